This design comes from an exercise in tuning for small area, a short achievable clock period and few clock cycles per item on the open sky130 flow, not from production work.
At most, simulation tests tie the RTL to the original design; equivalence was not proved.
Order is by start time. A run may have started before the one above it ended, and the first run may already hold edits.
Some runs may be left out. An edit can pass the tests and still lose a function that they never use.
For runs 2, 3 and 7, only the layout was checked, not whether the RTL still works.
Power figures rest on the tool's default switching activity, not on a simulated workload.

`flow/run.sh`:
```
#!/bin/bash
# synth_recipe.tcl (not shown) runs the flow's synth.tcl, then flattens the netlist and writes it again
# the make line also repeats each setting of config.mk as NAME=value (left out here)
make -C /OpenROAD-flow-scripts/flow DESIGN_CONFIG=/design/flow/config.mk WORK_HOME=/design/flow/orfs CLKGATE_MAP_FILE= SYNTH_SCRIPT=/design/flow/synth_recipe.tcl finish
```
`flow/design.v`:
```
package pps_pkg;
    localparam logic OP_LOAD = 1'b0;
    localparam logic OP_TICK = 1'b1;
    localparam logic [31:0] SAT32 = 32'hFFFF_FFFF;
    typedef struct packed {
        logic        op;
        logic [3:0]  slot;
        logic [15:0] arrival;
        logic [15:0] burst_len;
        logic [7:0]  prio;
    } t_in_item;
    typedef struct packed {
        logic [31:0] tick_time;
        logic        ran;
        logic [3:0]  served_slot;
        logic        finished;
        logic [31:0] task_wait;
        logic [31:0] task_turnaround;
        logic        all_finished;
        logic [31:0] sum_wait;
        logic [31:0] sum_turnaround;
    } t_out_item;
    typedef struct packed {
        logic [15:0] arrival;
        logic [15:0] remaining;
        logic [7:0]  prio;
        logic [31:0] wait_time;
        logic [31:0] last_run;
    } t_row;
    typedef enum logic [2:0] {
        ST_IDLE,
        ST_SCAN,
        ST_SCAN_LAST,
        ST_UPD_GAP,
        ST_UPD_WAIT,
        ST_UPD_WRITE
    } t_state;
    function automatic logic [31:0] sat_add(input logic [31:0] a, input logic [31:0] b);
        logic [32:0] s;
        s = {1'b0, a} + {1'b0, b};
        sat_add = s[32] ? SAT32 : s[31:0];
    endfunction
endpackage
module pps_task_mem
#(
    parameter int DEPTH = 16,
    parameter int AW    = 4
) (
    input  logic          i_clk,
    input  logic          i_we,
    input  logic [AW-1:0] i_waddr,
    input  pps_pkg::t_row i_wrow,
    input  logic [AW-1:0] i_raddr,
    output pps_pkg::t_row o_rrow
);
    logic [103:0] r_mem [0:DEPTH-1];
    always_ff @(posedge i_clk) begin
        if (i_we) begin
            r_mem[i_waddr] <= i_wrow;
        end
    end
    always_ff @(posedge i_clk) begin
        o_rrow <= r_mem[i_raddr];
    end
endmodule
module preemptive_priority_scheduler_top
#(
    parameter int TASK_SLOTS = 16
) (
    input  logic      i_clk,
    input  logic      i_rst_n,
    input  logic      i_in_valid,
    output logic      o_in_ready,
    input  logic [44:0]  i_in_item,
    output logic         o_out_valid,
    input  logic         i_out_ready,
    output logic [166:0] o_out_item
);
    pps_pkg::t_in_item in_it;
    assign in_it = pps_pkg::t_in_item'(i_in_item);
    localparam int IW = $clog2(TASK_SLOTS);
    pps_pkg::t_state r_state, n_state;
    logic [TASK_SLOTS-1:0] r_valid;
    logic [TASK_SLOTS-1:0] r_done;
    logic [IW-1:0]         r_idx;
    logic [IW-1:0]         r_row_idx;
    logic                  r_row_vld;
    pps_pkg::t_row                  rd_row;
    logic                  r_have;
    logic [IW-1:0]         r_best_idx;
    pps_pkg::t_row                  r_best;
    logic [1:0]            r_pend;
    logic [31:0]           r_now;
    logic [31:0]           r_total_wait;
    logic [31:0]           r_total_turn;
    logic [31:0]           r_gap;
    logic [15:0]           r_rem;
    logic [31:0]           r_turn;
    logic [31:0]           r_wait_new;
    logic                  r_fin;
    logic                  r_out_valid;
    pps_pkg::t_out_item             r_out_item;
    logic                  in_acc;
    logic                  load_acc;
    logic                  tick_acc;
    logic                  load_ok;
    logic [31:0]           slot_ext;
    logic [IW-1:0]         load_addr;
    logic                  out_free;
    logic                  upd_go;
    logic                  scanning;
    logic                  mem_we;
    logic [IW-1:0]         mem_waddr;
    pps_pkg::t_row                  mem_wrow;
    logic                  row_elig;
    logic                  row_pend;
    logic                  fin_now;
    logic [31:0]           n_total_wait;
    logic [31:0]           n_total_turn;
    logic [31:0]           best_idx_ext;
    assign in_acc    = i_in_valid && o_in_ready;
    assign load_acc  = in_acc && (in_it.op == pps_pkg::OP_LOAD);
    assign tick_acc  = in_acc && (in_it.op == pps_pkg::OP_TICK);
    assign slot_ext  = {28'd0, in_it.slot};
    assign load_ok   = slot_ext < 32'(TASK_SLOTS);
    assign load_addr = slot_ext[IW-1:0];
    assign out_free  = !r_out_valid || i_out_ready;
    always_comb begin
        n_state = r_state;
        case (r_state)
            pps_pkg::ST_IDLE: begin
                if (tick_acc) n_state = pps_pkg::ST_SCAN;
            end
            pps_pkg::ST_SCAN: begin
                if (r_idx == IW'(TASK_SLOTS - 1)) n_state = pps_pkg::ST_SCAN_LAST;
            end
            pps_pkg::ST_SCAN_LAST: n_state = pps_pkg::ST_UPD_GAP;
            pps_pkg::ST_UPD_GAP:   n_state = pps_pkg::ST_UPD_WAIT;
            pps_pkg::ST_UPD_WAIT:  n_state = pps_pkg::ST_UPD_WRITE;
            pps_pkg::ST_UPD_WRITE: begin
                if (out_free) n_state = pps_pkg::ST_IDLE;
            end
            default: n_state = pps_pkg::ST_IDLE;
        endcase
    end
    always_comb begin
        o_in_ready = 1'b0;
        scanning   = 1'b0;
        upd_go     = 1'b0;
        case (r_state)
            pps_pkg::ST_IDLE:      o_in_ready = 1'b1;
            pps_pkg::ST_SCAN:      scanning   = 1'b1;
            pps_pkg::ST_UPD_WRITE: upd_go     = out_free;
            default: begin
                o_in_ready = 1'b0;
            end
        endcase
    end
    always_ff @(posedge i_clk) begin
        if (!i_rst_n) begin
            r_state <= pps_pkg::ST_IDLE;
        end else begin
            r_state <= n_state;
        end
    end
    assign fin_now      = r_have && r_fin;
    assign n_total_wait = fin_now ? pps_pkg::sat_add(r_total_wait, r_wait_new) : r_total_wait;
    assign n_total_turn = fin_now ? pps_pkg::sat_add(r_total_turn, r_turn) : r_total_turn;
    assign best_idx_ext = 32'(r_best_idx);
    always_comb begin
        mem_we    = 1'b0;
        mem_waddr = load_addr;
        mem_wrow  = '0;
        if (load_acc && load_ok) begin
            mem_we              = 1'b1;
            mem_wrow.arrival    = in_it.arrival;
            mem_wrow.remaining  = (in_it.burst_len == 16'd0) ? 16'd1
                                                                 : in_it.burst_len;
            mem_wrow.prio       = in_it.prio;
            mem_wrow.wait_time  = 32'd0;
            mem_wrow.last_run   = {16'd0, in_it.arrival};
        end else if (upd_go && r_have) begin
            mem_we              = 1'b1;
            mem_waddr           = r_best_idx;
            mem_wrow.arrival    = r_best.arrival;
            mem_wrow.remaining  = r_rem;
            mem_wrow.prio       = r_best.prio;
            mem_wrow.wait_time  = r_wait_new;
            mem_wrow.last_run   = pps_pkg::sat_add(r_now, 32'd1);
        end
    end
    pps_task_mem #(
        .DEPTH (TASK_SLOTS),
        .AW    (IW)
    ) u_mem (
        .i_clk   (i_clk),
        .i_we    (mem_we),
        .i_waddr (mem_waddr),
        .i_wrow  (mem_wrow),
        .i_raddr (r_idx),
        .o_rrow  (rd_row)
    );
    assign row_pend = r_row_vld && r_valid[r_row_idx] && !r_done[r_row_idx];
    assign row_elig = row_pend && ({16'd0, rd_row.arrival} <= r_now);
    always_ff @(posedge i_clk) begin
        if (!i_rst_n) begin
            r_valid      <= '0;
            r_now        <= 32'd0;
            r_total_wait <= 32'd0;
            r_total_turn <= 32'd0;
            r_out_valid  <= 1'b0;
            r_row_vld    <= 1'b0;
            r_idx        <= '0;
            r_have       <= 1'b0;
            r_pend       <= 2'd0;
        end else begin
            r_row_vld <= scanning;
            r_row_idx <= r_idx;
            if (scanning) begin
                r_idx <= r_idx + IW'(1);
            end
            if (load_acc && load_ok) begin
                r_valid[load_addr] <= 1'b1;
                r_done[load_addr]  <= 1'b0;
            end
            if (tick_acc) begin
                r_idx  <= '0;
                r_have <= 1'b0;
                r_pend <= 2'd0;
            end
            if (row_pend && r_pend != 2'd2) begin
                r_pend <= r_pend + 2'd1;
            end
            if (row_elig && (!r_have || rd_row.prio > r_best.prio)) begin
                r_have     <= 1'b1;
                r_best     <= rd_row;
                r_best_idx <= r_row_idx;
            end
            if (o_out_valid && i_out_ready) begin
                r_out_valid <= 1'b0;
            end
            if (upd_go) begin
                if (fin_now) begin
                    r_done[r_best_idx] <= 1'b1;
                end
                r_total_wait <= n_total_wait;
                r_total_turn <= n_total_turn;
                r_now        <= pps_pkg::sat_add(r_now, 32'd1);
                r_out_valid  <= 1'b1;
            end
        end
    end
    always_ff @(posedge i_clk) begin
        if (r_state == pps_pkg::ST_UPD_GAP) begin
            r_gap  <= (r_now >= r_best.last_run) ? (r_now - r_best.last_run) : 32'd0;
            r_rem  <= (r_best.remaining != 16'd0) ? (r_best.remaining - 16'd1) : 16'd0;
            r_turn <= r_now - {16'd0, r_best.arrival};
        end
        if (r_state == pps_pkg::ST_UPD_WAIT) begin
            r_wait_new <= pps_pkg::sat_add(r_best.wait_time, r_gap);
            r_turn     <= pps_pkg::sat_add(r_turn, 32'd1);
            r_fin      <= (r_rem == 16'd0);
        end
        if (upd_go) begin
            r_out_item.tick_time       <= r_now;
            r_out_item.ran             <= r_have;
            r_out_item.served_slot     <= r_have ? best_idx_ext[3:0] : 4'd0;
            r_out_item.finished        <= fin_now;
            r_out_item.task_wait       <= r_have ? r_wait_new : 32'd0;
            r_out_item.task_turnaround <= fin_now ? r_turn : 32'd0;
            r_out_item.all_finished    <= (r_pend == 2'd0) || ((r_pend == 2'd1) && fin_now);
            r_out_item.sum_wait        <= n_total_wait;
            r_out_item.sum_turnaround  <= n_total_turn;
        end
    end
    assign o_out_valid = r_out_valid;
    assign o_out_item  = 167'(r_out_item);
endmodule
```
`flow/config.mk`:
```
export PLATFORM = sky130hd
export DESIGN_NAME = preemptive_priority_scheduler_top
export DESIGN_NICKNAME = preemptive_priority_scheduler_top
export VERILOG_FILES = /design/flow/design.v
export SDC_FILE = /design/flow/constraint.sdc
export NUM_CORES = 4
export LEC_CHECK = 0
export CAP_MARGIN = 20
export CORE_MARGIN = 2
export CORE_UTILIZATION = 40
export SLEW_MARGIN = 20
```
`flow/constraint.sdc`:
```
create_clock -name core_clock -period 6.0 [get_ports {i_clk}]
set_input_delay 1.2000 -clock core_clock [delete_from_list [all_inputs] [get_ports {i_clk}]]
set_output_delay 1.2000 -clock core_clock [all_outputs]
set_load 0.01 [all_outputs]
```
==> results of run 1 <==
## synth_stat cells, types with 26 or more instances
cell         n
edfxtp_1  2072
mux4_2     521
dfxtp_1    228
nand2_1    205
nor2_1     203
a21oi_1    189
clkbuf_1   186
ha_1       183
inv_1      138
o21ai_0    134
xnor2_1    111
and3_1      89
nand3_1     85
xor2_1      80
a21o_1      78
o22a_1      65
o221a_2     63
and2_1      50
nor3_1      44
buf_1       41
a22o_1      33
nand4_1     31
a31oi_1     30
nor4_1      28
nand2b_1    26
## worst max path at each step
stage	depth (start not counted)	slack (ns)	from	end
2_1_floorplan	9	-1.41	i_out_ready	u_mem.r_mem[3][0]$_DFFE_PP_
3_3_place_gp	8	0.85	i_out_ready	u_mem.r_mem[0][10]$_DFFE_PP_
3_5_place_dp	8	1.02	i_out_ready	u_mem.r_mem[8][50]$_DFFE_PP_
4_1_cts	8	1.74	r_now[1]$_SDFFE_PN0P_	u_mem.r_mem[13][18]$_DFFE_PP_
5_1_grt	9	1.72	r_now[1]$_SDFFE_PN0P_	u_mem.r_mem[9][0]$_DFFE_PP_
6_report	8	1.79	i_out_ready	u_mem.r_mem[8][50]$_DFFE_PP_
## flip-flops by register name (all words and copies together) (netlist names), 104 cells and up
register	cells
r_best	104
u_mem.r_mem	1664
u_mem.o_rrow	104
r_out_item	167
## through the flow
step	power (mW)	setup WS [ns]	setup TNS, ns	utilization [%]
final	33.1	1.79	0	46.4
after global routing	34.0	1.72	0	46.4
after CTS	33.4	1.74	0	46.4
after detailed placement	18.8	1.02	0	43.0
after global placement	18.8	0.855	0	43.0
after floorplan	18.4	-1.41	-2179.88	-
## layer usage
metal	share of wire [%]	routed length, um	global-route usage, %
met2	48	120000	33.4
met1	44	110000	29.8
met4	2.3	5660	5.09
met5	0.0052	13	0
met3	6.1	15300	2.89
## cell families (layout without fill, tap and decap cells)
kind of cell / after synthesis / count (layout) / share of synthesized area (%)
buf+inv: 396 / 930 / 1.67
mux: 534 / 534 / 12.6
other cells: 0 / 9 / 0
xor+xnor: 191 / 191 / 1.77
fa+ha+maj: 188 / 188 / 2.53
simple gates: 838 / 838 / 4.39
compound gates: 811 / 811 / 6.21
flops: 2300 / 2300 / 70.8
## area by class of cell
| cell class | count | area (um^2) |
|---|---|---|
| fillers | 19800 | 126000 |
| repair buffers | 351 | 3620 |
| flip-flops and latches | 2300 | 66800 |
| well taps | 3150 | 3940 |
| inverters | 138 | 526 |
| diodes | 9 | 22.5 |
| clock buffers | 310 | 6380 |
| clock inverters | 131 | 1490 |
| multi-input cells | 2562 | 26100 |
## worst max-delay path, stage by stage
cell,delay (ns)
clkdlybuf4s50_1,0.45
nand2b_1,0.26
nand3_1,0.28
inv_8,0.11
and2_2,0.22
a31oi_1,0.37
nor2_4,0.93
buf_12,0.54
## report_power, final
| part | switching, mW | internal, mW |
|---|---|---|
| clock network | 6.24 | 8.41 |
| logic | 0.498 | 0.423 |
| registers | 0.0623 | 17.4 |
| total | 6.80 | 26.3 |
## cell usage in the layout, fill, tap and decap left out, types with 21 or more instances in the layout
| cell type | netlist | layout |
|---|---|---|
| edfxtp_1 | 2072 | 2072 |
| mux4_2 | 521 | 521 |
| clkbuf_16 | 0 | 231 |
| dfxtp_1 | 228 | 223 |
| clkdlybuf4s50_1 | 0 | 216 |
| nand2_1 | 205 | 204 |
| nor2_1 | 203 | 187 |
| a21oi_1 | 189 | 187 |
| ha_1 | 183 | 183 |
| inv_1 | 138 | 134 |
| o21ai_0 | 134 | 132 |
| xnor2_1 | 111 | 111 |
| buf_4 | 6 | 98 |
| and3_1 | 89 | 88 |
| nand3_1 | 85 | 85 |
| xor2_1 | 80 | 80 |
| a21o_1 | 78 | 78 |
| o22a_1 | 65 | 65 |
| o221a_2 | 63 | 63 |
| and2_1 | 50 | 49 |
| clkbuf_1 | 186 | 49 |
| nor3_1 | 44 | 44 |
| clkinv_1 | 0 | 38 |
| clkinv_2 | 0 | 35 |
| buf_12 | 0 | 34 |
| a22o_1 | 33 | 33 |
| nand4_1 | 31 | 31 |
| a31oi_1 | 30 | 30 |
| clkbuf_8 | 0 | 30 |
| nor4_1 | 28 | 28 |
| nand2b_1 | 26 | 26 |
| o21a_1 | 25 | 25 |
| a22oi_1 | 25 | 25 |
| nor2b_1 | 22 | 22 |
| bufinv_16 | 0 | 21 |
==> key figures, run 1 <==
Yosys
  – Area share of the largest cell type after synthesis: between 60 and 70%
  – Top FF cell, synth: edfxtp_1
  – Combined area of all synthesized cells: approximately 94000 um^2
  – Number of different library cells in the post-synthesis netlist: between 80 and 90
  – Portion of the post-synthesis area used by sequential elements: between 70% and 80%
  – Post-synth top area cell: edfxtp_1
  – Number of synthesized register bits: 2300
  – Synthesized area per cell: between 15 and 20 um^2
  – Number of enable flip-flop cells after synthesis: 2072
  – Syn Nets: around 5500
  – Post-synthesis instance total: between 5000 and 6000
  – Leading cell types by total area after synthesis: edfxtp_1, mux4_2, dfxtp_1
  – Number of warning messages in the yosys log: 2
  – Share of flip-flops with an asynchronous set or reset: 0%

Critical path
  – Startpoint of the worst-slack reg-to-reg timing path: r_now[1]$_SDFFE_PN0P_
  – Critical R2R Capture: u_mem.r_mem[15][0]$_DFFE_PP_
  – Setup crit end kind: flop
  – Slack of the worst reg-to-reg path: ~1.9 ns
  – Critical Path Fanout Max: 84
  – Required time of the critical path: 6.43 ns
  – CP arrival: ~4.6 ns
  – Critical path type: input port to flop
  – Type of element launching the critical path: input port
  – Worst Reg-to-Reg Cells: 9

Layout
  – Nets@finish: around 5800
  – Area overhead of the layout relative to synthesis: 15.5%
  – Design area: 109000 um^2
  – Layout Cells excl Fill: roughly 9000
  – Fraction of final layout cells sized beyond drive strength 1: around 20%

Place
  – HPWL reported at the end of detailed placement: between 150000 and 200000 um
  – Cell count after placement: 8500
  – Number of port buffers: roughly 220
  – Weighted congestion reported at the end of routability-driven placement: between 0.8 and 0.9
  – Placed Area: just over 100000 um^2

STA
  – Max-slew violation total from the final report: 0
  – Fin. Hold Viols: 0
  – Slew @ Worst Pin: 1.16 ns
  – Peak clock frequency supported by timing: 0.238 GHz
  – Final cycle utilization of the critical path: between 70 and 80%
  – Final critical path time including I/O delays and setup: approximately 4.2 ns
  – Unrepaired setup endpoints after global routing: false
  – Hold Slack: about 0.36 ns
  – Number of endpoints failing setup at the final stage: 0
  – Worst setup skew after layout: 0.109 ns
  – Slew headroom: between 20 and 25%

Pwr
  – Leakage dissipation: between 30 and 40 nW
  – Cell Pwr Density: slightly above 300 nW/um^2
  – Peak VDD IR: between 200 and 250 uV

Clocking
  – Post-CTS repair timing setup buffer count: 0
  – Clk root buf: clkbuf_16
  – H-tree depth: 4
  – CTS Buffer Depth: 3
  – Post-CTS resize count: 0
  – Quantity of hold-fixing buffers added after cts: 0
  – Clock slew seen by the registers of the worst setup and hold paths: roughly 0.060 ns
  – Clock latency (worst-skew pair): 0.88 ns
  – Number of buffers added by the clock tree synthesis step: 230
  – TritonCTS clock tree: done
  – Number of clock sinks: 2300

Detailed routing
  – Drt drc: 0
  – Number of vias per cell: 5.72
  – Total via count in the routed design: 51200
  – Initial DRT Pass Iterations: 8
  – Routed wire per std cell: about 28 um
  – Total length of routed wires: 251000 um
  – DRC marker count from the first detailed-route iteration: 5841
  – Remaining antenna violation count: 0

Run status
  – Status: timing/DRC/antenna clean

Job
  – Max-capacitance violation count: 0

GRT
  – Maximum number of pins on one net before global-route repair: 108
  – GRT Total Usage: between 20% and 30%
  – Number of global-route vias before repair: between 50000 and 60000
  – Wire length of the first global-routing pass: between 300000 and 400000 um
  – Antenna violations before repair: 20
  – Overflow left after global routing: 0

Hold path
  – Endpoint with the worst hold slack: r_best[35]$_DFFE_PP_
  – Instance count along the most critical hold path: 0
  – Beginning of the worst hold path: u_mem.o_rrow[35]$_DFF_P_
  – Hold WC Path Type: flop to flop

Floorplanning
  – Starting density of the core: between 40% and 50%
  – Core Footprint: 235000 um^2
  – Die extent in x: a little under 500 um
  – Total Die Area: 240000 um^2
  – Number of standard-cell rows in the floorplan: between 150 and 200
  – Die height: 490 um
  – Top-level port count: around 220
Testbench counts, summed over its fixed seeds: cycles 179,488, items 8,334.
==> run 2, diff against run 1 <==
==> flow/design.v (replaced) <==
package pps_pkg;
    localparam logic OP_LOAD = 1'b0;
    localparam logic OP_TICK = 1'b1;
    localparam logic [31:0] SAT32 = 32'hFFFF_FFFF;
    function automatic logic [31:0] sat_add(input logic [31:0] a, input logic [31:0] b);
        logic [32:0] s;
        s = {1'b0, a} + {1'b0, b};
        sat_add = s[32] ? SAT32 : s[31:0];
    endfunction
    function automatic logic ge_u8(input logic [7:0] a, input logic [7:0] b);
        logic r;
        r = 1'b1;
        for (int i = 0; i < 8; i++) r = (a[i] & ~b[i]) | (~(a[i] ^ b[i]) & r);
        ge_u8 = r;
    endfunction
    function automatic logic gt_u8(input logic [7:0] a, input logic [7:0] b);
        logic r;
        r = 1'b0;
        for (int i = 0; i < 8; i++) r = (a[i] & ~b[i]) | (~(a[i] ^ b[i]) & r);
        gt_u8 = r;
    endfunction
    function automatic logic ge_u16(input logic [15:0] a, input logic [15:0] b);
        logic r;
        r = 1'b1;
        for (int i = 0; i < 16; i++) r = (a[i] & ~b[i]) | (~(a[i] ^ b[i]) & r);
        ge_u16 = r;
    endfunction
endpackage
module pps_task_mem (
    input  logic        i_clk,
    input  logic        i_we_load,
    input  logic        i_we_rem,
    input  logic        i_we_k,
    input  logic [15:0] i_arrival,
    input  logic [7:0]  i_prio,
    input  logic [15:0] i_rem,
    input  logic [15:0] i_k,
    output logic [15:0] o_arrival,
    output logic [7:0]  o_prio,
    output logic [15:0] o_rem,
    output logic [15:0] o_k
);
    always_ff @(posedge i_clk) begin
        if (i_we_load) begin
            o_arrival <= i_arrival;
            o_prio    <= i_prio;
        end
        if (i_we_rem) o_rem <= i_rem;
        if (i_we_k)   o_k   <= i_k;
    end
endmodule
module preemptive_priority_scheduler_top
#(
    parameter int TASK_SLOTS = 16
) (
    input  logic      i_clk,
    input  logic      i_rst_n,
    input  logic      i_in_valid,
    output logic      o_in_ready,
    input  logic [44:0]  i_in_item,
    output logic         o_out_valid,
    input  logic         i_out_ready,
    output logic [166:0] o_out_item
);
    localparam int N = 16;
    logic        in_op;
    logic [3:0]  in_slot;
    logic [15:0] in_arrival;
    logic [15:0] in_burst;
    logic [7:0]  in_prio;
    assign in_op      = i_in_item[44];
    assign in_slot    = i_in_item[43:40];
    assign in_arrival = i_in_item[39:24];
    assign in_burst   = i_in_item[23:8];
    assign in_prio    = i_in_item[7:0];
    logic [N-1:0]   r_act;
    logic [N-1:0]   r_arr;
    logic [N-1:0]   r_last;
    logic [31:0]    r_now;
    logic [N*N-1:0] r_beats;    
    logic [15:0] row_arrival [0:N-1];
    logic [7:0]  row_prio    [0:N-1];
    logic [15:0] row_rem     [0:N-1];
    logic [15:0] row_k       [0:N-1];
    logic        r_valid;
    logic        r_ran;
    logic [3:0]  r_slot;
    logic        r_fin;
    logic        r_allfin;
    logic        r_sat;
    logic [15:0] r_k;
    logic [15:0] r_arrival;
    logic        b_valid;
    logic        b_ran;
    logic [3:0]  b_slot;
    logic        b_fin;
    logic        b_allfin;
    logic [31:0] b_wait;
    logic [31:0] b_turn;
    logic         o_valid;
    logic         o_first;
    logic [31:0]  o_time;
    logic         o_ran;
    logic [3:0]   o_slot;
    logic         o_fin;
    logic [31:0]  o_wait;
    logic [31:0]  o_turn;
    logic         o_allfin;
    logic [31:0]  o_sum_wait;
    logic [31:0]  o_sum_turn;
    logic go, in_acc, tick_go, load_go;
    assign go         = !o_valid || i_out_ready;
    assign o_in_ready = go;
    assign in_acc     = i_in_valid && go;
    assign tick_go    = in_acc && (in_op == pps_pkg::OP_TICK);
    assign load_go    = in_acc && (in_op == pps_pkg::OP_LOAD);
    logic [N-1:0] load_sel;
    always_comb begin
        for (int i = 0; i < N; i++) load_sel[i] = load_go && (in_slot == 4'(i));
    end
    logic [N-1:0] elig;
    logic [N-1:0] win;
    assign elig = r_act & r_arr;
    always_comb begin
        for (int i = 0; i < N; i++) begin
            win[i] = elig[i];
            for (int j = 0; j < N; j++) begin
                if (j > i) win[i] = win[i] & (!elig[j] | r_beats[i*N+j]);
                if (j < i) win[i] = win[i] & (!elig[j] | !r_beats[j*N+i]);
            end
        end
    end
    logic        ran, fin, allfin;
    logic [3:0]  win_slot;
    logic [15:0] sel_rem;
    logic [15:0] sel_k;
    logic [15:0] sel_arrival;
    always_comb begin
        win_slot    = 4'd0;
        sel_rem     = 16'd0;
        sel_k       = 16'd0;
        sel_arrival = 16'd0;
        for (int i = 0; i < N; i++) begin
            if (win[i]) win_slot = win_slot | 4'(i);
            sel_rem     = sel_rem     | (row_rem[i]     & {16{win[i]}});
            sel_k       = sel_k       | (row_k[i]       & {16{win[i]}});
            sel_arrival = sel_arrival | (row_arrival[i] & {16{win[i]}});
        end
    end
    assign ran    = |elig;
    assign fin    = |(win & r_last);
    assign allfin = ~|(r_act & ~(win & r_last));
    logic        now_sat;
    logic [31:0] now_next;
    assign now_sat  = &r_now;
    assign now_next = now_sat ? r_now : r_now + 32'd1;
    logic [15:0] bus_rem;
    logic [15:0] bus_k;
    assign bus_rem = load_go ? ((in_burst == 16'd0) ? 16'd1 : in_burst) : (sel_rem - 16'd1);
    assign bus_k   = load_go ? 16'd0 : (sel_k + 16'd1);
    genvar g;
    generate
        for (g = 0; g < N; g++) begin : g_row
            pps_task_mem u_row (
                .i_clk     (i_clk),
                .i_we_load (load_sel[g]),
                .i_we_rem  (load_sel[g] || (tick_go && win[g])),
                .i_we_k    (load_sel[g] || (tick_go && win[g] && !now_sat)),
                .i_arrival (in_arrival),
                .i_prio    (in_prio),
                .i_rem     (bus_rem),
                .i_k       (bus_k),
                .o_arrival (row_arrival[g]),
                .o_prio    (row_prio[g]),
                .o_rem     (row_rem[g]),
                .o_k       (row_k[g])
            );
        end
    endgenerate
    logic [N-1:0] in_ge, in_gt;
    always_comb begin
        for (int j = 0; j < N; j++) begin
            in_ge[j] = pps_pkg::ge_u8(in_prio, row_prio[j]);
            in_gt[j] = pps_pkg::gt_u8(in_prio, row_prio[j]);
        end
    end
    always_ff @(posedge i_clk) begin
        for (int i = 0; i < N; i++) begin
            for (int j = i + 1; j < N; j++) begin
                if (load_sel[i])      r_beats[i*N+j] <= in_ge[j];
                else if (load_sel[j]) r_beats[i*N+j] <= !in_gt[i];
            end
        end
    end
    logic in_arrived;
    assign in_arrived = (|r_now[31:16]) || pps_pkg::ge_u16(r_now[15:0], in_arrival);
    always_ff @(posedge i_clk) begin
        for (int i = 0; i < N; i++) begin
            if (load_sel[i]) begin
                r_arr[i]  <= in_arrived;
                r_last[i] <= (in_burst[15:1] == 15'd0);
            end else if (tick_go) begin
                if (row_arrival[i] == now_next[15:0]) r_arr[i] <= 1'b1;
                if (win[i]) r_last[i] <= (sel_rem == 16'd2);
            end
        end
    end
    always_ff @(posedge i_clk) begin
        if (!i_rst_n) begin
            r_act <= '0;
            r_now <= 32'd0;
        end else begin
            if (tick_go) begin
                r_act <= r_act & ~(win & r_last);
                r_now <= now_next;
            end else if (load_go) begin
                r_act <= r_act | load_sel;
            end
        end
    end
    always_ff @(posedge i_clk) begin
        if (!i_rst_n) begin
            r_valid <= 1'b0;
        end else if (go) begin
            r_valid <= tick_go;
        end
    end
    always_ff @(posedge i_clk) begin
        if (tick_go) begin
            r_ran     <= ran;
            r_slot    <= win_slot;
            r_fin     <= fin;
            r_allfin  <= allfin;
            r_sat     <= now_sat;
            r_k       <= sel_k;
            r_arrival <= sel_arrival;
        end
    end
    logic [15:0] now_lo, now_hi;
    assign now_lo = r_now[15:0];
    assign now_hi = r_now[31:16];
    logic [16:0] turn_lo;
    logic [15:0] turn_hi;
    logic [31:0] turn_v;
    assign turn_lo = {1'b0, now_lo} + {1'b0, ~r_arrival} + 17'd1 + {16'd0, r_sat};
    assign turn_hi = turn_lo[16] ? now_hi : (now_hi - 16'd1);
    assign turn_v  = (r_sat && (r_arrival == 16'd0)) ? pps_pkg::SAT32 : {turn_hi, turn_lo[15:0]};
    logic [15:0] csa_s, csa_c;
    logic [17:0] wait_lo;
    logic [15:0] wait_hi;
    assign csa_s   = now_lo ^ ~r_arrival ^ ~r_k;
    assign csa_c   = (now_lo & ~r_arrival) | (now_lo & ~r_k) | (~r_arrival & ~r_k);
    assign wait_lo = {2'b00, csa_s} + {1'b0, csa_c, 1'b1} + {17'd0, r_sat};
    assign wait_hi = wait_lo[17] ? now_hi : (wait_lo[16] ? (now_hi - 16'd1) : (now_hi - 16'd2));
    always_ff @(posedge i_clk) begin
        if (!i_rst_n) begin
            b_valid <= 1'b0;
        end else if (go) begin
            b_valid <= r_valid;
        end
    end
    always_ff @(posedge i_clk) begin
        if (go && r_valid) begin
            b_ran    <= r_ran;
            b_slot   <= r_slot;
            b_fin    <= r_fin;
            b_allfin <= r_allfin;
            b_wait   <= r_ran ? {wait_hi, wait_lo[15:0]} : 32'd0;
            b_turn   <= r_fin ? turn_v : 32'd0;
        end
    end
    logic o_load;
    assign o_load = go && b_valid;
    always_ff @(posedge i_clk) begin
        if (!i_rst_n) begin
            o_valid    <= 1'b0;
            o_first    <= 1'b1;
            o_sum_wait <= 32'd0;
            o_sum_turn <= 32'd0;
        end else begin
            if (go) o_valid <= b_valid;
            if (o_load) begin
                o_first <= 1'b0;
                if (b_fin) begin
                    o_sum_wait <= pps_pkg::sat_add(o_sum_wait, b_wait);
                    o_sum_turn <= pps_pkg::sat_add(o_sum_turn, b_turn);
                end
            end
        end
    end
    always_ff @(posedge i_clk) begin
        if (o_load) begin
            o_time   <= o_first ? 32'd0 : pps_pkg::sat_add(o_time, 32'd1);
            o_ran    <= b_ran;
            o_slot   <= b_slot;
            o_fin    <= b_fin;
            o_wait   <= b_wait;
            o_turn   <= b_turn;
            o_allfin <= b_allfin;
        end
    end
    assign o_out_valid = o_valid;
    assign o_out_item  = {o_time, o_ran, o_slot, o_fin, o_wait, o_turn, o_allfin,
                          o_sum_wait, o_sum_turn};
endmodule
==> run 2 against run 1 <==
  * Fmax decreased by 15%
  * Design area decreased by 29%
  * Sequential share of layout area decreased by 9.4 points
  * Utilization increased by 0.074 points
  * Register-to-register slack got worse by 0.79 ns
  * Cell count decreased by 11%
  * Sequential power decreased by 39%
  * Power decreased by 36%
  * Hold slack improved by 0.061 ns
  * Flip-flop and latch count decreased by 922
  * Clock power decreased by 37%
  * Critical endpoint is now g_row[8].u_row.o_k[6]$_DFFE_PP_
  * Largest cell class unchanged
  * Largest power group unchanged
==> key figures, run 2 <==
Run status
  – Status: timing/DRC/antenna clean

Yosys
  – Number of warning messages in the yosys log: 6
  – Leading cell type by number of instances after synthesis: edfxtp_1
  – Share of synthesized area spent on multiplexers: 0.0823%
  – Post-synth top area cell: edfxtp_1
  – Area share of the largest cell type after synthesis: approximately 57%
  – Share of the synthesized area in compound gates (AO/OA/AOI/OAI): around 14%
  – Main combinational cell family by area after synthesis: compound AO/OA/AOI/OAI gates
  – Number of enable flip-flop cells after synthesis: 1262
  – Commonest cells post-synth: edfxtp_1, nand2_1, o21ai_0, inv_1, ha_1
  – Combined area of all synthesized cells: about 67000 um^2
  – Fraction of synthesized cell area in xor and xnor cells: approximately 6%
  – Number of different library cells in the post-synthesis netlist: 92
  – Portion of the post-synthesis area used by sequential elements: approximately three fifths
  – Number of synthesized register bits: 1378
  – Post-synthesis simple-gate area fraction: between 10% and 20%
  – Syn Nets: between 5000 and 6000
  – Post-synthesis instance total: 5324
  – Top FF cell, synth: edfxtp_1
  – Share of synthesized cell area in full adder, half adder and majority cells: 5.29%
  – Share of flip-flops with an asynchronous set or reset: 0%
  – Leading cell types by total area after synthesis: edfxtp_1, ha_1, dfxtp_1
  – Synthesized area per cell: 12.6 um^2

Hold path
  – Instance count along the most critical hold path: 0
  – Hold WC Path Type: flop to flop
  – Beginning of the worst hold path: b_slot[1]$_DFFE_PP_
  – Endpoint with the worst hold slack: o_slot[1]$_DFFE_PP_

Clocking
  – Number of clock sinks: about 1400
  – Clock slew seen by the registers of the worst setup and hold paths: roughly 0.060 ns
  – H-tree depth: 4
  – Clock latency (worst-skew pair): between 0.8 and 0.9 ns
  – Clk root buf: clkbuf_16
  – Post-CTS repair timing setup buffer count: 0
  – CTS Buffer Depth: 3
  – Post-CTS resize count: 0
  – Number of buffers added by the clock tree synthesis step: 150
  – Quantity of hold-fixing buffers added after cts: 0
  – TritonCTS clock tree: done

STA
  – Fin. Hold Viols: 0
  – Final cycle utilization of the critical path: between 80 and 90%
  – Slew headroom: between 20% and 30%
  – Final critical path time including I/O delays and setup: 4.92 ns
  – Setup TNS: 0 ns
  – Number of endpoints failing setup at the final stage: 0
  – Slew @ Worst Pin: roughly 1.1 ns
  – Unrepaired setup endpoints after global routing: false
  – Peak clock frequency supported by timing: about 0.20 GHz
  – Worst setup skew after layout: 0.0871 ns
  – Max-slew violation total from the final report: 0

Layout
  – Filler Cell Count: around 15000
  – Most frequent standard cell in the layout excluding fill and tap cells: edfxtp_1
  – Fraction of final layout cells sized beyond drive strength 1: 9.86%
  – Nets@finish: just under 6000
  – Register area: 40200 um^2
  – Registers with the highest flip-flop counts: g_row.u_row.o_arrival: 256 flops, g_row.u_row.o_k: 256 flops, g_row.u_row.o_rem: 256 flops
  – Top library cells by usage in the layout, fill and taps aside: edfxtp_1, nand2_1, o21ai_0
  – Multi-input logic area: between 20000 and 25000 um^2
  – Design area: between 70000 and 80000 um^2
  – Area overhead of the layout relative to synthesis: 15.7%

GRT
  – Overflow left after global routing: 0
  – GRT Total Usage: approximately a quarter
  – Wire length of the first global-routing pass: 323000 um
  – Number of global-route vias before repair: between 40000 and 50000
  – Maximum number of pins on one net before global-route repair: 73
  – Antenna violations before repair: 16

Detailed routing
  – DRC marker count from the first detailed-route iteration: around 5800
  – Number of vias per cell: between 6 and 7
  – Drt drc: 0
  – Remaining antenna violation count: 0
  – Total length of routed wires: around 220000 um
  – Total via count in the routed design: 48000
  – Routed wire per std cell: 28.1 um
  – Initial DRT Pass Iterations: 7

Place
  – Placed Area: 72400 um^2
  – Number of port buffers: ~220
  – Weighted congestion reported at the end of routability-driven placement: 1.02
  – HPWL reported at the end of detailed placement: 151000 um

Critical path
  – Worst Reg-to-Reg Cells: 13
  – Critical R2R Capture: g_row[8].u_row.o_k[6]$_DFFE_PP_
  – Critical Path Fanout Max: 54
  – Required time of the critical path: ~6.5 ns
  – Type of element launching the critical path: flop
  – Setup crit end kind: flop
  – Startpoint of the worst-slack reg-to-reg timing path: r_arr[13]$_SDFFCE_PN1P_
  – Slack of the worst reg-to-reg path: about 1.1 ns
  – CP arrival: between 5 and 6 ns
  – Critical path type: flop to flop

Floorplanning
  – Die extent in x: 413 um
  – Number of standard-cell rows in the floorplan: 150
  – Total Die Area: approximately 170000 um^2
  – Core Footprint: approximately 170000 um^2
  – Die height: ~410 um
  – Starting density of the core: between 40% and 50%
  – Top-level port count: ~220

Pwr
  – Part of the total power dissipated in combinational logic: between 5 and 6%
  – Leakage dissipation: approximately 28 nW
  – Cell Pwr Density: ~270 nW/um^2
  – Cell-internal power: between 15 and 20 mW
  – Power share of the sequential group: about 51%
  – Total net switching power: between 4 and 5 mW
  – Switching portion of total power: between 20% and 30%
  – Peak VDD IR: 226 uV
  – Post-layout total power: approximately 21 mW
  – Share of power burned in the clock network: about 44%

Job
  – Max-capacitance violation count: 0
## run 2: changes by cell type after synthesis, sizes merged, moves of 72 or more
cell	change
buf	+77
nand2	+166
nand3b	+72
edfxtp	-810
o21ai	+150
a22o	+116
a221oi	+136
mux4	-521
inv	+115
nand3	+160
dfxtp	-112
xnor2	+133
xor2	+117
## run 2: stage by stage
stage	util (%)	hold slack, ns	std cells	setup slack [ns]
2_1_floorplan	-	0.400	5324	0.903
5_1_grt	46.5	0.427	7953	0.753
6_report	46.5	0.418	7954	1.08
3_5_place_dp	43.4	0.406	7675	1.18
3_3_place_gp	43.4	0.401	7673	1.11
4_1_cts	46.4	0.419	7951	1.12
## run 2: per-layer routing
| metal | global-route usage (%) | share of wire (%) | vias to the layer above |
|---|---|---|---|
| met2 | 41.7 | 47 | 2565 |
| met1 | 34.1 | 40 | 24000 |
| met4 | 9.39 | 3.9 | 18 |
| li1 | - | - | 20900 |
| met3 | 5.49 | 9.7 | 500 |
| met5 | 0 | 0.057 | - |
## run 2: logic make-up after synthesis
| family | after synthesis |
|---|---|
| compound gates | 1320 |
| xor+xnor | 441 |
| flops | 1378 |
| fa+ha+maj | 271 |
| mux | 5 |
| buf+inv | 555 |
| simple gates | 1354 |
## run 2: layout make-up
| cell class | count | area share (%) |
|---|---|---|
| Tap cell | 2204 | 3.56 |
| Timing Repair Buffer | 450 | 5.36 |
| Multi-Input combinational cell | 3391 | 31.4 |
| Sequential cell | 1378 | 51.9 |
| Inverter | 254 | 1.23 |
| Antenna cell | 1 | 0.00323 |
| Clock inverter | 88 | 1.36 |
| Clock buffer | 188 | 5.10 |
## run 2: power by group through the flow
stage / Sequential, mW / Combinational (mW) / Clock, mW
floorplan: 10.9 / 0.610 / 0
global placement: 10.9 / 1.03 / 0
detailed placement: 10.9 / 1.05 / 0
CTS: 10.7 / 1.06 / 9.42
global route: 10.7 / 1.17 / 9.79
finish: 10.7 / 1.07 / 9.30
## run 2: worst max-delay path by stage
stage / startpoint / end / slack [ns] / cells past startpoint
after CTS: b_wait[0]$_SDFFCE_PN0P_ / o_sum_wait[29]$_SDFFE_PN0P_ / 1.12 / 13
after detailed placement: r_arr[13]$_SDFFCE_PN1P_ / g_row[15].u_row.o_k[6]$_DFFE_PP_ / 1.18 / 13
after global routing: o_sum_wait[0]$_SDFFE_PN0P_ / o_sum_wait[29]$_SDFFE_PN0P_ / 0.75 / 13
after global placement: r_arr[13]$_SDFFCE_PN1P_ / g_row[6].u_row.o_k[14]$_DFFE_PP_ / 1.11 / 14
after floorplan: i_out_ready / o_sum_turn[10]$_SDFFE_PN0P_ / 0.90 / 9
final: r_arr[13]$_SDFFCE_PN1P_ / g_row[8].u_row.o_k[6]$_DFFE_PP_ / 1.08 / 13
## run 2: worst max-delay path, cell delays in order (launching register included)
cell	delay [ns]
edfxtp_1	0.48
nand2_1	0.59
o2111ai_1	0.30
nor4_4	0.38
buf_12	0.43
a22o_1	0.22
a221oi_1	0.05
and4_1	0.32
inv_1	0.11
ha_1	0.20
o21ai_0	0.23
nor4_2	0.43
xnor2_1	0.12
nor2_1	0.70
==> run 3, diff against run 2 <==
==> flow/design.v (replaced) <==
package pps_pkg;
    localparam logic OP_LOAD = 1'b0;
    localparam logic OP_TICK = 1'b1;
    localparam logic [31:0] SAT32 = 32'hFFFF_FFFF;
    function automatic logic [31:0] sat_add(input logic [31:0] a, input logic [31:0] b);
        logic [32:0] s;
        s = {1'b0, a} + {1'b0, b};
        sat_add = s[32] ? SAT32 : s[31:0];
    endfunction
    function automatic logic ge_u8(input logic [7:0] a, input logic [7:0] b);
        logic r;
        r = 1'b1;
        for (int i = 0; i < 8; i++) r = (a[i] & ~b[i]) | (~(a[i] ^ b[i]) & r);
        ge_u8 = r;
    endfunction
    function automatic logic gt_u8(input logic [7:0] a, input logic [7:0] b);
        logic r;
        r = 1'b0;
        for (int i = 0; i < 8; i++) r = (a[i] & ~b[i]) | (~(a[i] ^ b[i]) & r);
        gt_u8 = r;
    endfunction
    function automatic logic ge_u16(input logic [15:0] a, input logic [15:0] b);
        logic r;
        r = 1'b1;
        for (int i = 0; i < 16; i++) r = (a[i] & ~b[i]) | (~(a[i] ^ b[i]) & r);
        ge_u16 = r;
    endfunction
endpackage
module pps_task_mem (
    input  logic        i_clk,
    input  logic        i_we_load,
    input  logic        i_we_cnt,
    input  logic [15:0] i_arrival,
    input  logic [7:0]  i_prio,
    input  logic [15:0] i_rem,
    input  logic [16:0] i_d,
    output logic [15:0] o_arrival,
    output logic [7:0]  o_prio,
    output logic [15:0] o_rem,
    output logic [16:0] o_d
);
    always_ff @(posedge i_clk) begin
        if (i_we_load) begin
            o_arrival <= i_arrival;
            o_prio    <= i_prio;
        end
        if (i_we_cnt) begin
            o_rem <= i_rem;
            o_d   <= i_d;
        end
    end
endmodule
module preemptive_priority_scheduler_top
#(
    parameter int TASK_SLOTS = 16
) (
    input  logic      i_clk,
    input  logic      i_rst_n,
    input  logic      i_in_valid,
    output logic      o_in_ready,
    input  logic [44:0]  i_in_item,
    output logic         o_out_valid,
    input  logic         i_out_ready,
    output logic [166:0] o_out_item
);
    localparam int N = 16;
    logic        q_valid;
    logic [44:0] q_item;
    logic        in_op;
    logic [3:0]  in_slot;
    logic [15:0] in_arrival;
    logic [15:0] in_burst;
    logic [7:0]  in_prio;
    assign in_op      = q_item[44];
    assign in_slot    = q_item[43:40];
    assign in_arrival = q_item[39:24];
    assign in_burst   = q_item[23:8];
    assign in_prio    = q_item[7:0];
    logic [N-1:0]   r_act;
    logic [N-1:0]   r_arr;
    logic [N-1:0]   r_elig;     
    logic [N-1:0]   r_last;     
    logic [31:0]    r_now;
    logic [N*N-1:0] r_beats;    
    logic [15:0] row_arrival [0:N-1];
    logic [7:0]  row_prio    [0:N-1];
    logic [15:0] row_rem     [0:N-1];
    logic [16:0] row_d       [0:N-1];
    logic         w_valid;
    logic         w_load;
    logic [N-1:0] w_oh;
    logic [15:0]  w_rem;
    logic [15:0]  w_arr;
    logic         w_sat;
    logic [16:0]  w_d;
    logic [1:0]  f_cnt;
    logic        f_wp, f_rp;
    logic        f_room;
    logic        f_ran     [0:1];
    logic [3:0]  f_slot    [0:1];
    logic        f_fin     [0:1];
    logic        f_allfin  [0:1];
    logic        f_sat     [0:1];
    logic [16:0] f_d       [0:1];
    logic [15:0] f_arrival [0:1];
    logic [31:0] f_c;       
    logic        b_valid;
    logic        b_ran;
    logic [3:0]  b_slot;
    logic        b_fin;
    logic        b_allfin;
    logic [31:0] b_wait;
    logic [31:0] b_turn;
    logic         o_valid;
    logic         o_first;
    logic [31:0]  o_time;
    logic         o_ran;
    logic [3:0]   o_slot;
    logic         o_fin;
    logic [31:0]  o_wait;
    logic [31:0]  o_turn;
    logic         o_allfin;
    logic [31:0]  o_sum_wait;
    logic [31:0]  o_sum_turn;
    logic q_take, tick_go, load_go;
    assign q_take     = q_valid && ((in_op == pps_pkg::OP_LOAD) || f_room);
    assign tick_go    = q_valid && (in_op == pps_pkg::OP_TICK) && f_room;
    assign load_go    = q_valid && (in_op == pps_pkg::OP_LOAD);
    assign o_in_ready = !q_valid || q_take;
    always_ff @(posedge i_clk) begin
        if (!i_rst_n) begin
            q_valid <= 1'b0;
        end else if (o_in_ready) begin
            q_valid <= i_in_valid;
        end
    end
    always_ff @(posedge i_clk) begin
        if (o_in_ready) q_item <= i_in_item;
    end
    logic [N-1:0] load_sel;
    always_comb begin
        for (int i = 0; i < N; i++) load_sel[i] = load_go && (in_slot == 4'(i));
    end
    logic [N-1:0] win;       
    logic [N-1:0] win_tab;   
    logic [N-1:0] w_pend;
    assign w_pend = w_valid ? w_oh : '0;
    logic [N-1:0] killed;
    always_comb begin
        for (int i = 0; i < N; i++) begin
            killed[i] = 1'b0;
            for (int j = 0; j < N; j++) begin
                if (j > i) killed[i] = killed[i] | (r_elig[j] & !r_beats[i*N+j]);
                if (j < i) killed[i] = killed[i] | (r_elig[j] &  r_beats[j*N+i]);
            end
            win[i]     = r_elig[i] & !killed[i];
            win_tab[i] = r_elig[i] & !w_pend[i] & !killed[i];
        end
    end
    logic        hit_tick, hit_load;
    logic [16:0] d_fwd;
    assign hit_tick = |(win & w_pend) && !w_load;
    assign hit_load = |(win & w_pend) &&  w_load;
    assign d_fwd    = w_d + {16'd0, !w_sat};
    logic        ran, fin, allfin;
    logic [3:0]  win_slot;
    logic [16:0] sel_d;
    logic [15:0] sel_arrival;
    always_comb begin
        win_slot    = 4'd0;
        sel_d       = (hit_tick ? d_fwd : 17'd0) | (hit_load ? {1'b0, w_arr} : 17'd0);
        sel_arrival = 16'd0;
        for (int i = 0; i < N; i++) begin
            if (win[i]) win_slot = win_slot | 4'(i);
            sel_d       = sel_d       | (row_d[i]       & {17{win_tab[i]}});
            sel_arrival = sel_arrival | (row_arrival[i] & {16{win[i]}});
        end
    end
    assign ran    = |r_elig;
    assign fin    = |(win & r_last);
    assign allfin = ~|(r_act & ~(win & r_last));
    logic         w_rem_is2;
    logic [N-1:0] last_next;
    assign w_rem_is2 = (w_rem == 16'd2);
    always_comb begin
        for (int i = 0; i < N; i++) begin
            if (w_pend[i])
                last_next[i] = w_load ? w_rem_is2 : (row_rem[i] == 16'd3);
            else
                last_next[i] = (row_rem[i] == 16'd2);
        end
    end
    logic        now_sat;
    logic [31:0] now_next;
    assign now_sat  = &r_now;
    assign now_next = now_sat ? r_now : r_now + 32'd1;
    always_ff @(posedge i_clk) begin
        if (!i_rst_n) begin
            w_valid <= 1'b0;
        end else begin
            w_valid <= load_go || tick_go;
        end
    end
    always_ff @(posedge i_clk) begin
        w_load <= load_go;
        w_oh   <= load_go ? load_sel : win;
        w_rem  <= (in_burst == 16'd0) ? 16'd1 : in_burst;
        w_arr  <= in_arrival;
        w_sat  <= now_sat;
        w_d    <= sel_d;
    end
    logic [15:0] w_row_rem;
    always_comb begin
        w_row_rem = 16'd0;
        for (int i = 0; i < N; i++) w_row_rem = w_row_rem | (row_rem[i] & {16{w_oh[i]}});
    end
    logic [15:0] bus_rem;
    logic [16:0] bus_d;
    assign bus_rem = w_load ? w_rem : (w_row_rem - 16'd1);
    assign bus_d   = w_load ? {1'b0, w_arr} : d_fwd;
    genvar g;
    generate
        for (g = 0; g < N; g++) begin : g_row
            pps_task_mem u_row (
                .i_clk     (i_clk),
                .i_we_load (load_sel[g]),
                .i_we_cnt  (w_pend[g]),
                .i_arrival (in_arrival),
                .i_prio    (in_prio),
                .i_rem     (bus_rem),
                .i_d       (bus_d),
                .o_arrival (row_arrival[g]),
                .o_prio    (row_prio[g]),
                .o_rem     (row_rem[g]),
                .o_d       (row_d[g])
            );
        end
    endgenerate
    logic [N-1:0] in_ge, in_gt;
    always_comb begin
        for (int j = 0; j < N; j++) begin
            in_ge[j] = pps_pkg::ge_u8(in_prio, row_prio[j]);
            in_gt[j] = pps_pkg::gt_u8(in_prio, row_prio[j]);
        end
    end
    always_ff @(posedge i_clk) begin
        for (int i = 0; i < N; i++) begin
            for (int j = i + 1; j < N; j++) begin
                if (load_sel[i])      r_beats[i*N+j] <= in_ge[j];
                else if (load_sel[j]) r_beats[i*N+j] <= !in_gt[i];
            end
        end
    end
    logic in_arrived;
    assign in_arrived = (|r_now[31:16]) || pps_pkg::ge_u16(r_now[15:0], in_arrival);
    logic [N-1:0] act_n, arr_n;
    always_comb begin
        act_n = r_act;
        arr_n = r_arr;
        for (int i = 0; i < N; i++) begin
            if (load_sel[i]) begin
                act_n[i] = 1'b1;
                arr_n[i] = in_arrived;
            end else if (tick_go) begin
                if (win[i] && r_last[i]) act_n[i] = 1'b0;
                if (row_arrival[i] == now_next[15:0]) arr_n[i] = 1'b1;
            end
        end
    end
    always_ff @(posedge i_clk) begin
        for (int i = 0; i < N; i++) begin
            if (load_sel[i]) begin
                r_last[i] <= (in_burst[15:1] == 15'd0);
            end else if (tick_go && win[i]) begin
                r_last[i] <= last_next[i];
            end
        end
        r_arr <= arr_n;
    end
    always_ff @(posedge i_clk) begin
        if (!i_rst_n) begin
            r_act  <= '0;
            r_elig <= '0;
            r_now  <= 32'd0;
        end else begin
            r_act  <= act_n;
            r_elig <= act_n & arr_n;
            if (tick_go) r_now <= now_next;
        end
    end
    logic b_move, o_move, f_pop;
    assign o_move = !o_valid || i_out_ready;
    assign b_move = !b_valid || o_move;
    assign f_pop  = (f_cnt != 2'd0) && b_move;
    logic [1:0] f_cnt_n;
    assign f_cnt_n = f_cnt + {1'b0, tick_go} - {1'b0, f_pop};
    always_ff @(posedge i_clk) begin
        if (!i_rst_n) begin
            f_cnt  <= 2'd0;
            f_wp   <= 1'b0;
            f_rp   <= 1'b0;
            f_room <= 1'b1;
            f_c    <= 32'd1;
        end else begin
            f_cnt  <= f_cnt_n;
            f_room <= (f_cnt_n != 2'd2);
            if (tick_go) f_wp <= !f_wp;
            if (f_pop) begin
                f_rp <= !f_rp;
                f_c  <= f_sat[f_rp] ? 32'd0 : (f_c + 32'd1);
            end
        end
    end
    always_ff @(posedge i_clk) begin
        for (int e = 0; e < 2; e++) begin
            if (tick_go && (f_wp == e[0])) begin
                f_ran[e]     <= ran;
                f_slot[e]    <= win_slot;
                f_fin[e]     <= fin;
                f_allfin[e]  <= allfin;
                f_sat[e]     <= now_sat;
                f_d[e]       <= sel_d;
                f_arrival[e] <= sel_arrival;
            end
        end
    end
    logic        h_ran, h_fin, h_allfin, h_sat;
    logic [3:0]  h_slot;
    logic [16:0] h_d;
    logic [15:0] h_arrival;
    assign h_ran     = f_ran[f_rp];
    assign h_slot    = f_slot[f_rp];
    assign h_fin     = f_fin[f_rp];
    assign h_allfin  = f_allfin[f_rp];
    assign h_sat     = f_sat[f_rp];
    assign h_d       = f_d[f_rp];
    assign h_arrival = f_arrival[f_rp];
    logic [31:0] wait_v;
    logic [31:0] turn_v;
    assign wait_v = f_c + {15'h7FFF, ~h_d};
    assign turn_v = (h_sat && (h_arrival == 16'd0)) ? pps_pkg::SAT32
                                                     : (f_c - {16'd0, h_arrival});
    always_ff @(posedge i_clk) begin
        if (!i_rst_n) begin
            b_valid <= 1'b0;
        end else if (b_move) begin
            b_valid <= f_pop;
        end
    end
    always_ff @(posedge i_clk) begin
        if (f_pop) begin
            b_ran    <= h_ran;
            b_slot   <= h_slot;
            b_fin    <= h_fin;
            b_allfin <= h_allfin;
            b_wait   <= h_ran ? wait_v : 32'd0;
            b_turn   <= h_fin ? turn_v : 32'd0;
        end
    end
    logic o_load;
    assign o_load = o_move && b_valid;
    always_ff @(posedge i_clk) begin
        if (!i_rst_n) begin
            o_valid    <= 1'b0;
            o_first    <= 1'b1;
            o_sum_wait <= 32'd0;
            o_sum_turn <= 32'd0;
        end else begin
            if (o_move) o_valid <= b_valid;
            if (o_load) begin
                o_first <= 1'b0;
                if (b_fin) begin
                    o_sum_wait <= pps_pkg::sat_add(o_sum_wait, b_wait);
                    o_sum_turn <= pps_pkg::sat_add(o_sum_turn, b_turn);
                end
            end
        end
    end
    always_ff @(posedge i_clk) begin
        if (o_load) begin
            o_time   <= o_first ? 32'd0 : pps_pkg::sat_add(o_time, 32'd1);
            o_ran    <= b_ran;
            o_slot   <= b_slot;
            o_fin    <= b_fin;
            o_wait   <= b_wait;
            o_turn   <= b_turn;
            o_allfin <= b_allfin;
        end
    end
    assign o_out_valid = o_valid;
    assign o_out_item  = {o_time, o_ran, o_slot, o_fin, o_wait, o_turn, o_allfin,
                          o_sum_wait, o_sum_turn};
endmodule
--- a/flow/config.mk
+++ b/flow/config.mk
@@ -7,5 +7,6 @@
 export LEC_CHECK = 0
 export CAP_MARGIN = 20
 export CORE_MARGIN = 2
-export CORE_UTILIZATION = 40
+export CORE_UTILIZATION = 45
+export SETUP_SLACK_MARGIN = 3.3
 export SLEW_MARGIN = 20
==> run 3 against run 2 <==
  * Register-to-register slack improved by 1.5 ns
  * Sequential power increased by 26%
  * Global-route usage up 6.0 points
  * Via count increased by 22%
  * Clock skew down 0.054 ns
  * Fmax is 44% higher
  * Setup slack better by 1.5 ns
  * Highest routed layer unchanged
  * Cell count up 17%
  * Combinational power grew to 4.9 times the previous value
  * Die area fell by 0.85%
  * Flip-flop and latch count up 224
  * Power is 39% higher
==> key figures, run 3 <==
Layout
  – Area overhead of the layout relative to synthesis: 30.2%
  – Most frequent standard cell in the layout excluding fill and tap cells: edfxtp_1
  – Final cell utilization of the core: slightly below 60%
  – Top library cells by usage in the layout, fill and taps aside: edfxtp_1, buf_4, nand2_1
  – Number of flip-flops under the largest register name: between 200 and 300
  – Nets@finish: just over 7000
  – Registers with the highest flip-flop counts: g_row.u_row.o_d: 272 flops, g_row.u_row.o_arrival: 256 flops, g_row.u_row.o_rem: 256 flops
  – Register name with the most flops: g_row.u_row.o_d
  – Fraction of final layout cells sized beyond drive strength 1: about 28%

Floorplanning
  – Number of standard-cell rows in the floorplan: between 100 and 150
  – Total Die Area: 169000 um^2
  – Starting density of the core: ~45%
  – Top-level port count: around 220
  – Die height: about 410 um
  – Core Footprint: about 160000 um^2
  – Die extent in x: 411 um

GRT
  – Antenna violations before repair: 7
  – Maximum number of pins on one net before global-route repair: 90
  – Overflow left after global routing: 0
  – Number of global-route vias before repair: roughly 56000
  – GRT Total Usage: between 30% and 40%
  – Wire length of the first global-routing pass: around 400000 um

STA
  – Setup TNS: 0 ns
  – Slew @ Worst Pin: around 1.1 ns
  – Final cycle utilization of the critical path: about 57%
  – Hold Slack: around 0.37 ns
  – Max-slew violation total from the final report: 0
  – Unrepaired setup endpoints after global routing: true
  – Number of endpoints failing setup at the final stage: 0
  – Worst setup skew after layout: between 0.03 and 0.04 ns
  – Final critical path time including I/O delays and setup: approximately 3.4 ns
  – Peak clock frequency supported by timing: a little under 0.3 GHz
  – Fin. Hold Viols: 0
  – Slew headroom: between 20% and 30%

Critical path
  – Worst Reg-to-Reg Cells: 14
  – Required time of the critical path: 6.74 ns
  – Slack of the worst reg-to-reg path: ~2.6 ns
  – Startpoint of the worst-slack reg-to-reg timing path: r_now[16]$_SDFFE_PN0P_
  – Type of element launching the critical path: flop
  – CP arrival: roughly 4.2 ns
  – Critical Path Fanout Max: 7
  – Setup crit end kind: flop
  – Critical R2R Capture: r_elig[10]$_SDFF_PN0_
  – Critical path type: flop to flop

Detailed routing
  – Drt drc: 0
  – Number of vias per cell: approximately 6.3
  – Total via count in the routed design: around 59000
  – DRC marker count from the first detailed-route iteration: 7546
  – Remaining antenna violation count: 0
  – Total length of routed wires: between 200000 and 300000 um
  – Routed wire per std cell: between 30 and 40 um
  – Initial DRT Pass Iterations: 6

Clocking
  – H-tree depth: 4
  – TritonCTS clock tree: done
  – Clock latency (worst-skew pair): between 0.8 and 0.9 ns
  – Number of buffers added by the clock tree synthesis step: 174
  – Quantity of hold-fixing buffers added after cts: 0
  – Number of clock sinks: around 1600
  – CTS Buffer Depth: 3
  – Clk root buf: clkbuf_16
  – Clock slew seen by the registers of the worst setup and hold paths: roughly 0.060 ns

Yosys
  – Area share of the largest cell type after synthesis: roughly 54%
  – Synthesized area per cell: between 10 and 15 um^2
  – Portion of the post-synthesis area used by sequential elements: about three fifths
  – Commonest cells post-synth: edfxtp_1, nand2_1, o21ai_0, clkbuf_1, inv_1
  – Number of synthesized register bits: 1602
  – Number of different library cells in the post-synthesis netlist: 82
  – Leading cell type by number of instances after synthesis: edfxtp_1
  – Syn Nets: 6476
  – Post-synthesis instance total: 6191
  – Number of enable flip-flop cells after synthesis: between 1000 and 1500
  – Leading cell types by total area after synthesis: edfxtp_1, dfxtp_1, ha_1
  – Share of flip-flops with an asynchronous set or reset: 0%
  – Top FF cell, synth: edfxtp_1
  – Post-synth top area cell: edfxtp_1
  – Number of warning messages in the yosys log: 20
  – Combined area of all synthesized cells: around 75000 um^2

Hold path
  – Instance count along the most critical hold path: 0
  – Hold WC Path Type: flop to flop
  – Endpoint with the worst hold slack: w_rem[4]$_SDFF_PN0_
  – Beginning of the worst hold path: q_item[12]$_DFFE_PP_

Place
  – Weighted congestion reported at the end of routability-driven placement: roughly 1
  – Number of port buffers: around 220
  – HPWL reported at the end of detailed placement: roughly 180000 um

Pwr
  – Peak VDD IR: between 300 and 400 uV
  – Post-layout total power: slightly below 30 mW
  – Cell Pwr Density: between 300 and 400 nW/um^2
  – Leakage dissipation: ~36 nW

Run status
  – Status: timing/DRC/antenna clean

Job
  – Max-capacitance violation count: 0
## run 3: cell types whose count changed after synthesis, sizes merged, moves of 43 or more
cell	delta
a22oi	+120
buf	-119
clkbuf	+169
dfxtp	+137
edfxtp	+87
mux2i	+43
nand2	+83
nand3	-105
nand3b	-68
nor2	+125
nor4	+66
o21a	+71
o21ai	+102
## run 3: stage by stage
stage | cells | setup WS (ns) | instance area [um^2]
6_report | 9326 | 2.57 | 97200
4_1_cts | 9075 | 2.61 | 92100
3_3_place_gp | 8420 | 1.16 | 80600
5_1_grt | 9326 | 2.51 | 97200
3_5_place_dp | 8422 | 1.15 | 80600
2_1_floorplan | 6191 | 2.81 | 75900
## run 3: layout make-up
| class | instances | area [um^2] |
|---|---|---|
| Tap cell | 2189 | 2740 |
| Inverter | 276 | 1120 |
| Timing Repair inverter | 1 | 7.51 |
| Sequential cell | 1602 | 45800 |
| Clock buffer | 216 | 4710 |
| Clock inverter | 103 | 876 |
| Timing Repair Buffer | 965 | 9770 |
| Multi-Input combinational cell | 3973 | 32200 |
| Fill cell | 13100 | 67600 |
| Antenna cell | 1 | 2.50 |
## run 3: what timing repair did
item,4_1_cts,5_1_grt
setup endpoints to repair,1307,750
gates cloned,21,15
pin swaps,221,271
resized for setup,1149,680
setup buffers,313,234
## run 3: power by group
part           leakage, nW  internal, mW  switching [mW]
Sequential            14.4          13.0           0.517
Clock                 2.74          6.01            4.60
Combinational         18.9          2.28            2.98
## run 3: worst max-delay path, stage by stage, from the launching register on
cell and delay [ns]:
dfxtp_4 0.37, nand4_1 0.23, nor4_4 0.42, nand4_1 0.27
buf_6 0.22, and3_4 0.17, buf_12 0.13, xnor2_4 0.12
buf_12 0.16, buf_6 0.12, buf_8 0.13, xnor2_4 0.14
a211oi_4 0.34, nand4_1 0.28, a21boi_1 0.21
## run 3: kinds of logic after synthesis
| kind of cell | after synthesis | synth area share [%] |
|---|---|---|
| buffers and inverters | 627 | 3.19 |
| muxes | 58 | 0.801 |
| and+or+nand+nor | 1622 | 11.1 |
| AOI/OAI and AO/OA | 1641 | 15.1 |
| xor gates and xnor gates | 405 | 4.81 |
| DFF | 1602 | 61.1 |
| adders and majority gates | 236 | 4.00 |
## run 3: per-layer routing
layer	part of all wire, %	vias to the layer above	GRT usage (%)
met5	0.0046	-	0
met4	6.0	2	14.8
met3	10	882	6.19
met2	46	3580	50.8
met1	38	29000	41.7
li1	-	25200	-
## run 3: worst max-delay path by stage
| stage | start | end | slack, ns | depth (start not counted) |
|---|---|---|---|---|
| after floorplan | i_out_ready | o_sum_wait[10]$_SDFFE_PN0P_ | 2.81 | 8 |
| after global placement | r_now[12]$_SDFFE_PN0P_ | r_elig[12]$_SDFF_PN0_ | 1.16 | 10 |
| after detailed placement | r_now[12]$_SDFFE_PN0P_ | r_elig[12]$_SDFF_PN0_ | 1.15 | 10 |
| after CTS | r_now[24]$_SDFFE_PN0P_ | r_elig[11]$_SDFF_PN0_ | 2.61 | 11 |
| after global routing | f_rp$_SDFFE_PN0P_ | b_turn[18]$_SDFFCE_PN0P_ | 2.51 | 13 |
| final | r_now[16]$_SDFFE_PN0P_ | r_elig[10]$_SDFF_PN0_ | 2.57 | 14 |
==> run 4, diff against run 3 <==
--- a/flow/design.v
+++ b/flow/design.v
@@ -2,10 +2,31 @@
     localparam logic OP_LOAD = 1'b0;
     localparam logic OP_TICK = 1'b1;
     localparam logic [31:0] SAT32 = 32'hFFFF_FFFF;
+    function automatic logic [32:0] add32(input logic [31:0] a, input logic [31:0] b,
+                                          input logic cin);
+        logic [31:0] g, p, gn, pn, t;
+        t  = a ^ b;
+        g  = a & b;
+        p  = t;
+        g[0] = g[0] | (t[0] & cin);
+        for (int d = 1; d < 32; d = d * 2) begin
+            gn = g;
+            pn = p;
+            for (int i = d; i < 32; i++) begin
+                gn[i] = g[i] | (p[i] & g[i-d]);
+                pn[i] = p[i] & p[i-d];
+            end
+            g = gn;
+            p = pn;
+        end
+        add32[0] = t[0] ^ cin;
+        for (int i = 1; i < 32; i++) add32[i] = t[i] ^ g[i-1];
+        add32[32] = g[31];
+    endfunction
     function automatic logic [31:0] sat_add(input logic [31:0] a, input logic [31:0] b);
         logic [32:0] s;
-        s = {1'b0, a} + {1'b0, b};
-        sat_add = s[32] ? SAT32 : s[31:0];
+        s = add32(a, b, 1'b0);
+        sat_add = s[31:0] | {32{s[32]}};
     endfunction
     function automatic logic ge_u8(input logic [7:0] a, input logic [7:0] b);
         logic r;
@@ -81,6 +102,8 @@
     logic [N-1:0]   r_elig;     
     logic [N-1:0]   r_last;     
     logic [31:0]    r_now;
+    logic           r_nsat;     
+    logic [15:0]    r_np1;      
     logic [N*N-1:0] r_beats;    
     logic [15:0] row_arrival [0:N-1];
     logic [7:0]  row_prio    [0:N-1];
@@ -104,6 +127,7 @@
     logic [16:0] f_d       [0:1];
     logic [15:0] f_arrival [0:1];
     logic [31:0] f_c;       
+    logic        f_first;   
     logic        b_valid;
     logic        b_ran;
     logic [3:0]  b_slot;
@@ -161,7 +185,9 @@
     logic [16:0] d_fwd;
     assign hit_tick = |(win & w_pend) && !w_load;
     assign hit_load = |(win & w_pend) &&  w_load;
-    assign d_fwd    = w_d + {16'd0, !w_sat};
+    logic [32:0] d_fwd_s;
+    assign d_fwd_s  = pps_pkg::add32({15'd0, w_d}, 32'd0, !w_sat);
+    assign d_fwd    = d_fwd_s[16:0];
     logic        ran, fin, allfin;
     logic [3:0]  win_slot;
     logic [16:0] sel_d;
@@ -191,9 +217,11 @@
         end
     end
     logic        now_sat;
+    logic [32:0] now_inc;
     logic [31:0] now_next;
-    assign now_sat  = &r_now;
-    assign now_next = now_sat ? r_now : r_now + 32'd1;
+    assign now_sat  = r_nsat;
+    assign now_inc  = pps_pkg::add32(r_now, 32'd0, 1'b1);
+    assign now_next = now_sat ? r_now : now_inc[31:0];
     always_ff @(posedge i_clk) begin
         if (!i_rst_n) begin
             w_valid <= 1'b0;
@@ -216,7 +244,9 @@
     end
     logic [15:0] bus_rem;
     logic [16:0] bus_d;
-    assign bus_rem = w_load ? w_rem : (w_row_rem - 16'd1);
+    logic [32:0] rem_dec;
+    assign rem_dec = pps_pkg::add32({16'd0, w_row_rem}, 32'hFFFF_FFFF, 1'b0);
+    assign bus_rem = w_load ? w_rem : rem_dec[15:0];
     assign bus_d   = w_load ? {1'b0, w_arr} : d_fwd;
     genvar g;
     generate
@@ -263,7 +293,7 @@
                 arr_n[i] = in_arrived;
             end else if (tick_go) begin
                 if (win[i] && r_last[i]) act_n[i] = 1'b0;
-                if (row_arrival[i] == now_next[15:0]) arr_n[i] = 1'b1;
+                if (row_arrival[i] == r_np1) arr_n[i] = 1'b1;
             end
         end
     end
@@ -282,10 +312,16 @@
             r_act  <= '0;
             r_elig <= '0;
             r_now  <= 32'd0;
+            r_nsat <= 1'b0;
+            r_np1  <= 16'd1;
         end else begin
             r_act  <= act_n;
             r_elig <= act_n & arr_n;
-            if (tick_go) r_now <= now_next;
+            if (tick_go) begin
+                r_now  <= now_next;
+                r_nsat <= r_nsat || (&r_now[31:1]);
+                r_np1  <= r_np1 + 16'd1;
+            end
         end
     end
     logic b_move, o_move, f_pop;
@@ -299,18 +335,25 @@
             f_cnt  <= 2'd0;
             f_wp   <= 1'b0;
             f_rp   <= 1'b0;
-            f_room <= 1'b1;
-            f_c    <= 32'd1;
+            f_room  <= 1'b1;
+            f_first <= 1'b1;
         end else begin
             f_cnt  <= f_cnt_n;
             f_room <= (f_cnt_n != 2'd2);
             if (tick_go) f_wp <= !f_wp;
             if (f_pop) begin
-                f_rp <= !f_rp;
-                f_c  <= f_sat[f_rp] ? 32'd0 : (f_c + 32'd1);
+                f_rp    <= !f_rp;
+                f_first <= 1'b0;
             end
         end
     end
+    logic [31:0] c_eff;
+    logic [32:0] c_inc;
+    assign c_eff = f_first ? 32'd1 : f_c;
+    assign c_inc = pps_pkg::add32(c_eff, 32'd0, 1'b1);
+    always_ff @(posedge i_clk) begin
+        if (f_pop) f_c <= f_sat[f_rp] ? 32'd0 : c_inc[31:0];
+    end
     always_ff @(posedge i_clk) begin
         for (int e = 0; e < 2; e++) begin
             if (tick_go && (f_wp == e[0])) begin
@@ -335,11 +378,14 @@
     assign h_sat     = f_sat[f_rp];
     assign h_d       = f_d[f_rp];
     assign h_arrival = f_arrival[f_rp];
+    logic [32:0] wait_s;
+    logic [32:0] turn_s;
     logic [31:0] wait_v;
     logic [31:0] turn_v;
-    assign wait_v = f_c + {15'h7FFF, ~h_d};
-    assign turn_v = (h_sat && (h_arrival == 16'd0)) ? pps_pkg::SAT32
-                                                     : (f_c - {16'd0, h_arrival});
+    assign wait_s = pps_pkg::add32(c_eff, {15'h7FFF, ~h_d}, 1'b0);
+    assign turn_s = pps_pkg::add32(c_eff, {16'hFFFF, ~h_arrival}, 1'b1);
+    assign wait_v = wait_s[31:0];
+    assign turn_v = (h_sat && (h_arrival == 16'd0)) ? pps_pkg::SAT32 : turn_s[31:0];
     always_ff @(posedge i_clk) begin
         if (!i_rst_n) begin
             b_valid <= 1'b0;
@@ -361,19 +407,17 @@
     assign o_load = o_move && b_valid;
     always_ff @(posedge i_clk) begin
         if (!i_rst_n) begin
-            o_valid    <= 1'b0;
-            o_first    <= 1'b1;
-            o_sum_wait <= 32'd0;
-            o_sum_turn <= 32'd0;
+            o_valid <= 1'b0;
+            o_first <= 1'b1;
         end else begin
             if (o_move) o_valid <= b_valid;
-            if (o_load) begin
-                o_first <= 1'b0;
-                if (b_fin) begin
-                    o_sum_wait <= pps_pkg::sat_add(o_sum_wait, b_wait);
-                    o_sum_turn <= pps_pkg::sat_add(o_sum_turn, b_turn);
-                end
-            end
+            if (o_load) o_first <= 1'b0;
+        end
+    end
+    always_ff @(posedge i_clk) begin
+        if (o_load) begin
+            o_sum_wait <= pps_pkg::sat_add(o_first ? 32'd0 : o_sum_wait, b_fin ? b_wait : 32'd0);
+            o_sum_turn <= pps_pkg::sat_add(o_first ? 32'd0 : o_sum_turn, b_turn);
         end
     end
     always_ff @(posedge i_clk) begin
==> run 4 against run 3 <==
  * Synthesized cell count is 3.7% lower
  * Register-to-register slack better by 0.15 ns
  * Die area is 0.18% higher
  * Count of clock-buffer cells in the layout is 7 higher
  * First-iteration DRC count is 13% lower
  * Combinational power is 41% higher
  * Flip-flop and latch count is 18 higher
  * Global-route usage is 3.2 points lower
  * Largest power group unchanged
  * Highest routed layer unchanged
==> key figures, run 4 <==
Clocking
  – Clk root buf: clkbuf_16
  – Quantity of hold-fixing buffers added after cts: 0
  – TritonCTS clock tree: done
  – Clock latency (worst-skew pair): around 0.81 ns
  – CTS Buffer Depth: 3
  – Number of buffers added by the clock tree synthesis step: 170
  – Number of clock sinks: around 1600
  – Clock slew seen by the registers of the worst setup and hold paths: around 0.06 ns
  – H-tree depth: 4

Critical path
  – CP arrival: about 3.8 ns
  – Type of element launching the critical path: flop
  – Required time of the critical path: between 6 and 7 ns
  – Critical path type: flop to flop
  – Highest cell delay on the worst timing path: between 0.4 and 0.5 ns
  – Critical Path Fanout Max: 8
  – Critical R2R Capture: b_wait[25]$_SDFFCE_PN0P_
  – Slack of the worst reg-to-reg path: around 2.7 ns
  – Family of cells with the greatest summed delay on the critical path: compound AO/OA/AOI/OAI gates
  – Worst Reg-to-Reg Cells: 12
  – Setup crit end kind: flop
  – Critical Path, Cell by Cell: buf_12 > mux2i_4 > ha_1 > a21o_1 > a21oi_2 > o21a_1 > o31ai_4 > or4_4 > a311o_2 > nand2b_4 > xnor2_2 > nor2_1
  – Bufs and invs on worst path: 1
  – Startpoint of the worst-slack reg-to-reg timing path: f_rp$_SDFFE_PN0P_
  – Worst path slowest cell: a311o_2

Pwr
  – Peak VDD IR: ~320 uV
  – Cell Pwr Density: approximately 340 nW/um^2
  – Leakage dissipation: roughly 34 nW

GRT
  – Number of global-route vias before repair: ~53000
  – Maximum number of pins on one net before global-route repair: 86
  – Antenna violations before repair: 5
  – Met1 Track Usage GR: between 30% and 40%
  – GR met3 Demand/Resource: between 5 and 6%
  – GRT met2 Usage: 46.1%
  – Top Usage Layer GRT: met2
  – Overflow left after global routing: 0
  – GRT Total Usage: ~29%
  – Wire length of the first global-routing pass: 356000 um

Hold path
  – Hold WC Path Type: flop to flop
  – Beginning of the worst hold path: q_item[21]$_DFFE_PP_
  – Instance count along the most critical hold path: 0
  – Endpoint with the worst hold slack: w_rem[13]$_SDFF_PN0_

STA
  – Peak clock frequency supported by timing: approximately 0.3 GHz
  – Max-slew violation total from the final report: 0
  – Number of endpoints failing setup at the final stage: 0
  – Slew headroom: 25.7%
  – Unrepaired setup endpoints after global routing: true
  – Setup TNS: 0 ns
  – Worst setup skew after layout: approximately 0.032 ns
  – Slew @ Worst Pin: approximately 1.1 ns
  – Fin. Hold Viols: 0
  – Final critical path time including I/O delays and setup: ~3.3 ns
  – Final cycle utilization of the critical path: a little over half

Detailed routing
  – Drt drc: 0
  – DRC marker count from the first detailed-route iteration: 6600
  – Total via count in the routed design: between 50000 and 60000
  – Remaining antenna violation count: 0
  – Initial DRT Pass Iterations: 7
  – Routed wire per std cell: ~28 um
  – Number of vias per cell: slightly above 6
  – Total length of routed wires: ~250000 um

Floorplanning
  – Number of standard-cell rows in the floorplan: about 150
  – Die extent in x: approximately 410 um
  – Starting density of the core: 45.3%
  – Total Die Area: roughly 170000 um^2
  – Die height: roughly 410 um
  – Core Footprint: 165000 um^2
  – Top-level port count: ~220

Yosys
  – Number of enable flip-flop cells after synthesis: ~1400
  – Top FF cell, synth: edfxtp_1
  – Number of synthesized register bits: 1620
  – Number of different library cells in the post-synthesis netlist: between 100 and 150
  – Portion of the post-synthesis area used by sequential elements: roughly 63%
  – Leading cell types by total area after synthesis: edfxtp_1, dfxtp_1, xnor2_1
  – Commonest cells post-synth: edfxtp_1, nand2_1, xnor2_1, o21ai_0, a22oi_1
  – Combined area of all synthesized cells: 74800 um^2
  – Post-synthesis instance total: slightly below 6000
  – Synthesized area per cell: 12.5 um^2
  – Number of warning messages in the yosys log: 20
  – Syn Nets: about 6200
  – Area share of the largest cell type after synthesis: 58.0%
  – Share of flip-flops with an asynchronous set or reset: 0%
  – Leading cell type by number of instances after synthesis: edfxtp_1
  – Post-synth top area cell: edfxtp_1

Place
  – Weighted congestion reported at the end of routability-driven placement: 0.996
  – HPWL reported at the end of detailed placement: about 160000 um
  – Number of port buffers: approximately 220
  – Cell count after placement: roughly 8200

Layout
  – Register name with the most flops: g_row.u_row.o_d
  – Top library cells by usage in the layout, fill and taps aside: edfxtp_1, nand2_1, buf_4
  – Layout Cells excl Fill: between 9000 and 10000
  – Registers with the highest flip-flop counts: g_row.u_row.o_d: 272 flops, g_row.u_row.o_arrival: 256 flops, g_row.u_row.o_rem: 256 flops
  – Area overhead of the layout relative to synthesis: 26.4%
  – Fraction of final layout cells sized beyond drive strength 1: between 20 and 30%
  – Filler Cell Count: between 10000 and 15000
  – Number of flip-flops under the largest register name: 272
  – Most frequent standard cell in the layout excluding fill and tap cells: edfxtp_1
  – Nets@finish: about 7000

Run status
  – Status: timing/DRC/antenna clean

Job
  – Max-capacitance violation count: 0
run 4: cell count changes after synthesis, sizes merged, moves of 79 or more:
cell / change
buf: +107
xnor2: +144
nor2b: +92
edfxtp: +96
xor2: -79
clkbuf: -144
run 4: worst max-delay path by stage:
stage | start | to | cells past startpoint | slack [ns]
after global placement | o_first$_SDFFE_PN1P_ | o_sum_turn[13]$_DFFE_PP_ | 12 | 1.74
after global routing | b_fin$_DFFE_PP_ | o_sum_wait[15]$_DFFE_PP_ | 16 | 2.63
after detailed placement | o_first$_SDFFE_PN1P_ | o_sum_turn[5]$_DFFE_PP_ | 13 | 1.67
after floorplan | i_out_ready | f_room$_SDFF_PN1_ | 9 | 1.77
after CTS | f_rp$_SDFFE_PN0P_ | b_wait[25]$_SDFFCE_PN0P_ | 12 | 2.72
final | f_rp$_SDFFE_PN0P_ | b_wait[25]$_SDFFCE_PN0P_ | 12 | 2.72
run 4: power by group:
part / total (mW) / switching [mW] / internal [mW]
combinational: 7.41 / 4.08 / 3.33
sequential: 14.3 / 0.664 / 13.7
clock: 10.8 / 4.54 / 6.26
run 4: layer usage:
layer,wire length (um),share of wire [%],vias to the layer above
met1,97300,38,27200
met2,117000,46,3165
li1,-,-,23900
met4,13300,5.2,4
met5,34,0.013,-
met3,25100,9.9,750
run 4: final cells by class:
| class | instances | area (um^2) | share of cell area (%) |
|---|---|---|---|
| Timing Repair inverter | 1 | 7.51 | 0.00795 |
| Clock inverter | 92 | 973 | 1.03 |
| Clock buffer | 223 | 4720 | 5.00 |
| Multi-Input combinational cell | 3766 | 29500 | 31.2 |
| Timing Repair Buffer | 846 | 8490 | 8.98 |
| Sequential cell | 1620 | 47000 | 49.7 |
| Antenna cell | 1 | 2.50 | 0.00265 |
| Inverter | 266 | 1100 | 1.16 |
| Tap cell | 2189 | 2740 | 2.90 |
run 4: cells by family (layout without fill, tap and decap cells):
logic type | after synthesis | after routing | share of synthesized area, %
AND/OR/NAND/NOR | 1647 | 1648 | 11.5
flip-flops | 1620 | 1620 | 62.7
AO/OA/AOI/OAI | 1352 | 1356 | 12.3
buffers and inverters | 580 | 1428 | 3.22
XOR/XNOR | 470 | 470 | 5.51
adder cells (fa/ha/maj) | 237 | 237 | 4.01
multiplexers | 54 | 55 | 0.745
other | 0 | 1 | 0
run 4: repair_timing:
action                                 4_1_cts  5_1_grt
setup buffers                              285      144
pin swaps                                  144      258
resized for setup                         1091      636
cloned                                      28       20
setup endpoints to repair                 1250      720
endpoints found under the hold margin        0        0
run 4: per-stage QoR:
stage / utilization, % / cell area [um^2] / power, mW / hold slack [ns] / worst slack, ns
finish: 57.3 / 94500 / 32.5 / 0.370 / 2.72
global route: 57.3 / 94500 / 33.7 / 0.382 / 2.63
CTS: 55.1 / 90900 / 31.8 / 0.373 / 2.72
detailed placement: 48.5 / 80000 / 20.1 / 0.359 / 1.67
global placement: 48.5 / 80000 / 20.0 / 0.359 / 1.74
floorplan: - / 75200 / 17.9 / 0.400 / 1.77
Testbench counts for the RTL of run 4, summed over its fixed seeds: cycles 12,832, items 8,334.
==> run 5, diff against run 4 <==
--- a/flow/config.mk
+++ b/flow/config.mk
@@ -10,3 +10,4 @@
 export CORE_UTILIZATION = 45
 export SETUP_SLACK_MARGIN = 3.3
 export SLEW_MARGIN = 20
+export TNS_END_PERCENT = 10
==> run 5 against run 4 <==
  * Register-to-register slack lost 0.05 ns
  * Sequential share of layout area rose by 2.6 points
  * Clock power hardly changed
  * Synthesized area unchanged
  * Combinational power is 12% lower
  * Critical path type unchanged
  * Routed wire length shrank 3.7%
  * Flip-flop and latch count unchanged
==> key figures, run 5 <==
Floorplanning
  – Number of standard-cell rows in the floorplan: about 150
  – Starting density of the core: a little under half
  – Top-level port count: 218
  – Die height: between 400 and 500 um
  – Core Footprint: approximately 160000 um^2
  – Total Die Area: 169000 um^2
  – Die extent in x: ~410 um

Critical path
  – Critical Path Fanout Max: 7
  – Setup crit end kind: flop
  – Required time of the critical path: ~6.6 ns
  – Type of element launching the critical path: flop
  – Critical path type: flop to flop
  – CP arrival: 3.90 ns

Detailed routing
  – Remaining antenna violation count: 0
  – Drt drc: 0
  – DRC marker count from the first detailed-route iteration: between 6000 and 7000
  – Total length of routed wires: ~240000 um
  – Routed wire per std cell: 27.9 um
  – Initial DRT Pass Iterations: 6
  – Total via count in the routed design: 53100
  – Number of vias per cell: just over 6

Yosys
  – Number of warning messages in the yosys log: 20
  – Top FF cell, synth: edfxtp_1
  – Leading cell types by total area after synthesis: edfxtp_1, dfxtp_1, xnor2_1
  – Commonest cells post-synth: edfxtp_1, nand2_1, xnor2_1, o21ai_0, a22oi_1
  – Portion of the post-synthesis area used by sequential elements: 62.7%
  – Leading cell type by number of instances after synthesis: edfxtp_1
  – Post-synthesis instance total: 5960
  – Area share of the largest cell type after synthesis: between 50% and 60%
  – Share of flip-flops with an asynchronous set or reset: 0%
  – Post-synth top area cell: edfxtp_1
  – Combined area of all synthesized cells: around 75000 um^2
  – Number of synthesized register bits: 1620
  – Number of enable flip-flop cells after synthesis: roughly 1400
  – Synthesized area per cell: between 10 and 15 um^2
  – Number of different library cells in the post-synthesis netlist: 101
  – Syn Nets: 6246

Layout
  – Layout Cells excl Fill: 8749
  – Filler Cell Count: 13700
  – Register name with the most flops: g_row.u_row.o_d
  – Number of flip-flops under the largest register name: 272
  – Nets@finish: around 6700
  – Most frequent standard cell in the layout excluding fill and tap cells: edfxtp_1
  – Top library cells by usage in the layout, fill and taps aside: edfxtp_1, nand2_1, xnor2_1
  – Registers with the highest flip-flop counts: g_row.u_row.o_d: 272 flops, g_row.u_row.o_arrival: 256 flops, g_row.u_row.o_rem: 256 flops
  – Area overhead of the layout relative to synthesis: 20.1%
  – Fraction of final layout cells sized beyond drive strength 1: 15.8%
  – Design area: 89800 um^2

Place
  – Weighted congestion reported at the end of routability-driven placement: 0.987
  – HPWL reported at the end of detailed placement: around 160000 um
  – Pre-CTS WS: 1.57 ns
  – Cell count after placement: 8215
  – Placed Area: 79700 um^2
  – Number of port buffers: 217

Clocking
  – CTS Buffer Depth: 3
  – Number of buffers added by the clock tree synthesis step: 172
  – Number of clock sinks: approximately 1600
  – Quantity of hold-fixing buffers added after cts: 0
  – Clk root buf: clkbuf_16
  – Clock latency (worst-skew pair): ~0.85 ns
  – TritonCTS clock tree: done
  – Clock slew seen by the registers of the worst setup and hold paths: around 0.070 ns
  – H-tree depth: 4

STA
  – Peak clock frequency supported by timing: approximately 0.3 GHz
  – Final cycle utilization of the critical path: 55.5%
  – Unrepaired setup endpoints after global routing: true
  – Worst setup skew after layout: between 0.06 and 0.07 ns
  – Fin. Hold Viols: 0
  – Hold Slack: 0.361 ns
  – Setup slack of the critical path after layout: approximately 2.7 ns
  – Final critical path time including I/O delays and setup: 3.33 ns
  – Number of endpoints failing setup at the final stage: 0
  – Max-slew violation total from the final report: 0
  – Slew headroom: between 20% and 30%
  – Slew @ Worst Pin: 1.15 ns
  – Setup TNS: 0 ns

GRT
  – GRT met2 Usage: 45.6%
  – GRT Total Usage: about 28%
  – Overflow left after global routing: 0
  – Met1 Track Usage GR: 37.5%
  – Top Usage Layer GRT: met2
  – Number of global-route vias before repair: approximately 52000
  – Antenna violations before repair: 5
  – Maximum number of pins on one net before global-route repair: about 170
  – Wire length of the first global-routing pass: around 350000 um
  – GR met3 Demand/Resource: roughly 4.8%

Hold path
  – Hold WC Path Type: flop to flop

Run status
  – Status: timing/DRC/antenna clean

Pwr
  – Cell Pwr Density: between 300 and 400 nW/um^2
  – Peak VDD IR: 314 uV
  – Leakage dissipation: approximately 32 nW

Job
  – Max-capacitance violation count: 0
-- run 5: cell counts after synthesis --
No cell type changed its count.
-- run 5: path summary, 6_finish.rpt --
| kind | slack, ns | from | end | cells after the start |
|---|---|---|---|---|
| max reg2reg | 2.67 | b_fin$_DFFE_PP_ | o_sum_wait[29]$_DFFE_PP_ | 15 |
| max | 2.67 | b_fin$_DFFE_PP_ | o_sum_wait[29]$_DFFE_PP_ | 15 |
| min reg2reg | 0.36 | q_item[17]$_DFFE_PP_ | w_rem[9]$_SDFF_PN0_ | 0 |
| min | 0.36 | q_item[17]$_DFFE_PP_ | w_rem[9]$_SDFF_PN0_ | 0 |
-- run 5: final cells by class --
class	instances	area [um^2]	area share (%)
well taps	2189	2740	3.05
flip-flops and latches	1620	47000	52.3
inverters	266	1050	1.17
repair buffers	597	5970	6.65
multi-input cells	3762	27300	30.4
diodes	2	5.00	0.00557
clock inverters	86	1070	1.19
clock buffers	227	4680	5.21
-- run 5: metal layers --
| layer | part of all wire, % | vias up |
|---|---|---|
| met5 | 0.0066 | - |
| met4 | 4.3 | 2 |
| met3 | 9.0 | 571 |
| met2 | 47 | 2847 |
| met1 | 39 | 26400 |
| li1 | - | 23400 |
-- run 5: power by group --
part	switching [mW]	leakage (nW)	internal [mW]
clock	4.65	2.77	6.08
combinational	3.59	14.7	2.94
sequential	0.727	14.7	13.7
total	8.97	32.1	22.7
-- run 5: cell families (layout without fill, tap and decap cells) --
| family | Yosys count | in the layout | synth area share, % |
|---|---|---|---|
| adders and majority gates | 237 | 237 | 4.01 |
| and+or+nand+nor | 1647 | 1647 | 11.5 |
| other | 0 | 2 | 0 |
| muxes | 54 | 55 | 0.745 |
| xor gates and xnor gates | 470 | 470 | 5.51 |
| DFF | 1620 | 1620 | 62.7 |
| AOI/OAI and AO/OA | 1352 | 1353 | 12.3 |
| buffers and inverters | 580 | 1176 | 3.22 |
-- run 5: metrics by stage --
step                util, %  total power, mW
floorplan                 -             17.8
global placement       48.3             19.9
detailed placement     48.3             19.9
CTS                    53.6             31.5
global route           54.4             32.9
finish                 54.4             31.7
-- run 5: critical path, stage by stage (launching register included) --
cell and delay, ns:
edfxtp_1 0.46, buf_6 0.18, and2_4 0.14, ha_4 0.15, inv_2 0.05, fa_2 0.23
nor2b_4 0.06, o31a_1 0.29, o311a_1 0.35, o21ai_2 0.20, a21boi_2 0.09, o21ai_2 0.18
o21ai_2 0.11, a21boi_4 0.24, buf_6 0.16, a21bo_1 0.19
-- run 5: repair_timing --
action                     4_1_cts  5_1_grt
pin swaps                       97       82
resized for setup              336      208
setup buffers                  152       48
gates cloned                    13        6
hold endpoints to repair         0        0
setup endpoints to repair     1258      926
==> run 6, diff against run 5 <==
--- a/flow/config.mk
+++ b/flow/config.mk
@@ -8,6 +8,6 @@
 export CAP_MARGIN = 20
 export CORE_MARGIN = 2
 export CORE_UTILIZATION = 45
-export SETUP_SLACK_MARGIN = 3.3
+export SETUP_SLACK_MARGIN = 3.6
 export SLEW_MARGIN = 20
-export TNS_END_PERCENT = 10
+export TNS_END_PERCENT = 5
==> run 6 against run 5 <==
  * Highest routed layer is now met4
  * Still clean
  * Via count rose by 1.4%
  * Combinational power rose by 3.8%
  * Largest power group unchanged
  * Synthesized cell count is the same
  * Setup slack better by 0.0033 ns
  * Routed wire length is 1.8% higher
  * Global-route usage down 0.26 points
  * Clock power about the same
  * Non-clock buffer count increased by 115
==> key figures, run 6 <==
Critical path
  – Critical Path Fanout Max: 7
  – Required time of the critical path: roughly 6.6 ns
  – CP arrival: ~3.9 ns
  – Type of element launching the critical path: flop
  – Setup crit end kind: flop
  – Critical path type: flop to flop

Layout
  – Area overhead of the layout relative to synthesis: 22.8%
  – Registers with the highest flip-flop counts: g_row.u_row.o_d: 272 flops, g_row.u_row.o_arrival: 256 flops, g_row.u_row.o_rem: 256 flops
  – Most frequent standard cell in the layout excluding fill and tap cells: edfxtp_1
  – Top library cells by usage in the layout, fill and taps aside: edfxtp_1, nand2_1, xnor2_1
  – Register name with the most flops: g_row.u_row.o_d
  – Final cell utilization of the core: 55.6%
  – Filler Cell Count: 13500
  – Fraction of final layout cells sized beyond drive strength 1: between 10% and 20%
  – Layout Cells excl Fill: around 8900
  – Number of flip-flops under the largest register name: between 200 and 300
  – Nets@finish: around 6800

Yosys
  – Number of synthesized register bits: between 1500 and 2000
  – Portion of the post-synthesis area used by sequential elements: a little over three fifths
  – Area share of the largest cell type after synthesis: about three fifths
  – Post-synthesis instance total: between 5000 and 6000
  – Top FF cell, synth: edfxtp_1
  – Combined area of all synthesized cells: approximately 75000 um^2
  – Synthesized area per cell: 12.5 um^2
  – Number of warning messages in the yosys log: 20
  – Leading cell type by number of instances after synthesis: edfxtp_1
  – Number of different library cells in the post-synthesis netlist: slightly above 100
  – Syn Nets: 6246
  – Commonest cells post-synth: edfxtp_1, nand2_1, xnor2_1, o21ai_0, a22oi_1
  – Number of enable flip-flop cells after synthesis: approximately 1400
  – Share of flip-flops with an asynchronous set or reset: 0%
  – Leading cell types by total area after synthesis: edfxtp_1, dfxtp_1, xnor2_1
  – Post-synth top area cell: edfxtp_1

STA
  – Final cycle utilization of the critical path: around 55%
  – Unrepaired setup endpoints after global routing: true
  – Setup TNS: 0 ns
  – Slew @ Worst Pin: 1.06 ns
  – Peak clock frequency supported by timing: approximately 0.3 GHz
  – Fin. Hold Viols: 0
  – Slew headroom: ~29%
  – Max-slew violation total from the final report: 0
  – Number of endpoints failing setup at the final stage: 0
  – Worst setup skew after layout: approximately 0.068 ns
  – Final critical path time including I/O delays and setup: 3.33 ns

Clocking
  – CTS Buffer Depth: 3
  – Number of buffers added by the clock tree synthesis step: roughly 170
  – Clock latency (worst-skew pair): roughly 0.85 ns
  – Clock slew seen by the registers of the worst setup and hold paths: roughly 0.070 ns
  – TritonCTS clock tree: done
  – Number of clock sinks: around 1600
  – Clk root buf: clkbuf_16
  – Quantity of hold-fixing buffers added after cts: 0
  – H-tree depth: 4

GRT
  – Antenna violations before repair: 5
  – Number of global-route vias before repair: 51400
  – Wire length of the first global-routing pass: 347000 um
  – Maximum number of pins on one net before global-route repair: around 170
  – GRT Total Usage: between 20 and 30%
  – Overflow left after global routing: 0

Place
  – Weighted congestion reported at the end of routability-driven placement: around 0.99
  – Cell count after placement: 8215
  – HPWL reported at the end of detailed placement: between 150000 and 200000 um
  – Number of port buffers: around 220

Detailed routing
  – Routed wire per std cell: 28.0 um
  – Total via count in the routed design: roughly 54000
  – Initial DRT Pass Iterations: 6
  – DRC marker count from the first detailed-route iteration: 6345
  – Total length of routed wires: 248000 um
  – Drt drc: 0
  – Remaining antenna violation count: 0
  – Number of vias per cell: just over 6

Floorplanning
  – Starting density of the core: between 40% and 50%
  – Total Die Area: 169000 um^2
  – Die extent in x: just over 400 um
  – Top-level port count: about 220
  – Core Footprint: between 150000 and 200000 um^2
  – Die height: between 400 and 500 um
  – Number of standard-cell rows in the floorplan: between 100 and 150

Pwr
  – Total net switching power: 9.06 mW
  – Switching portion of total power: between 20% and 30%
  – Cell Pwr Density: 348 nW/um^2
  – Share of power burned in the clock network: around 34%
  – Power share of the sequential group: ~45%
  – Part of the total power dissipated in combinational logic: 21.2%
  – Leakage dissipation: 32.9 nW
  – Cell-internal power: 22.8 mW
  – Peak VDD IR: about 320 uV

Job
  – Max-capacitance violation count: 0

Run status
  – Status: timing/DRC/antenna clean

Hold path
  – Hold WC Path Type: flop to flop
## run 6: kinds of logic after synthesis
| logic type | count (synthesis) | share of synthesized area [%] |
|---|---|---|
| flip-flops | 1620 | 62.7 |
| adder cells (fa/ha/maj) | 237 | 4.01 |
| AO/OA/AOI/OAI | 1352 | 12.3 |
| buffers and inverters | 580 | 3.22 |
| AND/OR/NAND/NOR | 1647 | 11.5 |
| multiplexers | 54 | 0.745 |
| XOR/XNOR | 470 | 5.51 |
## run 6: worst max-delay path: stages (launching register included)
cell and delay, ns:
edfxtp_1 0.46, buf_6 0.18, and2_4 0.14, ha_4 0.15, inv_2 0.05, fa_2 0.23
nor2b_4 0.05, o31a_1 0.29, o311a_1 0.35, o21ai_2 0.20, a21boi_2 0.09, o21ai_2 0.18
o21ai_2 0.11, a21boi_4 0.24, buf_6 0.16, a21bo_1 0.19
## run 6: metrics by stage
stage | hold slack (ns) | power (mW) | setup slack (ns) | instance area (um^2)
after global placement | 0.357 | 19.9 | 1.65 | 79700
after detailed placement | 0.358 | 19.9 | 1.57 | 79700
after global routing | 0.375 | 33.1 | 2.57 | 91800
after floorplan | 0.400 | 17.8 | 1.74 | 74800
after CTS | 0.365 | 31.3 | 2.79 | 87600
final | 0.361 | 31.9 | 2.67 | 91800
## run 6: metal layers
| layer | share of wire (%) | GRT usage, % | wire (um) | up-vias |
|---|---|---|---|---|
| li1 | - | - | - | 23600 |
| met1 | 39 | 37.0 | 97500 | 26700 |
| met2 | 47 | 45.4 | 117000 | 2930 |
| met3 | 8.9 | 4.83 | 22000 | 642 |
| met4 | 4.7 | 10.7 | 11700 | 0 |
| met5 | 0 | 0 | 0 | - |
## run 6: cell type report
type	instances	area, um^2	share of cell area (%)
diodes	3	7.51	0.00818
clock buffers	227	4680	5.10
clock inverters	86	1070	1.16
inverters	266	1110	1.21
multi-input cells	3763	28000	30.5
flip-flops and latches	1620	47000	51.2
well taps	2189	2740	2.98
repair buffers	712	7260	7.91
## run 6: what timing repair did
action / 4_1_cts / 5_1_grt
setup buffers: 114 / 191
cloned: 6 / 23
pin swaps: 63 / 200
endpoints found under the setup margin: 1434 / 1599
resized for setup: 253 / 506
## run 6: power groups by stage
stage	combinational, mW	sequential (mW)	clock (mW)
after floorplan	3.34	14.4	0
after global placement	5.11	14.7	0
after detailed placement	5.18	14.7	0
after CTS	6.02	14.4	10.9
after global routing	7.34	14.5	11.3
final	6.78	14.4	10.7
## run 6: path summary, 6_finish.rpt
| path | cells past startpoint | slack, ns | start | to |
|---|---|---|---|---|
| setup reg to reg | 15 | 2.67 | b_fin$_DFFE_PP_ | o_sum_wait[29]$_DFFE_PP_ |
| hold reg to reg | 0 | 0.36 | q_item[17]$_DFFE_PP_ | w_rem[9]$_SDFF_PN0_ |
| hold / removal | 0 | 0.36 | q_item[17]$_DFFE_PP_ | w_rem[9]$_SDFF_PN0_ |
| setup / recovery | 15 | 2.67 | b_fin$_DFFE_PP_ | o_sum_wait[29]$_DFFE_PP_ |
==> run 7, diff against run 6 <==
--- a/flow/design.v
+++ b/flow/design.v
@@ -28,23 +28,44 @@
         s = add32(a, b, 1'b0);
         sat_add = s[31:0] | {32{s[32]}};
     endfunction
+    function automatic logic [1:0] cmp_u8(input logic [7:0] a, input logic [7:0] b);
+        logic [7:0] g, e;
+        g = a & ~b;
+        e = ~(a ^ b);
+        for (int w = 8; w > 1; w = w / 2) begin
+            for (int k = 0; k < w / 2; k++) begin
+                g[k] = g[2*k+1] | (e[2*k+1] & g[2*k]);
+                e[k] = e[2*k+1] & e[2*k];
+            end
+        end
+        cmp_u8 = {g[0], e[0]};
+    endfunction
+    function automatic logic [1:0] cmp_u16(input logic [15:0] a, input logic [15:0] b);
+        logic [15:0] g, e;
+        g = a & ~b;
+        e = ~(a ^ b);
+        for (int w = 16; w > 1; w = w / 2) begin
+            for (int k = 0; k < w / 2; k++) begin
+                g[k] = g[2*k+1] | (e[2*k+1] & g[2*k]);
+                e[k] = e[2*k+1] & e[2*k];
+            end
+        end
+        cmp_u16 = {g[0], e[0]};
+    endfunction
     function automatic logic ge_u8(input logic [7:0] a, input logic [7:0] b);
-        logic r;
-        r = 1'b1;
-        for (int i = 0; i < 8; i++) r = (a[i] & ~b[i]) | (~(a[i] ^ b[i]) & r);
-        ge_u8 = r;
+        logic [1:0] c;
+        c = cmp_u8(a, b);
+        ge_u8 = c[1] | c[0];
     endfunction
     function automatic logic gt_u8(input logic [7:0] a, input logic [7:0] b);
-        logic r;
-        r = 1'b0;
-        for (int i = 0; i < 8; i++) r = (a[i] & ~b[i]) | (~(a[i] ^ b[i]) & r);
-        gt_u8 = r;
+        logic [1:0] c;
+        c = cmp_u8(a, b);
+        gt_u8 = c[1];
     endfunction
     function automatic logic ge_u16(input logic [15:0] a, input logic [15:0] b);
-        logic r;
-        r = 1'b1;
-        for (int i = 0; i < 16; i++) r = (a[i] & ~b[i]) | (~(a[i] ^ b[i]) & r);
-        ge_u16 = r;
+        logic [1:0] c;
+        c = cmp_u16(a, b);
+        ge_u16 = c[1] | c[0];
     endfunction
 endpackage
 module pps_task_mem (
@@ -103,7 +124,6 @@
     logic [N-1:0]   r_last;     
     logic [31:0]    r_now;
     logic           r_nsat;     
-    logic [15:0]    r_np1;      
     logic [N*N-1:0] r_beats;    
     logic [15:0] row_arrival [0:N-1];
     logic [7:0]  row_prio    [0:N-1];
@@ -293,7 +313,7 @@
                 arr_n[i] = in_arrived;
             end else if (tick_go) begin
                 if (win[i] && r_last[i]) act_n[i] = 1'b0;
-                if (row_arrival[i] == r_np1) arr_n[i] = 1'b1;
+                if (row_arrival[i] == now_inc[15:0]) arr_n[i] = 1'b1;
             end
         end
     end
@@ -313,14 +333,12 @@
             r_elig <= '0;
             r_now  <= 32'd0;
             r_nsat <= 1'b0;
-            r_np1  <= 16'd1;
         end else begin
             r_act  <= act_n;
             r_elig <= act_n & arr_n;
             if (tick_go) begin
                 r_now  <= now_next;
                 r_nsat <= r_nsat || (&r_now[31:1]);
-                r_np1  <= r_np1 + 16'd1;
             end
         end
     end
--- a/flow/config.mk
+++ b/flow/config.mk
@@ -8,6 +8,6 @@
 export CAP_MARGIN = 20
 export CORE_MARGIN = 2
 export CORE_UTILIZATION = 45
-export SETUP_SLACK_MARGIN = 3.6
+export SETUP_SLACK_MARGIN = 3.3
 export SLEW_MARGIN = 20
-export TNS_END_PERCENT = 5
+export TNS_END_PERCENT = 10
==> run 7 against run 6 <==
  * Synthesized area fell by 1.8%
  * Die area is 1.8% lower
  * Via count decreased by 2.5%
  * Global-route usage grew 0.088 points
  * First-iteration DRC count down 4.8%
  * Synthesized cell count is 2.9% lower
  * Count of clock-buffer cells in the layout is 3 higher
  * Fmax shrank 3.8%
  * Cell count fell by 2.1%
==> key figures, run 7 <==
Place
  – Number of port buffers: 217
  – HPWL reported at the end of detailed placement: between 150000 and 200000 um
  – Placed Area: around 78000 um^2
  – Weighted congestion reported at the end of routability-driven placement: ~0.96
  – Pre-CTS WS: between 1 and 1.5 ns

Clocking
  – Number of buffers added by the clock tree synthesis step: about 170
  – Clock slew seen by the registers of the worst setup and hold paths: approximately 0.060 ns
  – Number of clock sinks: 1604
  – CTS Buffer Depth: 3
  – Clk root buf: clkbuf_16
  – H-tree depth: 4
  – Clock latency (worst-skew pair): 0.83 ns
  – TritonCTS clock tree: done
  – Quantity of hold-fixing buffers added after cts: 0

Yosys
  – Leading cell types by total area after synthesis: edfxtp_1, dfxtp_1, ha_1
  – Area share of the largest cell type after synthesis: about three fifths
  – Leading cell type by number of instances after synthesis: edfxtp_1
  – Synthesized area per cell: around 13 um^2
  – Top FF cell, synth: edfxtp_1
  – Syn Nets: between 6000 and 7000
  – Number of synthesized register bits: 1604
  – Post-synth top area cell: edfxtp_1
  – Number of warning messages in the yosys log: 20
  – Combined area of all synthesized cells: roughly 73000 um^2
  – Post-synthesis instance total: 5788
  – Number of enable flip-flop cells after synthesis: approximately 1400
  – Number of different library cells in the post-synthesis netlist: 90
  – Portion of the post-synthesis area used by sequential elements: between 60% and 70%
  – Commonest cells post-synth: edfxtp_1, nand2_1, o21ai_0, inv_1, xnor2_1
  – Share of flip-flops with an asynchronous set or reset: 0%

Pwr
  – Switching portion of total power: between 20 and 30%
  – Peak VDD IR: approximately 290 uV
  – Leakage dissipation: approximately 33 nW
  – Total net switching power: around 9 mW
  – Power share of the sequential group: ~45%
  – Cell Pwr Density: 354 nW/um^2
  – Share of power burned in the clock network: approximately a third
  – Cell-internal power: 23.0 mW
  – Part of the total power dissipated in combinational logic: a little over a fifth

Detailed routing
  – Drt drc: 0
  – DRC marker count from the first detailed-route iteration: 6041
  – Total via count in the routed design: about 53000
  – Routed wire per std cell: 27.7 um
  – Total length of routed wires: about 240000 um
  – Initial DRT Pass Iterations: 6
  – Remaining antenna violation count: 0
  – Number of vias per cell: between 6 and 7

Layout
  – Design area: between 90000 and 100000 um^2
  – Registers with the highest flip-flop counts: g_row.u_row.o_d: 272 flops, g_row.u_row.o_arrival: 256 flops, g_row.u_row.o_rem: 256 flops
  – Nets@finish: about 6700
  – Number of flip-flops under the largest register name: 272
  – Most frequent standard cell in the layout excluding fill and tap cells: edfxtp_1
  – Register name with the most flops: g_row.u_row.o_d
  – Fraction of final layout cells sized beyond drive strength 1: approximately 19%
  – Area overhead of the layout relative to synthesis: 23.4%
  – Top library cells by usage in the layout, fill and taps aside: edfxtp_1, nand2_1, buf_4

Critical path
  – CP arrival: 4.00 ns
  – Critical R2R Capture: o_sum_wait[31]$_DFFE_PP_
  – Slack of the worst reg-to-reg path: between 2 and 3 ns
  – Critical Path Fanout Max: 4
  – Worst Reg-to-Reg Cells: 15
  – Required time of the critical path: between 6 and 7 ns
  – Worst setup path end: o_sum_wait[31]$_DFFE_PP_
  – Type of element launching the critical path: flop
  – Startpoint of the worst-slack reg-to-reg timing path: b_fin$_DFFE_PP_
  – Critical path type: flop to flop
  – Setup crit end kind: flop
  – Launching element of the worst setup path: b_fin$_DFFE_PP_

GRT
  – Antenna violations before repair: 6
  – GRT Total Usage: 27.9%
  – Overflow left after global routing: 0
  – GR met3 Demand/Resource: between 5 and 6%
  – Wire length of the first global-routing pass: roughly 350000 um
  – Met1 Track Usage GR: between 30% and 40%
  – Top Usage Layer GRT: met2
  – GRT met2 Usage: 45.2%
  – Maximum number of pins on one net before global-route repair: roughly 130
  – Number of global-route vias before repair: a little over 50000

Run status
  – Status: timing/DRC/antenna clean

STA
  – Fin. Hold Viols: 0
  – Final cycle utilization of the critical path: between 50% and 60%
  – Setup slack of the critical path after layout: ~2.5 ns
  – Slew headroom: between 10% and 20%
  – Number of endpoints failing setup at the final stage: 0
  – Worst setup skew after layout: 0.0331 ns
  – Unrepaired setup endpoints after global routing: true
  – Max-slew violation total from the final report: 0
  – Slew @ Worst Pin: approximately 1.3 ns
  – Peak clock frequency supported by timing: approximately 0.29 GHz
  – Final critical path time including I/O delays and setup: 3.46 ns
  – Setup TNS: 0 ns

Hold path
  – Hold WC Path Type: flop to flop
  – Instance count along the most critical hold path: 0

Floorplanning
  – Number of standard-cell rows in the floorplan: 148
  – Top-level port count: ~220
  – Die extent in x: 408 um
  – Total Die Area: 166000 um^2
  – Starting density of the core: between 40% and 50%
  – Core Footprint: 162000 um^2
  – Die height: 408 um

Job
  – Max-capacitance violation count: 0
run 7: power groups by stage:
| stage | clock, mW | combinational [mW] | sequential [mW] |
|---|---|---|---|
| floorplan | 0 | 3.26 | 14.3 |
| global placement | 0 | 5.05 | 14.6 |
| detailed placement | 0 | 5.13 | 14.6 |
| CTS | 11.0 | 6.25 | 14.3 |
| global route | 11.5 | 7.35 | 14.4 |
| finish | 10.9 | 6.82 | 14.3 |
run 7: routing by layer:
layer,vias up,routed length [um]
li1,23000,-
met1,26100,96200
met2,2794,112000
met3,592,21600
met4,10,9870
met5,-,77
run 7: final cells by class:
type                    count  area, um^2
well taps                2175        2720
repair inverters            1        7.51
flip-flops and latches   1604       46700
repair buffers            700        6940
clock inverters            88        1050
fillers                 13400       71800
clock buffers             230        4720
multi-input cells        3610       27400
diodes                      1        2.50
inverters                 274        1090
run 7: cell families (layout without fill, tap and decap cells):
kind of cell | count (synthesis) | count (layout) | share of synthesized area, %
muxes | 47 | 47 | 0.653
AOI/OAI and AO/OA | 1312 | 1314 | 12.2
and+or+nand+nor | 1533 | 1535 | 10.7
other | 0 | 1 | 0
adders and majority gates | 252 | 252 | 4.33
buffers and inverters | 578 | 1293 | 3.09
DFF | 1604 | 1604 | 63.4
xor gates and xnor gates | 462 | 462 | 5.58
run 7: what timing repair did:
item	4_1_cts	5_1_grt
endpoints found under the setup margin	1381	1066
pin swaps	156	82
resized for setup	550	204
cloned	16	7
setup buffers	206	104
run 7: critical path, cell delays in order (launching register included):
cell and delay [ns]:
edfxtp_1 0.42, buf_6 0.15, buf_4 0.13, buf_4 0.13
and2_4 0.13, ha_4 0.27, o21ai_2 0.06, o21bai_1 0.23
o2111ai_2 0.23, a2111oi_4 0.48, o21ai_2 0.14, a31o_4 0.26
a21oi_2 0.17, o21a_1 0.18, o21ai_2 0.07, mux2i_1 0.15
run 7: metrics by stage:
stage | utilization, % | instances | power, mW | hold slack, ns
2_1_floorplan | - | 5788 | 17.5 | 0.400
3_3_place_gp | 48.3 | 8028 | 19.6 | 0.357
3_5_place_dp | 48.3 | 8030 | 19.7 | 0.357
4_1_cts | 54.6 | 8570 | 31.6 | 0.365
5_1_grt | 55.8 | 8682 | 33.2 | 0.365
6_report | 55.8 | 8683 | 32.0 | 0.360
run 7: how the worst min path moves through the flow:
stage	startpoint	slack, ns	end
floorplan	b_allfin$_DFFE_PP_	0.40	o_allfin$_DFFE_PP_
global placement	q_item[21]$_DFFE_PP_	0.36	w_rem[13]$_SDFF_PN0_
detailed placement	q_item[21]$_DFFE_PP_	0.36	w_rem[13]$_SDFF_PN0_
CTS	q_item[13]$_DFFE_PP_	0.36	w_rem[5]$_SDFF_PN0_
global route	q_item[13]$_DFFE_PP_	0.37	w_rem[5]$_SDFF_PN0_
finish	q_item[13]$_DFFE_PP_	0.36	w_rem[5]$_SDFF_PN0_
==> run 8, diff against run 7 <==
==> flow/design.v: back to that of run 4 <==
--- a/flow/config.mk
+++ b/flow/config.mk
@@ -5,9 +5,9 @@
 export SDC_FILE = /design/flow/constraint.sdc
 export NUM_CORES = 4
 export LEC_CHECK = 0
-export CAP_MARGIN = 20
+export CAP_MARGIN = 5
 export CORE_MARGIN = 2
 export CORE_UTILIZATION = 45
 export SETUP_SLACK_MARGIN = 3.3
-export SLEW_MARGIN = 20
+export SLEW_MARGIN = 5
 export TNS_END_PERCENT = 10
==> run 8 against run 7 <==
  * Setup slack gained 0.20 ns
  * Still clean on timing, DRC and antenna
  * Register-to-register slack better by 0.20 ns
  * Critical path depth unchanged
  * Power is 1.1% lower
  * Utilization down 1.3 points
  * Sequential power hardly changed
  * Routed wire length rose by 1.3%
  * Clock power hardly changed
==> key figures, run 8 <==
Run status
  – Status: timing/DRC/antenna clean

Floorplanning
  – Number of standard-cell rows in the floorplan: 149
  – Core Footprint: ~160000 um^2
  – Die height: 412 um
  – Starting density of the core: 45.3%
  – Die extent in x: between 400 and 500 um
  – Top-level port count: 218
  – Total Die Area: between 150000 and 200000 um^2

Clocking
  – Quantity of hold-fixing buffers added after cts: 0
  – Clock slew seen by the registers of the worst setup and hold paths: around 0.060 ns
  – TritonCTS clock tree: done
  – CTS Buffer Depth: 3
  – Clk root buf: clkbuf_16
  – Clock latency (worst-skew pair): 0.84 ns
  – Number of clock sinks: 1620
  – H-tree depth: 4
  – Number of buffers added by the clock tree synthesis step: 172

Yosys
  – Commonest cells post-synth: edfxtp_1, nand2_1, xnor2_1, o21ai_0, a22oi_1
  – Syn Nets: approximately 6200
  – Number of enable flip-flop cells after synthesis: about 1400
  – Leading cell type by number of instances after synthesis: edfxtp_1
  – Post-synthesis instance total: between 5000 and 6000
  – Post-synth top area cell: edfxtp_1
  – Leading cell types by total area after synthesis: edfxtp_1, dfxtp_1, xnor2_1
  – Portion of the post-synthesis area used by sequential elements: between 60% and 70%
  – Number of different library cells in the post-synthesis netlist: 101
  – Area share of the largest cell type after synthesis: just under 60%
  – Combined area of all synthesized cells: between 70000 and 80000 um^2
  – Synthesized area per cell: 12.5 um^2
  – Number of synthesized register bits: around 1600
  – Top FF cell, synth: edfxtp_1
  – Share of flip-flops with an asynchronous set or reset: 0%
  – Number of warning messages in the yosys log: 20

STA
  – Setup TNS: 0 ns
  – Slew headroom: about 20%
  – Worst setup skew after layout: 0.0786 ns
  – Unrepaired setup endpoints after global routing: true
  – Fin. Hold Viols: 0
  – Final critical path time including I/O delays and setup: 3.26 ns
  – Number of endpoints failing setup at the final stage: 0
  – Slew @ Worst Pin: roughly 1.2 ns
  – Max-slew violation total from the final report: 0
  – Final cycle utilization of the critical path: between 50% and 60%
  – Peak clock frequency supported by timing: approximately 0.3 GHz

Detailed routing
  – Total via count in the routed design: around 53000
  – Routed wire per std cell: about 28 um
  – Remaining antenna violation count: 0
  – Drt drc: 0
  – Total length of routed wires: roughly 240000 um
  – Initial DRT Pass Iterations: 8
  – Number of vias per cell: just over 6
  – DRC marker count from the first detailed-route iteration: between 6000 and 7000

Critical path
  – Critical Path Fanout Max: 8
  – Type of element launching the critical path: flop
  – CP arrival: about 3.8 ns
  – Required time of the critical path: between 6 and 7 ns
  – Critical path type: flop to flop
  – Setup crit end kind: flop

Layout
  – Top library cells by usage in the layout, fill and taps aside: edfxtp_1, nand2_1, xnor2_1
  – Number of flip-flops under the largest register name: approximately 270
  – Filler Cell Count: about 14000
  – Area overhead of the layout relative to synthesis: 20.2%
  – Register name with the most flops: g_row.u_row.o_d
  – Nets@finish: roughly 6700
  – Final cell utilization of the core: about 54%
  – Fraction of final layout cells sized beyond drive strength 1: between 15 and 20%
  – Most frequent standard cell in the layout excluding fill and tap cells: edfxtp_1
  – Registers with the highest flip-flop counts: g_row.u_row.o_d: 272 flops, g_row.u_row.o_arrival: 256 flops, g_row.u_row.o_rem: 256 flops

Hold path
  – Hold WC Path Type: flop to flop

GRT
  – Maximum number of pins on one net before global-route repair: approximately 170
  – Antenna violations before repair: 5
  – GRT Total Usage: between 20% and 30%
  – Number of global-route vias before repair: slightly above 50000
  – Wire length of the first global-routing pass: roughly 350000 um
  – Overflow left after global routing: 0

Place
  – Number of port buffers: roughly 220
  – Weighted congestion reported at the end of routability-driven placement: 0.987
  – HPWL reported at the end of detailed placement: approximately 160000 um

Pwr
  – Peak VDD IR: 326 uV
  – Leakage dissipation: ~32 nW
  – Cell Pwr Density: around 350 nW/um^2

Job
  – Max-capacitance violation count: 0
==> run 8: changes by cell type after synthesis, moves of 32 or more <==
cell	before	now
buf_2	37	99
nand2_1	440	504
clkbuf_1	250	176
xnor2_1	257	379
nand2b_1	40	82
a221oi_1	116	84
a22oi_1	220	274
xor2_1	198	91
==> run 8: cells by family (layout without fill, tap and decap cells) <==
logic type,count (synthesis),count (layout),synth area share [%]
AND/OR/NAND/NOR,1647,1647,11.5
adder cells (fa/ha/maj),237,237,4.01
buffers and inverters,580,1199,3.22
other,0,1,0
multiplexers,54,54,0.745
flip-flops,1620,1620,62.7
XOR/XNOR,470,470,5.51
AO/OA/AOI/OAI,1352,1353,12.3
==> run 8: layout make-up <==
cell class / instances / area (um^2) / share of cell area, %
timing repair buffer: 612 / 5970 / 6.65
timing repair inverter: 1 / 7.51 / 0.00836
inverter: 266 / 1060 / 1.18
sequential: 1620 / 47000 / 52.3
clock buffer: 217 / 4530 / 5.05
multi-input combinational: 3761 / 27500 / 30.6
clock inverter: 103 / 1070 / 1.19
antenna: 1 / 2.50 / 0.00279
tap: 2189 / 2740 / 3.05
==> run 8: what timing repair did <==
action | CTS | global route
endpoints found under the setup margin | 1236 | 946
cloned | 15 | 4
setup buffers | 159 | 57
resized for setup | 369 | 201
pin swaps | 115 | 90
==> run 8: per-stage QoR <==
stage                     hold WS (ns)  area, um^2  cells  total power, mW  setup slack (ns)
after CTS                        0.316       88300   8708             31.2              2.77
final                            0.314       89800   8770             31.7              2.74
after global placement           0.357       79700   8214             19.9              1.65
after floorplan                  0.400       74800   5960             17.8              1.74
after detailed placement         0.358       79700   8214             19.9              1.59
after global routing             0.330       89800   8769             32.9              2.62
==> run 8: metal layers <==
metal | part of all wire [%] | wire length [um] | track usage, %
met1 | 40 | 96600 | 37.2
met2 | 47 | 115000 | 45.8
met3 | 8.4 | 20400 | 4.70
met4 | 4.5 | 10900 | 11.3
met5 | 0.0045 | 11 | 0
==> run 8: power by group <==
group | switching [mW] | internal (mW)
combinational | 3.65 | 3.06
clock | 4.66 | 5.91
sequential | 0.736 | 13.7
==> run 8: worst paths after layout <==
path	end	slack [ns]	cells after the start	startpoint
setup / recovery	o_sum_wait[29]$_DFFE_PP_	2.74	15	b_fin$_DFFE_PP_
hold / removal	w_rem[9]$_SDFF_PN0_	0.31	0	q_item[17]$_DFFE_PP_
hold reg to reg	w_rem[9]$_SDFF_PN0_	0.31	0	q_item[17]$_DFFE_PP_
setup reg to reg	o_sum_wait[29]$_DFFE_PP_	2.74	15	b_fin$_DFFE_PP_
==> run 8: critical path, cell delays in order, from the launching register on <==
cell and delay [ns]:
edfxtp_1 0.40, buf_6 0.16, and2_4 0.14, ha_4 0.16, inv_2 0.06, fa_2 0.23, nor2b_4 0.05, o31a_1 0.31
o311a_4 0.35, o21ai_4 0.17, a21boi_2 0.09, o21ai_2 0.18, o21ai_2 0.10, a21boi_4 0.26, buf_6 0.15, a21bo_1 0.19
Testbench counts for the RTL of run 8, summed over its fixed seeds: cycles 12,832, items 8,334.
==> run 9, diff against run 8 <==
==> flow/flow/run.sh (new file) <==
#!/bin/bash
# Standard layout, with the port buffers made of plain buffers (buf_2, which
# the resizer may upsize) instead of the default delay-buffer cell.
set -e
export BUFFER_PORTS_ARGS="-buffer_cell sky130_fd_sc_hd__buf_2"
bash standard.sh > standard.log 2>&1
==> flow/standard.sh (new file) <==
#!/bin/bash
# synth_recipe.tcl (not shown) runs the flow's synth.tcl, then flattens the netlist and writes it again
# the make line also repeats each setting of config.mk as NAME=value (left out here)
make -C /OpenROAD-flow-scripts/flow DESIGN_CONFIG=/design/flow/config.mk WORK_HOME=/design/flow/orfs CLKGATE_MAP_FILE= SYNTH_SCRIPT=/design/flow/synth_recipe.tcl "${@:-finish}"
--- a/flow/config.mk
+++ b/flow/config.mk
@@ -5,9 +5,9 @@
 export SDC_FILE = /design/flow/constraint.sdc
 export NUM_CORES = 4
 export LEC_CHECK = 0
-export CAP_MARGIN = 5
+export CAP_MARGIN = 20
 export CORE_MARGIN = 2
 export CORE_UTILIZATION = 45
 export SETUP_SLACK_MARGIN = 3.3
-export SLEW_MARGIN = 5
+export SLEW_MARGIN = 20
 export TNS_END_PERCENT = 10
removed: flow/run.sh
==> run 9 against run 8 <==
  * Die area unchanged
  * First-iteration DRC count up 0.98%
  * Hold slack better by 0.055 ns
  * Register-to-register slack worse by 0.07 ns
  * Combinational power down 9.3%
  * Largest cell class unchanged
  * Largest power group unchanged
==> key figures, run 9 <==
Run status
  – Status: timing/DRC/antenna clean

Detailed routing
  – Uppermost signal routing layer after detailed routing: met5
  – Routed length on met3: 22400 um
  – Routed met2 length: between 100000 and 150000 um
  – Routed wire per std cell: about 28 um
  – Total length of routed wires: around 250000 um
  – Drt drc: 0
  – Detailed-route wire length on metal 1: between 90000 and 100000 um
  – Total via count in the routed design: between 50000 and 60000
  – DRC marker count from the first detailed-route iteration: just over 6000
  – Remaining antenna violation count: 0
  – Number of vias per cell: between 6 and 7
  – Initial DRT Pass Iterations: 6

Layout
  – Most frequent standard cell in the layout excluding fill and tap cells: edfxtp_1
  – Nets@finish: 6778
  – Final cell utilization of the core: a little over half
  – Area overhead of the layout relative to synthesis: 19.3%
  – Registers with the highest flip-flop counts: g_row.u_row.o_d: 272 flops, g_row.u_row.o_arrival: 256 flops, g_row.u_row.o_rem: 256 flops
  – Fraction of final layout cells sized beyond drive strength 1: between 10% and 20%
  – Number of flip-flops under the largest register name: 272
  – Register name with the most flops: g_row.u_row.o_d
  – Design area: 89200 um^2
  – Top library cells by usage in the layout, fill and taps aside: edfxtp_1, nand2_1, xnor2_1

Yosys
  – Leading cell types by total area after synthesis: edfxtp_1, dfxtp_1, xnor2_1
  – Number of different library cells in the post-synthesis netlist: between 100 and 150
  – Combined area of all synthesized cells: between 70000 and 80000 um^2
  – Syn Nets: approximately 6200
  – Synthesized area per cell: between 10 and 15 um^2
  – Commonest cells post-synth: edfxtp_1, nand2_1, xnor2_1, o21ai_0, a22oi_1
  – Post-synthesis instance total: 5960
  – Number of synthesized register bits: ~1600
  – Portion of the post-synthesis area used by sequential elements: 62.7%
  – Number of enable flip-flop cells after synthesis: 1445
  – Leading cell type by number of instances after synthesis: edfxtp_1
  – Post-synth top area cell: edfxtp_1
  – Area share of the largest cell type after synthesis: a little under 60%
  – Number of warning messages in the yosys log: 20
  – Share of flip-flops with an asynchronous set or reset: 0%
  – Top FF cell, synth: edfxtp_1

Critical path
  – Bufs and invs on worst path: 2
  – Required time of the critical path: 6.42 ns
  – Type of element launching the critical path: flop
  – Worst path slowest cell: a221oi_1
  – Critical Path Fanout Max: 10
  – Setup crit end kind: flop
  – Critical path type: flop to flop
  – Critical Path, Cell by Cell: clkinv_4 > o2111ai_1 > nor4_4 > buf_4 > a22o_1 > a221oi_1 > and3_1 > nand4_1
  – Highest cell delay on the worst timing path: between 0.5 and 0.6 ns
  – Startpoint of the worst-slack reg-to-reg timing path: r_elig[13]$_SDFF_PN0_
  – CP arrival: ~3.8 ns
  – Launching element of the worst setup path: r_elig[13]$_SDFF_PN0_
  – Family of cells with the greatest summed delay on the critical path: compound AO/OA/AOI/OAI gates

Floorplanning
  – Die height: a little over 400 um
  – Die extent in x: 412 um
  – Top-level port count: ~220
  – Total Die Area: 169000 um^2
  – Core Footprint: ~160000 um^2
  – Number of standard-cell rows in the floorplan: about 150
  – Starting density of the core: a little under half

GRT
  – Overflow left after global routing: 0
  – Maximum number of pins on one net before global-route repair: 169
  – Number of global-route vias before repair: between 50000 and 60000
  – GRT Total Usage: between 20% and 30%
  – Antenna violations before repair: 9
  – Wire length of the first global-routing pass: 351000 um

Clocking
  – Number of buffers added by the clock tree synthesis step: between 150 and 200
  – Clock latency (worst-skew pair): about 0.83 ns
  – Number of clock sinks: 1620
  – CTS Buffer Depth: 3
  – Clock slew seen by the registers of the worst setup and hold paths: ~0.070 ns
  – H-tree depth: 4
  – TritonCTS clock tree: done
  – Clk root buf: clkbuf_16

STA
  – Max-slew violation total from the final report: 0
  – Slew headroom: about a quarter
  – Number of endpoints failing setup at the final stage: 0
  – Hold Slack: between 0.3 and 0.4 ns
  – Final cycle utilization of the critical path: 55.5%
  – Worst setup skew after layout: ~0.031 ns
  – Peak clock frequency supported by timing: about 0.3 GHz
  – Setup TNS: 0 ns
  – Unrepaired setup endpoints after global routing: true
  – Fin. Hold Viols: 0
  – Slew @ Worst Pin: roughly 1.1 ns
  – Final critical path time including I/O delays and setup: roughly 3.3 ns

Place
  – Weighted congestion reported at the end of routability-driven placement: about 0.98
  – HPWL reported at the end of detailed placement: approximately 160000 um
  – Placed Area: about 80000 um^2
  – Number of port buffers: between 200 and 250

Pwr
  – Peak VDD IR: between 300 and 400 uV
  – Cell Pwr Density: about 350 nW/um^2
  – Leakage dissipation: about 32 nW
  – Post-layout total power: approximately 31 mW

Hold path
  – Hold WC Path Type: flop to flop
  – Beginning of the worst hold path: q_item[18]$_DFFE_PP_

Job
  – Max-capacitance violation count: 0
## run 9: worst paths after layout
| kind | end | slack [ns] | cells past startpoint |
|---|---|---|---|
| hold reg to reg | w_rem[10]$_SDFF_PN0_ | 0.37 | 0 |
| hold / removal | w_rem[10]$_SDFF_PN0_ | 0.37 | 0 |
| setup reg to reg | f_arrival[1][7]$_DFFE_PP_ | 2.67 | 8 |
| setup / recovery | f_arrival[1][7]$_DFFE_PP_ | 2.67 | 8 |
## run 9: worst reg2reg max path: cells and delay by family, from the launching register on
kind / cells / cell delay (ns)
AO/OA/AOI/OAI: 3 / 1.30
AND/OR/NAND/NOR: 3 / 0.82
flip-flops: 1 / 0.44
buffers and inverters: 2 / 0.38
## run 9: where the power goes
| part | switching, mW | leakage (nW) | internal, mW | total (mW) |
|---|---|---|---|---|
| clock network | 4.72 | 2.82 | 6.26 | 11.0 |
| logic | 3.54 | 15.0 | 2.54 | 6.08 |
| registers | 0.697 | 14.7 | 13.7 | 14.4 |
| total | 8.95 | 32.5 | 22.5 | 31.4 |
## run 9: metal layers
metal | global-route usage (%) | vias up
li1 | - | 23500
met1 | 37.0 | 26600
met2 | 46.1 | 2848
met3 | 5.01 | 610
met4 | 12.0 | 8
met5 | 0 | -
## run 9: timing repair
| action | 4_1_cts | 5_1_grt |
|---|---|---|
| pin swaps | 100 | 70 |
| resized for setup | 363 | 150 |
| cloned | 12 | 7 |
| setup buffers | 191 | 87 |
| hold buffers | 0 | 0 |
| endpoints found under the setup margin | 1111 | 986 |
## run 9: layout make-up
| class | count | area (um^2) |
|---|---|---|
| Clock buffer | 223 | 4680 |
| Sequential cell | 1620 | 47000 |
| Tap cell | 2189 | 2740 |
| Fill cell | 13800 | 75800 |
| Timing Repair Buffer | 669 | 5510 |
| Inverter | 266 | 1070 |
| Multi-Input combinational cell | 3762 | 27000 |
| Clock inverter | 105 | 1140 |
| Antenna cell | 4 | 10.0 |
## run 9: through the flow
stage / worst slack (ns) / std cells
global route: 2.66 / 8834
finish: 2.67 / 8838
global placement: 1.90 / 8208
detailed placement: 1.83 / 8208
floorplan: 1.74 / 5960
CTS: 2.76 / 8739
## run 9: kinds of logic after synthesis
family / synth area share (%)
adder cells (fa/ha/maj): 4.01
AO/OA/AOI/OAI: 12.3
multiplexers: 0.745
XOR/XNOR: 5.51
AND/OR/NAND/NOR: 11.5
flip-flops: 62.7
buffers and inverters: 3.22
==> run 10, diff against run 9 <==
==> flow/run.sh (new file) <==
#!/bin/bash
# synth_recipe.tcl (not shown) runs the flow's synth.tcl, then flattens the netlist and writes it again
# the make line also repeats each setting of config.mk as NAME=value (left out here)
make -C /OpenROAD-flow-scripts/flow DESIGN_CONFIG=/design/flow/config.mk WORK_HOME=/design/flow/orfs CLKGATE_MAP_FILE= SYNTH_SCRIPT=/design/flow/synth_recipe.tcl finish
--- a/flow/config.mk
+++ b/flow/config.mk
@@ -8,6 +8,6 @@
 export CAP_MARGIN = 20
 export CORE_MARGIN = 2
 export CORE_UTILIZATION = 45
-export SETUP_SLACK_MARGIN = 3.3
+export SETUP_SLACK_MARGIN = 2.7
 export SLEW_MARGIN = 20
 export TNS_END_PERCENT = 10
removed: flow/flow/run.sh
removed: flow/standard.sh
==> run 10 against run 9 <==
  * Still clean
  * Utilization is 1.5 points lower
  * Synthesized cell count stayed put
  * Fmax is 0.68% lower
  * Global-route usage is 0.71 points lower
  * Via count is 2.8% lower
  * Sequential power hardly changed
  * Hold slack worse by 0.0082 ns
  * Critical path type unchanged
  * Largest power group unchanged
==> key figures, run 10 <==
Layout
  – Area overhead of the layout relative to synthesis: 15.9%
  – Top library cells by usage in the layout, fill and taps aside: edfxtp_1, nand2_1, xnor2_1
  – Nets@finish: around 6500
  – Fraction of final layout cells sized beyond drive strength 1: about a tenth
  – Filler Cell Count: ~14000
  – Design area: 86700 um^2
  – Number of flip-flops under the largest register name: 272
  – Most frequent standard cell in the layout excluding fill and tap cells: edfxtp_1
  – Registers with the highest flip-flop counts: g_row.u_row.o_d: 272 flops, g_row.u_row.o_arrival: 256 flops, g_row.u_row.o_rem: 256 flops
  – Register name with the most flops: g_row.u_row.o_d

Critical path
  – Required time of the critical path: between 6 and 7 ns
  – CP arrival: ~4 ns
  – Worst Reg-to-Reg Cells: 9
  – Stages on the worst setup path: 9
  – Type of element launching the critical path: flop
  – Highest cell delay on the worst timing path: 0.48 ns
  – Critical Path, Cell by Cell: a22o_1 > a221oi_1 > nand4_1 > nor3_4 > buf_4 > nand2_1 > a22oi_1 > nand3_1 > nor2_1
  – Family of cells with the greatest summed delay on the critical path: simple AND/OR/NAND/NOR gates
  – Bufs and invs on worst path: 1
  – Critical Path Fanout Max: 23
  – Critical path type: flop to flop
  – Worst path slowest cell: dfxtp_2
  – Setup crit end kind: flop

Clocking
  – Number of clock sinks: 1620
  – CTS Buffer Depth: 3
  – Clock slew seen by the registers of the worst setup and hold paths: approximately 0.060 ns
  – Clock latency (worst-skew pair): between 0.8 and 0.9 ns
  – H-tree depth: 4
  – Number of buffers added by the clock tree synthesis step: 172
  – Clk root buf: clkbuf_16
  – TritonCTS clock tree: done
  – Quantity of hold-fixing buffers added after cts: 0

STA
  – Final cycle utilization of the critical path: 55.8%
  – Number of endpoints failing setup at the final stage: 0
  – Unrepaired setup endpoints after global routing: true
  – Slew headroom: between 20 and 25%
  – Max-slew violation total from the final report: 0
  – Worst setup skew after layout: ~0.071 ns
  – Final critical path time including I/O delays and setup: around 3.4 ns
  – Setup TNS: 0 ns
  – Fin. Hold Viols: 0
  – Slew @ Worst Pin: 1.16 ns
  – Peak clock frequency supported by timing: between 0.2 and 0.3 GHz

Yosys
  – Portion of the post-synthesis area used by sequential elements: approximately 63%
  – Commonest cells post-synth: edfxtp_1, nand2_1, xnor2_1, o21ai_0, a22oi_1
  – Synthesized area per cell: between 10 and 15 um^2
  – Syn Nets: about 6200
  – Combined area of all synthesized cells: 74800 um^2
  – Area share of the largest cell type after synthesis: around three fifths
  – Share of flip-flops with an asynchronous set or reset: 0%
  – Leading cell types by total area after synthesis: edfxtp_1, dfxtp_1, xnor2_1
  – Leading cell type by number of instances after synthesis: edfxtp_1
  – Number of synthesized register bits: between 1500 and 2000
  – Top FF cell, synth: edfxtp_1
  – Post-synthesis instance total: a little under 6000
  – Post-synth top area cell: edfxtp_1
  – Number of different library cells in the post-synthesis netlist: around 100
  – Number of warning messages in the yosys log: 20
  – Number of enable flip-flop cells after synthesis: ~1400

GRT
  – Met1 Track Usage GR: 36.8%
  – Maximum number of pins on one net before global-route repair: between 150 and 200
  – Number of global-route vias before repair: 50900
  – Overflow left after global routing: 0
  – GRT met2 Usage: 44.7%
  – Top Usage Layer GRT: met2
  – Antenna violations before repair: 6
  – GR met3 Demand/Resource: between 4 and 5%
  – Wire length of the first global-routing pass: around 340000 um
  – GRT Total Usage: a little over a quarter

Floorplanning
  – Starting density of the core: 45.3%
  – Die extent in x: between 400 and 500 um
  – Top-level port count: roughly 220
  – Total Die Area: roughly 170000 um^2
  – Core Footprint: between 150000 and 200000 um^2
  – Number of standard-cell rows in the floorplan: around 150
  – Die height: 412 um

Pwr
  – Leakage dissipation: 30.8 nW
  – Peak VDD IR: about 320 uV
  – Cell Pwr Density: ~360 nW/um^2

Place
  – HPWL reported at the end of detailed placement: 156000 um
  – Number of port buffers: 217
  – Weighted congestion reported at the end of routability-driven placement: 0.987
  – Placed Area: 79700 um^2

Job
  – Max-capacitance violation count: 0

Hold path
  – Instance count along the most critical hold path: 0
  – Hold WC Path Type: flop to flop

Detailed routing
  – DRC marker count from the first detailed-route iteration: roughly 6000
  – Total via count in the routed design: about 52000
  – Number of vias per cell: approximately 6
  – Initial DRT Pass Iterations: 6
  – Total length of routed wires: between 200000 and 250000 um
  – Drt drc: 0
  – Remaining antenna violation count: 0
  – Routed wire per std cell: around 28 um

Run status
  – Status: timing/DRC/antenna clean
==> run 10: worst paths after layout <==
kind | start | end | slack, ns
worst max register to register | r_elig[1]$_SDFF_PN0_ | f_allfin[0]$_DFFE_PP_ | 2.65
worst min register to register | q_item[17]$_DFFE_PP_ | w_rem[9]$_SDFF_PN0_ | 0.36
worst min-delay path | q_item[17]$_DFFE_PP_ | w_rem[9]$_SDFF_PN0_ | 0.36
worst max-delay path | r_elig[1]$_SDFF_PN0_ | f_allfin[0]$_DFFE_PP_ | 2.65
==> run 10: what timing repair did <==
action / CTS / global route
setup buffers: 37 / 12
endpoints found under the setup margin: 517 / 452
pin swaps: 10 / 16
gates resized for setup: 45 / 98
gates cloned: 3 / 1
==> run 10: cells by family (layout without fill, tap and decap cells) <==
logic type / Yosys count / after routing / share of synthesized area, %
AOI/OAI and AO/OA: 1352 / 1353 / 12.3
xor gates and xnor gates: 470 / 470 / 5.51
adders and majority gates: 237 / 237 / 4.01
buffers and inverters: 580 / 1013 / 3.22
DFF: 1620 / 1620 / 62.7
muxes: 54 / 54 / 0.745
other: 0 / 2 / 0
and+or+nand+nor: 1647 / 1647 / 11.5
==> run 10: worst reg2reg max path, stage by stage (launching register included) <==
cell and delay, ns:
dfxtp_2 0.48, a22o_1 0.27, a221oi_1 0.38, nand4_1 0.41
nor3_4 0.27, buf_4 0.44, nand2_1 0.21, a22oi_1 0.23
nand3_1 0.15, nor2_1 0.30
==> run 10: per-layer routing <==
metal / wire length (um) / part of all wire, % / vias up
met1: 94800 / 40 / 25700
li1: - / - / 23000
met3: 21000 / 8.9 / 532
met4: 9390 / 4.0 / 2
met2: 112000 / 47 / 2785
met5: 17 / 0.0072 / -
==> run 10: layout make-up <==
type,count,area (um^2),share of cell area (%)
Sequential cell,1620,46900,54.2
Multi-Input combinational cell,3761,26100,30.1
Clock buffer,227,4680,5.40
Timing Repair Buffer,434,4130,4.76
Tap cell,2189,2740,3.16
Clock inverter,86,1070,1.23
Inverter,266,1010,1.17
Antenna cell,2,5.00,0.00578
==> run 10: report_power, final <==
part	switching (mW)	internal [mW]	leakage, nW
logic	3.28	2.44	13.4
registers	0.729	13.7	14.7
clock network	4.64	6.08	2.77
total	8.65	22.2	30.8
==> run 10: per-stage QoR <==
step | utilization, % | total power, mW | hold WS (ns) | std cells | setup slack [ns]
floorplan | - | 17.8 | 0.400 | 5960 | 1.74
global placement | 48.3 | 19.9 | 0.357 | 8214 | 1.65
detailed placement | 48.3 | 19.9 | 0.358 | 8215 | 1.57
CTS | 52.2 | 30.9 | 0.365 | 8568 | 2.57
global route | 52.5 | 32.1 | 0.375 | 8583 | 2.47
finish | 52.5 | 30.9 | 0.361 | 8585 | 2.65
==> run 11, diff against run 10 <==
--- a/flow/config.mk
+++ b/flow/config.mk
@@ -8,6 +8,6 @@
 export CAP_MARGIN = 20
 export CORE_MARGIN = 2
 export CORE_UTILIZATION = 45
-export SETUP_SLACK_MARGIN = 2.7
+export SETUP_SLACK_MARGIN = 2.9
 export SLEW_MARGIN = 20
 export TNS_END_PERCENT = 10
==> run 11 against run 10 <==
  * Die area did not move
  * Largest cell class unchanged
  * Critical endpoint is now f_allfin[1]$_DFFE_PP_
  * Clock power barely moved
  * Register-to-register slack improved by 0.06 ns
  * Critical path type unchanged
  * Sequential power barely moved
  * Flip-flop and latch count did not move
  * Clock skew fell by 0.0016 ns
  * First-iteration DRC count rose by 1.9%
==> key figures, run 11 <==
Run status
  – Status: timing/DRC/antenna clean

Yosys
  – Number of synthesized register bits: 1620
  – Number of warning messages in the yosys log: 20
  – Leading cell types by total area after synthesis: edfxtp_1, dfxtp_1, xnor2_1
  – Number of different library cells in the post-synthesis netlist: just over 100
  – Number of enable flip-flop cells after synthesis: approximately 1400
  – Leading cell type by number of instances after synthesis: edfxtp_1
  – Share of flip-flops with an asynchronous set or reset: 0%
  – Post-synthesis instance total: around 6000
  – Synthesized area per cell: 12.5 um^2
  – Area share of the largest cell type after synthesis: around three fifths
  – Commonest cells post-synth: edfxtp_1, nand2_1, xnor2_1, o21ai_0, a22oi_1
  – Post-synth top area cell: edfxtp_1
  – Syn Nets: 6246
  – Portion of the post-synthesis area used by sequential elements: 62.7%
  – Top FF cell, synth: edfxtp_1
  – Combined area of all synthesized cells: ~75000 um^2

Clocking
  – Clk root buf: clkbuf_16
  – Clock slew seen by the registers of the worst setup and hold paths: 0.06 ns
  – Clock latency (worst-skew pair): between 0.8 and 0.9 ns
  – H-tree depth: 4
  – Number of buffers added by the clock tree synthesis step: between 150 and 200
  – CTS Buffer Depth: 3
  – Number of clock sinks: 1620
  – Quantity of hold-fixing buffers added after cts: 0
  – TritonCTS clock tree: done

STA
  – Hold Slack: 0.363 ns
  – Final critical path time including I/O delays and setup: between 3 and 4 ns
  – Max-slew violation total from the final report: 0
  – Unrepaired setup endpoints after global routing: true
  – Worst setup skew after layout: between 0.06 and 0.07 ns
  – Peak clock frequency supported by timing: 0.304 GHz
  – Final cycle utilization of the critical path: between 50% and 60%
  – Setup TNS: 0 ns
  – Number of endpoints failing setup at the final stage: 0
  – Slew @ Worst Pin: between 1 and 1.5 ns
  – Fin. Hold Viols: 0
  – Slew headroom: roughly a fifth

Layout
  – Nets@finish: between 6000 and 7000
  – Fraction of final layout cells sized beyond drive strength 1: between 10 and 15%
  – Registers with the highest flip-flop counts: g_row.u_row.o_d: 272 flops, g_row.u_row.o_arrival: 256 flops, g_row.u_row.o_rem: 256 flops
  – Top library cells by usage in the layout, fill and taps aside: edfxtp_1, nand2_1, xnor2_1
  – Number of flip-flops under the largest register name: 272
  – Layout Cells excl Fill: around 8700
  – Area overhead of the layout relative to synthesis: 17.4%
  – Final cell utilization of the core: ~53%
  – Register name with the most flops: g_row.u_row.o_d
  – Most frequent standard cell in the layout excluding fill and tap cells: edfxtp_1
  – Number of diodes added for antenna fixing: 0
  – Filler Cell Count: roughly 14000

Floorplanning
  – Core Footprint: approximately 160000 um^2
  – Die extent in x: a little over 400 um
  – Top-level port count: between 200 and 250
  – Number of standard-cell rows in the floorplan: approximately 150
  – Starting density of the core: about 45%
  – Total Die Area: between 150000 and 200000 um^2
  – Die height: 412 um

Critical path
  – Worst path slowest cell: buf_4
  – Critical Path Fanout Max: 24
  – CP dominant cell by count: a221oi_1
  – Required time of the critical path: 6.61 ns
  – Critical path type: flop to flop
  – CP arrival: 3.89 ns
  – Critical Path, Cell by Cell: inv_2 > o21ai_0 > a221oi_1 > and4_1 > buf_4 > nand2_1 > a22o_1 > a221oi_1 > nand3_1 > nor2_1
  – Setup crit end kind: flop
  – Type of element launching the critical path: flop
  – Highest cell delay on the worst timing path: between 0.4 and 0.5 ns

GRT
  – Wire length of the first global-routing pass: ~350000 um
  – Maximum number of pins on one net before global-route repair: about 170
  – Met1 Track Usage GR: 36.9%
  – GR met3 Demand/Resource: 4.71%
  – GRT met2 Usage: a little under half
  – Antenna violations before repair: 5
  – Top Usage Layer GRT: met2
  – Number of global-route vias before repair: slightly above 50000
  – GRT Total Usage: between 20 and 30%
  – Overflow left after global routing: 0

Pwr
  – Peak VDD IR: 314 uV
  – Leakage dissipation: approximately 31 nW
  – Cell Pwr Density: 357 nW/um^2

Detailed routing
  – DRC marker count from the first detailed-route iteration: 6222
  – Number of vias per cell: a little over 6
  – Remaining antenna violation count: 0
  – Drt drc: 0
  – Total via count in the routed design: 52500
  – Total length of routed wires: ~240000 um
  – Routed wire per std cell: approximately 28 um
  – Initial DRT Pass Iterations: 6

Place
  – Number of port buffers: about 220
  – HPWL reported at the end of detailed placement: around 160000 um
  – Weighted congestion reported at the end of routability-driven placement: roughly 0.99
  – Cell count after placement: 8215

Job
  – Max-capacitance violation count: 0

Hold path
  – Hold WC Path Type: flop to flop
-- run 11: cell counts after synthesis --
No cell type changed its count.
-- run 11: worst max-delay path, delay by kind of cell (launching register included) --
kind,cells,cell delay (ns)
AO/OA/AOI/OAI,4,1.08
flip-flops,1,0.38
buffers and inverters,2,0.65
AND/OR/NAND/NOR,4,0.94
-- run 11: layout make-up --
class	instances	area, um^2	share of cell area [%]
flip-flops and latches	1620	46900	53.5
multi-input cells	3761	26500	30.2
repair buffers	505	4860	5.54
clock buffers	227	4680	5.33
well taps	2189	2740	3.12
clock inverters	86	1070	1.21
inverters	266	1030	1.17
-- run 11: logic make-up after synthesis --
kind of cell | Yosys count | share of synthesized area [%]
compound gates | 1352 | 12.3
xor+xnor | 470 | 5.51
fa+ha+maj | 237 | 4.01
buf+inv | 580 | 3.22
flops | 1620 | 62.7
mux | 54 | 0.745
simple gates | 1647 | 11.5
-- run 11: final timing paths --
kind / start / endpoint / slack (ns) / depth (start not counted)
max: r_elig[15]$_SDFF_PN0_ / f_allfin[1]$_DFFE_PP_ / 2.71 / 10
max reg2reg: r_elig[15]$_SDFF_PN0_ / f_allfin[1]$_DFFE_PP_ / 2.71 / 10
min reg2reg: q_item[17]$_DFFE_PP_ / w_rem[9]$_SDFF_PN0_ / 0.36 / 0
min: q_item[17]$_DFFE_PP_ / w_rem[9]$_SDFF_PN0_ / 0.36 / 0
-- run 11: layer usage --
layer,wire [um],vias up
met5,14,-
met2,113000,2696
li1,-,23200
met1,95800,26100
met3,20600,568
met4,10200,2
-- run 11: power breakdown --
part | switching, mW | total, mW | internal, mW
clock network | 4.64 | 10.7 | 6.08
registers | 0.729 | 14.4 | 13.7
logic | 3.44 | 6.18 | 2.74
total | 8.81 | 31.3 | 22.5
-- run 11: what timing repair did --
action / 4_1_cts / 5_1_grt
pin swaps: 45 / 8
gates cloned: 9 / 0
setup buffers: 101 / 16
resized for setup: 204 / 70
endpoints found under the setup margin: 710 / 580
-- run 11: per-stage QoR --
| stage | power (mW) | setup WS [ns] | instance area, um^2 |
|---|---|---|---|
| floorplan | 17.8 | 1.74 | 74800 |
| global placement | 19.9 | 1.65 | 79700 |
| detailed placement | 19.9 | 1.57 | 79700 |
| CTS | 31.4 | 2.64 | 87400 |
| global route | 32.5 | 2.54 | 87800 |
| finish | 31.3 | 2.71 | 87800 |
==> run 12, diff against run 11 <==
--- a/flow/config.mk
+++ b/flow/config.mk
@@ -5,9 +5,9 @@
 export SDC_FILE = /design/flow/constraint.sdc
 export NUM_CORES = 4
 export LEC_CHECK = 0
-export CAP_MARGIN = 20
+export CAP_MARGIN = 5
 export CORE_MARGIN = 2
 export CORE_UTILIZATION = 45
 export SETUP_SLACK_MARGIN = 2.9
-export SLEW_MARGIN = 20
+export SLEW_MARGIN = 5
 export TNS_END_PERCENT = 10
==> run 12 against run 11 <==
  * Clock skew is 0.0047 ns higher
  * Non-clock buffer count is 9 higher
  * Die area stayed put
  * Combinational power hardly changed
  * Largest cell class unchanged
  * Sequential power hardly changed
  * Register-to-register slack worse by 0.03 ns
  * Count of clock-buffer cells in the layout is 10 lower
  * Critical endpoint is now o_sum_turn[0]$_DFFE_PP_
  * Hold slack worse by 0.049 ns
==> key figures, run 12 <==
Clocking
  – Clk root buf: clkbuf_16
  – Number of clock sinks: between 1500 and 2000
  – Number of buffers added by the clock tree synthesis step: around 170
  – H-tree depth: 4
  – TritonCTS clock tree: done
  – Clock slew seen by the registers of the worst setup and hold paths: ~0.060 ns
  – Clock latency (worst-skew pair): around 0.84 ns
  – CTS Buffer Depth: 3

Layout
  – Layout Cells excl Fill: between 8000 and 9000
  – Nets@finish: approximately 6600
  – Fraction of final layout cells sized beyond drive strength 1: about an eighth
  – Top library cells by usage in the layout, fill and taps aside: edfxtp_1, nand2_1, xnor2_1
  – Register name with the most flops: g_row.u_row.o_d
  – Area overhead of the layout relative to synthesis: 17.2%
  – Number of flip-flops under the largest register name: 272
  – Registers with the highest flip-flop counts: g_row.u_row.o_d: 272 flops, g_row.u_row.o_arrival: 256 flops, g_row.u_row.o_rem: 256 flops
  – Most frequent standard cell in the layout excluding fill and tap cells: edfxtp_1

Yosys
  – Post-synthesis instance total: about 6000
  – Fraction of synthesized cell area in xor and xnor cells: ~5.5%
  – Syn Nets: 6246
  – Post-synth top area cell: edfxtp_1
  – Top FF cell, synth: edfxtp_1
  – Post-synthesis simple-gate area fraction: roughly 12%
  – Combined area of all synthesized cells: roughly 75000 um^2
  – Portion of the post-synthesis area used by sequential elements: approximately 63%
  – Leading cell type by number of instances after synthesis: edfxtp_1
  – Commonest cells post-synth: edfxtp_1, nand2_1, xnor2_1, o21ai_0, a22oi_1
  – Number of warning messages in the yosys log: 20
  – Area share of the largest cell type after synthesis: between 50% and 60%
  – Synthesized area per cell: ~13 um^2
  – Number of synthesized register bits: around 1600
  – Share of synthesized cell area in full adder, half adder and majority cells: approximately 4%
  – Share of synthesized area spent on multiplexers: less than 1%
  – Number of enable flip-flop cells after synthesis: 1445
  – Main combinational cell family by area after synthesis: compound AO/OA/AOI/OAI gates
  – Share of flip-flops with an asynchronous set or reset: 0%
  – Leading cell types by total area after synthesis: edfxtp_1, dfxtp_1, xnor2_1
  – Number of different library cells in the post-synthesis netlist: between 100 and 150
  – Share of the synthesized area in compound gates (AO/OA/AOI/OAI): between 10% and 20%

Detailed routing
  – Drt drc: 0
  – Routed length on met3: ~21000 um
  – DRC marker count from the first detailed-route iteration: 6171
  – Uppermost signal routing layer after detailed routing: met4
  – Number of vias per cell: 6.03
  – Remaining antenna violation count: 0
  – Total via count in the routed design: approximately 52000
  – Detailed-route wire length on metal 1: between 90000 and 100000 um
  – Initial DRT Pass Iterations: 5
  – Routed wire per std cell: 27.5 um
  – Total length of routed wires: roughly 240000 um
  – Routed met2 length: roughly 110000 um

Place
  – Number of port buffers: around 220
  – Cell count after placement: between 8000 and 9000
  – Weighted congestion reported at the end of routability-driven placement: roughly 0.99
  – HPWL reported at the end of detailed placement: between 150000 and 200000 um

Floorplanning
  – Die height: ~410 um
  – Core Footprint: roughly 160000 um^2
  – Starting density of the core: between 40% and 50%
  – Number of standard-cell rows in the floorplan: around 150
  – Die extent in x: between 400 and 500 um
  – Top-level port count: 218
  – Total Die Area: roughly 170000 um^2

Critical path
  – Critical Path Fanout Max: 6
  – Required time of the critical path: roughly 6.6 ns
  – Setup crit end kind: flop
  – CP arrival: 3.88 ns
  – Type of element launching the critical path: flop
  – Critical path type: flop to flop

STA
  – Final cycle utilization of the critical path: a little under three fifths
  – Peak clock frequency supported by timing: between 0.3 and 0.4 GHz
  – Final critical path time including I/O delays and setup: between 3 and 4 ns
  – Fin. Hold Viols: 0
  – Max-slew violation total from the final report: 0
  – Unrepaired setup endpoints after global routing: true
  – Setup TNS: 0 ns
  – Slew headroom: between 20 and 25%
  – Slew @ Worst Pin: ~1.2 ns
  – Number of endpoints failing setup at the final stage: 0
  – Worst setup skew after layout: roughly 0.074 ns
  – Hold Slack: around 0.31 ns

Hold path
  – Hold WC Path Type: flop to flop

GRT
  – Wire length of the first global-routing pass: between 300000 and 400000 um
  – Number of global-route vias before repair: just over 50000
  – Overflow left after global routing: 0
  – Maximum number of pins on one net before global-route repair: roughly 170
  – GRT Total Usage: around 28%
  – Antenna violations before repair: 4

Pwr
  – Peak VDD IR: roughly 330 uV
  – Cell Pwr Density: ~360 nW/um^2
  – Leakage dissipation: between 30 and 40 nW

Run status
  – Status: timing/DRC/antenna clean

Job
  – Max-capacitance violation count: 0
[run 12: cell counts after synthesis]
Identical to the previous run, type by type.
[run 12: timing repair]
item	4_1_cts	5_1_grt
resized for setup	144	123
endpoints found under the setup margin	709	673
setup buffers	88	40
gates cloned	7	1
hold buffers	0	0
hold endpoints to repair	0	0
pin swaps	42	35
[run 12: kinds of logic after synthesis]
logic type / Yosys count
DFF: 1620
muxes: 54
xor gates and xnor gates: 470
buffers and inverters: 580
adders and majority gates: 237
and+or+nand+nor: 1647
AOI/OAI and AO/OA: 1352
[run 12: layout make-up]
cell class / instances / area [um^2]
antenna: 2 / 5.00
clock buffer: 217 / 4530
clock inverter: 103 / 1070
fill: 13900 / 77300
inverter: 266 / 1030
multi-input combinational: 3761 / 26500
sequential: 1620 / 46900
tap: 2189 / 2740
timing repair buffer: 514 / 4840
[run 12: path summary, 6_finish.rpt]
kind                             endpoint  slack (ns)  depth (start not counted)                  from
setup / recovery  o_sum_turn[0]$_DFFE_PP_        2.69                         14  o_first$_SDFFE_PN1P_
setup reg to reg  o_sum_turn[0]$_DFFE_PP_        2.69                         14  o_first$_SDFFE_PN1P_
hold reg to reg       w_rem[9]$_SDFF_PN0_        0.31                          0  q_item[17]$_DFFE_PP_
hold / removal        w_rem[9]$_SDFF_PN0_        0.31                          0  q_item[17]$_DFFE_PP_
[run 12: layer usage]
metal,GRT usage (%),vias up
met5,0,-
met4,10.7,0
met3,4.70,541
met2,45.2,2677
met1,36.9,25900
li1,-,23200
[run 12: where the power goes]
| group | total (mW) | leakage (nW) | internal, mW | switching, mW |
|---|---|---|---|---|
| clock network | 10.6 | 2.69 | 5.91 | 4.66 |
| logic | 6.15 | 13.9 | 2.75 | 3.40 |
| registers | 14.4 | 14.7 | 13.7 | 0.735 |
[run 12: per-stage QoR]
stage	utilization, %	worst slack (ns)	area, um^2	power, mW
2_1_floorplan	-	1.74	74800	17.8
3_3_place_gp	48.3	1.65	79700	19.9
3_5_place_dp	48.3	1.59	79700	19.9
4_1_cts	52.6	2.58	86900	31.1
5_1_grt	53.1	2.52	87700	32.3
6_report	53.1	2.69	87700	31.1
[run 12: critical path, stage by stage, from the launching register on]
cell,delay (ns)
dfxtp_4,0.44
buf_6,0.16
nor2b_1,0.05
ha_1,0.21
inv_1,0.08
fa_2,0.20
nor2b_1,0.06
o31a_1,0.34
o221a_4,0.24
a21o_1,0.19
nand2_1,0.09
a41oi_2,0.17
o41ai_4,0.44
buf_6,0.18
or2b_1,0.22

static timing again, ports no longer ideal:
The flow's constraints put no driver on any port. The routed layouts listed below were extracted and timed again, unchanged, in two steps.
Step 1 assumes that a clkbuf_16 drives the clock port and a buf_2 every other input.
Step 2 moves the port delays by t, midway between the first and last clock arrival at a register: inputs arrive t later, outputs are due t later. That takes back most of the time a late clock gives input paths.
a / b / c = no drivers / after step 1 / after step 2; a / b = the first two.
run	t, ns	setup WS [ns]	hold WS [ns]
run 1	0.937	1.794 / 1.864 / 0.927	0.357 / 0.357 / 0.357
run 2	0.879	1.075 / 1.075 / 1.033	0.418 / 0.418 / 0.418
run 3	0.911	2.573 / 2.573 / 2.408	0.371 / 0.371 / 0.371
run 4	0.875	2.722 / 2.722 / 2.538	0.370 / 0.370 / 0.370
run 5	0.897	2.669 / 2.669 / 2.669	0.361 / 0.361 / 0.361
run 6	0.897	2.672 / 2.672 / 2.672	0.361 / 0.361 / 0.361
run 7	0.899	2.540 / 2.540 / 2.189	0.360 / 0.360 / 0.360
run 8	0.891	2.744 / 2.744 / 2.697	0.314 / 0.314 / 0.314
run 9	0.898	2.672 / 2.672 / 2.672	0.370 / 0.370 / 0.370
run 10	0.897	2.649 / 2.614 / 2.649	0.361 / 0.361 / 0.361
run 11	0.891	2.713 / 2.710 / 2.706	0.363 / 0.363 / 0.363
run 12	0.895	2.685 / 2.604 / 2.684	0.313 / 0.313 / 0.313
After both steps setup and hold are still met in every run listed. The setup slack of run 1, which loses most, moves by +0.070 ns with the drivers and by -0.867 ns with both steps.
